What follows belongs to an exercise in optimizing a design on an open flow for small area; a production flow would make more cautious choices.
At most, simulation tests tie the RTL to the original design; equivalence was not proved.
The runs stand in the order in which they began. Some may have run side by side, so a run need not build on the results above it, and the first need not be the original design.
Some runs may be left out. An edit can pass the tests and still lose a function that they never use.
The RTL of runs 7 to 10, 19 and 20 was laid out without a check of its function.

==> flow/design.v <==
package efuse_ctrl_pkg;
  typedef enum logic [2:0] {
    ST_IDLE    = 3'd0,
    ST_SETUP   = 3'd1,
    ST_STROBE  = 3'd2,
    ST_CAPTURE = 3'd3,
    ST_DONE    = 3'd4
  } efuse_state_e;
  localparam int unsigned REG_CTRL     = 32'h00;
  localparam int unsigned REG_STATUS   = 32'h01;
  localparam int unsigned REG_STRB_CFG = 32'h02;
  localparam int unsigned SHADOW_BASE  = 32'h80;
  localparam int unsigned STRB_MIN = 1;
  function automatic logic [3:0] strb_sanitize(input logic [3:0] v);
    strb_sanitize = (v == 4'd0) ? 4'(STRB_MIN) : v;
  endfunction
endpackage
module efuse_apb_regs
#(
  parameter int AW        = 8,
  parameter int DW        = 8,
  parameter int STRB_DEF  = 4
) (
  input  logic                 clk_i,
  input  logic                 rstn_i,
  input  logic                 psel_i,
  input  logic                 penable_i,
  input  logic                 pwrite_i,
  input  logic [AW-1:0]        paddr_i,
  input  logic [DW-1:0]        pwdata_i,
  input  logic                 busy_i,
  input  logic                 load_done_i,
  input  logic [7:0]           sh_byte_i,
  output logic [DW-1:0]        prdata_o,
  output logic                 pslverr_o,
  output logic                 start_o,
  output logic [3:0]           strb_cfg_o
);
  localparam logic [AW-1:0] A_CTRL   = AW'(efuse_ctrl_pkg::REG_CTRL);
  localparam logic [AW-1:0] A_STATUS = AW'(efuse_ctrl_pkg::REG_STATUS);
  localparam logic [AW-1:0] A_STRB   = AW'(efuse_ctrl_pkg::REG_STRB_CFG);
  logic          access;
  logic          hit_shadow;
  logic [3:0]    strb_q, strb_d;
  assign access        = psel_i & penable_i;
  assign hit_shadow    = paddr_i[AW-1];
  assign strb_cfg_o    = strb_q;
  always_comb begin
    prdata_o  = '0;
    pslverr_o = 1'b0;
    start_o   = 1'b0;
    strb_d    = strb_q;
    if (access) begin
      if (paddr_i == A_CTRL) begin
        if (pwrite_i) start_o = pwdata_i[0] & ~busy_i;
      end else if (paddr_i == A_STATUS) begin
        if (pwrite_i) pslverr_o = 1'b1;
        else          prdata_o  = DW'({load_done_i, busy_i});
      end else if (paddr_i == A_STRB) begin
        if (pwrite_i) begin
          if (busy_i) pslverr_o = 1'b1;
          else        strb_d    = efuse_ctrl_pkg::strb_sanitize(pwdata_i[3:0]);
        end else begin
          prdata_o = DW'(strb_q);
        end
      end else if (hit_shadow) begin
        if (pwrite_i) begin
          pslverr_o = 1'b1;
        end else begin
          prdata_o  = DW'(sh_byte_i);
          pslverr_o = busy_i;
        end
      end else begin
        pslverr_o = 1'b1;
      end
    end
  end
  always_ff @(posedge clk_i or negedge rstn_i) begin
    if (!rstn_i) strb_q <= 4'(STRB_DEF);
    else         strb_q <= strb_d;
  end
endmodule
module efuse_load_ctrl
#(
  parameter  int EFUSE_BIT      = 1024,
  parameter  int APB_ADDR_WIDTH = 8,
  parameter  int APB_DATA_WIDTH = 8,
  parameter  int STRB_DEF       = 4,
  parameter  int AUTO_LOAD      = 1,
  localparam int EA_W           = $clog2(EFUSE_BIT)
) (
  input  logic                      clk,
  input  logic                      rstn,
  input  logic                      psel,
  input  logic                      penable,
  input  logic                      pwrite,
  input  logic [APB_ADDR_WIDTH-1:0] paddr,
  input  logic [APB_DATA_WIDTH-1:0] pwdata,
  output logic [APB_DATA_WIDTH-1:0] prdata,
  output logic                      pready,
  output logic                      pslverr,
  output logic                      efuse_csb,
  output logic [EA_W-1:0]           efuse_addr,
  output logic                      efuse_strobe,
  input  logic                      efuse_dout,
  output logic                      busy,
  output logic                      load_done
);
  efuse_ctrl_pkg::efuse_state_e         state_q, state_d;
  logic [EA_W-1:0]      addr_q, addr_d;
  logic [3:0]           cnt_q, cnt_d;
  logic [3:0]           slen_q, slen_d;
  logic                 busy_q, busy_d;
  logic                 done_q, done_d;
  logic                 auto_q;
  logic                 start_req;
  logic [3:0]           strb_cfg;
  logic [1023:0]        ring_q;       
  logic [7:0]           stg_q [2];    
  logic [6:0]           h_q;          
  logic                 loading;
  logic [6:0]           ncur, pidx;
  logic [3:0]           pm;           
  logic                 ins;
  logic [7:0]           ins_byte;
  logic [6:0]           rn;
  logic [6:0]           rsel;
  logic [7:0]           ring_byte;
  logic [7:0]           sh_byte;
  logic                 sh_valid;
  logic [7:0]           pmask;
  function automatic logic [6:0] slot(input logic [6:0] n, input logic [3:0] m);
    logic [3:0] prod;
    logic [6:0] d;
    prod = m * n[3:0];
    casez (m)
      4'b???1: d = {4'b0, n[6:4]};
      4'b??10: d = {3'b0, n[6:3]};
      4'b?100: d = {2'b0, n[6:2]};
      4'b1000: d = {1'b0, n[6:1]};
      default: d = n;
    endcase
    slot = {prod, 3'b000} | d;
  endfunction
  efuse_apb_regs #(
    .AW        (APB_ADDR_WIDTH),
    .DW        (APB_DATA_WIDTH),
    .STRB_DEF  (STRB_DEF)
  ) u_regs (
    .clk_i       (clk),
    .rstn_i      (rstn),
    .psel_i      (psel),
    .penable_i   (penable),
    .pwrite_i    (pwrite),
    .paddr_i     (paddr),
    .pwdata_i    (pwdata),
    .busy_i      (busy_q),
    .load_done_i (done_q),
    .sh_byte_i   (sh_byte),
    .prdata_o    (prdata),
    .pslverr_o   (pslverr),
    .start_o     (start_req),
    .strb_cfg_o  (strb_cfg)
  );
  assign pready       = 1'b1;
  assign efuse_csb    = (state_q == efuse_ctrl_pkg::ST_IDLE) || (state_q == efuse_ctrl_pkg::ST_DONE);
  assign efuse_strobe = (state_q == efuse_ctrl_pkg::ST_STROBE);
  assign efuse_addr   = addr_q;
  assign busy         = busy_q;
  assign load_done    = done_q;
  always_comb begin
    state_d  = state_q;
    addr_d   = addr_q;
    cnt_d    = cnt_q;
    slen_d   = slen_q;
    busy_d   = busy_q;
    done_d   = done_q;
    case (state_q)
      efuse_ctrl_pkg::ST_IDLE: begin
        if (start_req || auto_q) begin
          done_d   = 1'b0;
          busy_d   = 1'b1;
          addr_d   = '0;
          slen_d   = strb_cfg;
          state_d  = efuse_ctrl_pkg::ST_SETUP;
        end
      end
      efuse_ctrl_pkg::ST_SETUP: begin
        cnt_d   = '0;
        state_d = efuse_ctrl_pkg::ST_STROBE;
      end
      efuse_ctrl_pkg::ST_STROBE: begin
        if (cnt_q == slen_q - 4'd1) state_d = efuse_ctrl_pkg::ST_CAPTURE;
        else                        cnt_d   = cnt_q + 4'd1;
      end
      efuse_ctrl_pkg::ST_CAPTURE: begin
        if (addr_q == EA_W'(EFUSE_BIT - 1)) begin
          state_d = efuse_ctrl_pkg::ST_DONE;
        end else begin
          addr_d  = addr_q + EA_W'(1);
          state_d = efuse_ctrl_pkg::ST_SETUP;
        end
      end
      efuse_ctrl_pkg::ST_DONE: begin
        busy_d  = 1'b0;
        done_d  = 1'b1;
        state_d = efuse_ctrl_pkg::ST_IDLE;
      end
      default: state_d = efuse_ctrl_pkg::ST_IDLE;
    endcase
  end
  always_ff @(posedge clk or negedge rstn) begin
    if (!rstn) begin
      state_q  <= efuse_ctrl_pkg::ST_IDLE;
      addr_q   <= '0;
      cnt_q    <= '0;
      slen_q   <= 4'(STRB_DEF);
      busy_q   <= 1'b0;
      done_q   <= 1'b0;
    end else begin
      state_q  <= state_d;
      addr_q   <= addr_d;
      cnt_q    <= cnt_d;
      slen_q   <= slen_d;
      busy_q   <= busy_d;
      done_q   <= done_d;
    end
  end
  always_ff @(posedge clk or negedge rstn) begin
    if (!rstn) auto_q <= (AUTO_LOAD != 0);
    else       auto_q <= 1'b0;
  end
  assign loading = busy_q && (state_q != efuse_ctrl_pkg::ST_DONE);
  assign ncur    = addr_q[9:3];
  assign pidx    = ncur - {6'b0, loading};
  assign pm      = slen_q + 4'd2;
  always_ff @(posedge clk) begin
    if (state_q == efuse_ctrl_pkg::ST_STROBE) stg_q[ncur[0]][addr_q[2:0]] <= efuse_dout;
  end
  always_ff @(posedge clk) begin
    if ((state_q == efuse_ctrl_pkg::ST_IDLE) && (start_req || auto_q))
      h_q <= {4'd0 - (strb_cfg + 4'd2), 3'b000};
    else
      h_q <= h_q + 7'd1;
  end
  assign ins      = (h_q == slot(pidx, pm));
  assign ins_byte = stg_q[pidx[0]];
  always_ff @(posedge clk) begin
    ring_q <= {ring_q[1015:8], (ins ? ins_byte : ring_q[7:0]), ring_q[1023:1016]};
  end
  assign rn        = paddr[6:0];
  assign rsel      = h_q - slot(rn, pm);
  assign ring_byte = ring_q[8*rsel +: 8];
  assign sh_valid  = (busy_q || done_q) && (rn <= ncur);
  assign pmask     = {~loading, 7'b1111111 >> (3'd7 - addr_q[2:0])};
  always_comb begin
    if (!sh_valid)             sh_byte = '0;
    else if (rn == ncur)       sh_byte = stg_q[ncur[0]] & pmask;
    else if (rn == ncur - 7'd1) sh_byte = stg_q[~ncur[0]];
    else                       sh_byte = ring_byte;
  end
endmodule
==> flow/run.sh <==
#!/bin/bash
# synth_recipe.tcl (not shown) runs the flow's synth.tcl, then flattens the netlist and writes it again
# the make line also repeats each setting of config.mk as NAME=value (left out here)
make -C /OpenROAD-flow-scripts/flow DESIGN_CONFIG=/design/flow/config.mk WORK_HOME=/design/flow/orfs CLKGATE_MAP_FILE= SYNTH_SCRIPT=/design/flow/synth_recipe.tcl finish
==> flow/config.mk <==
export PLATFORM = sky130hd
export DESIGN_NAME = efuse_load_ctrl
export DESIGN_NICKNAME = efuse_load_ctrl
export VERILOG_FILES = /design/flow/design.v
export SDC_FILE = /design/flow/constraint.sdc
export NUM_CORES = 4
export LEC_CHECK = 0
export CAP_MARGIN = 20
export CORE_MARGIN = 2
export CORE_UTILIZATION = 30
export SLEW_MARGIN = 20
==> flow/constraint.sdc <==
create_clock -name core_clock -period 12.0 [get_ports {clk}]
set_input_delay 2.4000 -clock core_clock [delete_from_list [all_inputs] [get_ports {clk}]]
set_output_delay 2.4000 -clock core_clock [all_outputs]
set_load 0.01 [all_outputs]
==> results_dict.tcl, run 1 <==
set metrics [dict create \
    outcome "no timing/DRC/antenna violations" \
    min_delay_path_depth 0 \
    wl_per_cell_um 16.99 \
    first_pass_iters 7 \
    totalWireLength_um 62830 \
    path_max_fanout 29 \
    grt_pass1_vias 18633 \
    finalHoldViolCount 0 \
    io_pins 46 \
    ys_warn_count 2 \
    grt_max_degree 95 \
    tightest_slew_ns 0.9018 \
    multi_input_area_um2 11060 \
    vias 16899 \
    finalSetupViolations 0 \
    io_buffers 40 \
    synth_edf_count 16 \
    fillCellCount 10454 \
    gr-total-overflow 0 \
    timing.rr.start "state_q[0]" \
    hold_start "ring_q[179]" \
    cts_root_buffer "clkbuf_16" \
    hpwl_um 38940 \
    path_class "primary input to output pin" \
    finalClockSkew_ns 0.03797 \
    fmaxAchievable_mhz 93.44 \
    tns_ns 0 \
    crit_top_cell "a211oi_1" \
    cap_violations 0 \
    gp_congestion 0.8063 \
    first_iter_violations 1217 \
    syn_to_final_growth_pct 16.39 \
    cts_buffers 99 \
    grt_pass1_wl_um 103300 \
    cp-end-kind "output pin" \
    cp-startpoint "paddr[1]" \
    slew_violations 0 \
    fin_crit_sh_pct 89.19 \
    rows 122 \
    rsz0062_at_grt "no" \
    post_cts_resized 0 \
    cts_hold_buffers 0 \
    cts_tree "built" \
    dieArea_um2 114500 \
    clk_latency_ns 0.66 \
    reg2reg_depth 18 \
    start_util_pct 30.26 \
    drcViolationCount 0 \
    cts_setup_buffers 0 \
    hp-class "flop to flop" \
    fp.dieH_um 338.3 \
    min_period_ns 10.70 \
    die_w_um 338.3 \
    ys_async_sr_fraction_pct 2.605 \
    synthFlopType "dfxtp_1" \
    worstPathRequired_ns 9.60 \
    htree_num_levels 3 \
    relSlewSlack_pct 39.88 \
    crit_arrival_ns 8.30 \
    syn_area_um2 33530 \
    regArea_um2 21820 \
    synth_area_per_cell_um2 16.16 \
    ys_types 78 \
    grt_usage_pct 11.01 \
    start_kind "primary input" \
    nets 2194 \
    drive_above_1_share_pct 24.41 \
    path_clk_slew_ns 0.06 \
    clock-sinks 1075 \
    ant_nets 0 \
    synthCells 2075 \
    synth-seq-area-share_pct 65.08 \
    crit_chain "clkdlybuf4s50_1 > o21ai_0 > a22oi_1 > ha_4 > inv_1 > fa_4 > buf_4 > mux4_2 > mux4_2 > nor2b_1 > a211oi_1 > a211oi_1 > a21oi_1 > a211oi_1 > clkdlybuf4s50_1" \
    coreArea_um2 110800 \
    via_per_inst 4.570 \
    cts_buffer_depth 3 \
    slowest_stage "fa_4" \
    max_stage_delay_ns 1.20 \
    ys_ff_latch 1075 \
    synth_fp_nets 2139 \
    grt_antenna_before_repair 2 \
]
[cells in the final DEF, fill, tap and decap left out, drive strengths merged, types with 4 or more instances in the layout]
cell type      netlist  final
edfxtp              16     16
bufinv               0     10
a22oi                5      5
nor2b               14     14
ha                  41     41
o21ai               30     30
nor4                 4      4
mux4               312    312
o22ai                4      4
nand3               15     15
clkinv               1     19
a221oi               5      5
mux2                25     25
nor2                59     59
a21oi               31     31
clkbuf              46    143
o211ai               6      6
a211oi              20     20
dfrtp               25     25
or3                  5      5
buf                 64     24
xor2                16     16
clkdlybuf4s50        0     40
a222oi               5      5
nand4                8      8
and2                14     14
and3                 8      8
a31oi                8      8
mux2i               46     46
nor3                16     16
nand2               72     72
nor3b                5      5
nand2b               7      7
inv                 28     33
xnor2               37     37
o31ai                4      4
dfxtp             1031   1031
[state kept, by name (all words and copies together), names as in the netlist, 3 cells and up]
signal         cells
h_q                7
cnt_q              4
ring_q          1024
state_q            3
addr_q            10
slen_q             4
u_regs.strb_q      4
stg_q             16
[cell families (layout without fill, tap and decap cells)]
logic type / after synthesis / count (layout) / synth area share (%)
adders and majority gates: 42 / 42 / 1.589
and+or+nand+nor: 235 / 235 / 3.436
xor gates and xnor gates: 56 / 56 / 1.657
DFF: 1075 / 1075 / 65.08
AOI/OAI and AO/OA: 143 / 143 / 2.918
other: 2 / 4 / 0.02240
muxes: 383 / 383 / 23.21
buffers and inverters: 139 / 272 / 2.082
[synthesized netlist by cell type, types with 5 or more instances]
cell type	n	area share (%)
nand3_1	15	0.22
nand4_1	7	0.13
ha_1	41	1.5
xor2_1	16	0.42
nand2b_1	7	0.13
xnor2_1	34	0.89
dfrtp_1	25	1.9
mux2_2	22	0.74
dfxtp_1	1031	62
mux4_2	310	21
nor2_1	59	0.66
edfxtp_1	16	1.4
a22oi_1	5	0.11
inv_1	27	0.30
o21ai_0	29	0.43
buf_6	8	0.27
clkbuf_1	43	0.48
buf_1	6	0.067
nand2_1	72	0.81
or3_1	5	0.093
and3_1	7	0.13
nor3_1	16	0.24
a21oi_1	31	0.46
mux2i_1	46	1.4
buf_2	32	0.48
a211oi_1	19	0.43
buf_4	18	0.40
and2_1	14	0.26
a222oi_1	5	0.15
nor2b_1	14	0.26
o211ai_1	6	0.13
a31oi_1	7	0.13
[worst max-delay path: cells and delay by family]
family | cells | cell delay, ns
buffers and inverters | 4 | 1.80
AOI/OAI and AO/OA | 6 | 1.67
muxes | 2 | 0.83
adders and majority gates | 2 | 1.40
and+or+nand+nor | 1 | 0.15
[worst paths after layout]
kind / end / slack [ns]
setup / recovery: prdata[5] / 1.30
hold / removal: ring_q[187] / 0.32
setup reg to reg: ring_q[15] / 6.92
hold reg to reg: ring_q[187] / 0.32
max in group asynchronous: slen_q[2] / 9.53
min in group asynchronous: addr_q[0] / 2.14
[layout make-up]
class	count	area share, %
well taps	1488	4.770
diodes	2	0.01282
multi-input cells	861	28.33
flip-flops and latches	1075	55.92
inverters	29	0.2917
clock inverters	36	1.378
clock buffers	143	7.524
repair buffers	64	1.776
[metrics by stage]
step                      instance area, um^2  hold slack, ns  cells  util [%]  setup WS [ns]
after detailed placement                35550          0.3309   3517     32.08          1.254
after global placement                  35550          0.3292   3517     32.08          1.310
after floorplan                         33530          0.3259   2075         -          3.629
after global routing                    39030          0.3259   3698     35.22          1.083
after CTS                               39030          0.3168   3696     35.22          1.224
final                                   39030          0.3157   3698     35.22          1.297
[metal layers]
metal	track usage, %	vias to the layer above	share of wire, %
li1	-	7769	-
met1	14.55	8654	45
met4	3.907	0	2.6
met5	0	-	0
met3	2.089	112	4.5
met2	18.02	364	48
Power of run 1 is not shown: the default activity estimate is doubtful for this run.
==> inputs of run 2 (changes only) <==
--- a/flow/config.mk
+++ b/flow/config.mk
@@ -9,3 +9,6 @@
 export CORE_MARGIN = 2
-export CORE_UTILIZATION = 30
+export CORE_UTILIZATION = 55
+export CTS_BUF_LIST = sky130_fd_sc_hd__clkbuf_8
+export CTS_CLUSTER_SIZE = 30
+export PLACE_DENSITY = 0.7
 export SLEW_MARGIN = 20
==> run 2 against run 1 <==
- core utilization rose by 28 points
- area after synthesis is the same
- via count rose by 0.67%
- routed wire length decreased by 5.4%
- die area decreased by 45%
- non-clock buffer count increased by 4
- hold slack better by 0.012 ns
- fmax rose by 0.54%
- cell count fell by 16%
- synthesized cell count unchanged
- register-to-register slack worse by 0.02 ns
- critical endpoint is now prdata[4]
==> results_dict.tcl, run 2 <==
set metrics [dict create \
    cts_hold_buffers 0 \
    crit_arrival_ns 8.25 \
    syn_area_um2 33530 \
    cts_buffer_depth 3 \
    start_kind "primary input" \
    grt_pass1_vias 18348 \
    ys_ff_latch 1075 \
    cap_violations 0 \
    via_per_inst 5.509 \
    clock-sinks 1075 \
    synthTopCellsByArea "dfxtp_1, mux4_2, dfrtp_1" \
    yosys.area.top_type_share_pct 61.55 \
    die_w_um 250.9 \
    hpwl_um 35720 \
    synth_comb_area_leader "multiplexers" \
    gp_congestion 0.8759 \
    tightest_slew_ns 0.9098 \
    synthAdderAreaFrac_pct 1.589 \
    synthFlopType "dfxtp_1" \
    synth-compound-area-share_pct 2.918 \
    wl_per_cell_um 19.24 \
    synth_most_common_cell "dfxtp_1" \
    fin_crit_sh_pct 88.71 \
    synth-seq-area-share_pct 65.08 \
    synth_edf_count 16 \
    tns_ns 0 \
    fp.dieH_um 250.9 \
    dp.cells 2815 \
    htree_num_levels 4 \
    largest_register "ring_q" \
    hp-class "flop to flop" \
    finalHoldViolCount 0 \
    first_pass_iters 5 \
    synth_area_per_cell_um2 16.16 \
    io_buffers 40 \
    drive_above_1_share_pct 26.51 \
    path_class "primary input to output pin" \
    ys_async_sr_fraction_pct 2.605 \
    clk_latency_ns 0.79 \
    synthXorXnorAreaFrac_pct 1.657 \
    drcViolationCount 0 \
    io_pins 46 \
    start_util_pct 55.56 \
    syn_to_final_growth_pct 13.09 \
    largest_register_ff_count 1024 \
    cts_root_buffer "clkbuf_8" \
    relSlewSlack_pct 39.17 \
    rows 90 \
    fin_cells 3088 \
    cts_setup_buffers 0 \
    finalClockSkew_ns 0.03033 \
    cp-end-kind "output pin" \
    rsz0062_at_grt "no" \
    finalSetupViolations 0 \
    synthCells 2075 \
    outcome "no timing/DRC/antenna violations" \
    ant_nets 0 \
    path_clk_slew_ns 0.06 \
    ys_types 78 \
    synth_simple_gate_area_share_pct 3.436 \
    worstPathRequired_ns 9.60 \
    post_cts_resized 0 \
    path_max_fanout 22 \
    totalWireLength_um 59420 \
    synth.area.mux_share_pct 23.21 \
    min_period_ns 10.65 \
    vias 17013 \
    gr-total-overflow 0 \
    slew_violations 0 \
    dieArea_um2 62960 \
    final_cell_mix "dfxtp_1, mux4_2, clkbuf_8" \
    synth_common_cells "dfxtp_1, mux4_2, nand2_1" \
    nets 2259 \
    grt_antenna_before_repair 1 \
    first_iter_violations 1029 \
    coreArea_um2 60360 \
    grt_pass1_wl_um 98120 \
    synth_area_leader_cell "dfxtp_1" \
    grt_max_degree 73 \
    synth_fp_nets 2139 \
    final_common_cell "dfxtp_1" \
    cts_buffers 160 \
    grt_usage_pct 19.69 \
    fmaxAchievable_mhz 93.94 \
    ys_warn_count 2 \
    cts_tree "built" \
]
==> run 2: final timing paths <==
path / from / endpoint / slack [ns] / cells past startpoint
worst min-delay path: ring_q[922] / ring_q[930] / 0.33 / 0
worst min register to register: ring_q[922] / ring_q[930] / 0.33 / 0
worst max register to register: state_q[0] / ring_q[8] / 6.90 / 18
min in group asynchronous: rstn / cnt_q[2] / 2.01 / 2
worst max-delay path: paddr[1] / prdata[4] / 1.35 / 18
max in group asynchronous: rstn / u_regs.strb_q[2] / 9.68 / 2
==> run 2: cell families after synthesis <==
family / Yosys count
flip-flops: 1075
multiplexers: 383
AND/OR/NAND/NOR: 235
AO/OA/AOI/OAI: 143
buffers and inverters: 139
XOR/XNOR: 56
adder cells (fa/ha/maj): 42
other: 2
==> run 2: area by class of cell <==
type | count | area, um^2
inverters | 29 | 113.9
diodes | 1 | 2.502
multi-input cells | 861 | 11060
repair buffers | 68 | 735.7
fillers | 4291 | 22440
clock buffers | 205 | 2821
well taps | 782 | 978.4
flip-flops and latches | 1075 | 21820
clock inverters | 67 | 381.6
==> run 2: stage by stage <==
| stage | worst slack [ns] | util, % | hold WS [ns] | instance area (um^2) |
|---|---|---|---|---|
| CTS | 1.394 | 62.82 | 0.3222 | 37910 |
| floorplan | 3.629 | - | 0.3259 | 33530 |
| global route | 1.149 | 62.83 | 0.3331 | 37920 |
| finish | 1.355 | 62.83 | 0.3277 | 37920 |
| global placement | 1.414 | 57.51 | 0.3281 | 34710 |
| detailed placement | 1.393 | 57.51 | 0.3309 | 34710 |
==> run 2: worst max-delay path, stage by stage <==
cell             delay, ns
clkdlybuf4s50_1       0.67
nor2b_1               0.26
ha_1                  0.30
ha_1                  0.28
ha_1                  0.28
a21oi_1               0.22
ha_1                  0.32
nor3b_1               0.15
a31oi_1               0.14
o21ai_0               0.17
a211oi_4              0.60
buf_4                 0.33
buf_4                 0.38
a211oi_1              0.16
a21oi_1               0.16
mux2i_1               0.16
a211oi_1              0.58
clkdlybuf4s50_1       0.65
==> run 2: routing by layer <==
metal	routed length [um]	vias up	track usage, %	part of all wire [%]
li1	-	7909	-	-
met1	27990	8614	27.44	47
met2	27230	372	29.85	46
met3	2725	118	4.887	4.6
met4	1481	0	7.993	2.5
met5	0	-	0	0
Power of run 2 is not shown: the default activity estimate is doubtful for this run.
==> inputs of run 3 (changes only) <==
--- a/flow/config.mk
+++ b/flow/config.mk
@@ -9,6 +9,4 @@
 export CORE_MARGIN = 2
-export CORE_UTILIZATION = 55
-export CTS_BUF_LIST = sky130_fd_sc_hd__clkbuf_8
-export CTS_CLUSTER_SIZE = 30
-export PLACE_DENSITY = 0.7
+export CORE_UTILIZATION = 30
+export CTS_BUF_LIST = sky130_fd_sc_hd__clkbuf_4
 export SLEW_MARGIN = 20
==> run 3 against run 2 <==
- critical endpoint is now prdata[5]
- hold slack worse by 0.040 ns
- core utilization is 28 points lower
- synthesized cell count stayed put
==> results_dict.tcl, run 3 <==
set metrics [dict create \
    htree_num_levels 4 \
    rsz0062_at_grt "no" \
    crit_arrival_ns 8.31 \
    fmaxAchievable_mhz 93.38 \
    fin_crit_sh_pct 89.24 \
    grt_antenna_before_repair 5 \
    finalClockSkew_ns 0.06574 \
    cp-end-kind "output pin" \
    syn_to_final_growth_pct 15.48 \
    gp_congestion 0.8063 \
    final_cell_mix "dfxtp_1, clkbuf_4, mux4_2" \
    coreArea_um2 110800 \
    final_core_util_pct 34.94 \
    relSlewSlack_pct 40.26 \
    synth_area_leader_cell "dfxtp_1" \
    cap_violations 0 \
    cts_root_buffer "clkbuf_4" \
    reg2reg_depth 18 \
    rrSetupSlack_ns 6.89 \
    grt_pass1_vias 19986 \
    first_pass_iters 5 \
    largest_register "ring_q" \
    finalSetupViolations 0 \
    synth_most_common_cell "dfxtp_1" \
    post_cts_resized 0 \
    drive_above_1_share_pct 30.98 \
    timing.rr.start "state_q[0]" \
    worstPathRequired_ns 9.60 \
    wl_per_cell_um 16.28 \
    placed_cell_area_um2 35550 \
    synth_edf_count 16 \
    synth_common_cells "dfxtp_1, mux4_2, nand2_1" \
    dieArea_um2 114500 \
    start_kind "primary input" \
    min_period_ns 10.71 \
    slew_violations 0 \
    via_per_inst 4.510 \
    synth_fp_nets 2139 \
    rows 122 \
    synthFlopType "dfxtp_1" \
    synth_area_per_cell_um2 16.16 \
    cts_hold_buffers 0 \
    yosys.area.top_type_share_pct 61.55 \
    path_class "primary input to output pin" \
    synth-seq-area-share_pct 65.08 \
    hp-class "flop to flop" \
    ys_ff_latch 1075 \
    io_buffers 40 \
    ys_types 78 \
    die_w_um 338.3 \
    vias 17847 \
    clk_latency_ns 1.13 \
    cts_buffers 241 \
    first_iter_violations 1089 \
    tightest_slew_ns 0.8935 \
    finalInstanceArea_um2 38720 \
    grt_usage_pct 11.38 \
    min_delay_path_depth 0 \
    ys_warn_count 2 \
    nets 2336 \
    path_max_fanout 29 \
    start_util_pct 30.26 \
    tns_ns 0 \
    cts_tree "built" \
    grt_pass1_wl_um 106100 \
    hpwl_um 38940 \
    path_clk_slew_ns 0.07 \
    syn_area_um2 33530 \
    clock-sinks 1075 \
    io_pins 46 \
    r2r_end "ring_q[8]" \
    grt_max_degree 95 \
    ys_async_sr_fraction_pct 2.605 \
    synthTopCellsByArea "dfxtp_1, mux4_2, dfrtp_1" \
    cts_setup_buffers 0 \
    synthCells 2075 \
    hold-path-endpoint "ring_q[534]" \
    drcViolationCount 0 \
    ant_nets 0 \
    hold_start "ring_q[526]" \
    finalHoldViolCount 0 \
    gr-total-overflow 0 \
    outcome "no timing/DRC/antenna violations" \
    largest_register_ff_count 1024 \
    finalHoldWorstSlack_ns 0.2878 \
    fp.dieH_um 338.3 \
    totalWireLength_um 64410 \
    final_common_cell "dfxtp_1" \
    cts_buffer_depth 3 \
]
[run 3: cell counts after synthesis]
No cell type changed its count.
[run 3: routing by layer]
metal  GRT usage (%)  vias up  part of all wire [%]
met3           3.072      120                   4.4
li1                -     8214                     -
met4           5.083        2                   2.5
met2           18.36      446                    49
met1           14.27     9065                    45
met5               0        -                 0.031
[run 3: cell families (layout without fill, tap and decap cells)]
| group | count (synthesis) | count (layout) | share of synthesized area (%) |
|---|---|---|---|
| AOI/OAI and AO/OA | 143 | 143 | 2.918 |
| xor gates and xnor gates | 56 | 56 | 1.657 |
| adders and majority gates | 42 | 42 | 1.589 |
| buffers and inverters | 139 | 524 | 2.082 |
| DFF | 1075 | 1075 | 65.08 |
| muxes | 383 | 383 | 23.21 |
| other | 2 | 11 | 0.02240 |
| and+or+nand+nor | 235 | 235 | 3.436 |
[run 3: worst max path at each step]
stage             start        end  slack, ns
6_report       paddr[1]  prdata[5]       1.29
5_1_grt        paddr[1]  prdata[4]       1.03
4_1_cts        paddr[1]  prdata[5]       1.23
3_5_place_dp   paddr[1]  prdata[5]       1.25
3_3_place_gp   paddr[1]  prdata[5]       1.31
2_1_floorplan  paddr[1]  prdata[7]       3.63
[run 3: layout make-up]
cell class | count | area (um^2)
Fill cell | 10652 | 72100
Sequential cell | 1075 | 21820
Multi-Input combinational cell | 861 | 11060
Clock buffer | 362 | 2718
Tap cell | 1488 | 1862
Timing Repair Buffer | 64 | 693.2
Clock inverter | 69 | 431.7
Inverter | 29 | 113.9
Antenna cell | 9 | 22.52
[run 3: worst max-delay path: stages]
cell and delay (ns):
clkdlybuf4s50_1 0.82, o21ai_0 0.18, a22oi_1 0.37, ha_4 0.20, inv_1 0.05, fa_4 1.20, buf_4 0.43, mux4_2 0.35
mux4_2 0.47, nor2b_1 0.15, a211oi_1 0.37, a211oi_1 0.10, a21oi_1 0.41, a211oi_1 0.23, clkdlybuf4s50_1 0.53
[run 3: through the flow]
step | instances | setup slack (ns)
2_1_floorplan | 2075 | 3.629
3_3_place_gp | 3517 | 1.310
3_5_place_dp | 3517 | 1.254
4_1_cts | 3948 | 1.234
5_1_grt | 3957 | 1.029
6_report | 3957 | 1.291
Power of run 3 is not shown: the default activity estimate is doubtful for this run.
==> inputs of run 4 (changes only) <==
==> flow/design.v (replaced) <==
package efuse_ctrl_pkg;
  typedef enum logic [2:0] {
    ST_IDLE      = 3'b000,
    ST_IDLE_DONE = 3'b001,
    ST_SETUP     = 3'b100,
    ST_STROBE    = 3'b101,
    ST_CAPTURE   = 3'b110,
    ST_DONE      = 3'b111
  } efuse_state_e;
  localparam int unsigned REG_CTRL     = 32'h00;
  localparam int unsigned REG_STATUS   = 32'h01;
  localparam int unsigned REG_STRB_CFG = 32'h02;
  localparam int unsigned SHADOW_BASE  = 32'h80;
  localparam int unsigned STRB_MIN = 1;
  function automatic logic [3:0] strb_sanitize(input logic [3:0] v);
    strb_sanitize = (v == 4'd0) ? 4'(STRB_MIN) : v;
  endfunction
endpackage
module efuse_aoi222 (
  input  logic a1, a2, b1, b2, c1, c2,
  output logic y
);
  assign y = ~((a1 & a2) | (b1 & b2) | (c1 & c2));
endmodule
module efuse_aoi22 (
  input  logic a1, a2, b1, b2,
  output logic y
);
  assign y = ~((a1 & a2) | (b1 & b2));
endmodule
module efuse_nor2 (
  input  logic a, b,
  output logic y
);
  assign y = ~(a | b);
endmodule
module efuse_sel128 (
  input  logic [127:0] d_i,
  input  logic [127:0] oh_i,
  output logic         y_o
);
  logic [42:0] n1;    
  logic [10:0] o2;    
  logic [2:0]  n3;
  for (genvar g = 0; g < 42; g++) begin : g_l1
    efuse_aoi222 u (.a1(d_i[3*g]),   .a2(oh_i[3*g]),
                    .b1(d_i[3*g+1]), .b2(oh_i[3*g+1]),
                    .c1(d_i[3*g+2]), .c2(oh_i[3*g+2]), .y(n1[g]));
  end
  efuse_aoi22 u_l1_last (.a1(d_i[126]), .a2(oh_i[126]), .b1(d_i[127]), .b2(oh_i[127]), .y(n1[42]));
  always_comb begin
    for (int i = 0; i < 10; i++) o2[i] = ~&n1[4*i +: 4];
    o2[10] = ~&n1[42:40];
    n3[0] = ~|o2[3:0];
    n3[1] = ~|o2[7:4];
    n3[2] = ~|o2[10:8];
    y_o   = ~&n3;
  end
endmodule
module efuse_load_ctrl
#(
  parameter  int EFUSE_BIT      = 1024,
  parameter  int APB_ADDR_WIDTH = 8,
  parameter  int APB_DATA_WIDTH = 8,
  parameter  int STRB_DEF       = 4,
  parameter  int AUTO_LOAD      = 1,
  localparam int EA_W           = $clog2(EFUSE_BIT)
) (
  input  logic                      clk,
  input  logic                      rstn,
  input  logic                      psel,
  input  logic                      penable,
  input  logic                      pwrite,
  input  logic [APB_ADDR_WIDTH-1:0] paddr,
  input  logic [APB_DATA_WIDTH-1:0] pwdata,
  output logic [APB_DATA_WIDTH-1:0] prdata,
  output logic                      pready,
  output logic                      pslverr,
  output logic                      efuse_csb,
  output logic [EA_W-1:0]           efuse_addr,
  output logic                      efuse_strobe,
  input  logic                      efuse_dout,
  output logic                      busy,
  output logic                      load_done
);
  efuse_ctrl_pkg::efuse_state_e state_q, state_d;
  logic [EA_W-1:0]      addr_q, addr_d;
  logic [3:0]           cnt_q;        
  logic [3:0]           slen_q;       
  logic                 auto_q;
  logic                 start_req;
  logic                 start;
  logic                 busy_w, done_w;
  logic [1023:0]        ring_q;       
  logic [7:0]           stg_q [2];    
  logic [6:0]           h_q;          
  logic                 loading;
  logic [6:0]           ncur, ncur_m1, pidx;
  logic [3:0]           pm;           
  logic                 ins;
  logic [7:0]           ins_byte;
  logic [6:0]           rn;
  logic [6:0]           rsel;
  logic [7:0]           ring_byte;
  logic [7:0]           sh_byte;
  logic                 sh_valid;
  logic [7:0]           pmask;
  function automatic logic [6:0] slot(input logic [6:0] n, input logic [3:0] m);
    logic [3:0] prod;
    logic [3:0] tz;
    prod = m * n[3:0];
    tz   = {~|m[3:0], ~|m[2:0], ~|m[1:0], ~m[0]};
    slot = {prod, 3'b000} | {{n[0], n[1], n[2], n[3]} & tz, n[6:4]};
  endfunction
  logic       access;
  logic [3:0] strb_q, strb_d;
  assign access   = psel & penable;
  always_comb begin
    prdata    = '0;
    pslverr   = 1'b0;
    start_req = 1'b0;
    strb_d    = strb_q;
    if (access) begin
      if (paddr == 8'(efuse_ctrl_pkg::REG_CTRL)) begin
        if (pwrite) start_req = pwdata[0] & ~busy_w;
      end else if (paddr == 8'(efuse_ctrl_pkg::REG_STATUS)) begin
        if (pwrite) pslverr = 1'b1;
        else        prdata  = {6'b0, done_w, busy_w};
      end else if (paddr == 8'(efuse_ctrl_pkg::REG_STRB_CFG)) begin
        if (pwrite) begin
          if (busy_w) pslverr = 1'b1;
          else        strb_d  = efuse_ctrl_pkg::strb_sanitize(pwdata[3:0]);
        end else begin
          prdata = {4'b0, strb_q};
        end
      end else if (paddr[7]) begin
        if (pwrite) begin
          pslverr = 1'b1;
        end else begin
          prdata  = sh_byte;
          pslverr = busy_w;
        end
      end else begin
        pslverr = 1'b1;
      end
    end
  end
  always_ff @(posedge clk or negedge rstn) begin
    if (!rstn) strb_q <= 4'(STRB_DEF);
    else       strb_q <= strb_d;
  end
  assign busy_w       = state_q[2];
  assign done_w       = (state_q == efuse_ctrl_pkg::ST_IDLE_DONE);
  assign pready       = 1'b1;
  assign efuse_csb    = ~state_q[2] | (state_q == efuse_ctrl_pkg::ST_DONE);
  assign efuse_strobe = (state_q == efuse_ctrl_pkg::ST_STROBE);
  assign efuse_addr   = addr_q;
  assign busy         = busy_w;
  assign load_done    = done_w;
  assign start = ~state_q[2] & (start_req | auto_q);
  always_comb begin
    state_d = state_q;
    addr_d  = addr_q;
    case (state_q)
      efuse_ctrl_pkg::ST_SETUP:   state_d = efuse_ctrl_pkg::ST_STROBE;
      efuse_ctrl_pkg::ST_STROBE:  if (cnt_q == 4'd1) state_d = efuse_ctrl_pkg::ST_CAPTURE;
      efuse_ctrl_pkg::ST_CAPTURE: begin
        if (addr_q == EA_W'(EFUSE_BIT - 1)) begin
          state_d = efuse_ctrl_pkg::ST_DONE;
        end else begin
          addr_d  = addr_q + EA_W'(1);
          state_d = efuse_ctrl_pkg::ST_SETUP;
        end
      end
      efuse_ctrl_pkg::ST_DONE:    state_d = efuse_ctrl_pkg::ST_IDLE_DONE;
      default: begin
        if (start) begin
          addr_d  = '0;
          state_d = efuse_ctrl_pkg::ST_SETUP;
        end
      end
    endcase
  end
  always_ff @(posedge clk or negedge rstn) begin
    if (!rstn) begin
      state_q <= efuse_ctrl_pkg::ST_IDLE;
      addr_q  <= '0;
    end else begin
      state_q <= state_d;
      addr_q  <= addr_d;
    end
  end
  always_ff @(posedge clk or negedge rstn) begin
    if (!rstn) auto_q <= (AUTO_LOAD != 0);
    else       auto_q <= 1'b0;
  end
  always_ff @(posedge clk) begin
    if (start) slen_q <= strb_q;
  end
  always_ff @(posedge clk) begin
    if (state_q == efuse_ctrl_pkg::ST_SETUP) cnt_q <= slen_q;
    else                                     cnt_q <= cnt_q - 4'd1;
  end
  assign loading = state_q[2] & ~(state_q == efuse_ctrl_pkg::ST_DONE);
  assign ncur    = addr_q[9:3];
  assign ncur_m1 = ncur - 7'd1;
  assign pidx    = loading ? ncur_m1 : ncur;
  assign pm      = slen_q + 4'd2;
  always_ff @(posedge clk) begin
    if (state_q == efuse_ctrl_pkg::ST_STROBE) stg_q[ncur[0]][addr_q[2:0]] <= efuse_dout;
  end
  always_ff @(posedge clk) begin
    if (start) h_q <= {4'd0 - (strb_q + 4'd2), 3'b000};
    else       h_q <= h_q + 7'd1;
  end
  assign ins      = (h_q == slot(pidx, pm));
  assign ins_byte = stg_q[pidx[0]];
  always_ff @(posedge clk) begin
    ring_q <= {ring_q[1015:8], (ins ? ins_byte : ring_q[7:0]), ring_q[1023:1016]};
  end
  assign rn        = paddr[6:0];
  assign rsel      = h_q - slot(rn, pm);
  logic [7:0]   sel_lo;    
  logic [15:0]  sel_hi;    
  logic [127:0] oh;
  always_comb begin
    for (int i = 0; i < 8; i++)  sel_lo[i] = (rsel[2:0] != 3'(i));
    for (int i = 0; i < 16; i++) sel_hi[i] = (rsel[6:3] != 4'(i));
  end
  for (genvar p = 0; p < 128; p++) begin : g_oh
    efuse_nor2 u_oh (.a(sel_hi[p / 8]), .b(sel_lo[p % 8]), .y(oh[p]));
  end
  for (genvar b = 0; b < 8; b++) begin : g_rd
    logic [127:0] col;
    for (genvar p = 0; p < 128; p++) begin : g_col
      assign col[p] = ring_q[8*p + b];
    end
    efuse_sel128 u_sel (.d_i(col), .oh_i(oh), .y_o(ring_byte[b]));
  end
  assign sh_valid  = (state_q[2] | state_q[0]) && (rn <= ncur);
  assign pmask     = {~loading, 7'b1111111 >> (3'd7 - addr_q[2:0])};
  always_comb begin
    if (!sh_valid)          sh_byte = '0;
    else if (rn == ncur)    sh_byte = stg_q[ncur[0]] & pmask;
    else if (rn == ncur_m1) sh_byte = stg_q[~ncur[0]];
    else                    sh_byte = ring_byte;
  end
endmodule
--- a/flow/config.mk
+++ b/flow/config.mk
@@ -9,4 +9,9 @@
 export CORE_MARGIN = 2
-export CORE_UTILIZATION = 30
-export CTS_BUF_LIST = sky130_fd_sc_hd__clkbuf_4
+export CORE_UTILIZATION = 55
+export CTS_BUF_LIST = sky130_fd_sc_hd__clkbuf_8
+export CTS_CLUSTER_DIAMETER = 50
+export CTS_CLUSTER_SIZE = 16
+export PLACE_DENSITY = 0.7
 export SLEW_MARGIN = 20
+export SYNTH_HIERARCHICAL = 1
+export SYNTH_MINIMUM_KEEP_SIZE = 0
==> run 4 against run 3 <==
- still clean
- fmax down 3.7%
- synthesized cell count up 4.3%
- flip-flop and latch count down 2
- hold slack better by 0.043 ns
- global-route usage up 14 points
- critical path depth up 6
- critical path type unchanged
- critical endpoint is now prdata[1]
==> results_dict.tcl, run 4 <==
set metrics [dict create \
    outcome "no timing/DRC/antenna violations" \
    finalSetupViolations 0 \
    vias 19158 \
    worstPathRequired_ns 9.60 \
    drive_above_1_share_pct 7.436 \
    hp-class "flop to flop" \
    synth-seq-area-share_pct 73.23 \
    post_cts_resized 0 \
    syn_area_um2 29730 \
    syn_to_final_growth_pct 9.476 \
    grt_antenna_before_repair 2 \
    fp.dieH_um 236.5 \
    path_clk_slew_ns 0.09 \
    cts_setup_buffers 0 \
    synth_fp_nets 2224 \
    dieArea_um2 55940 \
    cts_hold_buffers 0 \
    grt_max_degree 30 \
    grt_usage_pct 25.41 \
    yosys.area.top_type_share_pct 69.69 \
    clock-sinks 1073 \
    grt_pass1_wl_um 109900 \
    coreArea_um2 53600 \
    synthCells 2165 \
    via_per_inst 6.365 \
    critPathCapture "prdata[1]" \
    timing.rr.start "state_q[2]" \
    ant_nets 0 \
    synthFlopType "dfxtp_1" \
    fin_cells 3010 \
    crit_arrival_ns 8.72 \
    finalClockSkew_ns 0.02904 \
    ys_ff_latch 1073 \
    hold_start "ring_q[130]" \
    gp_congestion 0.9012 \
    cts_tree "built" \
    synth_most_common_cell "dfxtp_1" \
    hpwl_um 50940 \
    final_common_cell "dfxtp_1" \
    path_class "primary input to output pin" \
    relSlewSlack_pct 31.57 \
    start_util_pct 55.47 \
    cts_root_buffer "clkbuf_8" \
    path_max_fanout 10 \
    fillCellCount 4205 \
    drcViolationCount 0 \
    rsz0062_at_grt "no" \
    min_delay_path_depth 0 \
    reg2reg_depth 16 \
    die_w_um 236.5 \
    finalHoldWorstSlack_ns 0.3306 \
    largest_register_ff_count 1024 \
    grt_pass1_vias 18518 \
    gr-total-overflow 0 \
    synth_area_leader_cell "dfxtp_1" \
    nets 2350 \
    start_kind "primary input" \
    cts_buffers 83 \
    first_pass_iters 17 \
    tightest_slew_ns 1.024 \
    finalHoldViolCount 0 \
    cp-startpoint "paddr[0]" \
    final_cell_mix "dfxtp_1, a222oi_1, nor2_1" \
    totalWireLength_um 72310 \
    synthTopCellsByArea "dfxtp_1, a222oi_1, nor2_1" \
    ys_types 64 \
    dp.cells 2902 \
    wl_per_cell_um 24.02 \
    clk_latency_ns 0.70 \
    first_iter_violations 3003 \
    tns_ns 0 \
    fin_crit_sh_pct 92.64 \
    io_pins 46 \
    placed_cell_area_um2 31090 \
    slew_violations 0 \
    min_period_ns 11.12 \
    fmaxAchievable_mhz 89.95 \
    r2r_end "ring_q[13]" \
    io_buffers 40 \
    htree_num_levels 3 \
    ys_async_sr_fraction_pct 1.678 \
    largest_register "ring_q" \
    synth_area_per_cell_um2 13.73 \
    ys_warn_count 8 \
    rrSetupSlack_ns 7.64 \
    finalInstanceArea_um2 32550 \
    cap_violations 0 \
    cp-end-kind "output pin" \
    synth_common_cells "dfxtp_1, a222oi_1, nor2_1" \
    rows 85 \
    synth_edf_count 20 \
    cts_buffer_depth 3 \
]
-- run 4: cell count changes after synthesis, sizes merged, moves of 11 or more --
cell    delta
nand4     +75
a211oi    -14
a222oi   +331
nand3     +16
buf       -59
clkbuf    -25
nor3      +11
nand2     -13
mux2i     -30
mux4     -312
nor4      +15
nor2     +136
-- run 4: kinds of logic (layout without fill, tap and decap cells) --
group	Yosys count	count (layout)	synth area share, %
muxes	42	42	1.624
AOI/OAI and AO/OA	446	446	13.80
buffers and inverters	53	201	0.7196
other	2	3	0.02526
xor gates and xnor gates	49	49	1.536
DFF	1073	1073	73.23
adders and majority gates	37	37	1.582
and+or+nand+nor	463	463	7.482
-- run 4: worst min path at each step --
stage / endpoint
floorplan: ring_q[104]
global placement: ring_q[715]
detailed placement: ring_q[756]
CTS: ring_q[526]
global route: ring_q[524]
finish: ring_q[138]
-- run 4: metal layers --
metal | wire length (um) | up-vias | GRT usage (%)
met5 | 0 | - | 0
met1 | 32590 | 9506 | 37.16
met2 | 31750 | 826 | 38.16
met4 | 2429 | 0 | 9.129
met3 | 5537 | 135 | 4.278
li1 | - | 8691 | -
-- run 4: cell type report --
cell class                 instances  area (um^2)  area share [%]
sequential                      1073        21770           66.89
multi-input combinational       1039         7746           23.80
clock buffer                      85         1170           3.594
tap                              696        870.8           2.675
timing repair buffer              67        603.1           1.853
clock inverter                    22        284.0          0.8725
inverter                          27        101.3          0.3113
antenna                            1        2.502        0.007688
-- run 4: modules after synthesis (local to each module, per instance) --
module / flops+latches / cells / times used
efuse_aoi22: 0 / 1 / 8
efuse_load_ctrl: 1073 / 1573 / 1
efuse_sel128: 0 / 15 / 8
efuse_aoi222: 0 / 1 / 336
efuse_nor2: 0 / 1 / 128
-- run 4: critical path, cell delays in order --
cell	delay, ns
clkdlybuf4s50_1	0.71
inv_1	0.25
nor2_1	0.15
ha_1	0.16
ha_1	0.15
xor2_1	0.15
xnor3_1	0.42
mux2i_1	0.14
xnor2_1	0.34
xnor2_1	0.20
nor2_1	0.18
nand2_1	0.28
nor2_1	0.20
a222oi_1	0.70
nand4_1	0.25
nor4_1	0.65
nand3_1	0.24
or2_2	0.37
a31oi_1	0.18
nor3_1	0.08
clkdlybuf4s50_1	0.50
-- run 4: per-stage QoR --
stage | util, % | setup slack (ns)
after floorplan | - | 3.122
after global placement | 58.01 | 1.091
after detailed placement | 58.01 | 1.045
after CTS | 60.72 | 1.041
after global routing | 60.72 | 0.5118
final | 60.73 | 0.8828
Power of run 4 is not shown: the default activity estimate is doubtful for this run.
==> inputs of run 5 (changes only) <==
--- a/flow/config.mk
+++ b/flow/config.mk
@@ -10,5 +10,5 @@
 export CORE_UTILIZATION = 55
-export CTS_BUF_LIST = sky130_fd_sc_hd__clkbuf_8
-export CTS_CLUSTER_DIAMETER = 50
-export CTS_CLUSTER_SIZE = 16
+export CTS_BUF_LIST = sky130_fd_sc_hd__clkbuf_16
+export CTS_CLUSTER_DIAMETER = 60
+export CTS_CLUSTER_SIZE = 28
 export PLACE_DENSITY = 0.7
==> run 5 against run 4 <==
- routed wire length grew 0.21%
- area after synthesis stayed put
- via count decreased by 0.31%
- final area grew 0.49%
- still clean on timing, DRC and antenna
- synthesized cell count unchanged
- clock-buffer cell count is 34 lower
- hold slack better by 0.015 ns
- first-iteration DRC count rose by 7.6%
- largest cell class unchanged
- die area did not move
- non-clock buffer count is the same
- register-to-register slack about the same
==> results_dict.tcl, run 5 <==
set metrics [dict create \
    outcome "no timing/DRC/antenna violations" \
    dieArea_um2 55940 \
    synth_edf_count 20 \
    cp-end-kind "output pin" \
    hp-class "flop to flop" \
    gr-total-overflow 0 \
    ys_types 64 \
    cts_hold_buffers 0 \
    final_core_util_pct 61.02 \
    grt_pass1_vias 18323 \
    synth_area_per_cell_um2 13.73 \
    nets 2317 \
    min_period_ns 11.10 \
    path_clk_slew_ns 0.10 \
    synth_most_common_cell "dfxtp_1" \
    first_iter_violations 3231 \
    relSlewSlack_pct 31.65 \
    dr_wl_met2_um 31930 \
    syn_to_final_growth_pct 10.01 \
    synth_common_cells "dfxtp_1, a222oi_1, nor2_1" \
    ys_ff_latch 1073 \
    top_layer_used "met4" \
    finalClockSkew_ns 0.02350 \
    rows 85 \
    drcViolationCount 0 \
    clk_latency_ns 0.64 \
    ys_warn_count 8 \
    path_max_fanout 10 \
    rrSetupSlack_ns 7.63 \
    grt_max_degree 30 \
    htree_num_levels 2 \
    grt_antenna_before_repair 2 \
    critPathCapture "prdata[1]" \
    cts_buffers 50 \
    fp.dieH_um 236.5 \
    die_w_um 236.5 \
    cp-startpoint "paddr[0]" \
    cts_setup_buffers 0 \
    synthFlopType "dfxtp_1" \
    fillCellCount 4192 \
    yosys.area.top_type_share_pct 69.69 \
    finalHoldViolCount 0 \
    largest_register "ring_q" \
    final_cell_mix "dfxtp_1, a222oi_1, nor2_1" \
    worstPathRequired_ns 9.60 \
    totalWireLength_um 72460 \
    synthCells 2165 \
    m1WireLength_um 32670 \
    grt_usage_pct 25.31 \
    crit_arrival_ns 8.70 \
    synth_fp_nets 2224 \
    synth_area_leader_cell "dfxtp_1" \
    gp_congestion 0.9012 \
    reg2reg_depth 16 \
    placed_cell_area_um2 31090 \
    start_util_pct 55.47 \
    path_class "primary input to output pin" \
    io_pins 46 \
    ys_async_sr_fraction_pct 1.678 \
    rsz0062_at_grt "no" \
    fin_crit_sh_pct 92.51 \
    r2r_end "ring_q[14]" \
    multi_input_area_um2 7746 \
    start_kind "primary input" \
    dr_wl_met3_um 5551 \
    synthTopCellsByArea "dfxtp_1, a222oi_1, nor2_1" \
    cts_buffer_depth 3 \
    slew_violations 0 \
    cap_violations 0 \
    grt_pass1_wl_um 109800 \
    wl_per_cell_um 24.32 \
    syn_area_um2 29730 \
    clock-sinks 1073 \
    timing.rr.start "state_q[2]" \
    via_per_inst 6.409 \
    coreArea_um2 53600 \
    finalInstanceArea_um2 32710 \
    drive_above_1_share_pct 6.042 \
    synth-seq-area-share_pct 73.23 \
    diodes 0 \
    vias 19098 \
    finalSetupViolations 0 \
    cts_tree "built" \
    fin_cells 2980 \
    hpwl_um 50940 \
    tns_ns 0 \
    cts_root_buffer "clkbuf_16" \
    first_pass_iters 10 \
    ant_nets 0 \
    final_common_cell "dfxtp_1" \
    tightest_slew_ns 1.023 \
    regArea_um2 21770 \
    fmaxAchievable_mhz 90.08 \
    largest_register_ff_count 1024 \
    dp.cells 2902 \
    post_cts_resized 0 \
    io_buffers 40 \
]
## run 5: layer usage
| metal | track usage, % | vias to the layer above |
|---|---|---|
| li1 | - | 8651 |
| met1 | 37.27 | 9486 |
| met2 | 38.57 | 834 |
| met3 | 3.835 | 127 |
| met4 | 7.979 | 0 |
| met5 | 0 | - |
## run 5: final cells by class
type,count,share of cell area (%)
timing repair buffer,67,1.844
tap,696,2.662
inverter,27,0.3098
clock buffer,51,3.902
sequential,1073,66.56
clock inverter,27,1.037
multi-input combinational,1039,23.68
## run 5: kinds of logic after synthesis
family	share of synthesized area, %
DFF	73.23
AOI/OAI and AO/OA	13.80
and+or+nand+nor	7.482
muxes	1.624
adders and majority gates	1.582
other	0.02526
xor gates and xnor gates	1.536
buffers and inverters	0.7196
## run 5: worst min path at each step
stage / to / slack (ns) / cells after the start / from
global placement: ring_q[715] / 0.33 / 0 / ring_q[707]
global route: ring_q[455] / 0.34 / 0 / ring_q[447]
floorplan: ring_q[104] / 0.33 / 0 / ring_q[96]
finish: ring_q[123] / 0.35 / 0 / ring_q[115]
CTS: ring_q[123] / 0.33 / 0 / ring_q[115]
detailed placement: ring_q[756] / 0.34 / 0 / ring_q[748]
## run 5: modules after synthesis, one instance, submodules excluded
module | copies in the design | cells inside | flip-flops and latches | area, um^2
efuse_sel128 | 8 | 15 | 0 | 90.09
efuse_nor2 | 128 | 1 | 0 | 3.754
efuse_aoi222 | 336 | 1 | 0 | 10.01
efuse_aoi22 | 8 | 1 | 0 | 12.51
efuse_load_ctrl | 1 | 1573 | 1073 | 25070
## run 5: through the flow
step / hold slack [ns] / setup WS (ns)
2_1_floorplan: 0.3305 / 3.122
3_3_place_gp: 0.3333 / 1.091
3_5_place_dp: 0.3358 / 1.045
4_1_cts: 0.3341 / 1.033
5_1_grt: 0.3445 / 0.5964
6_report: 0.3452 / 0.8987
## run 5: worst max-delay path, stage by stage
cell and delay [ns]:
clkdlybuf4s50_1 0.71, inv_1 0.24, nor2_1 0.15, ha_1 0.17
ha_1 0.15, xor2_1 0.15, xnor3_1 0.42, mux2i_1 0.14
xnor2_1 0.34, xnor2_1 0.20, nor2_1 0.19, nand2_1 0.29
nor2_1 0.19, a222oi_1 0.68, nand4_1 0.26, nor4_1 0.65
nand3_1 0.24, or2_2 0.37, a31oi_1 0.18, nor3_1 0.08
clkdlybuf4s50_1 0.50
Power of run 5 is not shown: the default activity estimate is doubtful for this run.
==> inputs of run 6 (changes only) <==
==> flow/flow/run.sh (new file) <==
#!/bin/bash
# Own layout flow: the standard ORFS flow, with plain buf_1 cells as the
# port buffers and no dummy loads in the clock tree.
set -euo pipefail
bash standard.sh \
  'BUFFER_PORTS_ARGS=-buffer_cell sky130_fd_sc_hd__buf_1' \
  'CTS_ARGS=-sink_clustering_enable -repair_clock_nets -dont_use_dummy_load -sink_clustering_size 28 -sink_clustering_max_diameter 60 -buf_list sky130_fd_sc_hd__clkbuf_16' \
  finish > flow_make.log 2>&1
==> flow/standard.sh (new file) <==
#!/bin/bash
# synth_recipe.tcl (not shown) runs the flow's synth.tcl, then flattens the netlist and writes it again
# the make line also repeats each setting of config.mk as NAME=value (left out here)
make -C /OpenROAD-flow-scripts/flow DESIGN_CONFIG=/design/flow/config.mk WORK_HOME=/design/flow/orfs CLKGATE_MAP_FILE= SYNTH_SCRIPT=/design/flow/synth_recipe.tcl "${@:-finish}"
removed: flow/run.sh
==> run 6 against run 5 <==
- critical path depth stayed put
- fmax is 3.6% higher
- die area stayed put
- via count is 0.98% lower
- register-to-register slack better by 0.05 ns
- flip-flop and latch count stayed put
- first-iteration DRC count is 12% higher
- core utilization is 1.4 points lower
- global-route usage is 0.36 points lower
- cell count is 1.5% lower
- largest cell class unchanged
- highest routed layer unchanged
==> results_dict.tcl, run 6 <==
set metrics [dict create \
    outcome "no timing/DRC/antenna violations" \
    rrSetupSlack_ns 7.68 \
    synthTopCellsByArea "dfxtp_1, a222oi_1, nor2_1" \
    first_pass_iters 14 \
    path_class "primary input to output pin" \
    synth_edf_count 20 \
    cts_tree "built" \
    syn_to_final_growth_pct 7.545 \
    ys_warn_count 8 \
    ant_nets 0 \
    synthCells 2165 \
    coreArea_um2 53600 \
    path_clk_slew_ns 0.10 \
    wl_per_cell_um 24.44 \
    io_pins 46 \
    finalClockSkew_ns 0.06303 \
    drcViolationCount 0 \
    synth_area_per_cell_um2 13.73 \
    yosys.area.top_type_share_pct 69.69 \
    path_max_fanout 9 \
    grt_pass1_vias 18304 \
    start_kind "primary input" \
    cts_buffer_depth 3 \
    vias 18911 \
    clk_latency_ns 0.61 \
    gp_congestion 0.8920 \
    cts_root_buffer "clkbuf_16" \
    largest_register "ring_q" \
    cts_setup_buffers 0 \
    grt_pass1_wl_um 108000 \
    finalSetupViolations 0 \
    diodes 0 \
    first_iter_violations 3610 \
    fin_crit_sh_pct 89.26 \
    rows 85 \
    ys_ff_latch 1073 \
    die_w_um 236.5 \
    totalWireLength_um 71750 \
    fp.dieH_um 236.5 \
    synth-seq-area-share_pct 73.23 \
    gr-total-overflow 0 \
    slew_violations 0 \
    htree_num_levels 2 \
    path_delay_family "simple AND/OR/NAND/NOR gates" \
    synth_common_cells "dfxtp_1, a222oi_1, nor2_1" \
    tightest_slew_ns 1.215 \
    final_common_cell "dfxtp_1" \
    synth_fp_nets 2224 \
    syn_area_um2 29730 \
    fmaxAchievable_mhz 93.36 \
    hpwl_um 50410 \
    crit_top_cell "ha_1" \
    start_util_pct 55.47 \
    relSlewSlack_pct 18.82 \
    via_per_inst 6.441 \
    cts_hold_buffers 0 \
    dieArea_um2 55940 \
    clock-sinks 1073 \
    rsz0062_at_grt "no" \
    ys_types 64 \
    io_buffers 40 \
    finalHoldViolCount 0 \
    cp-end-kind "output pin" \
    finalHoldWorstSlack_ns 0.3118 \
    cts_buffers 50 \
    post_cts_resized 0 \
    cap_violations 0 \
    drive_above_1_share_pct 4.509 \
    slowest_stage "nor4_1" \
    crit_chain "buf_1 > and2_1 > ha_1 > ha_1 > ha_1 > xor2_1 > xnor3_1 > mux2i_1 > xnor2_1 > xnor2_1 > nor2_1 > nand2_1 > nor2_1 > a222oi_1 > nand4_1 > nor4_1 > nand3_1 > or2_2 > a31oi_1 > nor3_1 > buf_1" \
    final_cell_mix "dfxtp_1, a222oi_1, nor2_1" \
    worstPathRequired_ns 9.60 \
    synthFlopType "dfxtp_1" \
    synth_most_common_cell "dfxtp_1" \
    synth_area_leader_cell "dfxtp_1" \
    crit_arrival_ns 8.31 \
    tns_ns 0 \
    nets 2301 \
    largest_register_ff_count 1024 \
    max_stage_delay_ns 0.71 \
    grt_max_degree 30 \
    min_period_ns 10.71 \
    fillCellCount 4220 \
    grt_antenna_before_repair 2 \
    hp-class "flop to flop" \
    ys_async_sr_fraction_pct 1.678 \
    grt_usage_pct 24.95 \
    path_buf_inv 2 \
]
## run 6: worst reg2reg max path, delay by kind of cell (launching register included)
kind / cells / cell delay (ns)
fa+ha+maj: 3 / 0.79
xor+xnor: 5 / 1.01
buf+inv: 2 / 0.45
mux: 2 / 0.54
compound gates: 2 / 0.46
simple gates: 2 / 0.35
flops: 1 / 0.66
## run 6: path summary, 6_finish.rpt
check                      cells after the start   startpoint           to
min in group asynchronous                      1         rstn    strb_q[0]
max                                           21     paddr[2]    prdata[1]
min                                            0  ring_q[752]  ring_q[760]
max in group asynchronous                      1         rstn       auto_q
max reg2reg                                   16   state_q[2]    ring_q[8]
min reg2reg                                    0  ring_q[752]  ring_q[760]
## run 6: modules after synthesis, one instance, submodules excluded
| module | copies in the design | flops+latches | cells | cell area (um^2) |
|---|---|---|---|---|
| efuse_aoi22 | 8 | 0 | 1 | 12.51 |
| efuse_aoi222 | 336 | 0 | 1 | 10.01 |
| efuse_load_ctrl | 1 | 1073 | 1573 | 25070 |
| efuse_nor2 | 128 | 0 | 1 | 3.754 |
| efuse_sel128 | 8 | 0 | 15 | 90.09 |
## run 6: routing by layer
| layer | vias to the layer above | GRT usage (%) | routed length (um) |
|---|---|---|---|
| met2 | 825 | 38.40 | 31880 |
| met1 | 9380 | 36.03 | 31450 |
| met4 | 0 | 8.209 | 2408 |
| met3 | 122 | 4.138 | 6004 |
| li1 | 8584 | - | - |
| met5 | - | 0 | 0 |
## run 6: layout make-up
class                   instances  area (um^2)  area share [%]
clock buffers                  50         1251           3.913
inverters                      27        101.3          0.3169
multi-input cells            1039         7746           24.22
flip-flops and latches       1073        21770           68.09
well taps                     696        870.8           2.723
repair buffers                 51        234.0          0.7317
## run 6: logic make-up after synthesis
logic type / share of synthesized area (%)
compound gates: 13.80
xor+xnor: 1.536
fa+ha+maj: 1.582
buf+inv: 0.7196
flops: 73.23
mux: 1.624
other cells: 0.02526
simple gates: 7.482
## run 6: per-stage QoR
step	cell area, um^2	instances	setup WS (ns)	util (%)
after floorplan	29730	2165	3.122	-
after global placement	30720	2886	1.434	57.32
after detailed placement	30720	2886	1.333	57.32
after CTS	31980	2936	1.305	59.65
after global routing	31980	2936	0.9551	59.66
final	31980	2936	1.289	59.66
Power of run 6 is not shown: the default activity estimate is doubtful for this run.
==> inputs of run 7 (changes only) <==
--- a/flow/design.v
+++ b/flow/design.v
@@ -24,7 +24,7 @@
 endmodule
-module efuse_aoi22 (
-  input  logic a1, a2, b1, b2,
+module efuse_nand2 (
+  input  logic a, b,
   output logic y
 );
-  assign y = ~((a1 & a2) | (b1 & b2));
+  assign y = ~(a & b);
 endmodule
@@ -41,3 +41,3 @@
 );
-  logic [42:0] n1;    
+  logic [43:0] n1;    
   logic [10:0] o2;    
@@ -49,6 +49,7 @@
   end
-  efuse_aoi22 u_l1_last (.a1(d_i[126]), .a2(oh_i[126]), .b1(d_i[127]), .b2(oh_i[127]), .y(n1[42]));
+  efuse_nand2 u_l1_126 (.a(d_i[126]), .b(oh_i[126]), .y(n1[42]));
+  efuse_nand2 u_l1_127 (.a(d_i[127]), .b(oh_i[127]), .y(n1[43]));
   always_comb begin
     for (int i = 0; i < 10; i++) o2[i] = ~&n1[4*i +: 4];
-    o2[10] = ~&n1[42:40];
+    o2[10] = ~&n1[43:40];
     n3[0] = ~|o2[3:0];
@@ -206,3 +207,3 @@
   assign ncur_m1 = ncur - 7'd1;
-  assign pidx    = loading ? ncur_m1 : ncur;
+  assign pidx    = ncur_m1;
   assign pm      = slen_q + 4'd2;
==> flow/flow/run.sh (replaced) <==
#!/bin/bash
# Own layout flow: the standard ORFS flow, with plain buf_1 cells as the
# port buffers and no dummy loads in the clock tree.
set -euo pipefail
bash standard.sh \
  'BUFFER_PORTS_ARGS=-buffer_cell sky130_fd_sc_hd__buf_1' \
  'CTS_ARGS=-sink_clustering_enable -repair_clock_nets -dont_use_dummy_load -sink_clustering_size 18 -sink_clustering_max_diameter 50 -buf_list sky130_fd_sc_hd__clkbuf_8' \
  finish > flow_make.log 2>&1
--- a/flow/config.mk
+++ b/flow/config.mk
@@ -9,7 +9,4 @@
 export CORE_MARGIN = 2
-export CORE_UTILIZATION = 55
-export CTS_BUF_LIST = sky130_fd_sc_hd__clkbuf_16
-export CTS_CLUSTER_DIAMETER = 60
-export CTS_CLUSTER_SIZE = 28
-export PLACE_DENSITY = 0.7
+export CORE_UTILIZATION = 45
+export PLACE_DENSITY = 0.65
 export SLEW_MARGIN = 20
==> run 7 against run 6 <==
- register-to-register slack lost 0.23 ns
- setup slack lost 0.055 ns
- fmax shrank 0.51%
- sequential share of layout area grew 0.31 points
- die area grew 20%
- flip-flop and latch count is the same
- routed wire length shrank 2.0%
- global-route usage shrank 4.3 points
==> results_dict.tcl, run 7 <==
set metrics [dict create \
    outcome "no timing/DRC/antenna violations" \
    grt_usage_pct 20.62 \
    final_cell_mix "dfxtp_1, a222oi_1, nor2_1" \
    path_class "primary input to output pin" \
    ys_warn_count 8 \
    clock-sinks 1073 \
    tns_ns 0 \
    placed_cell_area_um2 30690 \
    synth_fp_nets 2154 \
    synthFlopType "dfxtp_1" \
    cts_setup_buffers 0 \
    grt_max_degree 36 \
    cts_buffer_depth 3 \
    fmaxAchievable_mhz 92.89 \
    synthCells 2095 \
    grt_pass1_wl_um 107500 \
    wl_per_cell_um 22.82 \
    gp_congestion 0.8988 \
    fillCellCount 5543 \
    fin_cells 3081 \
    gr-total-overflow 0 \
    htree_num_levels 3 \
    cts_hold_buffers 0 \
    synth_area_leader_cell "dfxtp_1" \
    dp.cells 2997 \
    final_common_cell "dfxtp_1" \
    ys_ff_latch 1073 \
    start_kind "primary input" \
    synth_common_cells "dfxtp_1, a222oi_1, nor2_1" \
    nets 2286 \
    finalClockSkew_ns 0.06248 \
    synth_edf_count 20 \
    min_period_ns 10.77 \
    path_max_fanout 12 \
    drcViolationCount 0 \
    slew_violations 0 \
    ys_types 67 \
    relSlewSlack_pct 29.01 \
    timing.rr.start "addr_q[3]" \
    yosys.area.top_type_share_pct 70.53 \
    cap_violations 0 \
    drive_above_1_share_pct 6.472 \
    vias 18530 \
    rows 93 \
    hold_start "ring_q[582]" \
    hpwl_um 49550 \
    first_pass_iters 12 \
    coreArea_um2 64460 \
    finalInstanceArea_um2 31830 \
    io_pins 46 \
    syn_to_final_growth_pct 8.370 \
    die_w_um 259.5 \
    hp-class "flop to flop" \
    synth-seq-area-share_pct 74.12 \
    grt_antenna_before_repair 1 \
    tightest_slew_ns 1.055 \
    synth_area_per_cell_um2 14.02 \
    synth_most_common_cell "dfxtp_1" \
    cts_root_buffer "clkbuf_8" \
    cts_buffers 83 \
    io_buffers 40 \
    finalHoldViolCount 0 \
    first_iter_violations 2638 \
    ys_async_sr_fraction_pct 1.678 \
    synthTopCellsByArea "dfxtp_1, a222oi_1, nor2_1" \
    dieArea_um2 67340 \
    start_util_pct 45.57 \
    fin_crit_sh_pct 89.71 \
    totalWireLength_um 70320 \
    cp-startpoint "paddr[1]" \
    cp-end-kind "output pin" \
    rsz0062_at_grt "no" \
    syn_area_um2 29380 \
    largest_register "ring_q" \
    worstPathRequired_ns 9.60 \
    ant_nets 0 \
    post_cts_resized 0 \
    cts_tree "built" \
    finalSetupViolations 0 \
    grt_pass1_vias 18441 \
    clk_latency_ns 0.68 \
    crit_arrival_ns 8.37 \
    via_per_inst 6.014 \
    largest_register_ff_count 1024 \
    path_clk_slew_ns 0.10 \
    fp.dieH_um 259.5 \
]
-- run 7: per-module statistics from Yosys, one instance, submodules excluded --
module           times used  area [um^2]  flip-flops and latches  cells
efuse_sel128              8        91.34                       0     15
efuse_nor2              128        3.754                       0      1
efuse_nand2              16        3.754                       0      1
efuse_aoi222            336        10.01                       0      1
efuse_load_ctrl           1        24740                    1073   1495
-- run 7: layout make-up --
cell class	instances	area, um^2	share of cell area, %
Tap cell	855	1070	3.360
Timing Repair Buffer	63	324.1	1.018
Antenna cell	1	2.502	0.007861
Inverter	23	86.33	0.2712
Clock buffer	83	1142	3.588
Sequential cell	1073	21770	68.40
Multi-Input combinational cell	983	7436	23.36
-- run 7: layer usage --
layer | routed length [um] | GRT usage, % | vias to the layer above
met5 | 0 | 0 | -
met3 | 5118 | 4.277 | 154
met2 | 32350 | 33.30 | 751
li1 | - | - | 8439
met1 | 30420 | 27.53 | 9186
met4 | 2438 | 7.184 | 0
-- run 7: worst max-delay path, cell delays in order --
cell,delay (ns)
buf_1,0.43
nor2b_1,0.22
ha_1,0.26
ha_1,0.31
ha_1,0.30
a21oi_1,0.18
ha_1,0.31
a21oi_1,0.27
xor3_1,0.30
a21oi_1,0.17
nand2_1,0.31
nor2_1,0.22
a222oi_1,0.44
nand4_1,0.26
nor4_1,0.94
nand3_1,0.30
mux2i_1,0.26
o21ai_0,0.22
buf_1,0.23
-- run 7: final timing paths --
| check | end | slack (ns) | cells past startpoint |
|---|---|---|---|
| min in group asynchronous | addr_q[3] | 1.70 | 1 |
| max in group asynchronous | addr_q[7] | 9.93 | 1 |
| worst max-delay path | prdata[2] | 1.23 | 19 |
| worst max register to register | ring_q[13] | 7.45 | 15 |
| worst min register to register | ring_q[590] | 0.30 | 0 |
| worst min-delay path | ring_q[590] | 0.30 | 0 |
-- run 7: kinds of logic after synthesis --
family | share of synthesized area, %
AOI/OAI and AO/OA | 12.86
xor gates and xnor gates | 1.823
adders and majority gates | 1.601
buffers and inverters | 0.5665
DFF | 74.12
muxes | 1.495
other | 0.02557
and+or+nand+nor | 7.505
-- run 7: metrics by stage --
| stage | setup slack [ns] | hold WS [ns] | util [%] |
|---|---|---|---|
| floorplan | 3.397 | 0.3305 | - |
| global placement | 1.327 | 0.3330 | 47.60 |
| detailed placement | 1.251 | 0.3346 | 47.60 |
| CTS | 1.246 | 0.3113 | 49.38 |
| global route | 0.9282 | 0.3114 | 49.38 |
| finish | 1.234 | 0.3016 | 49.38 |
Power of run 7 is not shown: the default activity estimate is doubtful for this run.
==> inputs of run 8 (changes only) <==
==> flow/flow/run.sh (replaced) <==
#!/bin/bash
# Own layout flow: the standard ORFS flow, with plain buf_1 cells as the
# port buffers and no dummy loads in the clock tree.
set -euo pipefail
bash standard.sh \
  'BUFFER_PORTS_ARGS=-buffer_cell sky130_fd_sc_hd__buf_1' \
  'CTS_ARGS=-sink_clustering_enable -repair_clock_nets -dont_use_dummy_load -sink_clustering_size 32 -sink_clustering_max_diameter 45 -buf_list sky130_fd_sc_hd__clkbuf_16' \
  finish > flow_make.log 2>&1
==> run 8 against run 7 <==
- highest routed layer unchanged
- die area unchanged
- final area increased by 3.6%
- largest cell class unchanged
- flip-flop and latch count unchanged
- first-iteration DRC count increased by 0.19%
==> results_dict.tcl, run 8 <==
set metrics [dict create \
    start_kind "primary input" \
    finalHoldViolCount 0 \
    cts_tree "built" \
    diodes 0 \
    finalSetupViolations 0 \
    max_stage_delay_ns 0.64 \
    cts_buffer_depth 3 \
    via_per_inst 6.064 \
    synth_common_cells "dfxtp_1, a222oi_1, nor2_1" \
    first_pass_iters 14 \
    syn_area_um2 29380 \
    ys_ff_latch 1073 \
    ys_warn_count 8 \
    cts_root_buffer "clkbuf_16" \
    wl_per_cell_um 23.11 \
    ant_nets 0 \
    grt_antenna_before_repair 0 \
    path_max_fanout 12 \
    worstPathRequired_ns 9.60 \
    synth_area_per_cell_um2 14.02 \
    yosys.area.top_type_share_pct 70.53 \
    finalHoldWorstSlack_ns 0.3142 \
    synth_edf_count 20 \
    path_class "primary input to output pin" \
    min_period_ns 10.77 \
    coreArea_um2 64460 \
    largest_register "ring_q" \
    tns_ns 0 \
    finalClockSkew_ns 0.05354 \
    ys_types 67 \
    post_cts_resized 0 \
    r2r_end "ring_q[12]" \
    clock-sinks 1073 \
    slew_violations 0 \
    drive_above_1_share_pct 6.849 \
    largest_register_ff_count 1024 \
    start_util_pct 45.57 \
    cp-end-kind "output pin" \
    drcViolationCount 0 \
    hold-path-endpoint "ring_q[473]" \
    crit_arrival_ns 8.37 \
    path_delay_family "simple AND/OR/NAND/NOR gates" \
    cts_setup_buffers 0 \
    nets 2295 \
    fmaxAchievable_mhz 92.89 \
    path_clk_slew_ns 0.08 \
    rsz0062_at_grt "no" \
    fin_crit_sh_pct 89.71 \
    final_common_cell "dfxtp_1" \
    io_buffers 40 \
    die_w_um 259.5 \
    dieArea_um2 67340 \
    vias 18731 \
    htree_num_levels 3 \
    relSlewSlack_pct 30.76 \
    cap_violations 0 \
    rows 93 \
    crit_chain "buf_1 > nor2b_1 > ha_1 > ha_1 > ha_1 > a21oi_1 > ha_1 > a21oi_1 > xor3_1 > a21oi_1 > nand2_1 > nor2_1 > a222oi_1 > nand4_1 > nor4_1 > nand3_1 > mux2i_1 > o21ai_0 > buf_1" \
    gr-total-overflow 0 \
    synth_area_leader_cell "dfxtp_1" \
    hp-class "flop to flop" \
    cp-startpoint "paddr[1]" \
    crit_top_cell "ha_1" \
    hold_start "ring_q[465]" \
    tightest_slew_ns 1.029 \
    synthCells 2095 \
    clk_latency_ns 0.66 \
    synthTopCellsByArea "dfxtp_1, a222oi_1, nor2_1" \
    synthFlopType "dfxtp_1" \
    reg2reg_depth 15 \
    synth_fp_nets 2154 \
    min_delay_path_depth 0 \
    cts_buffers 92 \
    totalWireLength_um 71390 \
    grt_pass1_wl_um 109200 \
    path_buf_inv 2 \
    grt_usage_pct 20.98 \
    cts_hold_buffers 0 \
    grt_pass1_vias 18744 \
    first_iter_violations 2643 \
    grt_max_degree 36 \
    final_core_util_pct 51.18 \
    timing.rr.start "addr_q[3]" \
    final_cell_mix "dfxtp_1, a222oi_1, nor2_1" \
    outcome "no timing/DRC/antenna violations" \
    hpwl_um 49550 \
    ys_async_sr_fraction_pct 1.678 \
    syn_to_final_growth_pct 12.31 \
    synth_most_common_cell "dfxtp_1" \
    fp.dieH_um 259.5 \
    rrSetupSlack_ns 7.47 \
    io_pins 46 \
    slowest_stage "a21oi_1" \
    synth-seq-area-share_pct 74.12 \
    gp_congestion 0.8988 \
]
==> run 8: cell counts after synthesis <==
Identical to the previous run, type by type.
==> run 8: logic make-up after synthesis <==
| family | Yosys count | share of synthesized area (%) |
|---|---|---|
| compound gates | 400 | 12.86 |
| xor+xnor | 49 | 1.823 |
| fa+ha+maj | 37 | 1.601 |
| buf+inv | 39 | 0.5665 |
| flops | 1073 | 74.12 |
| mux | 41 | 1.495 |
| other cells | 2 | 0.02557 |
| simple gates | 454 | 7.505 |
==> run 8: worst max path at each step <==
stage                      endpoint  slack, ns  cells past startpoint
after floorplan           prdata[1]       3.40                     19
after global placement    prdata[2]       1.33                     19
after detailed placement  prdata[2]       1.25                     19
after CTS                 prdata[2]       1.25                     19
after global routing      prdata[2]       0.93                     19
final                     prdata[2]       1.23                     19
==> run 8: through the flow <==
step                      setup WS [ns]  cells  instance area, um^2
after detailed placement          1.251   2997                30690
after global placement            1.327   2997                30690
after global routing             0.9282   3089                32990
after CTS                         1.246   3089                32990
after floorplan                   3.397   2095                29380
final                             1.235   3089                32990
==> run 8: per-layer routing <==
metal  vias up  wire, um  track usage (%)
li1       8482         -                -
met1      9318     30690            27.92
met2       789     33300            34.07
met3       142      5227            4.482
met4         0      2176            6.944
met5         -         0                0
==> run 8: final cells by class <==
| cell class | count | area, um^2 |
|---|---|---|
| Inverter | 23 | 86.33 |
| Fill cell | 5422 | 31470 |
| Sequential cell | 1073 | 21770 |
| Clock buffer | 92 | 2302 |
| Multi-Input combinational cell | 983 | 7436 |
| Tap cell | 855 | 1070 |
| Timing Repair Buffer | 63 | 324.1 |
==> run 8: Yosys stat by module (local to each module, per instance) <==
module           copies in the design  flops+latches
efuse_aoi222                      336              0
efuse_nand2                        16              0
efuse_sel128                        8              0
efuse_load_ctrl                     1           1073
efuse_nor2                        128              0
Power of run 8 is not shown: the default activity estimate is doubtful for this run.
==> inputs of run 9 (changes only) <==
--- a/flow/design.v
+++ b/flow/design.v
@@ -95,3 +95,4 @@
   logic [1023:0]        ring_q;       
-  logic [7:0]           stg_q [2];    
+  logic [7:0]           cur_q;        
+  logic [7:0]           prev_q;       
   logic [6:0]           h_q;          
@@ -101,3 +102,2 @@
   logic                 ins;
-  logic [7:0]           ins_byte;
   logic [6:0]           rn;
@@ -210,3 +210,6 @@
   always_ff @(posedge clk) begin
-    if (state_q == efuse_ctrl_pkg::ST_STROBE) stg_q[ncur[0]][addr_q[2:0]] <= efuse_dout;
+    if (state_q == efuse_ctrl_pkg::ST_STROBE) cur_q[addr_q[2:0]] <= efuse_dout;
+  end
+  always_ff @(posedge clk) begin
+    if ((state_q == efuse_ctrl_pkg::ST_CAPTURE) && (addr_q[2:0] == 3'd7)) prev_q <= cur_q;
   end
@@ -216,6 +219,5 @@
   end
-  assign ins      = (h_q == slot(pidx, pm));
-  assign ins_byte = stg_q[pidx[0]];
-  always_ff @(posedge clk) begin
-    ring_q <= {ring_q[1015:8], (ins ? ins_byte : ring_q[7:0]), ring_q[1023:1016]};
+  assign ins = loading && (h_q == slot(pidx, pm));
+  always_ff @(posedge clk) begin
+    ring_q <= {ring_q[1015:8], (ins ? prev_q : ring_q[7:0]), ring_q[1023:1016]};
   end
@@ -244,4 +246,4 @@
     if (!sh_valid)          sh_byte = '0;
-    else if (rn == ncur)    sh_byte = stg_q[ncur[0]] & pmask;
-    else if (rn == ncur_m1) sh_byte = stg_q[~ncur[0]];
+    else if (rn == ncur)    sh_byte = cur_q & pmask;
+    else if (loading && (rn == ncur_m1)) sh_byte = prev_q;
     else                    sh_byte = ring_byte;
==> flow/flow/run.sh (replaced) <==
#!/bin/bash
# Own layout flow: the standard ORFS flow, with plain buf_1 cells as the
# port buffers and no dummy loads in the clock tree.
set -euo pipefail
bash standard.sh \
  'BUFFER_PORTS_ARGS=-buffer_cell sky130_fd_sc_hd__buf_1' \
  'CTS_ARGS=-sink_clustering_enable -repair_clock_nets -dont_use_dummy_load -sink_clustering_size 18 -sink_clustering_max_diameter 50 -buf_list sky130_fd_sc_hd__clkbuf_8' \
  finish > flow_make.log 2>&1
--- a/flow/config.mk
+++ b/flow/config.mk
@@ -7,3 +7,3 @@
 export LEC_CHECK = 0
-export CAP_MARGIN = 20
+export CAP_MARGIN = 0
 export CORE_MARGIN = 2
@@ -11,3 +11,3 @@
 export PLACE_DENSITY = 0.65
-export SLEW_MARGIN = 20
+export SLEW_MARGIN = 0
 export SYNTH_HIERARCHICAL = 1
==> run 9 against run 8 <==
- fmax is 0.79% lower
- global-route usage is 1.0 points lower
- hold slack worse by 0.027 ns
- area after synthesis is 0.72% lower
- still clean on timing, DRC and antenna
- synthesized cell count is 0.72% lower
- core utilization is 2.2 points lower
- highest routed layer unchanged
- cell count is 1.5% lower
- via count is 2.3% lower
- register-to-register slack worse by 0.18 ns
- final area is 4.7% lower
- setup slack worse by 0.086 ns
- clock skew is 0.011 ns higher
==> results_dict.tcl, run 9 <==
set metrics [dict create \
    fp.dieH_um 258.6 \
    finalSetupViolations 0 \
    top_layer_used "met4" \
    synthCells 2080 \
    die_w_um 258.6 \
    largest_register "ring_q" \
    min_period_ns 10.85 \
    synth_area_leader_cell "dfxtp_1" \
    drcViolationCount 0 \
    start_kind "primary input" \
    cts_setup_buffers 0 \
    synth-seq-area-share_pct 74.66 \
    grt_antenna_before_repair 1 \
    vias 18301 \
    cts_buffer_depth 3 \
    dr_wl_met3_um 4613 \
    yosys.area.top_type_share_pct 71.05 \
    r2r_end "ring_q[15]" \
    gr-total-overflow 0 \
    final_common_cell "dfxtp_1" \
    synth_common_cells "dfxtp_1, a222oi_1, nor2_1" \
    synth.area.mux_share_pct 1.030 \
    coreArea_um2 64230 \
    grt_pass1_wl_um 104200 \
    outcome "no timing/DRC/antenna violations" \
    rows 93 \
    fin_crit_sh_pct 90.43 \
    clk_latency_ns 0.69 \
    synth_fp_nets 2140 \
    fmaxAchievable_mhz 92.15 \
    path_clk_slew_ns 0.10 \
    synth-compound-area-share_pct 13.15 \
    io_buffers 40 \
    io_pins 46 \
    tns_ns 0 \
    cp-end-kind "output pin" \
    relSlewSlack_pct 26.25 \
    rsz0062_at_grt "no" \
    crit_arrival_ns 8.45 \
    synthTopCellsByArea "dfxtp_1, a222oi_1, nor2_1" \
    min_delay_path_depth 0 \
    reg2reg_depth 14 \
    finalClockSkew_ns 0.06461 \
    largest_register_ff_count 1024 \
    start_util_pct 45.40 \
    dr_wl_met2_um 30840 \
    cts_buffers 78 \
    hold-path-endpoint "ring_q[607]" \
    ys_ff_latch 1073 \
    synthAdderAreaFrac_pct 1.656 \
    cts_tree "built" \
    m1WireLength_um 29800 \
    slew_violations 0 \
    gp_congestion 0.9007 \
    wl_per_cell_um 22.28 \
    rrSetupSlack_ns 7.29 \
    hold_start "ring_q[599]" \
    cts_hold_buffers 0 \
    syn_to_final_growth_pct 7.787 \
    synthFlopType "dfxtp_1" \
    path_max_fanout 11 \
    ys_async_sr_fraction_pct 1.678 \
    hpwl_um 47870 \
    synth_simple_gate_area_share_pct 7.238 \
    synth_edf_count 20 \
    first_iter_violations 2861 \
    finalHoldViolCount 0 \
    ant_nets 0 \
    via_per_inst 6.012 \
    hp-class "flop to flop" \
    synthXorXnorAreaFrac_pct 1.523 \
    syn_area_um2 29160 \
    dieArea_um2 66860 \
    timing.rr.start "addr_q[3]" \
    tightest_slew_ns 1.106 \
    synth_most_common_cell "dfxtp_1" \
    ys_warn_count 8 \
    cts_root_buffer "clkbuf_8" \
    final_cell_mix "dfxtp_1, a222oi_1, nor2_1" \
    synth_area_per_cell_um2 14.02 \
    htree_num_levels 3 \
    cap_violations 0 \
    clock-sinks 1073 \
    synth_comb_area_leader "compound AO/OA/AOI/OAI gates" \
    totalWireLength_um 67830 \
    fillCellCount 5610 \
    post_cts_resized 0 \
    grt_max_degree 24 \
    nets 2249 \
    ys_types 62 \
    path_class "primary input to output pin" \
    grt_usage_pct 19.94 \
    drive_above_1_share_pct 5.121 \
    grt_pass1_vias 18193 \
    worstPathRequired_ns 9.60 \
    first_pass_iters 13 \
]
-- run 9: cell count changes after synthesis, sizes merged, moves of 6 or more --
cell    delta
inv       +11
clkbuf     +6
mux2       -7
and3       -6
a21oi      -6
mux2i      -6
nor2      -10
nor3       -7
nand2      -6
-- run 9: final cells by class --
class,instances,area (um^2),share of cell area [%]
diodes,2,5.005,0.01592
clock buffers,78,1074,3.415
inverters,34,127.6,0.4060
multi-input cells,955,7182,22.85
flip-flops and latches,1073,21770,69.27
well taps,855,1070,3.403
repair buffers,47,202.7,0.6448
-- run 9: worst max path at each step --
stage,slack [ns],cells past startpoint,from,to
after floorplan,3.30,19,paddr[1],prdata[4]
after global placement,1.41,20,paddr[1],prdata[4]
after detailed placement,1.35,20,paddr[1],prdata[4]
after CTS,1.34,20,paddr[1],prdata[4]
after global routing,1.08,20,paddr[1],prdata[6]
final,1.15,20,paddr[1],prdata[4]
-- run 9: logic make-up (layout without fill, tap and decap cells) --
family                     count (synthesis)  count (layout)
xor gates and xnor gates                  46              46
buffers and inverters                     52             159
DFF                                     1073            1073
other                                      2               4
muxes                                     28              28
and+or+nand+nor                          432             432
AOI/OAI and AO/OA                        409             409
adders and majority gates                 38              38
-- run 9: stage by stage --
step / hold slack, ns / util [%] / instances / cell area (um^2) / worst slack (ns)
2_1_floorplan: 0.3305 / - / 2080 / 29160 / 3.296
3_3_place_gp: 0.3319 / 47.26 / 2964 / 30360 / 1.412
3_5_place_dp: 0.3359 / 47.26 / 2964 / 30360 / 1.345
4_1_cts: 0.2995 / 48.93 / 3042 / 31430 / 1.338
5_1_grt: 0.2959 / 48.94 / 3044 / 31430 / 1.077
6_report: 0.2871 / 48.94 / 3044 / 31430 / 1.149
-- run 9: modules after synthesis (local to each module, per instance) --
module           copies in the design  flops+latches  cells
efuse_nand2                        16              0      1
efuse_load_ctrl                     1           1073   1480
efuse_nor2                        128              0      1
efuse_aoi222                      336              0      1
efuse_sel128                        8              0     15
-- run 9: metal layers --
| metal | global-route usage [%] | vias to the layer above |
|---|---|---|
| met5 | 0 | - |
| met1 | 27.15 | 9079 |
| met2 | 31.74 | 724 |
| met3 | 2.866 | 142 |
| met4 | 8.831 | 0 |
| li1 | - | 8356 |
-- run 9: critical path, cell delays in order --
cell,delay (ns)
buf_1,0.41
nor2b_1,0.21
ha_1,0.25
ha_1,0.29
ha_1,0.27
a21oi_1,0.04
ha_1,0.32
inv_1,0.06
o311ai_0,0.57
xor2_1,0.23
nor3_1,0.16
nand2_1,0.25
nor2_1,0.22
a222oi_1,1.00
nand4_1,0.25
nor4_1,0.63
nand3_1,0.31
mux2i_1,0.27
a211oi_1,0.12
buf_1,0.16
Power of run 9 is not shown: the default activity estimate is doubtful for this run.
==> inputs of run 10 (changes only) <==
==> flow/flow/run.sh (replaced) <==
#!/bin/bash
# Own layout flow: the standard ORFS flow, with plain buf_1 cells as the
# port buffers and no dummy loads in the clock tree.
set -euo pipefail
bash standard.sh \
  'BUFFER_PORTS_ARGS=-buffer_cell sky130_fd_sc_hd__buf_1' \
  'CTS_ARGS=-sink_clustering_enable -repair_clock_nets -dont_use_dummy_load -sink_clustering_size 20 -sink_clustering_max_diameter 70 -buf_list sky130_fd_sc_hd__clkbuf_8' \
  finish > flow_make.log 2>&1
==> run 10 against run 9 <==
- synthesized cell count is the same
- die area is the same
- non-clock buffer count is the same
- critical path type unchanged
- critical endpoint unchanged
- highest routed layer unchanged
==> results_dict.tcl, run 10 <==
set metrics [dict create \
    outcome "no timing/DRC/antenna violations" \
    finalClockSkew_ns 0.07529 \
    reg2reg_depth 14 \
    drcViolationCount 0 \
    fin_crit_sh_pct 89.54 \
    cp-end-kind "output pin" \
    hp-class "flop to flop" \
    synthTopCellsByArea "dfxtp_1, a222oi_1, nor2_1" \
    ys_async_sr_fraction_pct 1.678 \
    cap_violations 0 \
    nets 2231 \
    grt_pass1_vias 18049 \
    clock-sinks 1073 \
    path_delay_family "simple AND/OR/NAND/NOR gates" \
    worstPathRequired_ns 9.60 \
    relSlewSlack_pct 23.86 \
    syn_to_final_growth_pct 6.929 \
    grt_antenna_before_repair 1 \
    cts_buffer_depth 3 \
    synth_common_cells "dfxtp_1, a222oi_1, nor2_1" \
    min_period_ns 10.74 \
    start_kind "primary input" \
    via_per_inst 6.024 \
    die_w_um 258.6 \
    wl_per_cell_um 22.30 \
    synth_area_leader_cell "dfxtp_1" \
    first_pass_iters 11 \
    max_stage_delay_ns 0.90 \
    slowest_stage "a222oi_1" \
    syn_area_um2 29160 \
    cts_tree "built" \
    coreArea_um2 64230 \
    min_delay_path_depth 0 \
    r2r_end "ring_q[12]" \
    cp-startpoint "paddr[1]" \
    rrSetupSlack_ns 7.34 \
    slew_violations 0 \
    io_pins 46 \
    vias 18224 \
    tns_ns 0 \
    crit_chain "buf_1 > nor2b_1 > ha_1 > ha_1 > ha_1 > a21oi_1 > ha_1 > inv_1 > o311ai_0 > xor2_1 > nor3_1 > nand2_1 > nor2_1 > a222oi_1 > nand4_1 > nor4_1 > nand3_1 > mux2i_1 > a211oi_1 > buf_1" \
    crit_arrival_ns 8.34 \
    first_iter_violations 2811 \
    grt_max_degree 24 \
    finalHoldViolCount 0 \
    synth_most_common_cell "dfxtp_1" \
    grt_usage_pct 19.74 \
    cts_hold_buffers 0 \
    totalWireLength_um 67450 \
    final_cell_mix "dfxtp_1, a222oi_1, nor2_1" \
    drive_above_1_share_pct 4.334 \
    synthFlopType "dfxtp_1" \
    cts_root_buffer "clkbuf_8" \
    yosys.area.top_type_share_pct 71.05 \
    largest_register_ff_count 1024 \
    largest_register "ring_q" \
    synth-seq-area-share_pct 74.66 \
    synth_fp_nets 2140 \
    gr-total-overflow 0 \
    ant_nets 0 \
    ys_types 62 \
    path_clk_slew_ns 0.11 \
    cts_setup_buffers 0 \
    hpwl_um 47870 \
    start_util_pct 45.40 \
    tightest_slew_ns 1.139 \
    cts_buffers 60 \
    path_class "primary input to output pin" \
    clk_latency_ns 0.73 \
    post_cts_resized 0 \
    synth_edf_count 20 \
    rows 93 \
    fmaxAchievable_mhz 93.07 \
    path_buf_inv 3 \
    ys_warn_count 8 \
    final_common_cell "dfxtp_1" \
    fp.dieH_um 258.6 \
    path_max_fanout 11 \
    dieArea_um2 66860 \
    gp_congestion 0.9007 \
    htree_num_levels 2 \
    synth_area_per_cell_um2 14.02 \
    ys_ff_latch 1073 \
    rsz0062_at_grt "no" \
    hold_start "ring_q[514]" \
    crit_top_cell "ha_1" \
    io_buffers 40 \
    timing.rr.start "addr_q[3]" \
    grt_pass1_wl_um 103700 \
    finalSetupViolations 0 \
    synthCells 2080 \
    hold-path-endpoint "ring_q[522]" \
]
## run 10: cell counts after synthesis
Identical to the previous run, type by type.
## run 10: per-module statistics from Yosys (local to each module, per instance)
module / cell area (um^2) / flip-flops and latches / cells inside
efuse_aoi222: 10.01 / 0 / 1
efuse_load_ctrl: 24530 / 1073 / 1480
efuse_nand2: 3.754 / 0 / 1
efuse_nor2: 3.754 / 0 / 1
efuse_sel128: 91.34 / 0 / 15
## run 10: worst reg2reg max path: stages (launching register included)
cell and delay [ns]:
dfrtp_1 0.66, inv_1 0.27, ha_1 0.31, xnor2_1 0.29, nor2_1 0.10, ha_1 0.32
ha_1 0.30, ha_1 0.21, xnor2_1 0.17, xnor3_1 0.23, xnor3_1 0.40, mux2_2 0.35
xnor2_1 0.13, nand3_1 0.39, mux2_2 0.43
## run 10: worst max-delay path by stage
stage               depth (start not counted)         to
finish                                     20  prdata[4]
global route                               20  prdata[6]
CTS                                        20  prdata[6]
detailed placement                         20  prdata[4]
global placement                           20  prdata[4]
floorplan                                  19  prdata[4]
## run 10: cells by family after synthesis
family	after synthesis	synth area share [%]
muxes	28	1.030
other	2	0.02575
and+or+nand+nor	432	7.238
DFF	1073	74.66
AOI/OAI and AO/OA	409	13.15
adders and majority gates	38	1.656
buffers and inverters	52	0.7122
xor gates and xnor gates	46	1.523
## run 10: cell type report
cell class / count / area (um^2)
clock buffer: 60 / 825.8
timing repair buffer: 47 / 202.7
multi-input combinational: 955 / 7182
fill: 5650 / 33050
antenna: 1 / 2.502
sequential: 1073 / 21770
tap: 855 / 1070
inverter: 34 / 127.6
## run 10: per-layer routing
| metal | up-vias | part of all wire (%) | global-route usage [%] | wire length (um) |
|---|---|---|---|---|
| met5 | - | 0 | 0 | 0 |
| met4 | 0 | 3.5 | 6.952 | 2337 |
| met3 | 138 | 6.8 | 2.582 | 4571 |
| met2 | 727 | 46 | 32.14 | 31020 |
| met1 | 9048 | 44 | 27.12 | 29520 |
| li1 | 8311 | - | - | - |
## run 10: metrics by stage
| stage | worst slack, ns | instances | hold slack (ns) | cell area [um^2] | utilization [%] |
|---|---|---|---|---|---|
| floorplan | 3.296 | 2080 | 0.3305 | 29160 | - |
| global placement | 1.412 | 2964 | 0.3319 | 30360 | 47.26 |
| detailed placement | 1.345 | 2964 | 0.3359 | 30360 | 47.26 |
| CTS | 1.327 | 3024 | 0.2721 | 31180 | 48.54 |
| global route | 1.046 | 3025 | 0.2888 | 31180 | 48.55 |
| finish | 1.255 | 3025 | 0.2872 | 31180 | 48.55 |
Power of run 10 is not shown: the default activity estimate is doubtful for this run.
==> inputs of run 11 (changes only) <==
--- a/flow/design.v
+++ b/flow/design.v
@@ -4,2 +4,3 @@
     ST_IDLE_DONE = 3'b001,
+    ST_AUTO      = 3'b010,    
     ST_SETUP     = 3'b100,
@@ -90,3 +91,2 @@
   logic [3:0]           slen_q;       
-  logic                 auto_q;
   logic                 start_req;
@@ -160,3 +160,3 @@
   assign load_done    = done_w;
-  assign start = ~state_q[2] & (start_req | auto_q);
+  assign start = ~state_q[2] & (start_req | (state_q == efuse_ctrl_pkg::ST_AUTO));
   always_comb begin
@@ -186,3 +186,3 @@
     if (!rstn) begin
-      state_q <= efuse_ctrl_pkg::ST_IDLE;
+      state_q <= (AUTO_LOAD != 0) ? efuse_ctrl_pkg::ST_AUTO : efuse_ctrl_pkg::ST_IDLE;
       addr_q  <= '0;
@@ -192,6 +192,2 @@
     end
-  end
-  always_ff @(posedge clk or negedge rstn) begin
-    if (!rstn) auto_q <= (AUTO_LOAD != 0);
-    else       auto_q <= 1'b0;
   end
==> flow/flow/run.sh (replaced) <==
#!/bin/bash
# Own layout flow: the standard ORFS flow, with plain buf_1 cells as the
# port buffers and no dummy loads in the clock tree.
set -euo pipefail
bash standard.sh \
  'BUFFER_PORTS_ARGS=-buffer_cell sky130_fd_sc_hd__buf_1' \
  'CTS_ARGS=-sink_clustering_enable -repair_clock_nets -dont_use_dummy_load -sink_clustering_size 18 -sink_clustering_max_diameter 70 -buf_list sky130_fd_sc_hd__clkbuf_8' \
  finish > flow_make.log 2>&1
==> run 11 against run 10 <==
- setup slack gained 0.067 ns
- critical path depth fell by 1
- core utilization grew 0.26 points
- via count down 0.95%
- synthesized cell count down 0.72%
- routed wire length fell by 0.48%
- register-to-register slack better by 0.19 ns
- hold slack got worse by 0.0043 ns
- first-iteration DRC count is 14% lower
- clock skew increased by 0.0028 ns
- critical path type unchanged
- critical endpoint unchanged
==> results_dict.tcl, run 11 <==
set metrics [dict create \
    slew_violations 0 \
    fin_crit_sh_pct 88.98 \
    cp-end-kind "output pin" \
    synthCells 2065 \
    synth_area_per_cell_um2 14.08 \
    outcome "no timing/DRC/antenna violations" \
    largest_register "ring_q" \
    ys_warn_count 8 \
    grt_max_degree 28 \
    via_per_inst 5.959 \
    clk_latency_ns 0.69 \
    worstPathRequired_ns 9.60 \
    grt_pass1_vias 18004 \
    cts_tree "built" \
    grt_antenna_before_repair 1 \
    final_common_cell "dfxtp_1" \
    path_max_fanout 11 \
    max_stage_delay_ns 0.71 \
    crit_arrival_ns 8.28 \
    finalHoldViolCount 0 \
    io_buffers 40 \
    synth-compound-area-share_pct 13.17 \
    grt_usage_pct 19.70 \
    start_util_pct 45.35 \
    finalHoldWorstSlack_ns 0.2829 \
    synthAdderAreaFrac_pct 1.618 \
    clock-sinks 1072 \
    crit_top_cell "ha_1" \
    rrSetupSlack_ns 7.53 \
    largest_register_ff_count 1024 \
    tightest_slew_ns 1.184 \
    path_buf_inv 2 \
    coreArea_um2 64120 \
    post_cts_resized 0 \
    gp_congestion 0.8904 \
    synthXorXnorAreaFrac_pct 1.627 \
    synthTopCellsByArea "dfxtp_1, a222oi_1, nor2_1" \
    rows 93 \
    syn_area_um2 29080 \
    synth_simple_gate_area_share_pct 7.303 \
    hpwl_um 47280 \
    path_clk_slew_ns 0.10 \
    grt_pass1_wl_um 102700 \
    slowest_stage "nor3_1" \
    fmaxAchievable_mhz 93.66 \
    tns_ns 0 \
    finalClockSkew_ns 0.07808 \
    first_iter_violations 2419 \
    wl_per_cell_um 22.16 \
    rsz0062_at_grt "no" \
    cts_hold_buffers 0 \
    relSlewSlack_pct 21.00 \
    synth.area.mux_share_pct 0.9596 \
    yosys.area.top_type_share_pct 71.26 \
    synth-seq-area-share_pct 74.80 \
    nets 2234 \
    synth_fp_nets 2124 \
    syn_to_final_growth_pct 7.621 \
    dieArea_um2 66660 \
    hp-class "flop to flop" \
    die_w_um 258.2 \
    fp.dieH_um 258.2 \
    synth_comb_area_leader "compound AO/OA/AOI/OAI gates" \
    drcViolationCount 0 \
    cts_root_buffer "clkbuf_8" \
    gr-total-overflow 0 \
    synth_area_leader_cell "dfxtp_1" \
    synthFlopType "dfxtp_1" \
    start_kind "primary input" \
    vias 18051 \
    crit_chain "buf_1 > nor2b_1 > ha_1 > ha_1 > ha_1 > a21oi_1 > ha_1 > a21oi_1 > xnor3_1 > nor3_1 > nand2_1 > nor2_1 > a222oi_1 > nand4_1 > nor4_1 > nand3_1 > mux2i_1 > a211oi_1 > buf_1" \
    ys_ff_latch 1072 \
    finalSetupViolations 0 \
    min_period_ns 10.68 \
    totalWireLength_um 67130 \
    synth_common_cells "dfxtp_1, a222oi_1, nor2_1" \
    ant_nets 0 \
    cts_setup_buffers 0 \
    path_class "primary input to output pin" \
    path_delay_family "simple AND/OR/NAND/NOR gates" \
    synth_edf_count 20 \
    cts_buffers 71 \
    io_pins 46 \
    final_cell_mix "dfxtp_1, a222oi_1, nor2_1" \
    htree_num_levels 3 \
    drive_above_1_share_pct 4.464 \
    cts_buffer_depth 3 \
    first_pass_iters 15 \
    synth_most_common_cell "dfxtp_1" \
    ys_async_sr_fraction_pct 1.586 \
    ys_types 60 \
    cap_violations 0 \
]
run 11: path summary, 6_finish.rpt:
kind | startpoint | to | cells after the start
max | paddr[1] | prdata[4] | 19
min | ring_q[515] | ring_q[523] | 0
max reg2reg | addr_q[3] | ring_q[15] | 14
min reg2reg | ring_q[515] | ring_q[523] | 0
max in group asynchronous | rstn | addr_q[4] | 1
min in group asynchronous | rstn | addr_q[9] | 1
run 11: area by class of cell:
type / instances / area [um^2]
Antenna cell: 1 / 2.502
Clock buffer: 71 / 977.2
Fill cell: 5492 / 32820
Inverter: 27 / 101.3
Multi-Input combinational cell: 955 / 7182
Sequential cell: 1072 / 21750
Tap cell: 855 / 1070
Timing Repair Buffer: 48 / 210.2
run 11: cell families after synthesis:
family / Yosys count
buf+inv: 38
xor+xnor: 46
flops: 1072
simple gates: 433
fa+ha+maj: 37
mux: 26
compound gates: 412
other cells: 1
run 11: worst register-to-register path: stages (launching register included):
cell,delay [ns]
dfrtp_1,0.63
inv_1,0.17
ha_1,0.30
xor2_1,0.20
and2_1,0.20
ha_1,0.30
ha_1,0.30
ha_1,0.21
xnor2_1,0.19
xnor3_1,0.36
xnor3_1,0.36
mux2i_1,0.18
xnor2_1,0.15
nand3_1,0.38
mux2_1,0.45
run 11: metrics by stage:
step | instance area [um^2] | instances | utilization [%] | worst slack (ns)
after CTS | 31290 | 3028 | 48.80 | 1.375
after global placement | 30310 | 2957 | 47.28 | 1.434
final | 31290 | 3029 | 48.80 | 1.323
after floorplan | 29080 | 2065 | - | 3.354
after global routing | 31290 | 3029 | 48.80 | 0.9808
after detailed placement | 30310 | 2957 | 47.28 | 1.411
run 11: Yosys stat by module, one instance, submodules excluded:
module / times used / flip-flops and latches / cells inside / area [um^2]
efuse_sel128: 8 / 0 / 15 / 91.34
efuse_nor2: 128 / 0 / 1 / 3.754
efuse_load_ctrl: 1 / 1072 / 1465 / 24440
efuse_nand2: 16 / 0 / 1 / 3.754
efuse_aoi222: 336 / 0 / 1 / 10.01
run 11: routing by layer:
metal	wire, um	GRT usage, %	part of all wire, %	vias up
met5	0	0	0	-
met4	2335	8.076	3.5	0
met3	4324	3.377	6.4	120
met2	30730	31.24	46	659
met1	29740	26.82	44	8986
li1	-	-	-	8286
Power of run 11 is not shown: the default activity estimate is doubtful for this run.
==> inputs of run 12 (changes only) <==
==> flow/flow/run.sh (replaced) <==
#!/bin/bash
# Own layout flow: the standard ORFS flow, with plain buf_1 cells as the
# port buffers and no dummy loads in the clock tree.
set -euo pipefail
bash standard.sh \
  'BUFFER_PORTS_ARGS=-buffer_cell sky130_fd_sc_hd__buf_1' \
  'CTS_ARGS=-sink_clustering_enable -repair_clock_nets -dont_use_dummy_load -sink_clustering_size 10 -sink_clustering_max_diameter 40 -buf_list sky130_fd_sc_hd__clkbuf_4' \
  finish > flow_make.log 2>&1
==> run 12 against run 11 <==
- sequential share of layout area rose by 0.15 points
- clock-buffer cell count increased by 50
- synthesized cell count unchanged
- final area is 0.21% lower
- cell count is 1.7% higher
- die area is the same
- setup slack got worse by 0.045 ns
- critical path depth is the same
- area after synthesis did not move
==> results_dict.tcl, run 12 <==
set metrics [dict create \
    outcome "no timing/DRC/antenna violations" \
    first_iter_violations 2577 \
    syn_area_um2 29080 \
    vias 18307 \
    hold-path-endpoint "ring_q[596]" \
    path_delay_family "simple AND/OR/NAND/NOR gates" \
    grt_pass1_vias 18418 \
    synthFlopType "dfxtp_1" \
    multi_input_area_um2 7182 \
    clk_latency_ns 0.95 \
    synth_fp_nets 2124 \
    reg2reg_depth 14 \
    io_pins 46 \
    synth_edf_count 20 \
    htree_num_levels 3 \
    gp_congestion 0.8904 \
    final_cell_mix "dfxtp_1, a222oi_1, nor2_1" \
    crit_arrival_ns 8.32 \
    synth_common_cells "dfxtp_1, a222oi_1, nor2_1" \
    grt_busiest_layer "met2" \
    grt_pass1_wl_um 104000 \
    fmaxAchievable_mhz 93.26 \
    grt_usage_pct 19.96 \
    path_buf_inv 2 \
    post_cts_resized 0 \
    cts_buffers 121 \
    grt_max_degree 28 \
    drcViolationCount 0 \
    slowest_stage "nor3_1" \
    ys_warn_count 8 \
    rrSetupSlack_ns 7.53 \
    syn_to_final_growth_pct 7.393 \
    slew_violations 0 \
    gr-total-overflow 0 \
    via_per_inst 5.944 \
    ant_nets 0 \
    synthCells 2065 \
    path_clk_slew_ns 0.10 \
    start_kind "primary input" \
    path_class "primary input to output pin" \
    rows 93 \
    max_stage_delay_ns 0.75 \
    synth_area_leader_cell "dfxtp_1" \
    largest_register "ring_q" \
    clock-sinks 1072 \
    hp-class "flop to flop" \
    ys_async_sr_fraction_pct 1.586 \
    final_common_cell "dfxtp_1" \
    start_util_pct 45.35 \
    totalWireLength_um 67550 \
    cts_buffer_depth 3 \
    yosys.area.top_type_share_pct 71.26 \
    grt_use_met3_pct 4.142 \
    relSlewSlack_pct 21.19 \
    use_met2_pct 31.79 \
    synth_area_per_cell_um2 14.08 \
    synth-seq-area-share_pct 74.80 \
    synth_most_common_cell "dfxtp_1" \
    grt_antenna_before_repair 1 \
    die_w_um 258.2 \
    fin_crit_sh_pct 89.35 \
    timing.rr.start "addr_q[3]" \
    ys_types 60 \
    tns_ns 0 \
    first_pass_iters 13 \
    coreArea_um2 64120 \
    cts_setup_buffers 0 \
    rsz0062_at_grt "no" \
    io_buffers 40 \
    finalHoldViolCount 0 \
    cts_tree "built" \
    min_period_ns 10.72 \
    r2r_end "ring_q[10]" \
    ys_ff_latch 1072 \
    crit_top_cell "ha_1" \
    worstPathRequired_ns 9.60 \
    min_delay_path_depth 0 \
    crit_chain "buf_1 > nor2b_1 > ha_1 > ha_1 > ha_1 > a21oi_1 > ha_1 > a21oi_1 > xnor3_1 > nor3_1 > nand2_1 > nor2_1 > a222oi_1 > nand4_1 > nor4_1 > nand3_1 > mux2i_1 > a211oi_1 > buf_1" \
    nets 2284 \
    cts_root_buffer "clkbuf_4" \
    regArea_um2 21750 \
    tightest_slew_ns 1.181 \
    grt_util_met1_pct 26.66 \
    path_max_fanout 11 \
    dieArea_um2 66660 \
    hpwl_um 47280 \
    cp-end-kind "output pin" \
    cts_hold_buffers 0 \
    wl_per_cell_um 21.93 \
    fp.dieH_um 258.2 \
    drive_above_1_share_pct 6.613 \
    cap_violations 0 \
    largest_register_ff_count 1024 \
    synthTopCellsByArea "dfxtp_1, a222oi_1, nor2_1" \
    hold_start "ring_q[588]" \
    finalSetupViolations 0 \
    fillCellCount 5523 \
    finalClockSkew_ns 0.1281 \
]
[run 12: cell counts after synthesis]
Identical to the previous run, type by type.
[run 12: worst max-delay path by stage]
stage / to / start / cells past startpoint / slack, ns
after CTS: prdata[4] / paddr[1] / 19 / 1.38
after global routing: prdata[4] / paddr[1] / 19 / 1.00
final: prdata[4] / paddr[1] / 19 / 1.28
after floorplan: prdata[4] / paddr[1] / 18 / 3.35
after detailed placement: prdata[4] / paddr[1] / 19 / 1.41
after global placement: prdata[4] / paddr[1] / 19 / 1.43
[run 12: final cells by class]
type | count | area share [%]
Clock buffer | 121 | 2.909
Inverter | 27 | 0.3246
Sequential cell | 1072 | 69.65
Multi-Input combinational cell | 955 | 23.00
Tap cell | 855 | 3.426
Antenna cell | 2 | 0.01603
Timing Repair Buffer | 48 | 0.6732
[run 12: cells by family (layout without fill, tap and decap cells)]
group | Yosys count | after routing | synth area share (%)
muxes | 26 | 26 | 0.9597
DFF | 1072 | 1072 | 74.80
xor gates and xnor gates | 46 | 46 | 1.627
and+or+nand+nor | 433 | 433 | 7.303
other | 1 | 3 | 0.01290
adders and majority gates | 37 | 37 | 1.618
AOI/OAI and AO/OA | 412 | 412 | 13.17
buffers and inverters | 38 | 196 | 0.5077
[run 12: modules after synthesis (local to each module, per instance)]
module | cell area (um^2) | flops+latches | cells inside | times used
efuse_aoi222 | 10.01 | 0 | 1 | 336
efuse_load_ctrl | 24440 | 1072 | 1465 | 1
efuse_sel128 | 91.34 | 0 | 15 | 8
efuse_nor2 | 3.754 | 0 | 1 | 128
efuse_nand2 | 3.754 | 0 | 1 | 16
[run 12: per-stage QoR]
stage	std cells	worst slack (ns)	hold slack, ns	cell area [um^2]	util (%)
after global routing	3080	1.000	0.2311	31220	48.70
final	3080	1.278	0.2560	31220	48.70
after detailed placement	2957	1.411	0.3359	30310	47.28
after global placement	2957	1.434	0.3332	30310	47.28
after CTS	3078	1.375	0.2438	31220	48.69
after floorplan	2065	3.354	0.3305	29080	-
[run 12: worst register-to-register path, stage by stage (launching register included)]
cell and delay [ns]:
dfrtp_1 0.62, inv_1 0.17, ha_1 0.30, xor2_1 0.20
and2_1 0.20, ha_1 0.30, ha_1 0.30, ha_1 0.21
xnor2_1 0.19, xnor3_1 0.36, xnor3_1 0.36, mux2i_1 0.19
xnor2_1 0.14, nand3_1 0.39, mux2_1 0.46
[run 12: routing by layer]
| metal | part of all wire, % | wire (um) |
|---|---|---|
| met4 | 3.2 | 2149 |
| met2 | 46 | 30860 |
| met5 | 0 | 0 |
| met3 | 6.9 | 4646 |
| met1 | 44 | 29890 |
Power of run 12 is not shown: the default activity estimate is doubtful for this run.
==> inputs of run 13 (changes only) <==
==> flow/flow/run.sh (replaced) <==
#!/bin/bash
# Own layout flow: the standard ORFS flow, with plain buf_1 cells as the
# port buffers and no dummy loads in the clock tree.
set -euo pipefail
bash standard.sh \
  'BUFFER_PORTS_ARGS=-buffer_cell sky130_fd_sc_hd__buf_1' \
  'CTS_ARGS=-sink_clustering_enable -repair_clock_nets -dont_use_dummy_load -sink_clustering_size 20 -sink_clustering_max_diameter 60 -buf_list sky130_fd_sc_hd__clkbuf_8' \
  finish > flow_make.log 2>&1
==> run 13 against run 12 <==
- still clean
- hold slack gained 0.055 ns
- via count shrank 1.9%
- fmax shrank 0.36%
- clock-buffer cell count shrank 55
- routed wire length shrank 1.1%
- clock skew shrank 0.070 ns
- global-route usage shrank 0.40 points
- flip-flop and latch count is the same
- final area is essentially flat
- highest routed layer unchanged
==> results_dict.tcl, run 13 <==
set metrics [dict create \
    outcome "no timing/DRC/antenna violations" \
    ys_types 60 \
    syn_to_final_growth_pct 7.384 \
    hold-path-endpoint "ring_q[365]" \
    drcViolationCount 0 \
    grt_usage_pct 19.56 \
    ant_nets 0 \
    min_period_ns 10.76 \
    use_met2_pct 31.50 \
    first_pass_iters 10 \
    path_max_fanout 11 \
    synth_edf_count 20 \
    grt_pass1_wl_um 102000 \
    ys_warn_count 8 \
    io_pins 46 \
    via_per_inst 5.939 \
    totalWireLength_um 66780 \
    gr-total-overflow 0 \
    synthTopCellsByArea "dfxtp_1, a222oi_1, nor2_1" \
    gp_congestion 0.8904 \
    ys_async_sr_fraction_pct 1.586 \
    yosys.area.top_type_share_pct 71.26 \
    wl_per_cell_um 22.08 \
    htree_num_levels 3 \
    die_w_um 258.2 \
    synth-seq-area-share_pct 74.80 \
    cts_buffers 66 \
    cts_setup_buffers 0 \
    placed_cell_area_um2 30310 \
    io_buffers 40 \
    cp-startpoint "paddr[1]" \
    cap_violations 0 \
    cp-end-kind "output pin" \
    reg2reg_depth 14 \
    final_cell_mix "dfxtp_1, a222oi_1, nor2_1" \
    largest_register "ring_q" \
    synth_common_cells "dfxtp_1, a222oi_1, nor2_1" \
    hpwl_um 47280 \
    tns_ns 0 \
    coreArea_um2 64120 \
    rows 93 \
    slowest_stage "nor3_1" \
    finalSetupViolations 0 \
    tightest_slew_ns 1.173 \
    path_delay_family "simple AND/OR/NAND/NOR gates" \
    pre_cts_ws_ns 1.411 \
    crit_chain "buf_1 > nor2b_1 > ha_1 > ha_1 > ha_1 > a21oi_1 > ha_1 > a21oi_1 > xnor3_1 > nor3_1 > nand2_1 > nor2_1 > a222oi_1 > nand4_1 > nor4_1 > nand3_1 > mux2i_1 > a211oi_1 > buf_1" \
    vias 17961 \
    largest_register_ff_count 1024 \
    fin_ws_ns 1.239 \
    grt_max_degree 28 \
    grt_busiest_layer "met2" \
    path_clk_slew_ns 0.11 \
    hold_start "ring_q[357]" \
    grt_pass1_vias 17887 \
    cts_tree "built" \
    worstPathRequired_ns 9.60 \
    synthFlopType "dfxtp_1" \
    min_delay_path_depth 0 \
    path_class "primary input to output pin" \
    start_kind "primary input" \
    finalHoldViolCount 0 \
    grt_antenna_before_repair 1 \
    fmaxAchievable_mhz 92.93 \
    clock-sinks 1072 \
    final_core_util_pct 48.70 \
    hp-class "flop to flop" \
    syn_area_um2 29080 \
    timing.rr.start "addr_q[3]" \
    path_buf_inv 2 \
    grt_util_met1_pct 26.65 \
    start_util_pct 45.35 \
    rrSetupSlack_ns 7.53 \
    slew_violations 0 \
    synthCells 2065 \
    cts_root_buffer "clkbuf_8" \
    crit_arrival_ns 8.36 \
    crit_top_cell "ha_1" \
    clk_latency_ns 0.65 \
    dieArea_um2 66660 \
    grt_use_met3_pct 3.288 \
    drive_above_1_share_pct 4.244 \
    cts_hold_buffers 0 \
    rsz0062_at_grt "no" \
    r2r_end "ring_q[9]" \
    synth_area_leader_cell "dfxtp_1" \
    finalInstanceArea_um2 31220 \
    fp.dieH_um 258.2 \
    relSlewSlack_pct 21.72 \
    first_iter_violations 2710 \
    post_cts_resized 0 \
    synth_area_per_cell_um2 14.08 \
    final_common_cell "dfxtp_1" \
    synth_most_common_cell "dfxtp_1" \
    ys_ff_latch 1072 \
    finalClockSkew_ns 0.05806 \
    cts_buffer_depth 3 \
    nets 2229 \
    max_stage_delay_ns 0.73 \
    fin_crit_sh_pct 89.68 \
    synth_fp_nets 2124 \
]
-- run 13: cell counts after synthesis --
Identical to the previous run, type by type.
-- run 13: final cells by class --
type | count | area (um^2)
Tap cell | 855 | 1070
Fill cell | 5481 | 32890
Multi-Input combinational cell | 955 | 7182
Timing Repair Buffer | 48 | 210.2
Clock buffer | 66 | 908.4
Inverter | 27 | 101.3
Sequential cell | 1072 | 21750
Antenna cell | 1 | 2.502
-- run 13: routing by layer --
metal	vias up	routed length (um)
li1	8272	-
met1	8906	29820
met2	668	30810
met3	115	4169
met4	0	1979
met5	-	0
-- run 13: Yosys stat by module (local to each module, per instance) --
module / area, um^2 / cells / flops+latches / copies in the design
efuse_sel128: 91.34 / 15 / 0 / 8
efuse_load_ctrl: 24440 / 1465 / 1072 / 1
efuse_aoi222: 10.01 / 1 / 0 / 336
efuse_nand2: 3.754 / 1 / 0 / 16
efuse_nor2: 3.754 / 1 / 0 / 128
-- run 13: through the flow --
step	instances	hold WS, ns
4_1_cts	3023	0.3119
3_5_place_dp	2957	0.3359
3_3_place_gp	2957	0.3332
2_1_floorplan	2065	0.3305
5_1_grt	3024	0.3158
6_report	3024	0.3109
-- run 13: worst max-delay path by stage --
stage                      to  slack [ns]  depth (start not counted)
floorplan           prdata[4]        3.35                         18
global placement    prdata[4]        1.43                         19
detailed placement  prdata[4]        1.41                         19
CTS                 prdata[4]        1.37                         19
global route        prdata[4]        0.99                         19
finish              prdata[4]        1.24                         19
-- run 13: logic make-up (layout without fill, tap and decap cells) --
family | count (synthesis) | count (layout) | share of synthesized area [%]
xor gates and xnor gates | 46 | 46 | 1.627
muxes | 26 | 26 | 0.9597
and+or+nand+nor | 433 | 433 | 7.303
buffers and inverters | 38 | 141 | 0.5077
adders and majority gates | 37 | 37 | 1.618
other | 1 | 2 | 0.01290
DFF | 1072 | 1072 | 74.80
AOI/OAI and AO/OA | 412 | 412 | 13.17
Power of run 13 is not shown: the default activity estimate is doubtful for this run.
==> inputs of run 14 (changes only) <==
==> flow/flow/run.sh (replaced) <==
#!/bin/bash
# Own layout flow: the standard ORFS flow, with plain buf_1 cells as the
# port buffers and no dummy loads in the clock tree.
set -euo pipefail
bash standard.sh \
  'BUFFER_PORTS_ARGS=-buffer_cell sky130_fd_sc_hd__buf_1' \
  'CTS_ARGS=-sink_clustering_enable -repair_clock_nets -dont_use_dummy_load -sink_clustering_size 20 -sink_clustering_max_diameter 50 -buf_list sky130_fd_sc_hd__clkbuf_8' \
  finish > flow_make.log 2>&1
--- a/flow/config.mk
+++ b/flow/config.mk
@@ -9,4 +9,4 @@
 export CORE_MARGIN = 2
-export CORE_UTILIZATION = 45
-export PLACE_DENSITY = 0.65
+export CORE_UTILIZATION = 55
+export PLACE_DENSITY = 0.72
 export SLEW_MARGIN = 0
==> run 14 against run 13 <==
- core utilization is 11 points higher
- global-route usage up 4.4 points
- first-iteration DRC count increased by 4.6%
- fmax is 1.5% higher
- final area fell by 0.34%
- setup slack improved by 0.16 ns
- hold slack worse by 0.045 ns
- flip-flop and latch count unchanged
- critical path type unchanged
- highest routed layer unchanged
==> results_dict.tcl, run 14 <==
set metrics [dict create \
    cts_root_buffer "clkbuf_8" \
    timing.rr.start "addr_q[3]" \
    first_iter_violations 2834 \
    finalHoldViolCount 0 \
    post_cts_resized 0 \
    io_pins 46 \
    start_util_pct 55.44 \
    reg2reg_depth 14 \
    cap_violations 0 \
    synth_area_leader_cell "dfxtp_1" \
    grt_pass1_vias 17528 \
    grt_max_degree 22 \
    rsz0062_at_grt "no" \
    synth_edf_count 20 \
    min_period_ns 10.61 \
    io_buffers 40 \
    via_per_inst 6.343 \
    crit_arrival_ns 8.21 \
    ant_nets 0 \
    rrSetupSlack_ns 7.57 \
    path_class "primary input to output pin" \
    gp_congestion 0.9371 \
    cts_tree "built" \
    ys_ff_latch 1072 \
    yosys.area.top_type_share_pct 71.26 \
    clock-sinks 1072 \
    cts_buffer_depth 3 \
    synthCells 2065 \
    finalSetupViolations 0 \
    synthTopCellsByArea "dfxtp_1, a222oi_1, nor2_1" \
    relSlewSlack_pct 22.29 \
    fp.dieH_um 233.9 \
    synthFlopType "dfxtp_1" \
    vias 18172 \
    gr-total-overflow 0 \
    coreArea_um2 52450 \
    ys_types 60 \
    grt_antenna_before_repair 1 \
    largest_register_ff_count 1024 \
    slew_violations 0 \
    hold-path-endpoint "ring_q[353]" \
    cts_hold_buffers 0 \
    outcome "no timing/DRC/antenna violations" \
    rows 84 \
    drive_above_1_share_pct 4.596 \
    dieArea_um2 54720 \
    syn_to_final_growth_pct 7.023 \
    fmaxAchievable_mhz 94.28 \
    cp-end-kind "output pin" \
    final_common_cell "dfxtp_1" \
    cts_buffers 73 \
    synth_fp_nets 2124 \
    synth_area_per_cell_um2 14.08 \
    totalWireLength_um 65880 \
    grt_usage_pct 24.00 \
    die_w_um 233.9 \
    path_max_fanout 11 \
    drcViolationCount 0 \
    grt_pass1_wl_um 100800 \
    syn_area_um2 29080 \
    synth_common_cells "dfxtp_1, a222oi_1, nor2_1" \
    hpwl_um 46130 \
    finalClockSkew_ns 0.07226 \
    cts_setup_buffers 0 \
    hold_start "ring_q[345]" \
    fin_crit_sh_pct 88.38 \
    tns_ns 0 \
    path_clk_slew_ns 0.10 \
    wl_per_cell_um 23.00 \
    r2r_end "ring_q[9]" \
    synth-seq-area-share_pct 74.80 \
    worstPathRequired_ns 9.60 \
    start_kind "primary input" \
    nets 2237 \
    min_delay_path_depth 0 \
    ys_warn_count 8 \
    final_cell_mix "dfxtp_1, a222oi_1, nor2_1" \
    synth_most_common_cell "dfxtp_1" \
    clk_latency_ns 0.68 \
    ys_async_sr_fraction_pct 1.586 \
    hp-class "flop to flop" \
    first_pass_iters 13 \
    tightest_slew_ns 1.155 \
    largest_register "ring_q" \
    htree_num_levels 3 \
]
## run 14: metal layers
layer | track usage, % | vias to the layer above | wire [um]
met3 | 3.611 | 144 | 4837
met2 | 37.60 | 783 | 29680
li1 | - | 8305 | -
met5 | 0 | - | 0
met4 | 9.533 | 0 | 2295
met1 | 33.68 | 8940 | 29070
## run 14: area by class of cell
cell class / instances / area, um^2
tap: 688 / 860.8
sequential: 1072 / 21750
multi-input combinational: 955 / 7182
antenna: 1 / 2.502
inverter: 27 / 101.3
timing repair buffer: 49 / 217.7
fill: 4038 / 21330
clock buffer: 73 / 1005
## run 14: worst max path at each step
stage	startpoint	to	cells after the start
after CTS	paddr[1]	prdata[6]	19
after global placement	paddr[1]	prdata[6]	19
after floorplan	paddr[1]	prdata[4]	18
after global routing	paddr[1]	prdata[5]	19
final	paddr[1]	prdata[5]	19
after detailed placement	paddr[1]	prdata[6]	19
## run 14: cell families (layout without fill, tap and decap cells)
family	after synthesis	count (layout)	share of synthesized area (%)
and+or+nand+nor	433	433	7.303
AOI/OAI and AO/OA	412	412	13.17
muxes	26	26	0.9597
adders and majority gates	37	37	1.618
buffers and inverters	38	149	0.5077
xor gates and xnor gates	46	46	1.627
DFF	1072	1072	74.80
other	1	2	0.01290
## run 14: modules after synthesis (local to each module, per instance)
| module | copies in the design | area [um^2] |
|---|---|---|
| efuse_sel128 | 8 | 91.34 |
| efuse_nor2 | 128 | 3.754 |
| efuse_nand2 | 16 | 3.754 |
| efuse_aoi222 | 336 | 10.01 |
| efuse_load_ctrl | 1 | 24440 |
## run 14: metrics by stage
stage,area [um^2],util [%],hold slack [ns],std cells,setup slack [ns]
finish,31120,59.33,0.2662,2865,1.394
floorplan,29080,-,0.3305,2065,3.354
global route,31120,59.33,0.2491,2865,1.030
CTS,31110,59.33,0.2656,2864,1.485
detailed placement,30110,57.41,0.3346,2791,1.512
global placement,30110,57.41,0.3331,2791,1.692
## run 14: critical path, stage by stage
cell	delay, ns
buf_1	0.41
nor2b_1	0.20
ha_1	0.25
ha_1	0.30
ha_1	0.31
a21oi_1	0.13
ha_1	0.29
a21oi_1	0.29
xnor3_1	0.40
nor3_1	0.64
nand2_1	0.40
nor2_1	0.59
a222oi_1	0.38
nand4_1	0.26
nor4_1	0.11
nand3_1	0.20
mux2i_1	0.14
a211oi_1	0.30
buf_1	0.19
Power of run 14 is not shown: the default activity estimate is doubtful for this run.
==> inputs of run 15 (changes only) <==
==> flow/flow/run.sh (replaced) <==
#!/bin/bash
# Own layout flow: the standard ORFS flow with three changes:
#  - synthesis is the standard flow's own script (synth_recipe.tcl), but ABC maps the logic
#    with flow/abc_area.script: ORFS's speed script with a final area-recovery
#    mapping and without ABC's buffering and gate sizing (registers are mapped
#    before ABC runs, so they are the standard synthesis's);
#  - the port buffers are plain buf_1 cells;
#  - the clock tree has no dummy loads.
set -euo pipefail
here=$(pwd)
{
  echo "proc abc {args} {"
  echo "  set i [lsearch -exact \$args -script]"
  echo "  if {\$i >= 0} { lset args [expr {\$i + 1}] {$here/flow/abc_area.script} }"
  echo "  yosys abc {*}\$args"
  echo "}"
  cat synth_recipe.tcl
} > flow_synth.tcl
bash standard.sh \
  "SYNTH_SCRIPT=$here/flow_synth.tcl" \
  'BUFFER_PORTS_ARGS=-buffer_cell sky130_fd_sc_hd__buf_1' \
  'CTS_ARGS=-sink_clustering_enable -repair_clock_nets -dont_use_dummy_load -sink_clustering_size 20 -sink_clustering_max_diameter 60 -buf_list sky130_fd_sc_hd__clkbuf_8' \
  finish > flow_make.log 2>&1
==> flow/flow/abc_area.script (new file) <==
&get -n
&st
&dch
&nf
&st
&syn2
&if -g -K 6
&synch2
&nf
&st
&syn2
&if -g -K 6
&synch2
&nf
&st
&syn2
&dch
&nf -R 1000
&put
topo
stime -c
--- a/flow/config.mk
+++ b/flow/config.mk
@@ -9,4 +9,4 @@
 export CORE_MARGIN = 2
-export CORE_UTILIZATION = 55
-export PLACE_DENSITY = 0.72
+export CORE_UTILIZATION = 45
+export PLACE_DENSITY = 0.65
 export SLEW_MARGIN = 0
==> run 15 against run 14 <==
- still clean
- fmax increased by 0.83%
- synthesized cell count unchanged
- non-clock buffer count decreased by 1
- die area increased by 21%
- sequential share of layout area about the same
==> results_dict.tcl, run 15 <==
set metrics [dict create \
    relSlewSlack_pct 20.70 \
    synth-seq-area-share_pct 75.21 \
    finalHoldViolCount 0 \
    cts_root_buffer "clkbuf_8" \
    htree_num_levels 3 \
    grt_max_degree 26 \
    gr-total-overflow 0 \
    syn_to_final_growth_pct 7.620 \
    totalWireLength_um 67760 \
    io_pins 46 \
    path_max_fanout 10 \
    cts_setup_buffers 0 \
    crit_top_cell "ha_1" \
    synth_area_leader_cell "dfxtp_1" \
    max_stage_delay_ns 0.83 \
    synth_fp_nets 2124 \
    path_clk_slew_ns 0.11 \
    post_cts_resized 0 \
    slew_violations 0 \
    cp-end-kind "output pin" \
    worstPathRequired_ns 9.60 \
    final_core_util_pct 49.15 \
    ys_types 41 \
    ys_ff_latch 1072 \
    outcome "no timing/DRC/antenna violations" \
    multi_input_area_um2 7066 \
    grt_pass1_vias 18252 \
    drive_above_1_share_pct 3.624 \
    rsz0062_at_grt "no" \
    via_per_inst 6.025 \
    crit_chain "buf_1 > nor2b_1 > ha_1 > ha_1 > ha_1 > a21oi_1 > ha_1 > a21oi_1 > xnor2_1 > xor2_1 > nor2_1 > nand2_1 > nor2_1 > a222oi_1 > nand4_1 > nor4_1 > nand3_1 > a21o_1 > a21oi_1 > a211oi_1 > buf_1" \
    tightest_slew_ns 1.189 \
    yosys.area.top_type_share_pct 71.66 \
    ant_nets 0 \
    clock-sinks 1072 \
    synthFlopType "dfxtp_1" \
    start_util_pct 45.67 \
    final_common_cell "dfxtp_1" \
    vias 18239 \
    coreArea_um2 63310 \
    drcViolationCount 0 \
    ys_async_sr_fraction_pct 1.586 \
    rows 92 \
    min_period_ns 10.52 \
    fillCellCount 5510 \
    hpwl_um 46360 \
    syn_area_um2 28920 \
    synth_edf_count 20 \
    path_class "primary input to output pin" \
    wl_per_cell_um 22.38 \
    first_pass_iters 12 \
    slowest_stage "nor4_1" \
    grt_pass1_wl_um 104100 \
    fin_crit_sh_pct 87.66 \
    fmaxAchievable_mhz 95.07 \
    largest_register "ring_q" \
    gp_congestion 0.9007 \
    synthTopCellsByArea "dfxtp_1, a222oi_1, edfxtp_1" \
    cts_buffers 68 \
    nets 2241 \
    ys_warn_count 8 \
    synth_common_cells "dfxtp_1, a222oi_1, nor2_1" \
    largest_register_ff_count 1024 \
    grt_usage_pct 19.94 \
    hp-class "flop to flop" \
    die_w_um 257.5 \
    cts_hold_buffers 0 \
    synthCells 2065 \
    regArea_um2 21750 \
    cap_violations 0 \
    crit_arrival_ns 8.12 \
    synth_area_per_cell_um2 14.00 \
    start_kind "primary input" \
    cts_buffer_depth 3 \
    dieArea_um2 66300 \
    synth_most_common_cell "dfxtp_1" \
    tns_ns 0 \
    finalClockSkew_ns 0.07042 \
    fp.dieH_um 257.5 \
    first_iter_violations 2768 \
    final_cell_mix "dfxtp_1, a222oi_1, nor2_1" \
    io_buffers 40 \
    grt_antenna_before_repair 0 \
    cts_tree "built" \
    clk_latency_ns 0.65 \
    finalSetupViolations 0 \
]
## run 15: cell count changes in the layout (fill, tap and decap cells not counted), sizes merged, moves of 5 or more
cell / delta
clkbuf: -5
clkinv: +26
inv: -27
mux2i: -10
nand2: +24
nor2: -10
nor3: +10
## run 15: cell families (layout without fill, tap and decap cells)
logic type | after synthesis | after routing | synth area share (%)
compound gates | 402 | 402 | 12.99
xor+xnor | 49 | 49 | 1.484
fa+ha+maj | 38 | 38 | 1.662
buf+inv | 27 | 142 | 0.3635
flops | 1072 | 1072 | 75.21
mux | 18 | 18 | 0.6967
other cells | 1 | 2 | 0.01297
simple gates | 458 | 458 | 7.573
## run 15: per-stage QoR
stage | instance area (um^2) | hold WS, ns | setup WS, ns | std cells
2_1_floorplan | 28920 | 0.3305 | 3.747 | 2065
3_3_place_gp | 30180 | 0.3325 | 1.589 | 2958
3_5_place_dp | 30180 | 0.3345 | 1.559 | 2958
4_1_cts | 31120 | 0.2976 | 1.500 | 3026
5_1_grt | 31120 | 0.2992 | 1.139 | 3026
6_report | 31120 | 0.2853 | 1.481 | 3027
## run 15: per-layer routing
layer  wire length [um]  global-route usage, %
met1              29900                  27.07
met2              30460                  31.62
met3               5067                  4.019
met4               2325                  7.225
met5                  0                      0
## run 15: worst paths after layout
kind / start / end / slack [ns] / depth (start not counted)
setup reg to reg: addr_q[3] / ring_q[10] / 7.41 / 15
hold / removal: ring_q[683] / ring_q[691] / 0.29 / 0
min in group asynchronous: rstn / addr_q[4] / 1.91 / 1
hold reg to reg: ring_q[683] / ring_q[691] / 0.29 / 0
max in group asynchronous: rstn / state_q[0] / 9.49 / 1
setup / recovery: paddr[1] / prdata[6] / 1.48 / 21
## run 15: Yosys stat by module (local to each module, per instance)
module	times used	flip-flops and latches
efuse_load_ctrl	1	1072
efuse_nand2	16	0
efuse_sel128	8	0
efuse_nor2	128	0
efuse_aoi222	336	0
## run 15: cell type report
cell class                 instances  share of cell area (%)
inverter                          26                  0.3136
sequential                      1072                   69.89
antenna                            1                0.008041
clock buffer                      68                   3.008
multi-input combinational        966                   22.71
timing repair buffer              48                  0.6755
tap                              846                   3.402
## run 15: worst max-delay path: cells and delay by family
family,cells,cell delay (ns)
compound gates,6,1.27
simple gates,7,2.32
fa+ha+maj,4,1.17
buf+inv,2,0.56
xor+xnor,2,0.41
Power of run 15 is not shown: the default activity estimate is doubtful for this run.
==> inputs of run 16 (changes only) <==
--- a/flow/flow/run.sh
+++ b/flow/flow/run.sh
@@ -21,3 +21,3 @@
   'BUFFER_PORTS_ARGS=-buffer_cell sky130_fd_sc_hd__buf_1' \
-  'CTS_ARGS=-sink_clustering_enable -repair_clock_nets -dont_use_dummy_load -sink_clustering_size 20 -sink_clustering_max_diameter 60 -buf_list sky130_fd_sc_hd__clkbuf_8' \
+  'CTS_ARGS=-sink_clustering_enable -repair_clock_nets -dont_use_dummy_load -sink_clustering_size 18 -sink_clustering_max_diameter 60 -buf_list sky130_fd_sc_hd__clkbuf_8' \
   finish > flow_make.log 2>&1
==> flow/flow/abc_area.script (replaced) <==
&get -n
&st
&deepsyn -T 30
&dch
&nf -R 1000
&put
topo
stime -c
==> run 16 against run 15 <==
- first-iteration DRC count up 5.6%
- highest routed layer unchanged
- global-route usage is 0.46 points lower
- critical path type unchanged
- routed wire length down 2.6%
- critical endpoint unchanged
- core utilization is essentially flat
- clock-buffer cell count increased by 3
- via count decreased by 0.66%
- setup slack got worse by 0.10 ns
==> results_dict.tcl, run 16 <==
set metrics [dict create \
    finalSetupViolations 0 \
    slew_violations 0 \
    rows 92 \
    path_class "primary input to output pin" \
    clock-sinks 1072 \
    vias 18118 \
    yosys.area.top_type_share_pct 71.90 \
    finalClockSkew_ns 0.06580 \
    die_w_um 257.1 \
    cp-end-kind "output pin" \
    grt_pass1_wl_um 101900 \
    grt_util_met1_pct 27.18 \
    finalInstanceArea_um2 31040 \
    synth_most_common_cell "dfxtp_1" \
    placed_cell_area_um2 30060 \
    min_period_ns 10.62 \
    finalHoldViolCount 0 \
    clk_latency_ns 0.69 \
    grt_busiest_layer "met2" \
    fp.dieH_um 257.1 \
    synth-seq-area-share_pct 75.47 \
    ant_nets 0 \
    outcome "no timing/DRC/antenna violations" \
    first_pass_iters 13 \
    cts_tree "built" \
    tns_ns 0 \
    ys_types 42 \
    path_max_fanout 12 \
    crit_arrival_ns 8.22 \
    io_pins 46 \
    tightest_slew_ns 1.104 \
    fmaxAchievable_mhz 94.13 \
    drive_above_1_share_pct 3.654 \
    syn_area_um2 28820 \
    cts_buffer_depth 3 \
    cts_root_buffer "clkbuf_8" \
    hpwl_um 45620 \
    start_kind "primary input" \
    hp-class "flop to flop" \
    final_common_cell "dfxtp_1" \
    drcViolationCount 0 \
    worstPathRequired_ns 9.60 \
    post_cts_resized 0 \
    synth_edf_count 20 \
    dieArea_um2 66080 \
    grt_use_met3_pct 2.847 \
    syn_to_final_growth_pct 7.724 \
    gr-total-overflow 0 \
    fin_crit_sh_pct 88.53 \
    grt_max_degree 19 \
    synthTopCellsByArea "dfxtp_1, a222oi_1, edfxtp_1" \
    relSlewSlack_pct 25.82 \
    ys_async_sr_fraction_pct 1.586 \
    max_stage_delay_ns 0.97 \
    ys_ff_latch 1072 \
    synthCells 2046 \
    cts_buffers 71 \
    cap_violations 0 \
    slowest_stage "nor4_1" \
    final_cell_mix "dfxtp_1, a222oi_1, nor2_1" \
    nets 2223 \
    io_buffers 40 \
    via_per_inst 6.021 \
    synth_area_per_cell_um2 14.08 \
    start_util_pct 45.60 \
    totalWireLength_um 65970 \
    crit_chain "buf_1 > nor2b_1 > ha_1 > ha_1 > ha_1 > a21oi_1 > ha_1 > a21oi_1 > xnor2_1 > xnor2_1 > nor2_1 > nand2_1 > nor2_1 > a222oi_1 > nand4_1 > nor4_1 > nand3_1 > nand2_1 > nand2_1 > buf_1" \
    grt_usage_pct 19.48 \
    rsz0062_at_grt "no" \
    gp_congestion 0.8978 \
    largest_register_ff_count 1024 \
    synth_area_leader_cell "dfxtp_1" \
    ys_warn_count 8 \
    wl_per_cell_um 21.92 \
    use_met2_pct 30.13 \
    grt_antenna_before_repair 1 \
    path_clk_slew_ns 0.11 \
    cts_setup_buffers 0 \
    crit_top_cell "ha_1" \
    coreArea_um2 63200 \
    synth_common_cells "dfxtp_1, a222oi_1, nor2_1" \
    grt_pass1_vias 17787 \
    synth_fp_nets 2105 \
    synthFlopType "dfxtp_1" \
    first_iter_violations 2924 \
    cts_hold_buffers 0 \
    htree_num_levels 3 \
    largest_register "ring_q" \
]
## run 16: cell types whose count changed after synthesis, moves of 4 or more
cell | before | now
nor3_1 | 29 | 22
o21ai_0 | 19 | 25
a211oi_1 | 6 | 1
a21oi_1 | 24 | 19
nand2_1 | 87 | 82
a21o_1 | 7 | 3
a221o_1 | 0 | 4
nor2b_1 | 13 | 9
## run 16: final cells by class
cell class	count	area, um^2
Timing Repair Buffer	46	195.2
Sequential cell	1072	21750
Multi-Input combinational cell	945	6957
Tap cell	846	1059
Fill cell	5403	32150
Clock buffer	71	977.2
Antenna cell	1	2.502
Inverter	28	105.1
## run 16: logic make-up after synthesis
| kind of cell | share of synthesized area (%) |
|---|---|
| flops | 75.47 |
| fa+ha+maj | 1.633 |
| compound gates | 13.14 |
| simple gates | 7.268 |
| buf+inv | 0.3908 |
| xor+xnor | 1.428 |
| mux | 0.6556 |
| other cells | 0.01301 |
## run 16: path summary, 6_finish.rpt
check | start | endpoint | slack, ns | cells after the start
min in group asynchronous | rstn | addr_q[0] | 1.82 | 1
worst min-delay path | ring_q[200] | ring_q[208] | 0.29 | 0
worst max register to register | addr_q[3] | ring_q[10] | 7.25 | 16
max in group asynchronous | rstn | addr_q[3] | 9.57 | 1
worst min register to register | ring_q[200] | ring_q[208] | 0.29 | 0
worst max-delay path | paddr[1] | prdata[6] | 1.38 | 20
## run 16: Yosys stat by module (local to each module, per instance)
module | cell area (um^2) | times used
efuse_aoi222 | 10.01 | 336
efuse_nor2 | 3.754 | 128
efuse_sel128 | 91.34 | 8
efuse_nand2 | 3.754 | 16
efuse_load_ctrl | 24180 | 1
## run 16: metrics by stage
step	util, %	hold WS (ns)	worst slack, ns	instances
detailed placement	47.57	0.3347	1.540	2937
CTS	49.12	0.2914	1.513	3008
floorplan	-	0.3305	3.733	2046
global placement	47.57	0.3326	1.581	2937
global route	49.12	0.2794	1.147	3009
finish	49.12	0.2931	1.376	3009
## run 16: metal layers
| layer | vias to the layer above | wire (um) | share of wire [%] |
|---|---|---|---|
| met4 | 0 | 2505 | 3.8 |
| li1 | 8241 | - | - |
| met3 | 134 | 4309 | 6.5 |
| met2 | 704 | 29290 | 44 |
| met1 | 9039 | 29860 | 45 |
| met5 | - | 0 | 0 |
## run 16: critical path, delay by kind of cell
family	cells	cell delay, ns
AOI/OAI and AO/OA	3	1.05
xor gates and xnor gates	2	0.38
adders and majority gates	4	1.16
buffers and inverters	2	0.58
and+or+nand+nor	9	2.64
Power of run 16 is not shown: the default activity estimate is doubtful for this run.
==> inputs of run 17 (changes only) <==
--- a/flow/flow/run.sh
+++ b/flow/flow/run.sh
@@ -19,3 +19,3 @@
 bash standard.sh \
-  "SYNTH_SCRIPT=$here/flow_synth.tcl" \
+  "SYNTH_SCRIPT=$here/flow_synth.tcl" 'ADDER_MAP_FILE=' \
   'BUFFER_PORTS_ARGS=-buffer_cell sky130_fd_sc_hd__buf_1' \
==> run 17 against run 16 <==
- still clean on timing, DRC and antenna
- via count shrank 1.3%
- non-clock buffer count grew 3
- final area shrank 0.87%
- flip-flop and latch count is the same
- critical path type unchanged
- critical endpoint is now prdata[4]
==> results_dict.tcl, run 17 <==
set metrics [dict create \
    grt_usage_pct 19.38 \
    fin_crit_sh_pct 90.76 \
    synthTopCellsByArea "dfxtp_1, a222oi_1, nor2_1" \
    hp-class "flop to flop" \
    drive_above_1_share_pct 3.952 \
    grt_pass1_vias 17753 \
    synth_area_per_cell_um2 14.03 \
    tns_ns 0 \
    die_w_um 255.7 \
    synthFlopType "dfxtp_1" \
    crit_arrival_ns 8.49 \
    largest_register_ff_count 1024 \
    first_pass_iters 13 \
    crit_chain "buf_1 > xor2_1 > nand2_1 > o21ai_0 > o21ai_0 > nor2b_1 > o21ai_0 > a31oi_1 > nor2_1 > or2_0 > nor3b_1 > or2_0 > xor2_1 > nor2_1 > nand2_1 > nor2_1 > a222oi_1 > nand4_1 > nor4_1 > nand3_1 > nand2_1 > nand2_1 > buf_1" \
    synth_fp_nets 2053 \
    finalHoldWorstSlack_ns 0.3188 \
    synth-seq-area-share_pct 76.30 \
    synth_common_cells "dfxtp_1, a222oi_1, nor2_1" \
    max_stage_delay_ns 0.96 \
    totalWireLength_um 64830 \
    worstPathRequired_ns 9.60 \
    min_delay_path_depth 0 \
    finalClockSkew_ns 0.05549 \
    first_iter_violations 2660 \
    drcViolationCount 0 \
    path_class "primary input to output pin" \
    clk_latency_ns 0.67 \
    final_common_cell "dfxtp_1" \
    path_buf_inv 2 \
    synthCells 2031 \
    crit_top_cell "nand2_1" \
    cts_buffers 72 \
    final_cell_mix "dfxtp_1, a222oi_1, nor2_1" \
    gp_congestion 0.8586 \
    cts_setup_buffers 0 \
    rrSetupSlack_ns 8.00 \
    relSlewSlack_pct 23.64 \
    cp-end-kind "output pin" \
    ys_async_sr_fraction_pct 1.586 \
    start_util_pct 45.35 \
    syn_area_um2 28500 \
    ys_types 52 \
    outcome "no timing/DRC/antenna violations" \
    rows 92 \
    hold-path-endpoint "ring_q[260]" \
    vias 17886 \
    timing.rr.start "state_q[2]" \
    slew_violations 0 \
    final_core_util_pct 48.96 \
    grt_antenna_before_repair 1 \
    worst-path-stages 23 \
    slowest_stage "nor4_1" \
    grt_max_degree 22 \
    largest_register "ring_q" \
    finalHoldViolCount 0 \
    cap_violations 0 \
    post_cts_resized 0 \
    fp.dieH_um 255.7 \
    path_delay_family "simple AND/OR/NAND/NOR gates" \
    cts_root_buffer "clkbuf_8" \
    start_kind "primary input" \
    synth_most_common_cell "dfxtp_1" \
    coreArea_um2 62850 \
    grt_pass1_wl_um 101100 \
    hold_start "ring_q[252]" \
    io_pins 46 \
    ys_ff_latch 1072 \
    nets 2175 \
    min_period_ns 10.89 \
    path_clk_slew_ns 0.10 \
    syn_to_final_growth_pct 7.963 \
    finalSetupViolations 0 \
    path_max_fanout 8 \
    hpwl_um 44620 \
    yosys.area.top_type_share_pct 72.70 \
    htree_num_levels 3 \
    ys_warn_count 8 \
    synth_area_leader_cell "dfxtp_1" \
    wl_per_cell_um 21.63 \
    dieArea_um2 65370 \
    cts_tree "built" \
    cts_buffer_depth 3 \
    tightest_slew_ns 1.135 \
    cts_hold_buffers 0 \
    fillCellCount 5483 \
    fmaxAchievable_mhz 91.82 \
    r2r_end "addr_q[8]" \
    io_buffers 40 \
    via_per_inst 5.966 \
    clock-sinks 1072 \
    rsz0062_at_grt "no" \
    synth_edf_count 20 \
    ant_nets 0 \
    gr-total-overflow 0 \
    reg2reg_depth 11 \
]
[run 17: cell types whose count changed in the layout (fill, tap and decap cells not counted), sizes merged, moves of 5 or more]
| cell | change |
|---|---|
| nand3 | -9 |
| o21ai | +9 |
| clkinv | -14 |
| ha | -36 |
| nor2 | +10 |
| a21oi | +8 |
| or3 | +5 |
| xnor2 | -15 |
| mux2 | +6 |
[run 17: how the worst max path moves through the flow]
| stage | start | slack (ns) | to |
|---|---|---|---|
| final | paddr[5] | 1.11 | prdata[4] |
| after global routing | paddr[5] | 0.62 | prdata[1] |
| after CTS | paddr[5] | 1.33 | prdata[1] |
| after detailed placement | paddr[5] | 1.34 | prdata[1] |
| after global placement | paddr[5] | 1.59 | prdata[1] |
| after floorplan | paddr[5] | 3.42 | prdata[0] |
[run 17: cells by family after synthesis]
logic type	Yosys count	share of synthesized area, %
buffers and inverters	15	0.2107
AOI/OAI and AO/OA	438	14.02
muxes	22	0.8648
adders and majority gates	1	0.03512
other	1	0.01316
xor gates and xnor gates	29	0.8911
and+or+nand+nor	453	7.665
DFF	1072	76.30
[run 17: layout make-up]
cell class	count	area, um^2	area share (%)
diodes	1	2.502	0.008132
clock buffers	72	991.0	3.220
inverters	14	52.55	0.1708
multi-input cells	944	6701	21.78
flip-flops and latches	1072	21750	70.68
well taps	846	1059	3.440
repair buffers	49	217.7	0.7075
[run 17: Yosys stat by module (local to each module, per instance)]
module           copies in the design  cell area [um^2]  cells inside
efuse_aoi222                      336             10.01             1
efuse_load_ctrl                     1             23870          1431
efuse_nand2                        16             3.754             1
efuse_nor2                        128             3.754             1
efuse_sel128                        8             91.34            15
[run 17: metal layers]
metal  up-vias  GRT usage, %  share of wire [%]
li1       8264             -                  -
met1      8808         27.35                 45
met2       694         29.94                 44
met3       120         3.030                7.2
met4         0         7.684                3.4
met5         -             0                  0
[run 17: worst register-to-register path, cell delays in order (launching register included)]
cell and delay (ns):
dfrtp_1 0.55, or3b_1 0.19, nor4b_1 0.07, a21oi_1 0.81, clkinv_1 0.73, nor2_1 0.46, nor2_1 0.15, and3_1 0.26
and3_1 0.22, and2_0 0.21, o21ai_0 0.19, a21oi_1 0.06
[run 17: per-stage QoR]
stage / std cells / area (um^2) / setup WS [ns]
floorplan: 2031 / 28500 / 3.415
global placement: 2925 / 29780 / 1.585
detailed placement: 2925 / 29780 / 1.340
CTS: 2997 / 30770 / 1.327
global route: 2998 / 30770 / 0.6177
finish: 2998 / 30770 / 1.109
Power of run 17 is not shown: the default activity estimate is doubtful for this run.
==> inputs of run 18 (changes only) <==
--- a/flow/flow/run.sh
+++ b/flow/flow/run.sh
@@ -1,9 +1,11 @@
 #!/bin/bash
-# Own layout flow: the standard ORFS flow with three changes:
-#  - synthesis is the standard flow's own script (synth_recipe.tcl), but ABC maps the logic
-#    with flow/abc_area.script: ORFS's speed script with a final area-recovery
-#    mapping and without ABC's buffering and gate sizing (registers are mapped
-#    before ABC runs, so they are the standard synthesis's);
+# Own layout flow: the standard ORFS flow (standard.sh) with these changes:
+#  - synthesis runs the standard flow's own script (synth_recipe.tcl) unchanged, except that
+#    ABC maps the logic with flow/abc_area.script (SAT-based deep synthesis
+#    for area, then ORFS's usual mapper, no ABC buffering or gate sizing), and
+#    the adders are left to ABC instead of ORFS's adder cell mapping. Registers
+#    are mapped before ABC runs, so they are the standard synthesis's;
 #  - the port buffers are plain buf_1 cells;
-#  - the clock tree has no dummy loads.
+#  - the clock tree has no dummy loads, with sink clusters of up to 18 flops.
+# The make output goes to flow_make.log; ORFS keeps each step's log in orfs/logs.
 set -euo pipefail
==> run 18 against run 17 <==
- clock-buffer cell count shrank 1
- critical endpoint is now prdata[6]
- area after synthesis is essentially flat
- first-iteration DRC count is 3.5% higher
- largest cell class unchanged
- sequential share of layout area decreased by 0.072 points
- via count increased by 0.87%
- routed wire length increased by 2.8%
- clock skew down 0.0039 ns
- setup slack gained 0.077 ns
==> results_dict.tcl, run 18 <==
set metrics [dict create \
    outcome "no timing/DRC/antenna violations" \
    via_per_inst 6.014 \
    path_class "primary input to output pin" \
    htree_num_levels 3 \
    first_pass_iters 13 \
    gr-total-overflow 0 \
    start_util_pct 45.34 \
    worstPathRequired_ns 9.60 \
    gp_congestion 0.9136 \
    grt_use_met3_pct 4.387 \
    syn_area_um2 28500 \
    synth-seq-area-share_pct 76.32 \
    hpwl_um 45830 \
    die_w_um 255.6 \
    final_cell_mix "dfxtp_1, a222oi_1, nor2_1" \
    hold_start "ring_q[278]" \
    grt_pass1_wl_um 103400 \
    timing.rr.start "state_q[2]" \
    rows 92 \
    min_period_ns 10.81 \
    wl_per_cell_um 22.22 \
    synth_common_cells "dfxtp_1, a222oi_1, nor2_1" \
    reg2reg_depth 8 \
    ys_ff_latch 1072 \
    nets 2178 \
    clk_latency_ns 0.69 \
    fp.dieH_um 255.6 \
    synth_most_common_cell "dfxtp_1" \
    first_iter_violations 2752 \
    ys_warn_count 8 \
    fin_crit_sh_pct 90.11 \
    post_cts_resized 0 \
    ys_async_sr_fraction_pct 1.586 \
    path_clk_slew_ns 0.10 \
    synthFlopType "dfxtp_1" \
    grt_busiest_layer "met2" \
    synthTopCellsByArea "dfxtp_1, a222oi_1, nor2_1" \
    crit_arrival_ns 8.41 \
    finalSetupViolations 0 \
    tns_ns 0 \
    io_pins 46 \
    cts_tree "built" \
    diodes 0 \
    syn_to_final_growth_pct 8.097 \
    hp-class "flop to flop" \
    hold-path-endpoint "ring_q[286]" \
    ys_types 51 \
    yosys.area.top_type_share_pct 72.71 \
    dp.cells 2929 \
    drcViolationCount 0 \
    use_met2_pct 31.91 \
    fin_cells 3000 \
    synth_edf_count 20 \
    grt_usage_pct 19.89 \
    dieArea_um2 65350 \
    io_buffers 40 \
    cp-end-kind "output pin" \
    rsz0062_at_grt "no" \
    path_max_fanout 8 \
    synthCells 2030 \
    coreArea_um2 62850 \
    slew_violations 0 \
    cts_buffer_depth 3 \
    grt_antenna_before_repair 0 \
    synth_area_per_cell_um2 14.04 \
    relSlewSlack_pct 17.69 \
    largest_register "ring_q" \
    largest_register_ff_count 1024 \
    final_common_cell "dfxtp_1" \
    cts_hold_buffers 0 \
    drive_above_1_share_pct 4.225 \
    ant_nets 0 \
    clock-sinks 1072 \
    finalHoldViolCount 0 \
    cts_root_buffer "clkbuf_8" \
    cts_buffers 71 \
    finalClockSkew_ns 0.05156 \
    fmaxAchievable_mhz 92.47 \
    finalHoldWorstSlack_ns 0.2950 \
    synth_fp_nets 2052 \
    cap_violations 0 \
    totalWireLength_um 66650 \
    r2r_end "addr_q[9]" \
    vias 18041 \
    cp-startpoint "paddr[4]" \
    rrSetupSlack_ns 8.76 \
    start_kind "primary input" \
    cts_setup_buffers 0 \
    grt_util_met1_pct 26.69 \
    min_delay_path_depth 0 \
    tightest_slew_ns 1.223 \
    grt_max_degree 21 \
    synth_area_leader_cell "dfxtp_1" \
    grt_pass1_vias 18035 \
    fillCellCount 5523 \
]
==> run 18: cell types whose count changed in the layout (fill, tap and decap cells not counted), sizes merged, moves of 4 or more <==
cell,delta
or3,-5
xnor2,+11
nand3,-4
nand4,+4
nor3,+6
buf,+5
o21ai,-8
nor2,+8
a22oi,+4
==> run 18: layer usage <==
metal	part of all wire (%)	wire length (um)
met2	46	30570
met5	0	0
met1	43	28940
met4	2.9	1938
met3	7.8	5198
==> run 18: cell type report <==
| class | instances | area (um^2) | area share [%] |
|---|---|---|---|
| Sequential cell | 1072 | 21750 | 70.60 |
| Multi-Input combinational cell | 940 | 6700 | 21.75 |
| Tap cell | 846 | 1059 | 3.436 |
| Clock buffer | 71 | 977.2 | 3.172 |
| Timing Repair Buffer | 54 | 255.2 | 0.8286 |
| Inverter | 17 | 63.81 | 0.2072 |
==> run 18: worst max path at each step <==
stage,endpoint,slack [ns],cells past startpoint
2_1_floorplan,prdata[1],3.47,19
3_3_place_gp,prdata[1],1.29,21
3_5_place_dp,prdata[1],1.28,21
4_1_cts,prdata[1],1.26,21
5_1_grt,prdata[1],0.77,21
6_report,prdata[6],1.19,20
==> run 18: cells by family after synthesis <==
kind of cell	synth area share, %
adder cells (fa/ha/maj)	0.07026
XOR/XNOR	1.168
AO/OA/AOI/OAI	14.06
AND/OR/NAND/NOR	7.293
other	0.01316
multiplexers	0.8211
buffers and inverters	0.2503
flip-flops	76.32
==> run 18: worst max-delay path: stages <==
cell and delay, ns:
buf_1 0.21, clkinv_1 0.20, nor2_1 0.37, a21oi_1 0.08
nor3_1 0.25, a21oi_1 0.15, maj3_1 0.45, maj3_1 0.43
a21oi_1 0.18, xnor2_1 0.19, xor2_1 0.21, nor2_1 0.18
nand2_1 0.28, nor2_1 0.20, a222oi_1 0.44, nand4_1 0.24
nor4_1 1.07, nand3_1 0.31, a221o_1 0.43, buf_1 0.14
==> run 18: stage by stage <==
stage | area, um^2 | util [%] | setup slack [ns]
after global routing | 30800 | 49.01 | 0.7729
after CTS | 30800 | 49.01 | 1.256
after detailed placement | 29830 | 47.46 | 1.284
after global placement | 29830 | 47.46 | 1.290
final | 30800 | 49.01 | 1.186
after floorplan | 28500 | - | 3.465
==> run 18: modules after synthesis (local to each module, per instance) <==
| module | cells | times used | cell area (um^2) |
|---|---|---|---|
| efuse_nand2 | 1 | 16 | 3.754 |
| efuse_sel128 | 15 | 8 | 91.34 |
| efuse_aoi222 | 1 | 336 | 10.01 |
| efuse_load_ctrl | 1430 | 1 | 23860 |
| efuse_nor2 | 1 | 128 | 3.754 |
Power of run 18 is not shown: the default activity estimate is doubtful for this run.
==> inputs of run 19 (changes only) <==
--- a/flow/design.v
+++ b/flow/design.v
@@ -90,3 +90,4 @@
   logic [3:0]           cnt_q;        
-  logic [3:0]           slen_q;       
+  logic [3:0]           pm_q;         
+  logic [3:0]           pm_new;       
   logic                 start_req;
@@ -100,3 +101,2 @@
   logic [6:0]           ncur, ncur_m1, pidx;
-  logic [3:0]           pm;           
   logic                 ins;
@@ -193,7 +193,8 @@
   end
-  always_ff @(posedge clk) begin
-    if (start) slen_q <= strb_q;
-  end
-  always_ff @(posedge clk) begin
-    if (state_q == efuse_ctrl_pkg::ST_SETUP) cnt_q <= slen_q;
+  assign pm_new = strb_q + 4'd2;
+  always_ff @(posedge clk) begin
+    if (start) pm_q <= pm_new;
+  end
+  always_ff @(posedge clk) begin
+    if (state_q == efuse_ctrl_pkg::ST_SETUP) cnt_q <= strb_q;
     else                                     cnt_q <= cnt_q - 4'd1;
@@ -204,3 +205,2 @@
   assign pidx    = ncur_m1;
-  assign pm      = slen_q + 4'd2;
   always_ff @(posedge clk) begin
@@ -209,9 +209,10 @@
   always_ff @(posedge clk) begin
-    if ((state_q == efuse_ctrl_pkg::ST_CAPTURE) && (addr_q[2:0] == 3'd7)) prev_q <= cur_q;
-  end
-  always_ff @(posedge clk) begin
-    if (start) h_q <= {4'd0 - (strb_q + 4'd2), 3'b000};
+    if ((state_q == efuse_ctrl_pkg::ST_CAPTURE) && (addr_q[2:0] == 3'd7) && (addr_q[9:3] != 7'd127))
+      prev_q <= cur_q;
+  end
+  always_ff @(posedge clk) begin
+    if (start) h_q <= {4'd0 - pm_new, 3'b000};
     else       h_q <= h_q + 7'd1;
   end
-  assign ins = loading && (h_q == slot(pidx, pm));
+  assign ins = (h_q == slot(pidx, pm_q));
   always_ff @(posedge clk) begin
@@ -220,3 +221,3 @@
   assign rn        = paddr[6:0];
-  assign rsel      = h_q - slot(rn, pm);
+  assign rsel      = h_q - slot(rn, pm_q);
   logic [7:0]   sel_lo;    
@@ -243,3 +244,3 @@
     else if (rn == ncur)    sh_byte = cur_q & pmask;
-    else if (loading && (rn == ncur_m1)) sh_byte = prev_q;
+    else if (rn == ncur_m1) sh_byte = prev_q;
     else                    sh_byte = ring_byte;
--- a/flow/flow/run.sh
+++ b/flow/flow/run.sh
@@ -23,3 +23,3 @@
   'BUFFER_PORTS_ARGS=-buffer_cell sky130_fd_sc_hd__buf_1' \
-  'CTS_ARGS=-sink_clustering_enable -repair_clock_nets -dont_use_dummy_load -sink_clustering_size 18 -sink_clustering_max_diameter 60 -buf_list sky130_fd_sc_hd__clkbuf_8' \
+  'CTS_ARGS=-sink_clustering_enable -repair_clock_nets -dont_use_dummy_load -sink_clustering_size 18 -sink_clustering_max_diameter 70 -buf_list sky130_fd_sc_hd__clkbuf_8' \
   finish > flow_make.log 2>&1
==> run 19 against run 18 <==
- still clean
- flip-flop and latch count stayed put
- fmax is 3.0% lower
- core utilization is 0.099 points lower
- critical path depth is 1 higher
- hold slack better by 0.0076 ns
- routed wire length is 1.5% lower
- sequential share of layout area is 0.14 points higher
- critical path type unchanged
- highest routed layer is now met5
==> results_dict.tcl, run 19 <==
set metrics [dict create \
    vias 17943 \
    io_pins 46 \
    synth-seq-area-share_pct 76.42 \
    start_kind "primary input" \
    finalSetupViolations 0 \
    ant_nets 0 \
    final_common_cell "dfxtp_1" \
    hpwl_um 45120 \
    tightest_slew_ns 1.005 \
    grt_antenna_before_repair 2 \
    grt_usage_pct 19.50 \
    coreArea_um2 62850 \
    slew_violations 0 \
    cts_setup_buffers 0 \
    multi_input_area_um2 6660 \
    grt_pass1_wl_um 100800 \
    path_class "primary input to output pin" \
    die_w_um 255.5 \
    htree_num_levels 3 \
    gp_congestion 0.8607 \
    drive_above_1_share_pct 4.120 \
    first_pass_iters 13 \
    largest_register_ff_count 1024 \
    rsz0062_at_grt "no" \
    via_per_inst 5.967 \
    min_period_ns 11.15 \
    clock-sinks 1072 \
    wl_per_cell_um 21.84 \
    synth_common_cells "dfxtp_1, a222oi_1, nor2_1" \
    ys_async_sr_fraction_pct 1.586 \
    largest_register "ring_q" \
    synthFlopType "dfxtp_1" \
    outcome "no timing/DRC/antenna violations" \
    fillCellCount 5503 \
    ys_ff_latch 1072 \
    tns_ns 0 \
    ys_warn_count 8 \
    totalWireLength_um 65670 \
    grt_pass1_vias 17619 \
    clk_latency_ns 0.69 \
    synthTopCellsByArea "dfxtp_1, a222oi_1, nor2_1" \
    cts_root_buffer "clkbuf_8" \
    relSlewSlack_pct 32.35 \
    syn_area_um2 28460 \
    path_clk_slew_ns 0.10 \
    dieArea_um2 65260 \
    post_cts_resized 0 \
    cts_buffer_depth 3 \
    fp.dieH_um 255.5 \
    drcViolationCount 0 \
    syn_to_final_growth_pct 8.024 \
    path_max_fanout 8 \
    hp-class "flop to flop" \
    synth_edf_count 20 \
    cts_tree "built" \
    fmaxAchievable_mhz 89.66 \
    gr-total-overflow 0 \
    yosys.area.top_type_share_pct 72.81 \
    io_buffers 40 \
    synth_area_leader_cell "dfxtp_1" \
    finalHoldViolCount 0 \
    regArea_um2 21750 \
    synth_area_per_cell_um2 13.96 \
    cp-end-kind "output pin" \
    synth_most_common_cell "dfxtp_1" \
    cts_hold_buffers 0 \
    ys_types 44 \
    nets 2184 \
    finalClockSkew_ns 0.07200 \
    crit_arrival_ns 8.75 \
    start_util_pct 45.28 \
    final_cell_mix "dfxtp_1, a222oi_1, nor2_1" \
    first_iter_violations 2639 \
    cts_buffers 70 \
    rows 92 \
    synthCells 2038 \
    worstPathRequired_ns 9.60 \
    cap_violations 0 \
    grt_max_degree 19 \
    fin_crit_sh_pct 92.95 \
    synth_fp_nets 2060 \
]
## run 19: cell count changes in the layout (fill, tap and decap cells not counted), sizes merged, moves of 4 or more
cell,before,now
nand2,80,84
o22ai,5,1
mux2,19,10
and3,3,8
o21ai,26,33
nand3,15,19
nor3,27,23
xnor2,30,26
nor2b,9,14
a32o,4,0
## run 19: kinds of logic after synthesis
| family | Yosys count | synth area share [%] |
|---|---|---|
| adders and majority gates | 3 | 0.1055 |
| AOI/OAI and AO/OA | 437 | 13.98 |
| muxes | 11 | 0.4309 |
| and+or+nand+nor | 461 | 7.703 |
| DFF | 1072 | 76.42 |
| xor gates and xnor gates | 36 | 1.108 |
| other | 1 | 0.01318 |
| buffers and inverters | 17 | 0.2374 |
## run 19: layout make-up
type                       count  area share, %
multi-input combinational    949          21.67
sequential                  1072          70.75
inverter                      16         0.1954
clock buffer                  70          3.134
tap                          846          3.443
antenna                        1       0.008140
timing repair buffer          53         0.8059
## run 19: critical path, cell delays in order
cell      delay [ns]
buf_1           0.21
nor2b_1         0.10
nor2b_1         0.21
and2_0          0.25
nand2_1         0.10
a31o_1          0.27
maj3_1          0.39
maj3_1          0.40
maj3_1          0.35
xnor2_1         0.14
xnor2_1         0.68
nor2b_1         0.26
nand2_1         0.30
nor2_1          0.20
a222oi_1        0.48
nand4_1         0.34
nor4_1          0.90
nand3_1         0.38
nand2_1         0.15
nand2_1         0.07
buf_1           0.14
## run 19: path summary, 6_finish.rpt
kind / depth (start not counted) / from / slack, ns / end
setup / recovery: 21 / paddr[6] / 0.85 / prdata[6]
hold / removal: 0 / ring_q[439] / 0.30 / ring_q[447]
setup reg to reg: 8 / state_q[2] / 8.96 / h_q[3]
hold reg to reg: 0 / ring_q[439] / 0.30 / ring_q[447]
max in group asynchronous: 1 / rstn / 9.48 / addr_q[3]
min in group asynchronous: 1 / rstn / 1.89 / strb_q[3]
## run 19: Yosys stat by module, one instance, submodules excluded
| module | cells inside | cell area (um^2) |
|---|---|---|
| efuse_aoi222 | 1 | 10.01 |
| efuse_nor2 | 1 | 3.754 |
| efuse_sel128 | 15 | 91.34 |
| efuse_load_ctrl | 1438 | 23820 |
| efuse_nand2 | 1 | 3.754 |
## run 19: layer usage
metal / track usage [%] / wire length, um
met1: 26.97 / 28720
met2: 30.03 / 28940
met3: 4.802 / 5986
met4: 6.449 / 2013
met5: 0 / 8
## run 19: stage by stage
| stage | util (%) | hold slack [ns] | instances | cell area, um^2 | setup WS [ns] |
|---|---|---|---|---|---|
| floorplan | - | 0.3305 | 2038 | 28460 | 3.179 |
| global placement | 47.37 | 0.3322 | 2936 | 29770 | 1.142 |
| detailed placement | 47.37 | 0.3363 | 2936 | 29770 | 1.059 |
| CTS | 48.91 | 0.2942 | 3006 | 30740 | 1.043 |
| global route | 48.91 | 0.3016 | 3007 | 30740 | 0.4741 |
| finish | 48.91 | 0.3026 | 3007 | 30740 | 0.8465 |
Power of run 19 is not shown: the default activity estimate is doubtful for this run.
==> inputs of run 20 (changes only) <==
--- a/flow/flow/run.sh
+++ b/flow/flow/run.sh
@@ -23,3 +23,3 @@
   'BUFFER_PORTS_ARGS=-buffer_cell sky130_fd_sc_hd__buf_1' \
-  'CTS_ARGS=-sink_clustering_enable -repair_clock_nets -dont_use_dummy_load -sink_clustering_size 18 -sink_clustering_max_diameter 70 -buf_list sky130_fd_sc_hd__clkbuf_8' \
+  'CTS_ARGS=-sink_clustering_enable -repair_clock_nets -dont_use_dummy_load -sink_clustering_size 20 -sink_clustering_max_diameter 60 -buf_list sky130_fd_sc_hd__clkbuf_8' \
   finish > flow_make.log 2>&1
==> run 20 against run 19 <==
- setup slack improved by 0.031 ns
- fmax grew 0.28%
- synthesized cell count stayed put
- die area is the same
- clock-buffer cell count down 9
- via count down 0.13%
- still clean
- sequential share of layout area is 0.29 points higher
- critical path depth unchanged
- cell count fell by 0.33%
- highest routed layer unchanged
- clock skew grew 0.0097 ns
==> results_dict.tcl, run 20 <==
set metrics [dict create \
    outcome "no timing/DRC/antenna violations" \
    timing.rr.start "state_q[2]" \
    synth_edf_count 20 \
    cts_buffer_depth 3 \
    hold_start "ring_q[286]" \
    synth_common_cells "dfxtp_1, a222oi_1, nor2_1" \
    yosys.area.top_type_share_pct 72.81 \
    fp.dieH_um 255.5 \
    ys_async_sr_fraction_pct 1.586 \
    tightest_slew_ns 0.9658 \
    die_w_um 255.5 \
    rrSetupSlack_ns 8.94 \
    drcViolationCount 0 \
    cts_buffers 61 \
    rows 92 \
    via_per_inst 5.979 \
    synth-seq-area-share_pct 76.42 \
    cap_violations 0 \
    vias 17919 \
    clk_latency_ns 0.72 \
    first_iter_violations 2823 \
    worstPathRequired_ns 9.60 \
    totalWireLength_um 65700 \
    synth_most_common_cell "dfxtp_1" \
    path_clk_slew_ns 0.11 \
    synthCells 2038 \
    final_cell_mix "dfxtp_1, a222oi_1, nor2_1" \
    cts_setup_buffers 0 \
    cts_root_buffer "clkbuf_8" \
    grt_antenna_before_repair 1 \
    wl_per_cell_um 21.92 \
    cp-end-kind "output pin" \
    fmaxAchievable_mhz 89.90 \
    tns_ns 0 \
    finalClockSkew_ns 0.08168 \
    path_max_fanout 8 \
    min_period_ns 11.12 \
    gr-total-overflow 0 \
    synthFlopType "dfxtp_1" \
    start_kind "primary input" \
    rsz0062_at_grt "no" \
    relSlewSlack_pct 35.62 \
    start_util_pct 45.28 \
    hpwl_um 45120 \
    ys_types 44 \
    finalHoldViolCount 0 \
    diodes 0 \
    gp_congestion 0.8607 \
    syn_to_final_growth_pct 7.580 \
    io_pins 46 \
    syn_area_um2 28460 \
    fin_crit_sh_pct 92.69 \
    final_common_cell "dfxtp_1" \
    cts_hold_buffers 0 \
    htree_num_levels 2 \
    finalSetupViolations 0 \
    grt_pass1_wl_um 100700 \
    ys_warn_count 8 \
    synth_area_per_cell_um2 13.96 \
    largest_register_ff_count 1024 \
    reg2reg_depth 8 \
    grt_pass1_vias 17514 \
    cp-startpoint "paddr[6]" \
    ys_ff_latch 1072 \
    clock-sinks 1072 \
    first_pass_iters 17 \
    grt_max_degree 21 \
    crit_arrival_ns 8.72 \
    largest_register "ring_q" \
    cts_tree "built" \
    post_cts_resized 0 \
    hp-class "flop to flop" \
    synthTopCellsByArea "dfxtp_1, a222oi_1, nor2_1" \
    r2r_end "h_q[3]" \
    coreArea_um2 62850 \
    io_buffers 40 \
    synth_area_leader_cell "dfxtp_1" \
    drive_above_1_share_pct 3.719 \
    synth_fp_nets 2060 \
    critPathCapture "prdata[6]" \
    dieArea_um2 65260 \
    nets 2175 \
    path_class "primary input to output pin" \
    grt_usage_pct 19.36 \
    ant_nets 0 \
    slew_violations 0 \
]
run 20: per-layer routing:
metal	global-route usage (%)	wire length, um
met2	30.16	29150
met5	0	8
met1	27.03	29050
met4	6.222	1858
met3	4.048	5638
run 20: cell type report:
| type | instances | area, um^2 |
|---|---|---|
| Fill cell | 5505 | 32240 |
| Sequential cell | 1072 | 21750 |
| Multi-Input combinational cell | 949 | 6660 |
| Tap cell | 846 | 1059 |
| Clock buffer | 61 | 839.6 |
| Timing Repair Buffer | 53 | 247.7 |
| Inverter | 16 | 60.06 |
run 20: worst min path at each step:
stage                              to  cells past startpoint  slack (ns)
after global placement     ring_q[86]                      0        0.33
after global routing      ring_q[262]                      0        0.30
after detailed placement  ring_q[598]                      0        0.34
final                     ring_q[294]                      0        0.30
after CTS                 ring_q[262]                      0        0.30
after floorplan           ring_q[104]                      0        0.33
run 20: critical path, cell delays in order:
cell and delay (ns):
buf_1 0.21, nor2b_1 0.10, nor2b_1 0.21, and2_0 0.25, nand2_1 0.10, a31o_1 0.28, maj3_1 0.39, maj3_1 0.40
maj3_1 0.35, xnor2_1 0.14, xnor2_1 0.66, nor2b_1 0.26, nand2_1 0.30, nor2_1 0.21, a222oi_1 0.50, nand4_1 0.35
nor4_1 0.88, nand3_1 0.35, nand2_1 0.15, nand2_1 0.08, buf_1 0.14
run 20: Yosys stat by module (local to each module, per instance):
| module | flops+latches | cells inside | times used | area [um^2] |
|---|---|---|---|---|
| efuse_sel128 | 0 | 15 | 8 | 91.34 |
| efuse_nor2 | 0 | 1 | 128 | 3.754 |
| efuse_nand2 | 0 | 1 | 16 | 3.754 |
| efuse_load_ctrl | 1072 | 1438 | 1 | 23820 |
| efuse_aoi222 | 0 | 1 | 336 | 10.01 |
run 20: metrics by stage:
| stage | setup slack, ns | hold WS, ns | std cells | utilization (%) | cell area, um^2 |
|---|---|---|---|---|---|
| finish | 0.8771 | 0.3009 | 2997 | 48.71 | 30610 |
| global route | 0.4735 | 0.2988 | 2997 | 48.71 | 30610 |
| CTS | 1.043 | 0.3038 | 2997 | 48.71 | 30610 |
| detailed placement | 1.059 | 0.3363 | 2936 | 47.37 | 29770 |
| global placement | 1.142 | 0.3322 | 2936 | 47.37 | 29770 |
| floorplan | 3.179 | 0.3305 | 2038 | - | 28460 |
run 20: cells by family after synthesis:
family / after synthesis / share of synthesized area (%)
fa+ha+maj: 3 / 0.1055
other cells: 1 / 0.01318
compound gates: 437 / 13.98
mux: 11 / 0.4309
simple gates: 461 / 7.703
flops: 1072 / 76.42
buf+inv: 17 / 0.2374
xor+xnor: 36 / 1.108
Power of run 20 is not shown: the default activity estimate is doubtful for this run.
==> inputs of run 21 (changes only) <==
--- a/flow/design.v
+++ b/flow/design.v
@@ -90,4 +90,3 @@
   logic [3:0]           cnt_q;        
-  logic [3:0]           pm_q;         
-  logic [3:0]           pm_new;       
+  logic [3:0]           slen_q;       
   logic                 start_req;
@@ -101,2 +100,3 @@
   logic [6:0]           ncur, ncur_m1, pidx;
+  logic [3:0]           pm;           
   logic                 ins;
@@ -193,8 +193,7 @@
   end
-  assign pm_new = strb_q + 4'd2;
-  always_ff @(posedge clk) begin
-    if (start) pm_q <= pm_new;
-  end
-  always_ff @(posedge clk) begin
-    if (state_q == efuse_ctrl_pkg::ST_SETUP) cnt_q <= strb_q;
+  always_ff @(posedge clk) begin
+    if (start) slen_q <= strb_q;
+  end
+  always_ff @(posedge clk) begin
+    if (state_q == efuse_ctrl_pkg::ST_SETUP) cnt_q <= slen_q;
     else                                     cnt_q <= cnt_q - 4'd1;
@@ -205,2 +204,3 @@
   assign pidx    = ncur_m1;
+  assign pm      = slen_q + 4'd2;
   always_ff @(posedge clk) begin
@@ -209,10 +209,9 @@
   always_ff @(posedge clk) begin
-    if ((state_q == efuse_ctrl_pkg::ST_CAPTURE) && (addr_q[2:0] == 3'd7) && (addr_q[9:3] != 7'd127))
-      prev_q <= cur_q;
-  end
-  always_ff @(posedge clk) begin
-    if (start) h_q <= {4'd0 - pm_new, 3'b000};
+    if ((state_q == efuse_ctrl_pkg::ST_CAPTURE) && (addr_q[2:0] == 3'd7) && (addr_q[9:3] != 7'd127)) prev_q <= cur_q;
+  end
+  always_ff @(posedge clk) begin
+    if (start) h_q <= {4'd0 - (strb_q + 4'd2), 3'b000};
     else       h_q <= h_q + 7'd1;
   end
-  assign ins = (h_q == slot(pidx, pm_q));
+  assign ins = (h_q == slot(pidx, pm));
   always_ff @(posedge clk) begin
@@ -221,3 +220,3 @@
   assign rn        = paddr[6:0];
-  assign rsel      = h_q - slot(rn, pm_q);
+  assign rsel      = h_q - slot(rn, pm);
   logic [7:0]   sel_lo;    
--- a/flow/flow/run.sh
+++ b/flow/flow/run.sh
@@ -8,3 +8,3 @@
 #  - the port buffers are plain buf_1 cells;
-#  - the clock tree has no dummy loads, with sink clusters of up to 18 flops.
+#  - the clock tree has no dummy loads, with sink clusters of up to 20 flops.
 # The make output goes to flow_make.log; ORFS keeps each step's log in orfs/logs.
==> run 21 against run 20 <==
- still clean on timing, DRC and antenna
- cell count down 0.30%
- flip-flop and latch count unchanged
- critical path depth unchanged
- hold slack worse by 0.025 ns
- register-to-register slack worse by 0.29 ns
- critical endpoint is now prdata[0]
==> results_dict.tcl, run 21 <==
set metrics [dict create \
    ys_ff_latch 1072 \
    grt_pass1_vias 17716 \
    synth_fp_nets 2047 \
    synth-seq-area-share_pct 76.28 \
    multi_input_area_um2 6718 \
    diodes 0 \
    finalSetupViolations 0 \
    post_cts_resized 0 \
    ant_nets 0 \
    gr-total-overflow 0 \
    finalClockSkew_ns 0.08147 \
    min_period_ns 10.46 \
    hold-path-endpoint "ring_q[818]" \
    worstPathRequired_ns 9.60 \
    r2r_end "ring_q[15]" \
    synthFlopType "dfxtp_1" \
    cap_violations 0 \
    largest_register "ring_q" \
    hp-class "flop to flop" \
    clock-sinks 1072 \
    tns_ns 0 \
    cts_buffer_depth 3 \
    cts_root_buffer "clkbuf_8" \
    cts_hold_buffers 0 \
    path_max_fanout 8 \
    ys_async_sr_fraction_pct 1.586 \
    synth_area_leader_cell "dfxtp_1" \
    cts_setup_buffers 0 \
    first_pass_iters 10 \
    cp-end-kind "output pin" \
    grt_antenna_before_repair 1 \
    syn_area_um2 28510 \
    io_buffers 40 \
    cts_buffers 67 \
    vias 17887 \
    synth_edf_count 20 \
    synthTopCellsByArea "dfxtp_1, a222oi_1, nor2_1" \
    yosys.area.top_type_share_pct 72.67 \
    hpwl_um 45010 \
    tightest_slew_ns 1.070 \
    synthCells 2025 \
    rows 92 \
    fin_crit_sh_pct 87.17 \
    drive_above_1_share_pct 3.782 \
    min_delay_path_depth 0 \
    rsz0062_at_grt "no" \
    ys_warn_count 8 \
    cts_tree "built" \
    synth_area_per_cell_um2 14.08 \
    io_pins 46 \
    via_per_inst 5.986 \
    fp.dieH_um 255.7 \
    dieArea_um2 65390 \
    grt_max_degree 22 \
    fmaxAchievable_mhz 95.59 \
    nets 2166 \
    synth_most_common_cell "dfxtp_1" \
    path_class "primary input to output pin" \
    clk_latency_ns 0.68 \
    syn_to_final_growth_pct 7.750 \
    outcome "no timing/DRC/antenna violations" \
    reg2reg_depth 11 \
    htree_num_levels 3 \
    hold_start "ring_q[810]" \
    drcViolationCount 0 \
    relSlewSlack_pct 28.04 \
    largest_register_ff_count 1024 \
    timing.rr.start "slen_q[1]" \
    wl_per_cell_um 21.96 \
    first_iter_violations 2613 \
    regArea_um2 21750 \
    coreArea_um2 62850 \
    fillCellCount 5516 \
    pre_cts_ws_ns 1.719 \
    final_common_cell "dfxtp_1" \
    rrSetupSlack_ns 8.65 \
    path_clk_slew_ns 0.11 \
    ys_types 47 \
    crit_arrival_ns 8.06 \
    start_kind "primary input" \
    grt_usage_pct 19.42 \
    grt_pass1_wl_um 100700 \
    totalWireLength_um 65610 \
    gp_congestion 0.8643 \
    fin_ws_ns 1.539 \
    synth_common_cells "dfxtp_1, a222oi_1, nor2_1" \
    slew_violations 0 \
    start_util_pct 45.36 \
    final_core_util_pct 48.88 \
    final_cell_mix "dfxtp_1, a222oi_1, nor2_1" \
    finalHoldViolCount 0 \
    die_w_um 255.7 \
]
[run 21: layout make-up]
type | instances | area share, %
multi-input cells | 941 | 21.87
well taps | 846 | 3.446
flip-flops and latches | 1072 | 70.79
repair buffers | 51 | 0.7575
inverters | 11 | 0.1344
clock buffers | 67 | 3.002
[run 21: critical path: stages]
cell	delay (ns)
buf_1	0.28
nand2_1	0.15
a21oi_1	0.24
nor2_1	0.12
nor2_1	0.12
nand2_1	0.08
a31oi_1	0.25
a21oi_1	0.14
maj3_1	0.41
maj3_1	0.38
xnor2_1	0.37
nor2_1	0.25
nand2_1	0.28
nor2_1	0.23
a222oi_1	0.47
nand4_1	0.24
nor4_1	0.95
nand3_1	0.29
nand2_1	0.13
nand4_1	0.10
buf_1	0.16
[run 21: how the worst max path moves through the flow]
stage	start	to	slack [ns]	cells after the start
2_1_floorplan	paddr[5]	prdata[2]	3.28	19
3_3_place_gp	paddr[5]	prdata[1]	1.71	21
3_5_place_dp	paddr[5]	prdata[1]	1.72	21
4_1_cts	paddr[5]	prdata[1]	1.70	21
5_1_grt	paddr[5]	prdata[1]	1.13	21
6_report	paddr[5]	prdata[0]	1.54	21
[run 21: kinds of logic (layout without fill, tap and decap cells)]
family,count (synthesis),after routing,synth area share (%)
DFF,1072,1072,76.28
and+or+nand+nor,457,457,7.781
AOI/OAI and AO/OA,422,422,13.69
xor gates and xnor gates,37,37,1.137
muxes,21,21,0.8207
buffers and inverters,12,129,0.1712
adders and majority gates,3,3,0.1053
other,1,1,0.01315
[run 21: stage by stage]
stage                     hold slack (ns)  cells  area, um^2
after floorplan                    0.3305   2025       28510
after global placement             0.3342   2921       29800
after detailed placement           0.3345   2921       29800
after CTS                          0.2738   2988       30720
after global routing               0.2716   2988       30720
final                              0.2760   2988       30720
[run 21: modules after synthesis (local to each module, per instance)]
module | cell area (um^2) | cells inside
efuse_aoi222 | 10.01 | 1
efuse_load_ctrl | 23880 | 1425
efuse_nand2 | 3.754 | 1
efuse_nor2 | 3.754 | 1
efuse_sel128 | 91.34 | 15
[run 21: routing by layer]
metal | share of wire, % | global-route usage (%)
met3 | 7.1 | 3.674
met4 | 3.6 | 7.229
met5 | 0 | 0
met1 | 45 | 26.80
met2 | 45 | 30.43
Power of run 21 is not shown: the default activity estimate is doubtful for this run.
==> inputs of run 22 (changes only) <==
--- a/flow/design.v
+++ b/flow/design.v
@@ -209,3 +209,3 @@
   always_ff @(posedge clk) begin
-    if ((state_q == efuse_ctrl_pkg::ST_CAPTURE) && (addr_q[2:0] == 3'd7) && (addr_q[9:3] != 7'd127)) prev_q <= cur_q;
+    if ((state_q == efuse_ctrl_pkg::ST_CAPTURE) && (addr_q[2:0] == 3'd7)) prev_q <= cur_q;
   end
@@ -215,3 +215,3 @@
   end
-  assign ins = (h_q == slot(pidx, pm));
+  assign ins = loading && (h_q == slot(pidx, pm));
   always_ff @(posedge clk) begin
@@ -243,3 +243,3 @@
     else if (rn == ncur)    sh_byte = cur_q & pmask;
-    else if (rn == ncur_m1) sh_byte = prev_q;
+    else if (loading && (rn == ncur_m1)) sh_byte = prev_q;
     else                    sh_byte = ring_byte;
==> run 22 against run 21 <==
- cell count is 0.17% higher
- first-iteration DRC count is 1.0% higher
- flip-flop and latch count stayed put
- die area hardly changed
- fmax is 4.5% lower
- setup slack worse by 0.49 ns
- global-route usage is 0.066 points lower
- area after synthesis hardly changed
- synthesized cell count is 0.30% higher
- hold slack worse by 0.016 ns
- largest cell class unchanged
- register-to-register slack worse by 0.58 ns
==> results_dict.tcl, run 22 <==
set metrics [dict create \
    cts_buffer_depth 3 \
    start_util_pct 45.35 \
    nets 2170 \
    via_per_inst 5.972 \
    synth_area_leader_cell "dfxtp_1" \
    wl_per_cell_um 21.63 \
    pre_cts_ws_ns 1.340 \
    start_kind "primary input" \
    io_pins 46 \
    hpwl_um 44620 \
    totalWireLength_um 64730 \
    ys_ff_latch 1072 \
    cts_setup_buffers 0 \
    gr-total-overflow 0 \
    syn_area_um2 28500 \
    cts_tree "built" \
    final_cell_mix "dfxtp_1, a222oi_1, nor2_1" \
    synth_edf_count 20 \
    synthTopCellsByArea "dfxtp_1, a222oi_1, nor2_1" \
    hold-path-endpoint "ring_q[473]" \
    slew_violations 0 \
    synth_most_common_cell "dfxtp_1" \
    ys_async_sr_fraction_pct 1.586 \
    path_delay_family "simple AND/OR/NAND/NOR gates" \
    clock-sinks 1072 \
    path_class "primary input to output pin" \
    hold_start "ring_q[465]" \
    cts_root_buffer "clkbuf_8" \
    io_buffers 40 \
    grt_max_degree 22 \
    finalSetupViolations 0 \
    crit_arrival_ns 8.55 \
    finalHoldViolCount 0 \
    reg2reg_depth 11 \
    path_clk_slew_ns 0.11 \
    rrSetupSlack_ns 8.07 \
    ys_warn_count 8 \
    clk_latency_ns 0.68 \
    crit_top_cell "nand2_1" \
    coreArea_um2 62850 \
    rsz0062_at_grt "no" \
    yosys.area.top_type_share_pct 72.70 \
    path_buf_inv 2 \
    die_w_um 255.7 \
    slowest_stage "nor4_1" \
    grt_pass1_wl_um 101100 \
    max_stage_delay_ns 1.00 \
    first_iter_violations 2639 \
    grt_antenna_before_repair 1 \
    largest_register "ring_q" \
    hp-class "flop to flop" \
    min_delay_path_depth 0 \
    first_pass_iters 10 \
    outcome "no timing/DRC/antenna violations" \
    ant_nets 0 \
    synthCells 2031 \
    fin_crit_sh_pct 91.26 \
    tns_ns 0 \
    dieArea_um2 65370 \
    synth_fp_nets 2053 \
    fp.dieH_um 255.7 \
    cts_hold_buffers 0 \
    worstPathRequired_ns 9.60 \
    r2r_end "addr_q[8]" \
    finalClockSkew_ns 0.08116 \
    syn_to_final_growth_pct 7.722 \
    synthFlopType "dfxtp_1" \
    drive_above_1_share_pct 3.728 \
    htree_num_levels 3 \
    cts_buffers 67 \
    final_common_cell "dfxtp_1" \
    tightest_slew_ns 1.145 \
    rows 92 \
    synth-seq-area-share_pct 76.30 \
    ys_types 52 \
    post_cts_resized 0 \
    gp_congestion 0.8586 \
    fillCellCount 5485 \
    vias 17875 \
    grt_usage_pct 19.35 \
    min_period_ns 10.95 \
    synth_common_cells "dfxtp_1, a222oi_1, nor2_1" \
    cap_violations 0 \
    path_max_fanout 8 \
    cp-end-kind "output pin" \
    fmaxAchievable_mhz 91.31 \
    grt_pass1_vias 17725 \
    drcViolationCount 0 \
    synth_area_per_cell_um2 14.03 \
    fin_ws_ns 1.049 \
    timing.rr.start "state_q[2]" \
    relSlewSlack_pct 22.95 \
    crit_chain "buf_1 > xor2_1 > nand2_1 > o21ai_0 > o21ai_0 > nor2b_1 > o21ai_0 > a31oi_1 > nor2_1 > or2_0 > nor3b_1 > or2_0 > xor2_1 > nor2_1 > nand2_1 > nor2_1 > a222oi_1 > nand4_1 > nor4_1 > nand3_1 > nand2_1 > nand2_1 > buf_1" \
    largest_register_ff_count 1024 \
]
==> run 22: cell types whose count changed in the layout (fill, tap and decap cells not counted), moves of 5 or more <==
cell | previous run | this run
o21a_1 | 5 | 0
nand2b_1 | 11 | 6
nor2_1 | 162 | 169
o21ai_0 | 20 | 32
nor2b_1 | 14 | 9
and2_0 | 11 | 5
==> run 22: Yosys stat by module (local to each module, per instance) <==
module	flops+latches	cell area [um^2]	cells inside
efuse_aoi222	0	10.01	1
efuse_nand2	0	3.754	1
efuse_nor2	0	3.754	1
efuse_load_ctrl	1072	23870	1431
efuse_sel128	0	91.34	15
==> run 22: cell families after synthesis <==
kind of cell / synth area share [%]
and+or+nand+nor: 7.665
xor gates and xnor gates: 0.8911
DFF: 76.30
muxes: 0.8648
adders and majority gates: 0.03512
other: 0.01316
AOI/OAI and AO/OA: 14.02
buffers and inverters: 0.2107
==> run 22: worst max-delay path by stage <==
| stage | start | endpoint | slack, ns | cells after the start |
|---|---|---|---|---|
| 6_report | paddr[5] | prdata[4] | 1.05 | 23 |
| 4_1_cts | paddr[5] | prdata[1] | 1.28 | 24 |
| 2_1_floorplan | paddr[5] | prdata[0] | 3.42 | 23 |
| 3_5_place_dp | paddr[5] | prdata[1] | 1.34 | 24 |
| 3_3_place_gp | paddr[5] | prdata[1] | 1.59 | 24 |
| 5_1_grt | paddr[5] | prdata[1] | 0.58 | 24 |
==> run 22: layout make-up <==
| cell class | count | area [um^2] | share of cell area [%] |
|---|---|---|---|
| timing repair buffer | 49 | 217.7 | 0.7091 |
| sequential | 1072 | 21750 | 70.83 |
| inverter | 14 | 52.55 | 0.1712 |
| tap | 846 | 1059 | 3.448 |
| antenna | 1 | 2.502 | 0.008150 |
| multi-input combinational | 944 | 6701 | 21.83 |
| clock buffer | 67 | 922.1 | 3.003 |
==> run 22: metrics by stage <==
step                      instance area (um^2)  cells  hold WS [ns]  utilization [%]
final                                    30700   2993        0.2600            48.85
after global routing                     30700   2993        0.2690            48.85
after CTS                                30700   2992        0.2465            48.85
after detailed placement                 29780   2925        0.3345            47.38
after global placement                   29780   2925        0.3336            47.38
after floorplan                          28500   2031        0.3305                -
==> run 22: worst reg2reg max path, cell delays in order (launching register included) <==
cell	delay, ns
dfrtp_1	0.54
or3b_1	0.20
nor4b_1	0.07
a21oi_1	0.77
clkinv_1	0.71
nor2_1	0.45
nor2_1	0.14
and3_1	0.25
and3_1	0.22
and2_0	0.21
o21ai_0	0.20
a21oi_1	0.06
==> run 22: per-layer routing <==
metal	routed length, um	GRT usage (%)
met1	29410	27.40
met2	28890	30.28
met3	4493	2.783
met4	1943	7.001
met5	0	0
Power of run 22 is not shown: the default activity estimate is doubtful for this run.

[separate check: timing with driven ports]
In the flow no input, the clock included, has a driving cell. The finished layouts below were timed again as built, in two steps. Step 1, drivers: a clkbuf_16 drives clk and a buf_2 each remaining input, both assumed. Step 2, shift: input delay + t, output delay - t, t = (earliest + latest rising clock arrival at the registers) / 2. This alone moves slack from input paths to output paths. Slacks: ideal ports / drivers / drivers and shift; pairs: ideal ports / drivers.
run	t, ns	slack for setup (ns)	worst setup path at the end
run 1	0.708	1.297 / 1.255 / 1.255	input to output
run 2	0.829	1.355 / 1.331 / 1.331	input to output
run 3	1.132	1.291 / 1.248 / 1.248	input to output
run 4	0.737	0.883 / 0.856 / 0.856	input to output
run 5	0.691	0.899 / 0.871 / 0.871	input to output
run 6	0.648	1.289 / 1.261 / 1.261	input to output
run 7	0.717	1.234 / 1.210 / 1.210	input to output
run 8	0.678	1.235 / 1.210 / 1.210	input to output
run 9	0.707	1.149 / 1.126 / 1.126	input to output
run 10	0.733	1.255 / 1.232 / 1.232	input to output
run 11	0.709	1.323 / 1.294 / 1.294	input to output
run 12	0.931	1.278 / 1.251 / 1.251	input to output
run 13	0.686	1.239 / 1.211 / 1.211	input to output
run 14	0.699	1.394 / 1.368 / 1.368	input to output
run 15	0.693	1.481 / 1.458 / 1.458	input to output
run 16	0.719	1.376 / 1.353 / 1.353	input to output
run 17	0.703	1.109 / 1.084 / 1.084	input to output
run 18	0.720	1.186 / 1.159 / 1.159	input to output
run 19	0.715	0.846 / 0.819 / 0.819	input to output
run 20	0.738	0.877 / 0.850 / 0.850	input to output
run 21	0.699	1.539 / 1.500 / 1.500	input to output
run 22	0.697	1.049 / 1.024 / 1.024	input to output
After both steps every run listed still meets setup and hold. The setup slack of run 3, which loses most, moves by -0.043 ns with the drivers and by -0.043 ns with both steps.
